What follows belongs to an exercise in optimizing a design on an open flow for small area, a short achievable clock period and few clock cycles per item; a production flow would make more cautious choices.
At most, simulation tests tie the RTL to the original design; equivalence was not proved.
Runs are listed by start time; runs that overlapped did not see each other's results, and the first one shown may already differ from the original design.
Some runs may be left out. An edit can pass the tests and still lose a function that they never use.
Function not checked in runs 4 to 8, 10, 12 to 15, 23 and 28: the RTL went through the layout flow alone.
Power figures rest on the tool's default switching activity, not on a simulated workload.

$ cat config.mk
export PLATFORM = sky130hd
export DESIGN_NAME = arp_cache_lru_unit
export DESIGN_NICKNAME = arp_cache_lru_unit
export VERILOG_FILES = /design/flow/design.v
export SDC_FILE = /design/flow/constraint.sdc
export NUM_CORES = 4
export LEC_CHECK = 0
export CAP_MARGIN = 20
export CORE_MARGIN = 2
export CORE_UTILIZATION = 40
export SLEW_MARGIN = 20
$ cat run.sh
#!/bin/bash
# synth_recipe.tcl (not shown) runs the flow's synth.tcl, then flattens the netlist and writes it again
# the make line also repeats each setting of config.mk as NAME=value (left out here)
make -C /OpenROAD-flow-scripts/flow DESIGN_CONFIG=/design/flow/config.mk WORK_HOME=/design/flow/orfs CLKGATE_MAP_FILE= SYNTH_SCRIPT=/design/flow/synth_recipe.tcl finish
$ cat design.v
`timescale 1ns / 1ps
package acl_pkg;
	localparam int ENTRIES = 16;
	localparam int IDX_W   = 4;
	localparam int IP_W    = 32;
	localparam int MAC_W   = 48;
	localparam int SLOT_W  = 4;
	localparam int CFG_W   = 32;
	localparam logic CFG_OWN_IP = 1'b0;
	localparam logic CFG_MASK   = 1'b1;
	localparam logic CMD_LOOKUP = 1'b0;
	localparam logic CMD_LEARN  = 1'b1;
endpackage
`timescale 1ns / 1ps
module acl_cell (
	input  logic                       clk,
	input  logic                       we,
	input  logic [acl_pkg::IP_W-1:0]   wr_ip,
	input  logic [acl_pkg::MAC_W-1:0]  wr_mac,
	input  logic [acl_pkg::IP_W-1:0]   cmp_ip,
	output logic                       eq,
	output logic [acl_pkg::MAC_W-1:0]  mac
);
	logic [acl_pkg::IP_W-1:0] ip_q;
	logic [acl_pkg::MAC_W-1:0] mac_q;
	always_ff @(posedge clk) begin
		if (we) begin
			ip_q  <= wr_ip;
			mac_q <= wr_mac;
		end
	end
	assign eq  = (ip_q == cmp_ip);
	assign mac = mac_q;
endmodule
`timescale 1ns / 1ps
module arp_cache_lru_unit (
	input  logic              clk,
	input  logic              arst_n,
	input  logic              in_valid,
	output logic              in_stall,
	input  logic              command,
	input  logic [acl_pkg::IP_W-1:0]   ip_addr,
	input  logic [acl_pkg::MAC_W-1:0]  mac_addr,
	output logic              out_valid,
	input  logic              out_stall,
	output logic [acl_pkg::MAC_W-1:0]  found_mac,
	output logic              hit,
	output logic              is_bcast,
	output logic [acl_pkg::SLOT_W-1:0] slot_used,
	input  logic              cfg_we,
	input  logic              cfg_index,
	input  logic [acl_pkg::CFG_W-1:0]  cfg_data
);
	localparam int N     = acl_pkg::ENTRIES;
	localparam int IP_W  = acl_pkg::IP_W;
	localparam int MAC_W = acl_pkg::MAC_W;
	logic [IP_W-1:0]  own_ip_q;
	logic [IP_W-1:0]  mask_q;
	logic             w_vld_q;
	logic             w_cmd_q;
	logic             w_acc_q;
	logic             w_bcast_q;
	logic             w_same_q;
	logic [N-1:0]     w_match_q;
	logic [IP_W-1:0]  w_ip_q;
	logic [MAC_W-1:0] w_mac_q;
	logic [N-1:0]     prev_we_q;
	logic [N-1:0]     used_q;
	logic             newer_q [N][N];
	logic             out_valid_q;
	logic [MAC_W-1:0] found_q;
	logic             hit_q;
	logic             bcast_q;
	logic [3:0]       slot_q;
	logic             stall;
	logic             in_xfer;
	logic [N-1:0]     eq;
	logic [MAC_W-1:0] ent_mac [N];
	logic [N-1:0]     in_match;
	logic             in_bcast;
	logic             in_acc;
	logic [N-1:0]     mf;
	logic             w_hit;
	logic [N-1:0]     first_empty;
	logic [N-1:0]     victim;
	logic [N-1:0]     target;
	logic [N-1:0]     we;
	logic [3:0]       tgt_idx;
	logic [MAC_W-1:0] sel_mac;
	assign stall    = out_valid_q && out_stall;
	assign in_stall = stall;
	assign in_xfer  = in_valid && !stall;
	always_ff @(posedge clk or negedge arst_n) begin
		if (!arst_n) begin
			own_ip_q <= '0;
			mask_q   <= '0;
		end else if (cfg_we) begin
			if (cfg_index == acl_pkg::CFG_MASK) mask_q <= cfg_data;
			else                                own_ip_q <= cfg_data;
		end
	end
	for (genvar g = 0; g < N; g++) begin : g_ent
		acl_cell u_cell (
			.clk    (clk),
			.we     (we[g]),
			.wr_ip  (w_ip_q),
			.wr_mac (w_mac_q),
			.cmp_ip (ip_addr),
			.eq     (eq[g]),
			.mac    (ent_mac[g])
		);
	end
	assign in_match = eq & used_q;
	assign in_bcast = (ip_addr == '1) ||
		((mask_q != '0) && (ip_addr == (own_ip_q | ~mask_q)));
	assign in_acc   = (command == acl_pkg::CMD_LEARN) && (ip_addr != '0) &&
		(mac_addr != '0) && (mac_addr != '1);
	always_ff @(posedge clk or negedge arst_n) begin
		if (!arst_n) begin
			w_vld_q   <= 1'b0;
			prev_we_q <= '0;
		end else if (!stall) begin
			w_vld_q   <= in_xfer;
			prev_we_q <= we;
		end
	end
	always_ff @(posedge clk) begin
		if (in_xfer) begin
			w_cmd_q   <= command;
			w_acc_q   <= in_acc;
			w_bcast_q <= in_bcast;
			w_same_q  <= (ip_addr == w_ip_q);
			w_match_q <= in_match;
			w_ip_q    <= ip_addr;
			w_mac_q   <= mac_addr;
		end
	end
	assign mf    = (w_match_q & ~prev_we_q) | (prev_we_q & {N{w_same_q}});
	assign w_hit = |mf;
	always_comb begin
		for (int i = 0; i < N; i++) begin
			first_empty[i] = !used_q[i] && ((i == 0) || used_q[(i == 0) ? 0 : i-1]);
			victim[i] = 1'b1;
			for (int j = 0; j < N; j++) begin
				if (j > i) victim[i] = victim[i] && !newer_q[i][j];
				if (j < i) victim[i] = victim[i] &&  newer_q[j][i];
			end
		end
	end
	assign target = w_hit ? mf : (used_q[N-1] ? victim : first_empty);
	assign we     = target & {N{w_vld_q && w_acc_q}};
	always_ff @(posedge clk or negedge arst_n) begin
		if (!arst_n) begin
			used_q <= '0;
		end else if (!stall) begin
			used_q <= used_q | we;
		end
	end
	always_ff @(posedge clk) begin
		if (!stall) begin
			for (int i = 0; i < N; i++) begin
				for (int j = i + 1; j < N; j++) begin
					if (we[i])      newer_q[i][j] <= 1'b1;
					else if (we[j]) newer_q[i][j] <= 1'b0;
				end
			end
		end
	end
	always_comb begin
		tgt_idx = '0;
		sel_mac = '0;
		for (int i = 0; i < N; i++) begin
			if (target[i]) tgt_idx = tgt_idx | 4'(i);
			if (mf[i])     sel_mac = sel_mac | ent_mac[i];
		end
	end
	always_ff @(posedge clk or negedge arst_n) begin
		if (!arst_n) begin
			out_valid_q <= 1'b0;
		end else if (!stall) begin
			out_valid_q <= w_vld_q;
		end
	end
	always_ff @(posedge clk) begin
		if (!stall) begin
			if (w_cmd_q == acl_pkg::CMD_LOOKUP) begin
				found_q <= w_bcast_q ? '1 : sel_mac;
				hit_q   <= w_bcast_q || w_hit;
				bcast_q <= w_bcast_q;
				slot_q  <= (w_bcast_q || !w_hit) ? 4'd0 : tgt_idx;
			end else begin
				found_q <= '0;
				hit_q   <= w_acc_q;
				bcast_q <= 1'b0;
				slot_q  <= w_acc_q ? tgt_idx : 4'd0;
			end
		end
	end
	assign out_valid = out_valid_q;
	assign found_mac = found_q;
	assign hit       = hit_q;
	assign is_bcast  = bcast_q;
	assign slot_used = slot_q;
endmodule
$ cat constraint.sdc
create_clock -name core_clock -period 5.0 [get_ports {clk}]
set_input_delay 1.0000 -clock core_clock [delete_from_list [all_inputs] [get_ports {clk}]]
set_output_delay 1.0000 -clock core_clock [all_outputs]
set_load 0.01 [all_outputs]
==> flow_metrics.tcl, run 1 <==
set metrics [dict create \
    drt_initial_violations 5038 \
    startpoint_type "input pin" \
    post_synth_instance_area_um2 63700 \
    placement.io_buffers 174 \
    vias_per_cell 6.00 \
    worstSetupPathType "in -> reg" \
    end_kind "register" \
    post_route_clock_skew_ns 0.0587 \
    core-area_um2 158000 \
    route.antenna.remaining_nets 0 \
    setup_viol_count_final 0 \
    slowest_stage "sky130_fd_sc_hd__clkdlybuf4s50_1" \
    first_pass_grt_wire_length_um 275000 \
    cts_tree "built" \
    cts_buffers 169 \
    final.min_clock_period_ns 3.96 \
    clkSlewWorstSetupHoldPaths_ns 0.06 \
    syn_nets 3839 \
    worst_pin_slew_ns 1.13 \
    die_width_um 403 \
    area_delta_synth_final_pct 16.6 \
    cp_slowest_stage_delay_ns 1.14 \
    synth_cells 3720 \
    placer_congestion_estimate 0.858 \
    synth-edff-count 1554 \
    layout_setup_ws_ns 1.04 \
    peak_clock_frequency_supported_by_timing_mhz 253 \
    effective_utilization_at_floorplan 0.402 \
    required_time_of_the_critical_path_ns 5.47 \
    netlist_top_cells_area "sky130_fd_sc_hd__edfxtp_1, sky130_fd_sc_hd__xnor2_1, sky130_fd_sc_hd__dfrtp_1, sky130_fd_sc_hd__nand4_1, sky130_fd_sc_hd__a22oi_1" \
    worstPathCellList "clkdlybuf4s50_1 -> buf_4 -> xnor2_1 -> nand4_1 -> nor4_1 -> nand4_1 -> nor4_1" \
    synth.yosys.seq_area_share 0.771 \
    antenna_violations_before_repair 10 \
    timing.final.crit_share 0.791 \
    synthMostInstantiatedCell "sky130_fd_sc_hd__edfxtp_1" \
    grt_overflow 0 \
    worst_r2r_startpoint "w_same_q" \
    finalHoldViolations 0 \
    post_cts_resize_count 0 \
    cap_violations 0 \
    via_count 37400 \
    top_level_ports 175 \
    vias_in_the_first_global_route 35700 \
    cts_num_sinks 1652 \
    dpl_worst_slack_ns 0.282 \
    synth_top_area_cell "sky130_fd_sc_hd__edfxtp_1" \
    worst_ir_drop_vdd_v 0.000259 \
    nNetsFinal 4142 \
    placementRows 146 \
    yosys_most_used_dff "sky130_fd_sc_hd__edfxtp_1" \
    drt_first_pass_iters 6 \
    synth_cell_types 55 \
    finalMaxSlewViolations 0 \
    worst-endpoint-arrival_ns 4.43 \
    final_core_util 0.469 \
    global_route.usage.total 0.238 \
    die_area_um2 162000 \
    post_drt_wl_per_cell_um 31.5 \
    async_reset_ff_frac 0.0593 \
    biggest_fanout_along_the_worst_timing_path 10 \
    die_height_um 403 \
    clock_tree.root_cell "sky130_fd_sc_hd__clkbuf_16" \
    p_leak_nw 24.1 \
    netlist.area_leader.share 0.733 \
    clk-insertion-delay-late_ns 0.81 \
    critPathLaunch "ip_addr[14]" \
    post_synth.cell_area_avg_um2 17.1 \
    dp_hpwl_um 114000 \
    hold_buffers 0 \
    timing.max_slew.rel_slack 0.229 \
    clock_tree.buffer_depth 3 \
    ys_ff_latch 1652 \
    synth-warning-count 5 \
    grt_setup_unrepaired "false" \
    drc_errors 0 \
    layout-drive-gt1-share 0.124 \
    finalWirelength_um 196000 \
    synthTopCellsByCount "sky130_fd_sc_hd__edfxtp_1, sky130_fd_sc_hd__xnor2_1, sky130_fd_sc_hd__nand4_1" \
    post_cts.repair.setup_buffers 0 \
    total_power_density_per_cell_area_nw_per_um2 425 \
    htree_depth 4 \
    outcome "timing/DRC/antenna clean" \
    grt_start_max_net_pins 95 \
    type_of_the_most_critical_hold_path "in -> async" \
]
-- metal layers --
| layer | track usage | share of wire | up-vias |
|---|---|---|---|
| met5 | 0 | 0.00013 | - |
| met3 | 0.0412 | 0.089 | 310 |
| met1 | 0.341 | 0.42 | 19700 |
| li1 | - | - | 15300 |
| met4 | 0.0651 | 0.026 | 4 |
| met2 | 0.376 | 0.47 | 2088 |
-- state kept, by name (all words and copies together), names as in the netlist, 4 cells and up --
signal,count
g_ent.u_cell.mac_q,768
g_ent.u_cell.ip_q,512
newer_q,120
found_q,48
w_mac_q,48
mask_q,32
own_ip_q,32
w_ip_q,32
prev_we_q,16
used_q,16
w_match_q,16
slot_q,4
-- per-stage QoR --
stage	total power [W]	instance area, um2	setup TNS, ns	instances	hold slack (ns)
3_5_place_dp	0.0194	68800	0	5923	0.496
6_report	0.0316	74200	0	6230	0.380
3_3_place_gp	0.0194	68800	0	5923	0.491
5_1_grt	0.0324	74200	0	6228	0.405
4_1_cts	0.0317	74200	0	6227	0.360
2_1_floorplan	0.0180	63700	-266.93	3720	0.456
-- final cells by class --
type	instances	area (um2)
Antenna cell	2	5.00
Clock buffer	221	4540
Clock inverter	83	857
Fill cell	13400	84000
Inverter	4	15.0
Multi-Input combinational cell	1868	14000
Sequential cell	1652	49100
Tap cell	2072	2590
Timing Repair Buffer	328	3080
-- critical path, delay by kind of cell --
family	cells	cell delay, ns
buffers and inverters	2	1.47
AND/OR/NAND/NOR	4	1.81
XOR/XNOR	1	0.13
-- cell usage in the layout, fill, tap and decap left out, types with 43 or more instances in the layout --
cell type / Yosys / final
sky130_fd_sc_hd__edfxtp_1: 1554 / 1554
sky130_fd_sc_hd__xnor2_1: 480 / 480
sky130_fd_sc_hd__nand4_1: 188 / 188
sky130_fd_sc_hd__clkbuf_16: 0 / 171
sky130_fd_sc_hd__nand2_1: 175 / 166
sky130_fd_sc_hd__a22oi_1: 151 / 151
sky130_fd_sc_hd__clkdlybuf4s50_1: 0 / 150
sky130_fd_sc_hd__buf_4: 3 / 130
sky130_fd_sc_hd__nor4_1: 116 / 115
sky130_fd_sc_hd__dfrtp_1: 98 / 98
sky130_fd_sc_hd__xor2_1: 96 / 96
sky130_fd_sc_hd__a221oi_1: 70 / 70
sky130_fd_sc_hd__a22o_1: 69 / 69
sky130_fd_sc_hd__mux2_2: 68 / 64
sky130_fd_sc_hd__nand3_1: 62 / 62
sky130_fd_sc_hd__a222oi_1: 48 / 48
sky130_fd_sc_hd__nor2_1: 57 / 48
sky130_fd_sc_hd__clkbuf_1: 132 / 43
-- cell families after synthesis --
family / Yosys count / synth area share
compound gates: 487 / 0.0611
simple gates: 736 / 0.0636
buf+inv: 200 / 0.0123
flops: 1652 / 0.771
xor+xnor: 576 / 0.0792
mux: 69 / 0.0122
-- power breakdown --
| group | total [W] | switching, W | leakage [nW] | internal, W |
|---|---|---|---|---|
| Combinational | 0.00276 | 0.00185 | 6.00 | 0.000910 |
| Sequential | 0.0164 | 0.000401 | 15.4 | 0.0160 |
| Clock | 0.0124 | 0.00530 | 2.63 | 0.00713 |
-- final timing paths --
kind | to | slack [ns] | depth (start not counted)
max | w_match_q[13] | 1.04 | 7
min | mask_q[1] | 0.38 | 1
max reg2reg | g_ent[12].u_cell.ip_q[13] | 1.12 | 7
min reg2reg | own_ip_q[2] | 0.51 | 1
max in group asynchronous | used_q[10] | 3.57 | 2
min in group core_clock | own_ip_q[2] | 0.51 | 1
Testbench counts, summed over its fixed seeds: cycles 8,016, items 8,000.
==> inputs of run 2 (changes only) <==
--- a/config.mk
+++ b/config.mk
@@ -7,2 +7,3 @@
 export LEC_CHECK = 0
+export ABC_CLOCK_PERIOD_IN_PS = 2000
 export CAP_MARGIN = 20
@@ -10,2 +11,3 @@
 export CORE_UTILIZATION = 40
+export SETUP_SLACK_MARGIN = 3.0
 export SLEW_MARGIN = 20
==> run 2 against run 1 <==
  * Still clean
  * Sequential power hardly changed
  * Flip-flop and latch count is the same
  * Critical path depth grew 4
  * Critical path type is now reg -> reg
  * Critical endpoint is now newer_q[104]
==> flow_metrics.tcl, run 2 <==
set metrics [dict create \
    outcome "timing/DRC/antenna clean" \
    synth.yosys.seq_area_share 0.771 \
    post_route_clock_skew_ns 0.0649 \
    syn_nets 3839 \
    dpl_worst_slack_ns 0.506 \
    first_pass_grt_wire_length_um 311000 \
    yosys.area_share.simple 0.0636 \
    post_synth_instance_area_um2 63700 \
    grt_overflow 0 \
    worst_ir_drop_vdd_v 0.000295 \
    worst-endpoint-arrival_ns 3.76 \
    clk-insertion-delay-late_ns 0.84 \
    clkSlewWorstSetupHoldPaths_ns 0.07 \
    cp_slowest_stage_delay_ns 0.45 \
    p_leak_nw 28.5 \
    fillers 12200 \
    nNetsFinal 4588 \
    placer_congestion_estimate 0.863 \
    cts_tree "built" \
    post_drt_wl_per_cell_um 37.0 \
    finalNonFillerCells 6687 \
    hold_buffers 0 \
    finalWirelength_um 248000 \
    synth_top_area_cell "sky130_fd_sc_hd__edfxtp_1" \
    synth_xor_area_frac 0.0792 \
    vias_per_cell 6.36 \
    global_route.usage.total 0.275 \
    route.antenna.remaining_nets 0 \
    dp_hpwl_um 113000 \
    async_reset_ff_frac 0.0593 \
    leading_cell_type_in_the_layout_fill_and_taps_excluded "sky130_fd_sc_hd__edfxtp_1" \
    cts_num_sinks 1652 \
    fin_area_um2 84100 \
    total_power_density_per_cell_area_nw_per_um2 391 \
    adder_and_majority_cell_fraction_of_the_synthesized_area 0 \
    finalMaxSlewViolations 0 \
    drt_first_pass_iters 9 \
    synth_compound_gate_area_share 0.0611 \
    die_width_um 403 \
    final.min_clock_period_ns 3.23 \
    via_count 42500 \
    antenna_violations_before_repair 10 \
    largest_reg_flops 768 \
    die_area_um2 162000 \
    placement.io_buffers 174 \
    worstPathCellList "o41ai_2 -> nand4_1 -> buf_4 -> nor4_4 -> buf_6 -> buf_6 -> a21oi_4 -> buf_6 -> a2111o_2 -> buf_12 -> nand2_1" \
    synth-warning-count 5 \
    effective_utilization_at_floorplan 0.402 \
    clock_tree.buffer_depth 3 \
    clock_tree.root_cell "sky130_fd_sc_hd__clkbuf_16" \
    cp.buffers_inverters 5 \
    grt_start_max_net_pins 63 \
    netlist.area_leader.share 0.733 \
    placementRows 146 \
    netlist_top_cells_area "sky130_fd_sc_hd__edfxtp_1, sky130_fd_sc_hd__xnor2_1, sky130_fd_sc_hd__dfrtp_1, sky130_fd_sc_hd__nand4_1, sky130_fd_sc_hd__a22oi_1" \
    setup_viol_count_final 0 \
    critical_path.most_common_cell "sky130_fd_sc_hd__buf_6" \
    cap_violations 0 \
    yosys_most_used_dff "sky130_fd_sc_hd__edfxtp_1" \
    largest_registers "g_ent.u_cell.mac_q x768, g_ent.u_cell.ip_q x512, newer_q x120" \
    synth_cell_types 55 \
    layout_setup_ws_ns 1.77 \
    mostFrequentLayoutCells "sky130_fd_sc_hd__edfxtp_1, sky130_fd_sc_hd__xnor2_1, sky130_fd_sc_hd__clkbuf_16" \
    worstRegToRegCells 11 \
    largest_family_of_logic_cells_by_synthesized_area "XOR/XNOR gates" \
    startpoint_type "register" \
    tns_ns 0 \
    regToRegSetupSlack_ns 1.77 \
    area_delta_synth_final_pct 32.1 \
    timing.final.crit_share 0.645 \
    synthTopCellsByCount "sky130_fd_sc_hd__edfxtp_1, sky130_fd_sc_hd__xnor2_1, sky130_fd_sc_hd__nand4_1" \
    vias_in_the_first_global_route 38900 \
    hold_slack_ns 0.230 \
    path_delay_family "compound AO/OA/AOI/OAI gates" \
    end_kind "register" \
    cts_buffers 168 \
    timing.max_slew.rel_slack 0.295 \
    slowest_stage "sky130_fd_sc_hd__o41ai_2" \
    peak_clock_frequency_supported_by_timing_mhz 310 \
    drt_initial_violations 7234 \
    synthMostInstantiatedCell "sky130_fd_sc_hd__edfxtp_1" \
    finalHoldViolations 0 \
    r2r-end "newer_q[104]" \
    worstSetupPathType "reg -> reg" \
    drc_errors 0 \
    post_synth.cell_area_avg_um2 17.1 \
    synth_cells 3720 \
    top_level_ports 175 \
    worst_pin_slew_ns 1.06 \
    grt_setup_unrepaired "true" \
    layout-drive-gt1-share 0.258 \
    die_height_um 403 \
    biggest_fanout_along_the_worst_timing_path 8 \
    post-place-cells 5923 \
    worst_r2r_startpoint "prev_we_q[9]" \
    postPlaceCellArea_um2 68900 \
    ys_ff_latch 1652 \
    top_register "g_ent.u_cell.mac_q" \
    htree_depth 4 \
    synth-edff-count 1554 \
    core-area_um2 158000 \
    synth.mux.area_fraction 0.0122 \
    type_of_the_most_critical_hold_path "in -> async" \
    required_time_of_the_critical_path_ns 5.53 \
]
run 2: cell count changes in the layout (fill, tap and decap cells not counted), moves of 39 or more:
cell	change
sky130_fd_sc_hd__clkbuf_16	+60
sky130_fd_sc_hd__buf_4	+76
sky130_fd_sc_hd__buf_12	+119
sky130_fd_sc_hd__clkdlybuf4s50_1	-67
sky130_fd_sc_hd__buf_16	+106
sky130_fd_sc_hd__buf_6	+66
sky130_fd_sc_hd__nor4_1	-39
run 2: cells by family (layout without fill, tap and decap cells):
logic type                Yosys count  count (layout)
DFF                              1652            1652
and+or+nand+nor                   736             745
xor gates and xnor gates          576             576
AOI/OAI and AO/OA                 487             489
buffers and inverters             200            1078
muxes                              69              69
other                               0               6
run 2: worst max path at each step:
stage / start / end / slack (ns) / cells past startpoint
3_3_place_gp: ip_addr[19] / w_match_q[13] / 0.54 / 6
4_1_cts: w_same_q / found_q[30] / 2.08 / 9
2_1_floorplan: prev_we_q[12] / newer_q[103] / 0.68 / 7
3_5_place_dp: ip_addr[19] / w_match_q[13] / 0.51 / 6
6_report: prev_we_q[9] / newer_q[104] / 1.77 / 11
5_1_grt: prev_we_q[9] / slot_q[3] / 1.80 / 10
run 2: stage by stage:
| stage | util | total power, W |
|---|---|---|
| 3_5_place_dp | 0.436 | 0.0194 |
| 6_report | 0.531 | 0.0329 |
| 2_1_floorplan | - | 0.0180 |
| 5_1_grt | 0.531 | 0.0335 |
| 3_3_place_gp | 0.435 | 0.0194 |
| 4_1_cts | 0.507 | 0.0323 |
run 2: area by class of cell:
class,instances,area (um2),area share
sequential,1652,49100,0.584
antenna,6,15.0,0.000179
clock buffer,207,4430,0.0527
timing repair buffer,764,11500,0.137
multi-input combinational,1879,15500,0.184
tap,2072,2590,0.0308
inverter,4,15.0,0.000179
clock inverter,103,911,0.0108
run 2: report_power, final:
part | total [W] | internal (W) | switching [W]
registers | 0.0164 | 0.0160 | 0.000425
logic | 0.00405 | 0.00163 | 0.00242
clock network | 0.0124 | 0.00694 | 0.00548
total | 0.0329 | 0.0246 | 0.00832
run 2: routing by layer:
layer | up-vias | wire, um | GRT usage
li1 | 16400 | - | -
met1 | 21700 | 87300 | 0.374
met2 | 3625 | 110000 | 0.427
met3 | 887 | 34600 | 0.0623
met4 | 6 | 16000 | 0.117
met5 | - | 41 | 0
run 2: what timing repair did:
action                                  in CTS  in global routing
gates resized for setup                    750                269
cloned                                      87                 85
pin swaps                                   68                 72
endpoints found under the setup margin    1769               1679
setup buffers                              186                 90
run 2: worst reg2reg max path, cell delays in order, from the launching register on:
cell and delay (ns):
sky130_fd_sc_hd__dfrtp_1 0.40, sky130_fd_sc_hd__o41ai_2 0.45, sky130_fd_sc_hd__nand4_1 0.22, sky130_fd_sc_hd__buf_4 0.20, sky130_fd_sc_hd__nor4_4 0.29, sky130_fd_sc_hd__buf_6 0.22
sky130_fd_sc_hd__buf_6 0.13, sky130_fd_sc_hd__a21oi_4 0.07, sky130_fd_sc_hd__buf_6 0.17, sky130_fd_sc_hd__a2111o_2 0.42, sky130_fd_sc_hd__buf_12 0.19, sky130_fd_sc_hd__nand2_1 0.17
==> inputs of run 3 (changes only) <==
--- a/config.mk
+++ b/config.mk
@@ -7,3 +7,3 @@
 export LEC_CHECK = 0
-export ABC_CLOCK_PERIOD_IN_PS = 2000
+export ABC_CLOCK_PERIOD_IN_PS = 2500
 export CAP_MARGIN = 20
@@ -11,3 +11,3 @@
 export CORE_UTILIZATION = 40
-export SETUP_SLACK_MARGIN = 3.0
+export SETUP_SLACK_MARGIN = 2.5
 export SLEW_MARGIN = 20
==> run 3 against run 2 <==
  * Highest routed layer unchanged
  * Final cell count down 0.66%
  * Flip-flop and latch count unchanged
  * Still clean
  * Largest cell class unchanged
  * Worst setup slack got worse by 0.055 ns
  * Synthesized area unchanged
==> flow_metrics.tcl, run 3 <==
set metrics [dict create \
    synth_cell_types 55 \
    synthMostInstantiatedCell "sky130_fd_sc_hd__edfxtp_1" \
    finalMaxSlewViolations 0 \
    synth-warning-count 5 \
    cp_slowest_stage_delay_ns 0.52 \
    worstPathCellList "nand2b_2 -> nand4_1 -> nor4_4 -> buf_6 -> buf_6 -> a21oi_4 -> a211oi_4 -> buf_12 -> buf_12 -> buf_12 -> buf_8" \
    power_switching_w 0.00830 \
    nNetsFinal 4545 \
    cts_buffers 168 \
    grt_start_max_net_pins 63 \
    dp_hpwl_um 113000 \
    cp.buffers_inverters 6 \
    worstSetupPathType "reg -> reg" \
    p_leak_nw 28.0 \
    via_count 42600 \
    fin_area_um2 83400 \
    total_power_density_per_cell_area_nw_per_um2 393 \
    slowest_stage "sky130_fd_sc_hd__dfrtp_2" \
    setup_viol_count_final 0 \
    synthTopCellsByCount "sky130_fd_sc_hd__edfxtp_1, sky130_fd_sc_hd__xnor2_1, sky130_fd_sc_hd__nand4_1" \
    async_reset_ff_frac 0.0593 \
    type_of_the_most_critical_hold_path "in -> async" \
    worst_ir_drop_vdd_v 0.000364 \
    sequentialPowerShare 0.500 \
    grt_overflow 0 \
    finalWirelength_um 249000 \
    seq_area_um2 49100 \
    post_synth_instance_area_um2 63700 \
    largest_reg_flops 768 \
    drt_initial_violations 7393 \
    largest_registers "g_ent.u_cell.mac_q x768, g_ent.u_cell.ip_q x512, newer_q x120" \
    placementRows 146 \
    die_height_um 403 \
    cts_num_sinks 1652 \
    finalHoldViolations 0 \
    placement.io_buffers 174 \
    area_delta_synth_final_pct 30.9 \
    netlist.area_leader.share 0.733 \
    antenna_violations_before_repair 9 \
    synth_cells 3720 \
    top_signal_layer_used "met5" \
    dr_wl_met3_um 36400 \
    drt_first_pass_iters 9 \
    synth.yosys.seq_area_share 0.771 \
    postPlaceCellArea_um2 68900 \
    synth-edff-count 1554 \
    worst_pin_slew_ns 1.22 \
    core-area_um2 158000 \
    biggest_fanout_along_the_worst_timing_path 8 \
    required_time_of_the_critical_path_ns 5.53 \
    tns_ns 0 \
    cap_violations 0 \
    peak_clock_frequency_supported_by_timing_mhz 305 \
    die_area_um2 162000 \
    regToRegSetupSlack_ns 1.72 \
    hold_buffers 0 \
    top_register "g_ent.u_cell.mac_q" \
    clkSlewWorstSetupHoldPaths_ns 0.06 \
    leading_cell_type_in_the_layout_fill_and_taps_excluded "sky130_fd_sc_hd__edfxtp_1" \
    layout-drive-gt1-share 0.238 \
    worst-endpoint-arrival_ns 3.81 \
    die_width_um 403 \
    netlist_top_cells_area "sky130_fd_sc_hd__edfxtp_1, sky130_fd_sc_hd__xnor2_1, sky130_fd_sc_hd__dfrtp_1, sky130_fd_sc_hd__nand4_1, sky130_fd_sc_hd__a22oi_1" \
    syn_nets 3839 \
    final.min_clock_period_ns 3.28 \
    power.share.clock 0.378 \
    power_switching_share 0.253 \
    timing.max_slew.rel_slack 0.190 \
    critical_path.most_common_cell "sky130_fd_sc_hd__buf_12" \
    internal_power_w 0.0245 \
    ys_ff_latch 1652 \
    clock_tree.buffer_depth 3 \
    first_pass_grt_wire_length_um 308000 \
    path_delay_family "buffers and inverters" \
    yosys_most_used_dff "sky130_fd_sc_hd__edfxtp_1" \
    post_route_clock_skew_ns 0.0612 \
    effective_utilization_at_floorplan 0.402 \
    cts_tree "built" \
    route.antenna.remaining_nets 0 \
    outcome "timing/DRC/antenna clean" \
    clock_tree.root_cell "sky130_fd_sc_hd__clkbuf_16" \
    end_kind "register" \
    vias_per_cell 6.41 \
    clk-insertion-delay-late_ns 0.83 \
    wl_met1_um 86800 \
    vias_in_the_first_global_route 38200 \
    grt_setup_unrepaired "true" \
    fillers 12200 \
    placer_congestion_estimate 0.863 \
    htree_depth 4 \
    synth_top_area_cell "sky130_fd_sc_hd__edfxtp_1" \
    startpoint_type "register" \
    multi_input_comb_area_um2 15400 \
    top_level_ports 175 \
    post_synth.cell_area_avg_um2 17.1 \
    mostFrequentLayoutCells "sky130_fd_sc_hd__edfxtp_1, sky130_fd_sc_hd__xnor2_1, sky130_fd_sc_hd__clkbuf_16" \
    timing.final.crit_share 0.656 \
    post_drt_wl_per_cell_um 37.4 \
    fin_total_pwr_w 0.0328 \
    share_comb_of_total_power 0.122 \
    drc_errors 0 \
    global_route.usage.total 0.272 \
    routed-wl-met2_um 109000 \
]
==> run 3: cell counts after synthesis <==
Identical to the previous run, type by type.
==> run 3: logic make-up after synthesis <==
kind of cell	after synthesis	share of synthesized area
mux	69	0.0122
xor+xnor	576	0.0792
buf+inv	200	0.0123
compound gates	487	0.0611
flops	1652	0.771
simple gates	736	0.0636
==> run 3: repair_timing <==
| item | CTS | global route |
|---|---|---|
| resized for setup | 465 | 323 |
| pin swaps | 39 | 67 |
| gates cloned | 86 | 93 |
| hold endpoints to repair | 0 | 0 |
| endpoints found under the setup margin | 1680 | 1633 |
| setup buffers | 124 | 101 |
==> run 3: worst reg2reg max path, stage by stage, from the launching register on <==
cell and delay, ns:
sky130_fd_sc_hd__dfrtp_2 0.52, sky130_fd_sc_hd__nand2b_2 0.34, sky130_fd_sc_hd__nand4_1 0.29, sky130_fd_sc_hd__nor4_4 0.31, sky130_fd_sc_hd__buf_6 0.21, sky130_fd_sc_hd__buf_6 0.12
sky130_fd_sc_hd__a21oi_4 0.07, sky130_fd_sc_hd__a211oi_4 0.51, sky130_fd_sc_hd__buf_12 0.19, sky130_fd_sc_hd__buf_12 0.17, sky130_fd_sc_hd__buf_12 0.15, sky130_fd_sc_hd__buf_8 0.11
==> run 3: path summary, 6_finish.rpt <==
kind	from	endpoint	depth (start not counted)
setup / recovery	prev_we_q[2]	g_ent[6].u_cell.mac_q[39]	11
hold / removal	arst_n	own_ip_q[29]	1
setup reg to reg	prev_we_q[2]	g_ent[6].u_cell.mac_q[39]	11
hold reg to reg	w_ip_q[13]	g_ent[1].u_cell.ip_q[13]	0
max in group asynchronous	arst_n	own_ip_q[10]	2
min in group core_clock	w_ip_q[13]	g_ent[1].u_cell.ip_q[13]	0
==> run 3: power by group through the flow <==
stage	Sequential, W	Clock (W)	Combinational (W)
after floorplan	0.0166	0	0.00139
after global placement	0.0167	0	0.00273
after detailed placement	0.0167	0	0.00275
after CTS	0.0164	0.0124	0.00335
after global routing	0.0165	0.0130	0.00405
final	0.0164	0.0124	0.00400
==> run 3: through the flow <==
| stage | utilization | instances | setup WS, ns | hold slack, ns |
|---|---|---|---|---|
| global placement | 0.435 | 5922 | 0.542 | 0.432 |
| finish | 0.527 | 6643 | 1.72 | 0.236 |
| floorplan | - | 3720 | 0.679 | 0.456 |
| global route | 0.527 | 6638 | 1.76 | 0.239 |
| detailed placement | 0.436 | 5923 | 0.506 | 0.436 |
| CTS | 0.501 | 6443 | 2.08 | 0.208 |
==> run 3: cell type report <==
cell class	instances	area share
clock buffer	207	0.0532
timing repair buffer	717	0.130
antenna	5	0.000150
inverter	4	0.000180
sequential	1652	0.589
clock inverter	103	0.0109
multi-input combinational	1883	0.185
tap	2072	0.0311
==> run 3: routing by layer <==
layer | up-vias | track usage
met5 | - | 0
met4 | 8 | 0.108
met3 | 914 | 0.0617
li1 | 16300 | -
met1 | 21700 | 0.372
met2 | 3712 | 0.423
==> inputs of run 4 (changes only) <==
--- a/design.v
+++ b/design.v
@@ -67,2 +67,6 @@
 	logic [N-1:0]     prev_we_q;
+	logic             w_hitraw_q;
+	logic             w_mvict_q;
+	logic             prev_any_q;
+	logic             prev_evict_q;
 	logic [N-1:0]     used_q;
@@ -90,4 +94,4 @@
 	assign stall    = out_valid_q && out_stall;
-	assign in_stall = stall;
-	assign in_xfer  = in_valid && !stall;
+	assign in_stall = out_stall;
+	assign in_xfer  = in_valid && !out_stall;
 	always_ff @(posedge clk or negedge arst_n) begin
@@ -119,7 +123,11 @@
 		if (!arst_n) begin
-			w_vld_q   <= 1'b0;
-			prev_we_q <= '0;
+			w_vld_q      <= 1'b0;
+			prev_we_q    <= '0;
+			prev_any_q   <= 1'b0;
+			prev_evict_q <= 1'b0;
 		end else if (!stall) begin
-			w_vld_q   <= in_xfer;
-			prev_we_q <= we;
+			w_vld_q      <= in_xfer;
+			prev_we_q    <= we;
+			prev_any_q   <= w_vld_q && w_acc_q;
+			prev_evict_q <= w_vld_q && w_acc_q && !w_hit && used_q[N-1];
 		end
@@ -133,2 +141,4 @@
 			w_match_q <= in_match;
+			w_hitraw_q <= |in_match;
+			w_mvict_q  <= |(in_match & victim);
 			w_ip_q    <= ip_addr;
@@ -138,3 +148,3 @@
 	assign mf    = (w_match_q & ~prev_we_q) | (prev_we_q & {N{w_same_q}});
-	assign w_hit = |mf;
+	assign w_hit = (w_same_q && prev_any_q) || (w_hitraw_q && !(w_mvict_q && prev_evict_q));
 	always_comb begin
--- a/config.mk
+++ b/config.mk
@@ -7,3 +7,3 @@
 export LEC_CHECK = 0
-export ABC_CLOCK_PERIOD_IN_PS = 2500
+export ABC_CLOCK_PERIOD_IN_PS = 2200
 export CAP_MARGIN = 20
@@ -11,3 +11,3 @@
 export CORE_UTILIZATION = 40
-export SETUP_SLACK_MARGIN = 2.5
+export SETUP_SLACK_MARGIN = 2.8
 export SLEW_MARGIN = 20
==> run 4 against run 3 <==
  * Clock skew is 0.044 ns higher
  * Worst hold slack better by 0.025 ns
  * Via count is 13% higher
  * Largest power group unchanged
  * Maximum frequency is 6.2% higher
  * Synthesized area is 0.85% higher
  * Flip-flop and latch count is 4 higher
  * First-iteration DRC count is 33% higher
  * Critical path depth is 3 lower
  * Count of clock-buffer cells in the layout is 19 higher
  * Utilization is 4.4 points higher
  * Worst setup slack better by 0.19 ns
  * Final cell count is 6.7% higher
==> flow_metrics.tcl, run 4 <==
set metrics [dict create \
    startpoint_type "register" \
    area_delta_synth_final_pct 42.3 \
    globalRouteMet3Util 0.129 \
    ys_ff_latch 1656 \
    top_register "g_ent.u_cell.mac_q" \
    clk-insertion-delay-late_ns 0.90 \
    grt_setup_unrepaired "true" \
    timing.max_slew.rel_slack 0.255 \
    r2r-end "found_q[31]" \
    slowest_stage "sky130_fd_sc_hd__dfrtp_2" \
    clock_tree.root_cell "sky130_fd_sc_hd__clkbuf_16" \
    vias_in_the_first_global_route 43700 \
    timing.final.crit_share 0.618 \
    regToRegSetupSlack_ns 1.91 \
    placementRows 147 \
    synth_top_area_cell "sky130_fd_sc_hd__edfxtp_1" \
    worst_pin_slew_ns 1.11 \
    outcome "timing/DRC/antenna clean" \
    clkSlewWorstSetupHoldPaths_ns 0.07 \
    worstSetupPathType "reg -> reg" \
    synth-edff-count 1556 \
    post_synth_instance_area_um2 64200 \
    p_leak_nw 31.3 \
    synth_cells 3786 \
    finalHoldViolations 0 \
    fin_total_pwr_w 0.0322 \
    grt_overflow 0 \
    peak_clock_frequency_supported_by_timing_mhz 324 \
    global_route.usage.total 0.337 \
    syn_nets 3905 \
    worst-endpoint-arrival_ns 3.66 \
    largest_reg_flops 768 \
    drt_first_pass_iters 10 \
    die_height_um 405 \
    final_core_util 0.571 \
    netlist_top_cells_area "sky130_fd_sc_hd__edfxtp_1, sky130_fd_sc_hd__xnor2_1, sky130_fd_sc_hd__dfrtp_1, sky130_fd_sc_hd__a22oi_1, sky130_fd_sc_hd__nand4_1" \
    required_time_of_the_critical_path_ns 5.57 \
    layout-drive-gt1-share 0.354 \
    finalMaxSlewViolations 0 \
    worstRegToRegCells 8 \
    largest_registers "g_ent.u_cell.mac_q x768, g_ent.u_cell.ip_q x512, newer_q x120" \
    first_pass_grt_wire_length_um 373000 \
    post_route_clock_skew_ns 0.105 \
    synth_cell_types 61 \
    synth.yosys.seq_area_share 0.767 \
    via_count 48300 \
    async_reset_ff_frac 0.0604 \
    drt_initial_violations 9856 \
    dp_hpwl_um 116000 \
    clock_tree.buffer_depth 3 \
    total_power_density_per_cell_area_nw_per_um2 352 \
    biggest_fanout_along_the_worst_timing_path 8 \
    synthTopCellsByCount "sky130_fd_sc_hd__edfxtp_1, sky130_fd_sc_hd__xnor2_1, sky130_fd_sc_hd__a22oi_1" \
    die_area_um2 164000 \
    netlist.area_leader.share 0.728 \
    placement.io_buffers 174 \
    finalWirelength_um 308000 \
    cts_num_sinks 1656 \
    worstPathCellList "mux2_8 -> buf_12 -> buf_4 -> buf_8 -> a222oi_1 -> nand3_1 -> a2111oi_2 -> nor2_1" \
    cap_violations 0 \
    final.min_clock_period_ns 3.09 \
    hold_buffers 0 \
    vias_per_cell 6.81 \
    met2_routing_resource_usage_after_global_routing 0.487 \
    type_of_the_most_critical_hold_path "in -> async" \
    top_level_ports 175 \
    core-area_um2 160000 \
    synth-warning-count 5 \
    top_usage_layer "met2" \
    post_drt_wl_per_cell_um 43.5 \
    synthMostInstantiatedCell "sky130_fd_sc_hd__edfxtp_1" \
    die_width_um 405 \
    worst_r2r_startpoint "prev_we_q[13]" \
    nNetsFinal 4973 \
    postPlaceCellArea_um2 69100 \
    cp_slowest_stage_delay_ns 0.82 \
    fin_area_um2 91300 \
    placer_congestion_estimate 0.925 \
    end_kind "register" \
    grt_start_max_net_pins 67 \
    leading_cell_type_in_the_layout_fill_and_taps_excluded "sky130_fd_sc_hd__edfxtp_1" \
    yosys_most_used_dff "sky130_fd_sc_hd__edfxtp_1" \
    worst_ir_drop_vdd_v 0.000397 \
    post_synth.cell_area_avg_um2 17.0 \
    drc_errors 0 \
    grt_util_met1 0.408 \
    effective_utilization_at_floorplan 0.401 \
    antenna_violations_before_repair 40 \
    cts_buffers 170 \
    htree_depth 4 \
    tns_ns 0 \
    route.antenna.remaining_nets 0 \
    mostFrequentLayoutCells "sky130_fd_sc_hd__edfxtp_1, sky130_fd_sc_hd__xnor2_1, sky130_fd_sc_hd__buf_4" \
    setup_viol_count_final 0 \
    cts_tree "built" \
]
[run 4: cell count changes in the layout (fill, tap and decap cells not counted), moves of 42 or more]
cell                       previous run  this run
sky130_fd_sc_hd__buf_4              167       259
sky130_fd_sc_hd__a221oi_1            67         1
sky130_fd_sc_hd__buf_6               79       162
sky130_fd_sc_hd__nand2_1            134        40
sky130_fd_sc_hd__buf_2               12        54
sky130_fd_sc_hd__buf_16             103       192
sky130_fd_sc_hd__nor4_1              98        52
sky130_fd_sc_hd__nand2_2              8        95
sky130_fd_sc_hd__nand3_1             49        93
sky130_fd_sc_hd__buf_12             106       207
[run 4: cells by family (layout without fill, tap and decap cells)]
group / count (synthesis) / after routing / share of synthesized area
buf+inv: 220 / 1383 / 0.0170
xor+xnor: 558 / 558 / 0.0761
mux: 84 / 101 / 0.0147
other cells: 0 / 20 / 0
simple gates: 823 / 839 / 0.0694
compound gates: 445 / 445 / 0.0561
flops: 1656 / 1656 / 0.767
[run 4: metrics by stage]
| step | hold WS, ns | std cells | setup WS (ns) |
|---|---|---|---|
| 2_1_floorplan | 0.455 | 3786 | 1.76 |
| 3_3_place_gp | 0.435 | 5995 | 1.09 |
| 3_5_place_dp | 0.449 | 5995 | 1.10 |
| 4_1_cts | 0.300 | 6868 | 2.28 |
| 5_1_grt | 0.341 | 7073 | 1.90 |
| 6_report | 0.260 | 7088 | 1.91 |
[run 4: area by class of cell]
class,count,area [um2]
clock buffers,226,4510
clock inverters,74,850
repair inverters,1,7.51
diodes,20,50.0
inverters,20,80.1
well taps,2086,2610
multi-input cells,1943,17600
fillers,11300,68700
flip-flops and latches,1656,49200
repair buffers,1062,16300
[run 4: repair_timing]
item,4_1_cts,5_1_grt
endpoints found under the setup margin,1760,1672
pin swaps,226,208
resized for setup,1221,413
setup buffers,377,162
gates cloned,196,38
[run 4: worst max-delay path: cells and delay by family, from the launching register on]
family	cells	cell delay, ns
compound gates	2	0.69
mux	1	0.54
flops	1	0.82
buf+inv	3	0.45
simple gates	2	0.32
[run 4: worst max path at each step]
| stage | from | endpoint | slack [ns] | cells after the start |
|---|---|---|---|---|
| floorplan | newer_q[174] | newer_q[171] | 1.76 | 5 |
| global placement | ip_addr[14] | w_hitraw_q | 1.09 | 7 |
| detailed placement | ip_addr[14] | w_hitraw_q | 1.10 | 7 |
| CTS | newer_q[173] | g_ent[10].u_cell.ip_q[27] | 2.28 | 7 |
| global route | prev_we_q[13] | found_q[31] | 1.90 | 8 |
| finish | prev_we_q[13] | found_q[31] | 1.91 | 8 |
[run 4: routing by layer]
layer / wire length [um] / share of wire / vias to the layer above
met3: 54400 / 0.18 / 2004
met4: 33700 / 0.11 / 32
met2: 126000 / 0.41 / 5494
li1: - / - / 17200
met5: 297 / 0.00096 / -
met1: 94000 / 0.30 / 23600
[run 4: power by group]
part	switching, W	total (W)	leakage [nW]	internal [W]
clock network	0.00598	0.0128	2.59	0.00679
logic	0.00196	0.00331	13.3	0.00135
registers	0.000396	0.0161	15.4	0.0157
==> inputs of run 5 (changes only) <==
--- a/config.mk
+++ b/config.mk
@@ -7,3 +7,3 @@
 export LEC_CHECK = 0
-export ABC_CLOCK_PERIOD_IN_PS = 2200
+export ABC_AREA = 1
 export CAP_MARGIN = 20
==> run 5 against run 4 <==
  * Non-clock buffer count down 189
  * Design area down 0.72%
  * Synthesized area is 5.3% higher
  * Clock power is essentially flat
  * Synthesized cell count up 47%
  * Routed wire length shrank 6.9%
  * Critical endpoint is now found_mac[38]
  * Power fell by 1.0%
  * Flip-flop and latch count is the same
  * First-iteration DRC count fell by 10%
  * Maximum frequency grew 16%
  * Global-route usage fell by 4.7 points
  * Sequential power barely moved
==> flow_metrics.tcl, run 5 <==
set metrics [dict create \
    outcome "timing/DRC/antenna clean" \
    setup_viol_count_final 0 \
    route.antenna.remaining_nets 0 \
    placementRows 150 \
    via_count 52500 \
    post_synth_instance_area_um2 67600 \
    synth_cells 5578 \
    type_of_the_most_critical_hold_path "in -> async" \
    synthTopCellsByCount "sky130_fd_sc_hd__nand2_1, sky130_fd_sc_hd__edfxtp_1, sky130_fd_sc_hd__inv_1" \
    timing.max_slew.rel_slack 0.395 \
    drc_errors 0 \
    cts_num_sinks 1656 \
    worstPathCellList "buf_2" \
    top_level_ports 175 \
    finalWirelength_um 287000 \
    synth.yosys.seq_area_share 0.728 \
    worstSetupPathType "reg -> out" \
    leading_cell_type_in_the_layout_fill_and_taps_excluded "sky130_fd_sc_hd__edfxtp_1" \
    hold_buffers 0 \
    cts_tree "built" \
    htree_depth 4 \
    finalHoldViolations 0 \
    grt_setup_unrepaired "true" \
    post_drt_wl_per_cell_um 32.7 \
    seq_area_um2 49200 \
    final.min_clock_period_ns 2.67 \
    cts_buffers 171 \
    async_reset_ff_frac 0.0604 \
    netlist_top_cells_area "sky130_fd_sc_hd__edfxtp_1, sky130_fd_sc_hd__nand2_1, sky130_fd_sc_hd__dfrtp_1, sky130_fd_sc_hd__inv_1, sky130_fd_sc_hd__nor2_1" \
    drt_first_pass_iters 9 \
    clkSlewWorstSetupHoldPaths_ns 0.06 \
    drt_initial_violations 8824 \
    clk-insertion-delay-late_ns 0.85 \
    path_delay_family "flip-flops" \
    global_route.usage.total 0.290 \
    placer_congestion_estimate 0.938 \
    largest_reg_flops 768 \
    layout-drive-gt1-share 0.241 \
    netlist.area_leader.share 0.691 \
    ys_ff_latch 1656 \
    finalNonFillerCells 8784 \
    top_register "g_ent.u_cell.mac_q" \
    worst_ir_drop_vdd_v 0.000372 \
    required_time_of_the_critical_path_ns 4.00 \
    post-place-cells 7882 \
    biggest_fanout_along_the_worst_timing_path 1 \
    die_width_um 415 \
    synth-edff-count 1556 \
    cap_violations 0 \
    multi_input_comb_area_um2 18100 \
    largest_registers "g_ent.u_cell.mac_q x768, g_ent.u_cell.ip_q x512, newer_q x120" \
    first_pass_grt_wire_length_um 352000 \
    clock_tree.root_cell "sky130_fd_sc_hd__clkbuf_16" \
    total_power_density_per_cell_area_nw_per_um2 351 \
    synth_cell_types 51 \
    die_area_um2 172000 \
    yosys_most_used_dff "sky130_fd_sc_hd__edfxtp_1" \
    grt_overflow 0 \
    synth-warning-count 5 \
    worst-endpoint-arrival_ns 1.67 \
    startpoint_type "register" \
    p_leak_nw 34.7 \
    timing.final.crit_share 0.533 \
    slowest_stage "sky130_fd_sc_hd__edfxtp_1" \
    die_height_um 415 \
    placement.io_buffers 174 \
    finalMaxSlewViolations 0 \
    nNetsFinal 6555 \
    post_synth.cell_area_avg_um2 12.1 \
    antenna_violations_before_repair 16 \
    grt_start_max_net_pins 65 \
    core-area_um2 168000 \
    effective_utilization_at_floorplan 0.403 \
    vias_per_cell 5.98 \
    clock_tree.buffer_depth 3 \
    vias_in_the_first_global_route 46200 \
    cp.buffers_inverters 1 \
    cp_slowest_stage_delay_ns 0.61 \
    fillers 13200 \
    mostFrequentLayoutCells "sky130_fd_sc_hd__edfxtp_1, sky130_fd_sc_hd__nand2_1, sky130_fd_sc_hd__inv_1" \
    tns_ns 0 \
    worst_pin_slew_ns 0.907 \
    post_route_clock_skew_ns 0.0853 \
    peak_clock_frequency_supported_by_timing_mhz 375 \
    area_delta_synth_final_pct 34.1 \
    syn_nets 5697 \
    synthMostInstantiatedCell "sky130_fd_sc_hd__nand2_1" \
    end_kind "primary output" \
    synth_top_area_cell "sky130_fd_sc_hd__edfxtp_1" \
    dp_hpwl_um 132000 \
]
run 5: logic make-up (layout without fill, tap and decap cells):
family                 Yosys count  count (layout)  share of synthesized area
other                            0              11                          0
buffers and inverters          690            1664                     0.0445
XOR/XNOR                       182             182                     0.0236
AND/OR/NAND/NOR               2418            2432                      0.145
AO/OA/AOI/OAI                  632             635                     0.0582
flip-flops                    1656            1656                      0.728
run 5: layer usage:
layer / vias to the layer above / global-route usage / wire, um
li1: 21100 / - / -
met1: 25400 / 0.372 / 95200
met2: 4683 / 0.450 / 123000
met3: 1315 / 0.0700 / 43500
met4: 10 / 0.165 / 25000
met5: - / 0 / 157
run 5: worst paths after layout:
kind	from	end	slack, ns	cells after the start
setup / recovery	found_q[38]	found_mac[38]	2.33	1
max in group asynchronous	arst_n	mask_q[23]	3.63	2
hold / removal	arst_n	mask_q[3]	0.21	1
hold reg to reg	w_ip_q[19]	g_ent[10].u_cell.ip_q[19]	0.46	0
min in group core_clock	w_ip_q[19]	g_ent[10].u_cell.ip_q[19]	0.46	0
setup reg to reg	newer_q[125]	g_ent[7].u_cell.mac_q[33]	2.41	12
run 5: where the power goes:
group          total, W  leakage, nW  internal (W)  switching (W)
Clock            0.0128         2.65       0.00704        0.00577
Combinational   0.00311         16.6       0.00113        0.00198
Sequential       0.0159         15.4        0.0156       0.000291
Total            0.0318         34.7        0.0238        0.00804
run 5: per-stage QoR:
| step | util | area [um2] | hold slack [ns] | total power [W] | setup WS [ns] |
|---|---|---|---|---|---|
| floorplan | - | 67800 | 0.434 | 0.0171 | 1.76 |
| global placement | 0.432 | 72300 | 0.437 | 0.0182 | 0.757 |
| detailed placement | 0.432 | 72300 | 0.436 | 0.0182 | 0.756 |
| CTS | 0.505 | 84600 | 0.221 | 0.0312 | 2.38 |
| global route | 0.541 | 90700 | 0.257 | 0.0324 | 2.37 |
| finish | 0.541 | 90700 | 0.214 | 0.0318 | 2.33 |
run 5: area by class of cell:
| class | count | share of cell area |
|---|---|---|
| diodes | 11 | 0.000304 |
| well taps | 2204 | 0.0304 |
| multi-input cells | 3249 | 0.199 |
| flip-flops and latches | 1656 | 0.543 |
| inverters | 472 | 0.0235 |
| repair buffers | 873 | 0.141 |
| clock inverters | 84 | 0.0117 |
| repair inverters | 13 | 0.00152 |
| clock buffers | 222 | 0.0494 |
run 5: timing repair:
item | 4_1_cts | 5_1_grt
pin swaps | 111 | 166
resized for setup | 986 | 562
setup endpoints to repair | 1724 | 1528
cloned | 86 | 107
hold endpoints to repair | 0 | 0
setup buffers | 232 | 158
==> inputs of run 6 (changes only) <==
--- a/design.v
+++ b/design.v
@@ -73,2 +73,3 @@
 	logic             newer_q [N][N];
+	logic [N-1:0]     oldest_q;
 	logic             out_valid_q;
@@ -88,3 +89,4 @@
 	logic [N-1:0]     first_empty;
-	logic [N-1:0]     victim;
+	logic [N-1:0]     second;
+	logic [N-1:0]     alt;
 	logic [N-1:0]     target;
@@ -142,3 +144,3 @@
 			w_hitraw_q <= |in_match;
-			w_mvict_q  <= |(in_match & victim);
+			w_mvict_q  <= |(in_match & oldest_q);
 			w_ip_q    <= ip_addr;
@@ -152,10 +154,11 @@
 			first_empty[i] = !used_q[i] && ((i == 0) || used_q[(i == 0) ? 0 : i-1]);
-			victim[i] = 1'b1;
+			second[i] = used_q[i] && !oldest_q[i];
 			for (int j = 0; j < N; j++) begin
-				if (j > i) victim[i] = victim[i] && !newer_q[i][j];
-				if (j < i) victim[i] = victim[i] &&  newer_q[j][i];
-			end
-		end
-	end
-	assign target = w_hit ? mf : (used_q[N-1] ? victim : first_empty);
+				if (j > i) second[i] = second[i] && (!used_q[j] || oldest_q[j] || !newer_q[i][j]);
+				if (j < i) second[i] = second[i] && (!used_q[j] || oldest_q[j] ||  newer_q[j][i]);
+			end
+		end
+	end
+	assign alt    = used_q[N-1] ? oldest_q : first_empty;
+	assign target = w_hit ? mf : alt;
 	assign we     = target & {N{w_vld_q && w_acc_q}};
@@ -166,2 +169,11 @@
 			used_q <= used_q | we;
+		end
+	end
+	always_ff @(posedge clk) begin
+		if (!stall) begin
+			if (!used_q[0] && w_vld_q && w_acc_q) begin
+				oldest_q <= N'(1);
+			end else if (used_q[1] && |(we & oldest_q)) begin
+				oldest_q <= second;
+			end
 		end
--- a/config.mk
+++ b/config.mk
@@ -10,3 +10,3 @@
 export CORE_MARGIN = 2
-export CORE_UTILIZATION = 40
+export CORE_UTILIZATION = 60
 export SETUP_SLACK_MARGIN = 2.8
==> run 6 against run 5 <==
  * Utilization up 21 points
  * First-iteration DRC count down 4.0%
  * Sequential power up 3%
  * Worst setup slack better by 0.18 ns
  * Design area down 4.8%
  * Via count up 0.52%
  * Critical path depth up 5
  * Clock power about the same
  * Combinational power up 33%
  * Critical endpoint is now w_same_q
  * Largest power group unchanged
==> flow_metrics.tcl, run 6 <==
set metrics [dict create \
    finalNonFillerCells 8067 \
    p_leak_nw 33.3 \
    fin_total_pwr_w 0.0331 \
    top_register "g_ent.u_cell.mac_q" \
    share_comb_of_total_power 0.125 \
    final.min_clock_period_ns 2.48 \
    synthMostInstantiatedCell "sky130_fd_sc_hd__nand2_1" \
    ys_ff_latch 1672 \
    synth-warning-count 5 \
    placer_congestion_estimate 1.05 \
    finalWirelength_um 277000 \
    r2r-end "found_q[8]" \
    total_power_density_per_cell_area_nw_per_um2 383 \
    first_pass_grt_wire_length_um 352000 \
    mostFrequentLayoutCells "sky130_fd_sc_hd__nand2_1, sky130_fd_sc_hd__edfxtp_1, sky130_fd_sc_hd__inv_1" \
    clock_tree.root_cell "sky130_fd_sc_hd__clkbuf_16" \
    cts_num_sinks 1672 \
    core-area_um2 115000 \
    dp_hpwl_um 139000 \
    syn_nets 5912 \
    end_kind "register" \
    layout-drive-gt1-share 0.189 \
    nNetsFinal 6531 \
    async_reset_ff_frac 0.0598 \
    drc_errors 0 \
    post_synth_instance_area_um2 69400 \
    startpoint_type "input pin" \
    hold_slack_ns 0.370 \
    top_level_ports 175 \
    synth_top_area_cell "sky130_fd_sc_hd__edfxtp_1" \
    synth.yosys.seq_area_share 0.717 \
    synth_cell_types 51 \
    clkSlewWorstSetupHoldPaths_ns 0.06 \
    worst_r2r_startpoint "w_same_q" \
    power_switching_w 0.00857 \
    netlist_top_cells_area "sky130_fd_sc_hd__edfxtp_1, sky130_fd_sc_hd__nand2_1, sky130_fd_sc_hd__dfrtp_1, sky130_fd_sc_hd__inv_1, sky130_fd_sc_hd__nor2_1" \
    area_delta_synth_final_pct 24.5 \
    drt_first_pass_iters 9 \
    synth_cells 5793 \
    grt_start_max_net_pins 69 \
    post_drt_wl_per_cell_um 34.4 \
    worstSetupPathType "in -> reg" \
    antenna_violations_before_repair 11 \
    timing.final.crit_share 0.497 \
    timing.max_slew.rel_slack 0.101 \
    multi_input_comb_area_um2 18300 \
    finalMaxSlewViolations 0 \
    grt_overflow 0 \
    synth-edff-count 1572 \
    worst_pin_slew_ns 1.35 \
    cap_violations 0 \
    seq_area_um2 49700 \
    cts_tree "built" \
    regToRegSetupSlack_ns 2.63 \
    synthTopCellsByCount "sky130_fd_sc_hd__nand2_1, sky130_fd_sc_hd__edfxtp_1, sky130_fd_sc_hd__inv_1" \
    leading_cell_type_in_the_layout_fill_and_taps_excluded "sky130_fd_sc_hd__nand2_1" \
    peak_clock_frequency_supported_by_timing_mhz 403 \
    worst_ir_drop_vdd_v 0.000335 \
    type_of_the_most_critical_hold_path "in -> async" \
    power.share.clock 0.379 \
    largest_registers "g_ent.u_cell.mac_q x768, g_ent.u_cell.ip_q x512, newer_q x120" \
    setup_viol_count_final 0 \
    drt_initial_violations 8474 \
    sequentialPowerShare 0.496 \
    htree_depth 4 \
    fillers 7315 \
    effective_utilization_at_floorplan 0.606 \
    die_height_um 344 \
    die_width_um 344 \
    tns_ns 0 \
    biggest_fanout_along_the_worst_timing_path 7 \
    global_route.usage.total 0.435 \
    worst-endpoint-arrival_ns 3.12 \
    worstRegToRegCells 12 \
    final_core_util 0.754 \
    placement.io_buffers 174 \
    via_count 52800 \
    required_time_of_the_critical_path_ns 5.64 \
    post_synth.cell_area_avg_um2 12.0 \
    route.antenna.remaining_nets 0 \
    post-place-cells 7376 \
    finalHoldViolations 0 \
    post_route_clock_skew_ns 0.0437 \
    cts_buffers 170 \
    power_switching_share 0.259 \
    outcome "timing/DRC/antenna clean" \
    netlist.area_leader.share 0.681 \
    vias_in_the_first_global_route 46700 \
    vias_per_cell 6.55 \
    largest_reg_flops 768 \
    internal_power_w 0.0245 \
    grt_setup_unrepaired "true" \
    yosys_most_used_dff "sky130_fd_sc_hd__edfxtp_1" \
    die_area_um2 118000 \
    clock_tree.buffer_depth 3 \
    clk-insertion-delay-late_ns 0.80 \
    placementRows 124 \
]
[run 6: stage by stage]
step,area (um2),setup WS (ns)
2_1_floorplan,69700,1.58
3_3_place_gp,72900,0.946
4_1_cts,82600,2.57
5_1_grt,86300,2.55
6_report,86300,2.52
3_5_place_dp,72900,0.957
[run 6: worst max path at each step]
stage / from / endpoint / slack [ns] / depth (start not counted)
after global placement: ip_addr[21] / w_hitraw_q / 0.95 / 14
after global routing: ip_addr[22] / w_same_q / 2.55 / 6
final: ip_addr[22] / w_same_q / 2.52 / 6
after CTS: found_q[31] / found_mac[31] / 2.57 / 1
after floorplan: prev_evict_q / newer_q[18] / 1.58 / 9
after detailed placement: ip_addr[21] / w_hitraw_q / 0.96 / 14
[run 6: kinds of logic (layout without fill, tap and decap cells)]
family | Yosys count | count (layout) | synth area share
and+or+nand+nor | 2560 | 2566 | 0.151
buffers and inverters | 703 | 1451 | 0.0464
xor gates and xnor gates | 203 | 203 | 0.0256
other | 0 | 8 | 0
DFF | 1672 | 1672 | 0.717
AOI/OAI and AO/OA | 655 | 655 | 0.0605
[run 6: worst max-delay path, cell delays in order]
cell                            delay [ns]
sky130_fd_sc_hd__dlygate4sd2_1        0.32
sky130_fd_sc_hd__buf_6                0.19
sky130_fd_sc_hd__xnor2_1              0.64
sky130_fd_sc_hd__nand4_1              0.19
sky130_fd_sc_hd__or4_1                0.64
sky130_fd_sc_hd__nor2_1               0.13
[run 6: timing repair]
action                                  4_1_cts  5_1_grt
setup buffers                               138      129
cloned                                       48       60
endpoints found under the hold margin         0        0
pin swaps                                    38      117
hold buffers                                  0        0
resized for setup                           777      412
endpoints found under the setup margin     1762     1128
[run 6: layout make-up]
cell class | instances | share of cell area
multi-input cells | 3424 | 0.212
well taps | 1512 | 0.0219
flip-flops and latches | 1672 | 0.576
diodes | 8 | 0.000232
clock buffers | 236 | 0.0545
clock inverters | 71 | 0.00819
repair buffers | 645 | 0.0947
inverters | 472 | 0.0290
repair inverters | 27 | 0.00320
[run 6: power by group through the flow]
stage	sequential [W]	clock (W)	combinational, W
after floorplan	0.0166	0	0.00149
final	0.0164	0.0125	0.00413
after global placement	0.0167	0	0.00285
after detailed placement	0.0167	0	0.00287
after CTS	0.0164	0.0125	0.00343
after global routing	0.0164	0.0130	0.00417
[run 6: metal layers]
layer,routed length (um),vias to the layer above,track usage
met4,27400,6,0.287
met5,38,-,0
met3,41800,1299,0.107
met2,119000,5005,0.657
li1,-,21400,-
met1,88900,25100,0.565
==> inputs of run 7 (changes only) <==
--- a/config.mk
+++ b/config.mk
@@ -10,3 +10,3 @@
 export CORE_MARGIN = 2
-export CORE_UTILIZATION = 60
+export CORE_UTILIZATION = 40
 export SETUP_SLACK_MARGIN = 2.8
==> run 7 against run 6 <==
  * Via count shrank 3.8%
  * Clock power is essentially flat
  * Synthesized cell count is the same
  * Maximum frequency shrank 0.71%
  * Worst setup slack lost 0.018 ns
  * Critical endpoint is now found_mac[19]
  * Largest cell class unchanged
==> flow_metrics.tcl, run 7 <==
set metrics [dict create \
    outcome "timing/DRC/antenna clean" \
    finalHoldViolations 0 \
    effective_utilization_at_floorplan 0.403 \
    synthMostInstantiatedCell "sky130_fd_sc_hd__nand2_1" \
    synth-warning-count 5 \
    top_level_ports 175 \
    cts_num_sinks 1672 \
    placer_congestion_estimate 0.976 \
    mostFrequentLayoutCells "sky130_fd_sc_hd__nand2_1, sky130_fd_sc_hd__edfxtp_1, sky130_fd_sc_hd__inv_1" \
    largest_reg_flops 768 \
    finalNonFillerCells 8752 \
    power.share.clock 0.384 \
    yosys_most_used_dff "sky130_fd_sc_hd__edfxtp_1" \
    timing.final.crit_share 0.500 \
    die_area_um2 177000 \
    post_synth.cell_area_avg_um2 12.0 \
    hold_buffers 0 \
    via_count 50800 \
    area_delta_synth_final_pct 23.3 \
    biggest_fanout_along_the_worst_timing_path 1 \
    vias_in_the_first_global_route 46900 \
    worstSetupPathType "reg -> out" \
    clock_tree.root_cell "sky130_fd_sc_hd__clkbuf_16" \
    ys_ff_latch 1672 \
    sequentialPowerShare 0.500 \
    syn_nets 5912 \
    synth.yosys.seq_area_share 0.717 \
    vias_per_cell 5.80 \
    finalWirelength_um 269000 \
    grt_start_max_net_pins 90 \
    slowest_stage "sky130_fd_sc_hd__edfxtp_1" \
    required_time_of_the_critical_path_ns 4.00 \
    grt_setup_unrepaired "true" \
    type_of_the_most_critical_hold_path "in -> async" \
    final.min_clock_period_ns 2.50 \
    power_switching_share 0.261 \
    post_drt_wl_per_cell_um 30.8 \
    internal_power_w 0.0242 \
    clock_tree.buffer_depth 3 \
    synthTopCellsByCount "sky130_fd_sc_hd__nand2_1, sky130_fd_sc_hd__edfxtp_1, sky130_fd_sc_hd__inv_1" \
    power_switching_w 0.00855 \
    nNetsFinal 6412 \
    async_reset_ff_frac 0.0598 \
    first_pass_grt_wire_length_um 359000 \
    dpl_worst_slack_ns 0.998 \
    worstPathCellList "buf_2" \
    largest_registers "g_ent.u_cell.mac_q x768, g_ent.u_cell.ip_q x512, newer_q x120" \
    cp_slowest_stage_delay_ns 0.49 \
    peak_clock_frequency_supported_by_timing_mhz 400 \
    total_power_density_per_cell_area_nw_per_um2 383 \
    placementRows 152 \
    p_leak_nw 32.4 \
    timing.max_slew.rel_slack 0.310 \
    clkSlewWorstSetupHoldPaths_ns 0.06 \
    synth_cell_types 51 \
    dp_hpwl_um 144000 \
    antenna_violations_before_repair 12 \
    global_route.usage.total 0.291 \
    cts_buffers 171 \
    route.antenna.remaining_nets 0 \
    post-place-cells 8166 \
    worst_pin_slew_ns 1.03 \
    placement.io_buffers 174 \
    startpoint_type "register" \
    synth_cells 5793 \
    netlist_top_cells_area "sky130_fd_sc_hd__edfxtp_1, sky130_fd_sc_hd__nand2_1, sky130_fd_sc_hd__dfrtp_1, sky130_fd_sc_hd__inv_1, sky130_fd_sc_hd__nor2_1" \
    post_route_clock_skew_ns 0.0516 \
    post_synth_instance_area_um2 69400 \
    worst_ir_drop_vdd_v 0.000405 \
    layout_setup_ws_ns 2.50 \
    critPathLaunch "found_q[19]" \
    htree_depth 4 \
    tns_ns 0 \
    postPlaceCellArea_um2 73900 \
    netlist.area_leader.share 0.681 \
    die_height_um 420 \
    path_delay_family "flip-flops" \
    synth-edff-count 1572 \
    worst-endpoint-arrival_ns 1.50 \
    clk-insertion-delay-late_ns 0.84 \
    hold_slack_ns 0.281 \
    grt_overflow 0 \
    drt_initial_violations 7866 \
    core-area_um2 172000 \
    leading_cell_type_in_the_layout_fill_and_taps_excluded "sky130_fd_sc_hd__nand2_1" \
    worst_r2r_startpoint "out_valid_q" \
    die_width_um 420 \
    cap_violations 0 \
    synth_top_area_cell "sky130_fd_sc_hd__edfxtp_1" \
    cts_tree "built" \
    top_register "g_ent.u_cell.mac_q" \
    fin_area_um2 85500 \
    end_kind "primary output" \
    setup_viol_count_final 0 \
    cp.buffers_inverters 1 \
    layout-drive-gt1-share 0.173 \
    share_comb_of_total_power 0.116 \
    drc_errors 0 \
    drt_first_pass_iters 7 \
    finalMaxSlewViolations 0 \
]
==> run 7: area by class of cell <==
class                           instances  area [um2]
Antenna cell                            9        22.5
Inverter                              472        2430
Tap cell                             2310        2890
Timing Repair Buffer                  536        6670
Clock buffer                          229        4580
Clock inverter                         84         856
Sequential cell                      1672       49700
Fill cell                           14900       86400
Timing Repair inverter                 22         255
Multi-Input combinational cell       3418       18100
==> run 7: timing repair <==
action | 4_1_cts | 5_1_grt
pin swaps | 40 | 104
endpoints found under the setup margin | 1714 | 991
gates resized for setup | 795 | 340
cloned | 41 | 31
setup buffers | 121 | 71
==> run 7: per-stage QoR <==
step / util / total power [W]
4_1_cts: 0.483 / 0.0324
2_1_floorplan: - / 0.0181
5_1_grt: 0.497 / 0.0335
3_3_place_gp: 0.430 / 0.0195
3_5_place_dp: 0.430 / 0.0196
6_report: 0.497 / 0.0328
==> run 7: power by group through the flow <==
stage	Sequential (W)	Clock (W)	Combinational (W)
5_1_grt	0.0164	0.0132	0.00392
3_5_place_dp	0.0167	0	0.00290
2_1_floorplan	0.0166	0	0.00149
4_1_cts	0.0164	0.0126	0.00341
3_3_place_gp	0.0167	0	0.00287
6_report	0.0164	0.0126	0.00381
==> run 7: logic make-up (layout without fill, tap and decap cells) <==
group	after synthesis	after routing	share of synthesized area
flops	1672	1672	0.717
simple gates	2560	2560	0.151
xor+xnor	203	203	0.0256
compound gates	655	655	0.0605
other cells	0	9	0
buf+inv	703	1343	0.0464
==> run 7: path summary, 6_finish.rpt <==
| kind | to | slack [ns] | depth (start not counted) |
|---|---|---|---|
| worst max-delay path | found_mac[19] | 2.50 | 1 |
| worst min register to register | own_ip_q[2] | 0.48 | 2 |
| worst max register to register | newer_q[69] | 2.54 | 3 |
| worst min-delay path | mask_q[11] | 0.28 | 1 |
| max in group asynchronous | used_q[15] | 3.61 | 2 |
| min in group core_clock | own_ip_q[2] | 0.48 | 2 |
==> run 7: layer usage <==
metal	share of wire	vias to the layer above	GRT usage
met5	0.00019	-	0
met4	0.063	4	0.152
met3	0.12	770	0.0609
met2	0.45	3750	0.457
met1	0.36	25100	0.382
li1	-	21200	-
==> inputs of run 8 (changes only) <==
--- a/design.v
+++ b/design.v
@@ -60,13 +60,14 @@
 	logic             w_cmd_q;
-	logic             w_acc_q;
+	logic             w_learn_q;      
+	logic             w_mac_nz_q;
+	logic             w_mac_n1_q;
 	logic             w_bcast_q;
-	logic             w_same_q;
-	logic [N-1:0]     w_match_q;
+	logic             w_same_q;       
+	logic [N-1:0]     w_match_q;      
+	logic             w_hitraw_q;     
+	logic             w_mvict_q;      
 	logic [IP_W-1:0]  w_ip_q;
 	logic [MAC_W-1:0] w_mac_q;
-	logic [N-1:0]     prev_we_q;
-	logic             w_hitraw_q;
-	logic             w_mvict_q;
-	logic             prev_any_q;
-	logic             prev_evict_q;
+	logic             prev_any_q;     
+	logic             prev_evict_q;   
 	logic [N-1:0]     used_q;
@@ -84,6 +85,8 @@
 	logic [N-1:0]     in_match;
+	logic             in_same;
 	logic             in_bcast;
-	logic             in_acc;
-	logic [N-1:0]     mf;
+	logic             w_acc;
 	logic             w_hit;
+	logic             wr_hit;
+	logic             wr_miss;
 	logic [N-1:0]     first_empty;
@@ -95,2 +98,6 @@
 	logic [MAC_W-1:0] sel_mac;
+	logic [MAC_W-1:0] res_found;
+	logic             res_hit;
+	logic             res_bcast;
+	logic [3:0]       res_slot;
 	assign stall    = out_valid_q && out_stall;
@@ -119,6 +126,5 @@
 	assign in_match = eq & used_q;
+	assign in_same  = (ip_addr == w_ip_q);
 	assign in_bcast = (ip_addr == '1) ||
 		((mask_q != '0) && (ip_addr == (own_ip_q | ~mask_q)));
-	assign in_acc   = (command == acl_pkg::CMD_LEARN) && (ip_addr != '0) &&
-		(mac_addr != '0) && (mac_addr != '1);
 	always_ff @(posedge clk or negedge arst_n) begin
@@ -126,3 +132,2 @@
 			w_vld_q      <= 1'b0;
-			prev_we_q    <= '0;
 			prev_any_q   <= 1'b0;
@@ -131,5 +136,4 @@
 			w_vld_q      <= in_xfer;
-			prev_we_q    <= we;
-			prev_any_q   <= w_vld_q && w_acc_q;
-			prev_evict_q <= w_vld_q && w_acc_q && !w_hit && used_q[N-1];
+			prev_any_q   <= w_vld_q && w_acc;
+			prev_evict_q <= w_vld_q && w_acc && !w_hit && used_q[N-1];
 		end
@@ -138,14 +142,16 @@
 		if (in_xfer) begin
-			w_cmd_q   <= command;
-			w_acc_q   <= in_acc;
-			w_bcast_q <= in_bcast;
-			w_same_q  <= (ip_addr == w_ip_q);
-			w_match_q <= in_match;
+			w_cmd_q    <= command;
+			w_learn_q  <= (command == acl_pkg::CMD_LEARN) && (ip_addr != '0);
+			w_mac_nz_q <= (mac_addr != '0);
+			w_mac_n1_q <= (mac_addr != '1);
+			w_bcast_q  <= in_bcast;
+			w_same_q   <= in_same;
+			w_match_q  <= (in_match & ~we) | (we & {N{in_same}});
 			w_hitraw_q <= |in_match;
 			w_mvict_q  <= |(in_match & oldest_q);
-			w_ip_q    <= ip_addr;
-			w_mac_q   <= mac_addr;
-		end
-	end
-	assign mf    = (w_match_q & ~prev_we_q) | (prev_we_q & {N{w_same_q}});
+			w_ip_q     <= ip_addr;
+			w_mac_q    <= mac_addr;
+		end
+	end
+	assign w_acc = w_learn_q && w_mac_nz_q && w_mac_n1_q;
 	assign w_hit = (w_same_q && prev_any_q) || (w_hitraw_q && !(w_mvict_q && prev_evict_q));
@@ -161,5 +167,7 @@
 	end
-	assign alt    = used_q[N-1] ? oldest_q : first_empty;
-	assign target = w_hit ? mf : alt;
-	assign we     = target & {N{w_vld_q && w_acc_q}};
+	assign alt     = used_q[N-1] ? oldest_q : first_empty;
+	assign wr_hit  = w_vld_q && w_acc && w_hit;
+	assign wr_miss = w_vld_q && w_acc && !w_hit;
+	assign we      = ({N{wr_hit}} & w_match_q) | ({N{wr_miss}} & alt);
+	assign target  = w_hit ? w_match_q : alt;
 	always_ff @(posedge clk or negedge arst_n) begin
@@ -173,3 +181,3 @@
 		if (!stall) begin
-			if (!used_q[0] && w_vld_q && w_acc_q) begin
+			if (!used_q[0] && w_vld_q && w_acc) begin
 				oldest_q <= N'(1);
@@ -194,4 +202,17 @@
 		for (int i = 0; i < N; i++) begin
-			if (target[i]) tgt_idx = tgt_idx | 4'(i);
-			if (mf[i])     sel_mac = sel_mac | ent_mac[i];
+			if (target[i])    tgt_idx = tgt_idx | 4'(i);
+			if (w_match_q[i]) sel_mac = sel_mac | ent_mac[i];
+		end
+	end
+	always_comb begin
+		if (w_cmd_q == acl_pkg::CMD_LOOKUP) begin
+			res_found = w_bcast_q ? '1 : sel_mac;
+			res_hit   = w_bcast_q || w_hit;
+			res_bcast = w_bcast_q;
+			res_slot  = (w_bcast_q || !w_hit) ? 4'd0 : tgt_idx;
+		end else begin
+			res_found = '0;
+			res_hit   = w_acc;
+			res_bcast = 1'b0;
+			res_slot  = w_acc ? tgt_idx : 4'd0;
 		end
@@ -206,15 +227,6 @@
 	always_ff @(posedge clk) begin
-		if (!stall) begin
-			if (w_cmd_q == acl_pkg::CMD_LOOKUP) begin
-				found_q <= w_bcast_q ? '1 : sel_mac;
-				hit_q   <= w_bcast_q || w_hit;
-				bcast_q <= w_bcast_q;
-				slot_q  <= (w_bcast_q || !w_hit) ? 4'd0 : tgt_idx;
-			end else begin
-				found_q <= '0;
-				hit_q   <= w_acc_q;
-				bcast_q <= 1'b0;
-				slot_q  <= w_acc_q ? tgt_idx : 4'd0;
-			end
-		end
+		found_q <= (found_q & {MAC_W{stall}}) | (res_found & {MAC_W{!stall}});
+		hit_q   <= (hit_q & stall) | (res_hit & !stall);
+		bcast_q <= (bcast_q & stall) | (res_bcast & !stall);
+		slot_q  <= (slot_q & {4{stall}}) | (res_slot & {4{!stall}});
 	end
==> run 8 against run 7 <==
  * Flip-flop and latch count is 14 lower
  * Die area fell by 1.3%
  * Power fell by 5.8%
  * Via count is 0.37% higher
  * Worst hold slack got worse by 0.095 ns
  * Routed wire length up 3.3%
  * Utilization increased by 1.2 points
  * Final cell count decreased by 1.1%
  * Still clean
  * Synthesized area shrank 1.3%
==> flow_metrics.tcl, run 8 <==
set metrics [dict create \
    outcome "timing/DRC/antenna clean" \
    largest_reg_flops 768 \
    critPathLaunch "w_learn_q" \
    post-place-cells 7982 \
    drt_first_pass_iters 7 \
    synth_top_area_cell "sky130_fd_sc_hd__edfxtp_1" \
    worstSetupPathType "reg -> reg" \
    peak_clock_frequency_supported_by_timing_mhz 399 \
    die_width_um 418 \
    drc_errors 0 \
    core-area_um2 170000 \
    ys_ff_latch 1658 \
    biggest_fanout_along_the_worst_timing_path 8 \
    dpl_worst_slack_ns 0.854 \
    regToRegSetupSlack_ns 2.50 \
    route.antenna.remaining_nets 0 \
    syn_nets 5775 \
    top_register "g_ent.u_cell.mac_q" \
    effective_utilization_at_floorplan 0.404 \
    async_reset_ff_frac 0.0507 \
    slowest_stage "sky130_fd_sc_hd__edfxtp_1" \
    synth_cell_types 56 \
    clock_tree.buffer_depth 3 \
    leading_cell_type_in_the_layout_fill_and_taps_excluded "sky130_fd_sc_hd__nand2_1" \
    antenna_violations_before_repair 15 \
    htree_depth 4 \
    post_synth_instance_area_um2 68500 \
    finalHoldViolations 0 \
    type_of_the_most_critical_hold_path "in -> async" \
    setup_viol_count_final 0 \
    finalMaxSlewViolations 0 \
    cp_slowest_stage_delay_ns 0.57 \
    vias_in_the_first_global_route 46200 \
    final_core_util 0.509 \
    vias_per_cell 5.89 \
    worst_pin_slew_ns 1.05 \
    drt_initial_violations 8089 \
    grt_setup_unrepaired "true" \
    critical_path_cell_count 12 \
    placer_congestion_estimate 0.969 \
    dp_hpwl_um 150000 \
    cts_num_sinks 1658 \
    cp.buffers_inverters 4 \
    required_time_of_the_critical_path_ns 5.56 \
    first_pass_grt_wire_length_um 361000 \
    cts_buffers 174 \
    worstPathCellList "nand3_2 -> nor2_4 -> buf_6 -> bufbuf_16 -> nand4_1 -> nand2_1 -> nor2_1 -> nand2_1 -> o21ai_2 -> a21oi_4 -> buf_6 -> buf_12" \
    total_power_density_per_cell_area_nw_per_um2 357 \
    synthTopCellsByCount "sky130_fd_sc_hd__nand2_1, sky130_fd_sc_hd__edfxtp_1, sky130_fd_sc_hd__inv_1" \
    post_synth.cell_area_avg_um2 12.1 \
    clk-insertion-delay-late_ns 0.84 \
    largest_registers "g_ent.u_cell.mac_q x768, g_ent.u_cell.ip_q x512, newer_q x120" \
    cap_violations 0 \
    grt_start_max_net_pins 65 \
    startpoint_type "register" \
    nNetsFinal 6408 \
    layout-drive-gt1-share 0.176 \
    synthMostInstantiatedCell "sky130_fd_sc_hd__nand2_1" \
    path_delay_family "simple AND/OR/NAND/NOR gates" \
    finalWirelength_um 278000 \
    timing.final.crit_share 0.501 \
    grt_overflow 0 \
    clkSlewWorstSetupHoldPaths_ns 0.06 \
    end_kind "register" \
    cts_tree "built" \
    netlist.area_leader.share 0.690 \
    yosys_most_used_dff "sky130_fd_sc_hd__edfxtp_1" \
    worst_ir_drop_vdd_v 0.000382 \
    finalNonFillerCells 8659 \
    top_level_ports 175 \
    via_count 51000 \
    global_route.usage.total 0.298 \
    final.min_clock_period_ns 2.50 \
    clock_tree.root_cell "sky130_fd_sc_hd__clkbuf_16" \
    r2r-end "oldest_q[14]" \
    timing.max_slew.rel_slack 0.297 \
    worstRegToRegCells 12 \
    die_height_um 418 \
    tns_ns 0 \
    worst_r2r_startpoint "w_learn_q" \
    area_delta_synth_final_pct 26.2 \
    placementRows 151 \
    synth.yosys.seq_area_share 0.721 \
    placement.io_buffers 174 \
    worst-endpoint-arrival_ns 3.06 \
    die_area_um2 174000 \
    timing.critical_path.to "oldest_q[14]" \
    synth-edff-count 1574 \
    post_route_clock_skew_ns 0.0535 \
    synth_cells 5656 \
    layout_setup_ws_ns 2.50 \
    synth-warning-count 5 \
    p_leak_nw 32.6 \
    mostFrequentLayoutCells "sky130_fd_sc_hd__nand2_1, sky130_fd_sc_hd__edfxtp_1, sky130_fd_sc_hd__inv_1" \
    netlist_top_cells_area "sky130_fd_sc_hd__edfxtp_1, sky130_fd_sc_hd__nand2_1, sky130_fd_sc_hd__dfrtp_1, sky130_fd_sc_hd__inv_1, sky130_fd_sc_hd__nor2_1" \
    post_drt_wl_per_cell_um 32.1 \
]
[run 8: cell types whose count changed in the layout (fill, tap and decap cells not counted), sizes merged, moves of 13 or more]
cell / before / now
buf: 398 / 505
nor2: 413 / 358
a211oi: 64 / 35
xor2: 72 / 99
xnor2: 131 / 105
inv: 463 / 440
o21ai: 292 / 269
a22o: 57 / 78
a221oi: 65 / 82
dfrtp: 100 / 84
a31oi: 16 / 2
a41oi: 0 / 14
a21oi: 69 / 56
nor4: 36 / 49
[run 8: power breakdown]
group / total [W] / internal [W] / leakage, nW / switching [W]
combinational: 0.00199 / 0.000614 / 14.4 / 0.00138
sequential: 0.0156 / 0.0154 / 15.4 / 0.000202
clock: 0.0132 / 0.00755 / 2.79 / 0.00569
total: 0.0309 / 0.0236 / 32.6 / 0.00727
[run 8: how the worst min path moves through the flow]
| stage | start | end | slack [ns] | cells past startpoint |
|---|---|---|---|---|
| finish | arst_n | mask_q[24] | 0.19 | 1 |
| floorplan | own_ip_q[0] | own_ip_q[0] | 0.45 | 2 |
| detailed placement | own_ip_q[22] | own_ip_q[22] | 0.48 | 2 |
| CTS | arst_n | mask_q[24] | 0.15 | 1 |
| global route | arst_n | mask_q[11] | 0.21 | 1 |
| global placement | own_ip_q[10] | own_ip_q[10] | 0.47 | 2 |
[run 8: metal layers]
metal | GRT usage | vias up | routed length [um]
met5 | 0 | - | 40
met4 | 0.131 | 6 | 15200
met3 | 0.0567 | 723 | 35600
met2 | 0.456 | 3751 | 122000
met1 | 0.413 | 25400 | 105000
li1 | - | 21100 | -
[run 8: cell type report]
| class | count | area (um2) |
|---|---|---|
| Antenna cell | 7 | 17.5 |
| Clock buffer | 220 | 4600 |
| Clock inverter | 101 | 1180 |
| Fill cell | 14300 | 83300 |
| Inverter | 454 | 2150 |
| Multi-Input combinational cell | 3326 | 17500 |
| Sequential cell | 1658 | 49400 |
| Tap cell | 2218 | 2780 |
| Timing Repair Buffer | 666 | 8710 |
| Timing Repair inverter | 9 | 98.8 |
[run 8: through the flow]
step | total power (W) | cell area, um2 | hold WS [ns]
global placement | 0.0176 | 73400 | 0.467
detailed placement | 0.0176 | 73400 | 0.476
global route | 0.0315 | 86400 | 0.209
floorplan | 0.0166 | 68700 | 0.453
finish | 0.0309 | 86400 | 0.187
CTS | 0.0308 | 82900 | 0.152
[run 8: kinds of logic after synthesis]
| kind of cell | Yosys count | share of synthesized area |
|---|---|---|
| flip-flops | 1658 | 0.721 |
| buffers and inverters | 684 | 0.0434 |
| XOR/XNOR | 204 | 0.0261 |
| AO/OA/AOI/OAI | 629 | 0.0606 |
| AND/OR/NAND/NOR | 2481 | 0.149 |
[run 8: timing repair]
action,in CTS,in global routing
hold buffers,0,0
gates cloned,36,72
pin swaps,41,64
resized for setup,659,352
setup buffers,152,88
endpoints found under the setup margin,1727,949
hold endpoints to repair,0,0
==> inputs of run 9 (changes only) <==
--- a/design.v
+++ b/design.v
@@ -96,2 +96,4 @@
 	logic [N-1:0]     we;
+	logic             hit_oldest;
+	logic             renew_oldest;
 	logic [3:0]       tgt_idx;
@@ -179,2 +181,4 @@
 	end
+	assign hit_oldest   = |(w_match_q & oldest_q);
+	assign renew_oldest = used_q[1] && ((wr_hit && hit_oldest) || (wr_miss && used_q[N-1]));
 	always_ff @(posedge clk) begin
@@ -183,3 +187,3 @@
 				oldest_q <= N'(1);
-			end else if (used_q[1] && |(we & oldest_q)) begin
+			end else if (renew_oldest) begin
 				oldest_q <= second;
--- a/config.mk
+++ b/config.mk
@@ -10,4 +10,4 @@
 export CORE_MARGIN = 2
-export CORE_UTILIZATION = 40
-export SETUP_SLACK_MARGIN = 2.8
+export CORE_UTILIZATION = 50
+export SETUP_SLACK_MARGIN = 3.0
 export SLEW_MARGIN = 20
==> run 9 against run 8 <==
  * Clock skew shrank 0.020 ns
  * Largest cell class unchanged
  * Routed wire length increased by 8.6%
  * Still clean on timing, DRC and antenna
  * Combinational power increased by 9.5%
  * Design area is 7.7% higher
  * Register-to-register slack worse by 0.19 ns
==> flow_metrics.tcl, run 9 <==
set metrics [dict create \
    post_synth.cell_area_avg_um2 12.0 \
    effective_utilization_at_floorplan 0.504 \
    die_width_um 374 \
    cp.buffers_inverters 9 \
    vias_in_the_first_global_route 49600 \
    finalWirelength_um 302000 \
    cts_tree "built" \
    regToRegSetupSlack_ns 2.31 \
    type_of_the_most_critical_hold_path "in -> async" \
    finalHoldViolations 0 \
    nNetsFinal 6819 \
    drc_errors 0 \
    cap_violations 0 \
    power_switching_share 0.237 \
    worst_pin_slew_ns 0.854 \
    leading_cell_type_in_the_layout_fill_and_taps_excluded "sky130_fd_sc_hd__edfxtp_1" \
    timing.critical_path.to "g_ent[4].u_cell.mac_q[21]" \
    startpoint_type "register" \
    placer_congestion_estimate 0.966 \
    end_kind "register" \
    fin_area_um2 93100 \
    worstPathCellList "nand2_1 -> nand2_2 -> o21ai_4 -> buf_4 -> buf_6 -> buf_6 -> inv_12 -> buf_12 -> o21ai_4 -> nor2_4 -> buf_12 -> buf_16 -> buf_4 -> buf_16" \
    synth.yosys.seq_area_share 0.723 \
    slowest_stage "sky130_fd_sc_hd__edfxtp_1" \
    placement.io_buffers 174 \
    power.share.clock 0.421 \
    worstRegToRegCells 14 \
    peak_clock_frequency_supported_by_timing_mhz 371 \
    clock_tree.root_cell "sky130_fd_sc_hd__clkbuf_16" \
    ys_ff_latch 1658 \
    finalMaxSlewViolations 0 \
    cts_num_sinks 1658 \
    htree_depth 4 \
    r2r-end "g_ent[4].u_cell.mac_q[21]" \
    total_power_density_per_cell_area_nw_per_um2 331 \
    vias_per_cell 6.44 \
    syn_nets 5794 \
    timing.final.crit_share 0.538 \
    fillers 9041 \
    final_core_util 0.687 \
    async_reset_ff_frac 0.0507 \
    synth-warning-count 5 \
    die_height_um 374 \
    core-area_um2 135000 \
    largest_registers "g_ent.u_cell.mac_q x768, g_ent.u_cell.ip_q x512, newer_q x120" \
    netlist_top_cells_area "sky130_fd_sc_hd__edfxtp_1, sky130_fd_sc_hd__nand2_1, sky130_fd_sc_hd__dfrtp_1, sky130_fd_sc_hd__inv_1, sky130_fd_sc_hd__nor2_1" \
    required_time_of_the_critical_path_ns 5.57 \
    cts_buffers 174 \
    tns_ns 0 \
    grt_setup_unrepaired "true" \
    final.min_clock_period_ns 2.69 \
    sequentialPowerShare 0.508 \
    power_switching_w 0.00729 \
    timing.max_slew.rel_slack 0.431 \
    internal_power_w 0.0235 \
    route.antenna.remaining_nets 0 \
    synthTopCellsByCount "sky130_fd_sc_hd__nand2_1, sky130_fd_sc_hd__edfxtp_1, sky130_fd_sc_hd__inv_1" \
    placementRows 135 \
    post_synth_instance_area_um2 68300 \
    top_register "g_ent.u_cell.mac_q" \
    p_leak_nw 35.4 \
    antenna_violations_before_repair 12 \
    drt_first_pass_iters 7 \
    layout_setup_ws_ns 2.31 \
    path_delay_family "buffers and inverters" \
    mostFrequentLayoutCells "sky130_fd_sc_hd__edfxtp_1, sky130_fd_sc_hd__nand2_1, sky130_fd_sc_hd__inv_1" \
    setup_viol_count_final 0 \
    biggest_fanout_along_the_worst_timing_path 11 \
    area_delta_synth_final_pct 36.3 \
    worstSetupPathType "reg -> reg" \
    drt_initial_violations 10600 \
    clkSlewWorstSetupHoldPaths_ns 0.06 \
    synth_cells 5675 \
    netlist.area_leader.share 0.692 \
    yosys_most_used_dff "sky130_fd_sc_hd__edfxtp_1" \
    postPlaceCellArea_um2 72700 \
    share_comb_of_total_power 0.071 \
    grt_overflow 0 \
    die_area_um2 140000 \
    post_route_clock_skew_ns 0.0334 \
    critical_path_cell_count 14 \
    global_route.usage.total 0.390 \
    largest_reg_flops 768 \
    grt_start_max_net_pins 65 \
    via_count 55600 \
    clk-insertion-delay-late_ns 0.84 \
    top_level_ports 175 \
    synth_cell_types 55 \
    worst-endpoint-arrival_ns 3.26 \
    worst_ir_drop_vdd_v 0.000338 \
    clock_tree.buffer_depth 3 \
    critPathLaunch "w_mvict_q" \
    first_pass_grt_wire_length_um 378000 \
    synthMostInstantiatedCell "sky130_fd_sc_hd__nand2_1" \
    synth-edff-count 1574 \
    outcome "timing/DRC/antenna clean" \
    dp_hpwl_um 138000 \
    dpl_worst_slack_ns 0.930 \
    worst_r2r_startpoint "w_mvict_q" \
    layout-drive-gt1-share 0.255 \
    synth_top_area_cell "sky130_fd_sc_hd__edfxtp_1" \
    cp_slowest_stage_delay_ns 0.43 \
    post_drt_wl_per_cell_um 35.0 \
]
[run 9: metal layers]
layer | routed length, um | track usage | vias up
met1 | 101000 | 0.531 | 26800
met2 | 124000 | 0.571 | 5306
met3 | 51800 | 0.121 | 1472
li1 | - | - | 22000
met4 | 24700 | 0.191 | 10
met5 | 137 | 0 | -
[run 9: worst min-delay path by stage]
stage / cells past startpoint / startpoint / endpoint / slack (ns)
after global routing: 1 / arst_n / mask_q[11] / 0.27
after CTS: 1 / arst_n / mask_q[12] / 0.22
after floorplan: 2 / prev_evict_q / prev_evict_q / 0.45
final: 1 / arst_n / mask_q[11] / 0.21
after global placement: 0 / w_ip_q[14] / g_ent[1].u_cell.ip_q[14] / 0.43
after detailed placement: 0 / w_ip_q[14] / g_ent[1].u_cell.ip_q[14] / 0.44
[run 9: final cells by class]
cell class,instances,area (um2),area share
diodes,2,5.00,0.0000538
clock buffers,235,4800,0.0516
clock inverters,81,791,0.00849
inverters,449,2070,0.0223
multi-input cells,3349,18600,0.199
flip-flops and latches,1658,49400,0.530
well taps,1781,2230,0.0239
repair buffers,1052,15000,0.161
repair inverters,16,267,0.00286
[run 9: power groups by stage]
| stage | logic [W] | clock network [W] | registers [W] |
|---|---|---|---|
| after CTS | 0.00190 | 0.0128 | 0.0156 |
| final | 0.00218 | 0.0130 | 0.0156 |
| after floorplan | 0.000687 | 0 | 0.0159 |
| after detailed placement | 0.00160 | 0 | 0.0159 |
| after global placement | 0.00159 | 0 | 0.0159 |
| after global routing | 0.00221 | 0.0134 | 0.0157 |
[run 9: cell families (layout without fill, tap and decap cells)]
logic type,after synthesis,after routing,share of synthesized area
and+or+nand+nor,2486,2505,0.149
DFF,1658,1658,0.723
buffers and inverters,688,1833,0.0415
AOI/OAI and AO/OA,660,661,0.0634
xor gates and xnor gates,183,183,0.0235
other,0,2,0
[run 9: worst register-to-register path: stages (launching register included)]
cell                       delay [ns]
sky130_fd_sc_hd__edfxtp_1        0.43
sky130_fd_sc_hd__nand2_1         0.11
sky130_fd_sc_hd__nand2_2         0.07
sky130_fd_sc_hd__o21ai_4         0.13
sky130_fd_sc_hd__buf_4           0.18
sky130_fd_sc_hd__buf_6           0.08
sky130_fd_sc_hd__buf_6           0.11
sky130_fd_sc_hd__inv_12          0.05
sky130_fd_sc_hd__buf_12          0.13
sky130_fd_sc_hd__o21ai_4         0.38
sky130_fd_sc_hd__nor2_4          0.09
sky130_fd_sc_hd__buf_12          0.15
sky130_fd_sc_hd__buf_16          0.15
sky130_fd_sc_hd__buf_4           0.17
sky130_fd_sc_hd__buf_16          0.17
[run 9: through the flow]
| step | hold WS [ns] | cells | power [W] |
|---|---|---|---|
| floorplan | 0.453 | 5675 | 0.0166 |
| global placement | 0.432 | 7555 | 0.0175 |
| detailed placement | 0.435 | 7556 | 0.0175 |
| CTS | 0.225 | 8367 | 0.0304 |
| global route | 0.270 | 8621 | 0.0313 |
| finish | 0.212 | 8623 | 0.0308 |
[run 9: repair_timing]
action | in CTS | in global routing
hold endpoints to repair | 0 | 0
setup buffers | 367 | 166
hold buffers | 0 | 0
pin swaps | 108 | 181
endpoints found under the setup margin | 1808 | 1634
cloned | 128 | 87
gates resized for setup | 1276 | 493
Testbench counts for the RTL of run 9, summed over its fixed seeds: cycles 8,016, items 8,000.
==> inputs of run 10 (changes only) <==
--- a/design.v
+++ b/design.v
@@ -226,11 +226,13 @@
 			out_valid_q <= 1'b0;
+			found_q     <= '0;
+			hit_q       <= 1'b0;
+			bcast_q     <= 1'b0;
+			slot_q      <= '0;
 		end else if (!stall) begin
 			out_valid_q <= w_vld_q;
-		end
-	end
-	always_ff @(posedge clk) begin
-		found_q <= (found_q & {MAC_W{stall}}) | (res_found & {MAC_W{!stall}});
-		hit_q   <= (hit_q & stall) | (res_hit & !stall);
-		bcast_q <= (bcast_q & stall) | (res_bcast & !stall);
-		slot_q  <= (slot_q & {4{stall}}) | (res_slot & {4{!stall}});
+			found_q     <= res_found;
+			hit_q       <= res_hit;
+			bcast_q     <= res_bcast;
+			slot_q      <= res_slot;
+		end
 	end
--- a/config.mk
+++ b/config.mk
@@ -10,4 +10,4 @@
 export CORE_MARGIN = 2
-export CORE_UTILIZATION = 50
-export SETUP_SLACK_MARGIN = 3.0
+export CORE_UTILIZATION = 40
+export SETUP_SLACK_MARGIN = 2.8
 export SLEW_MARGIN = 20
==> run 10 against run 9 <==
  * Clock power about the same
  * Worst hold slack got worse by 0.15 ns
  * Via count decreased by 11%
  * Routed wire length decreased by 16%
  * Die area increased by 25%
  * Critical path depth decreased by 13
  * Flip-flop and latch count unchanged
  * Count of clock-buffer cells in the layout increased by 2
  * Clock skew increased by 0.0037 ns
  * Synthesized cell count increased by 1.4%
  * Non-clock buffer count decreased by 524
  * Power decreased by 1.2%
==> flow_metrics.tcl, run 10 <==
set metrics [dict create \
    die_area_um2 174000 \
    syn_nets 5875 \
    setup_viol_count_final 0 \
    dp_hpwl_um 135000 \
    peak_clock_frequency_supported_by_timing_mhz 399 \
    cp.buffers_inverters 1 \
    worst-endpoint-arrival_ns 1.50 \
    placer_congestion_estimate 0.939 \
    netlist.area_leader.share 0.668 \
    cap_violations 0 \
    slowest_stage "sky130_fd_sc_hd__dfrtp_2" \
    tns_ns 0 \
    post_synth.cell_area_avg_um2 11.9 \
    p_leak_nw 31.1 \
    htree_depth 4 \
    clock_tree.root_cell "sky130_fd_sc_hd__clkbuf_16" \
    worstSetupPathType "reg -> out" \
    vias_in_the_first_global_route 46000 \
    grt_overflow 0 \
    die_height_um 417 \
    largest_reg_flops 768 \
    hold_buffers 0 \
    layout-drive-gt1-share 0.155 \
    synth_cell_types 55 \
    finalNonFillerCells 8598 \
    top_register "g_ent.u_cell.mac_q" \
    grt_start_max_net_pins 105 \
    top_level_ports 175 \
    nNetsFinal 6347 \
    required_time_of_the_critical_path_ns 4.00 \
    global_route.usage.total 0.277 \
    drt_initial_violations 7317 \
    worst_ir_drop_vdd_v 0.000381 \
    timing.final.crit_share 0.501 \
    biggest_fanout_along_the_worst_timing_path 2 \
    outcome "timing/DRC/antenna clean" \
    total_power_density_per_cell_area_nw_per_um2 366 \
    finalWirelength_um 254000 \
    leading_cell_type_in_the_layout_fill_and_taps_excluded "sky130_fd_sc_hd__nand2_1" \
    placementRows 151 \
    clk-insertion-delay-late_ns 0.84 \
    post-place-cells 8036 \
    route.antenna.remaining_nets 0 \
    cts_buffers 174 \
    core-area_um2 169000 \
    finalHoldViolations 0 \
    mostFrequentLayoutCells "sky130_fd_sc_hd__nand2_1, sky130_fd_sc_hd__edfxtp_1, sky130_fd_sc_hd__inv_1" \
    post_drt_wl_per_cell_um 29.5 \
    worstPathCellList "buf_6" \
    yosys_most_used_dff "sky130_fd_sc_hd__edfxtp_1" \
    path_delay_family "flip-flops" \
    netlist_top_cells_area "sky130_fd_sc_hd__edfxtp_1, sky130_fd_sc_hd__nand2_1, sky130_fd_sc_hd__dfrtp_1, sky130_fd_sc_hd__o21ai_0, sky130_fd_sc_hd__nor2_1" \
    worst_pin_slew_ns 1.03 \
    synth-warning-count 5 \
    synth-edff-count 1520 \
    timing.max_slew.rel_slack 0.312 \
    first_pass_grt_wire_length_um 342000 \
    synthMostInstantiatedCell "sky130_fd_sc_hd__nand2_1" \
    clkSlewWorstSetupHoldPaths_ns 0.06 \
    via_count 49700 \
    placement.io_buffers 174 \
    type_of_the_most_critical_hold_path "in -> async" \
    antenna_violations_before_repair 13 \
    post_synth_instance_area_um2 68300 \
    finalMaxSlewViolations 0 \
    effective_utilization_at_floorplan 0.403 \
    synth_cells 5756 \
    grt_setup_unrepaired "true" \
    cp_slowest_stage_delay_ns 0.51 \
    end_kind "primary output" \
    die_width_um 417 \
    final.min_clock_period_ns 2.50 \
    clock_tree.buffer_depth 3 \
    vias_per_cell 5.78 \
    drt_first_pass_iters 6 \
    largest_registers "g_ent.u_cell.mac_q x768, g_ent.u_cell.ip_q x512, newer_q x120" \
    synthTopCellsByCount "sky130_fd_sc_hd__nand2_1, sky130_fd_sc_hd__edfxtp_1, sky130_fd_sc_hd__nor2_1" \
    ys_ff_latch 1658 \
    post_route_clock_skew_ns 0.0370 \
    area_delta_synth_final_pct 21.7 \
    async_reset_ff_frac 0.0832 \
    startpoint_type "register" \
    drc_errors 0 \
    synth_top_area_cell "sky130_fd_sc_hd__edfxtp_1" \
    synth.yosys.seq_area_share 0.718 \
    cts_tree "built" \
    cts_num_sinks 1658 \
]
run 10: cell types whose count changed after synthesis, sizes merged, moves of 15 or more:
cell	previous run	this run
dfrtp	84	138
a211oi	33	11
nand4	116	143
a221oi	78	50
nand3	156	171
nor3	25	67
o21ai	277	334
xor2	41	67
edfxtp	1574	1520
xnor2	142	123
inv	448	372
nand2	1741	1828
run 10: stage by stage:
| step | util | hold slack (ns) | area [um2] | worst slack [ns] | total power, W |
|---|---|---|---|---|---|
| global placement | 0.431 | 0.433 | 73000 | 0.675 | 0.0175 |
| finish | 0.491 | 0.0597 | 83200 | 2.50 | 0.0304 |
| detailed placement | 0.431 | 0.433 | 73000 | 0.701 | 0.0175 |
| floorplan | - | 0.453 | 68700 | 1.73 | 0.0166 |
| CTS | 0.480 | 0.0253 | 81300 | 2.45 | 0.0304 |
| global route | 0.491 | 0.0564 | 83200 | 2.48 | 0.0311 |
run 10: timing repair:
action                     in CTS  in global routing
gates cloned                   29                 27
pin swaps                      22                 32
resized for setup             659                198
setup buffers                 100                 77
setup endpoints to repair    1765                926
run 10: area by class of cell:
cell class | instances | area [um2]
antenna | 7 | 17.5
clock buffer | 237 | 4760
clock inverter | 84 | 825
fill | 14600 | 86300
inverter | 372 | 1830
multi-input combinational | 3482 | 17500
sequential | 1658 | 49100
tap | 2218 | 2780
timing repair buffer | 528 | 6230
timing repair inverter | 12 | 116
run 10: kinds of logic (layout without fill, tap and decap cells):
kind of cell | after synthesis | count (layout) | share of synthesized area
buffers and inverters | 619 | 1233 | 0.0402
other | 0 | 7 | 0
AOI/OAI and AO/OA | 620 | 620 | 0.0555
DFF | 1658 | 1658 | 0.718
xor gates and xnor gates | 190 | 190 | 0.0243
muxes | 1 | 1 | 0.000146
and+or+nand+nor | 2668 | 2671 | 0.161
run 10: layer usage:
layer	GRT usage	vias up	wire [um]
li1	-	21000	-
met1	0.373	24600	95100
met2	0.421	3371	111000
met3	0.0690	679	32600
met4	0.136	8	14600
met5	0	-	42
run 10: worst paths after layout:
check / startpoint / to / slack (ns) / depth (start not counted)
worst max-delay path: found_q[4] / found_mac[4] / 2.50 / 1
worst min-delay path: arst_n / own_ip_q[11] / 0.06 / 1
worst max register to register: prev_evict_q / g_ent[11].u_cell.mac_q[11] / 2.60 / 11
worst min register to register: w_ip_q[0] / g_ent[1].u_cell.ip_q[0] / 0.45 / 0
max in group asynchronous: arst_n / found_q[11] / 3.71 / 2
min in group core_clock: w_ip_q[0] / g_ent[1].u_cell.ip_q[0] / 0.45 / 0
run 10: where the power goes:
part / switching, W / internal, W
clock: 0.00557 / 0.00732
sequential: 0.000234 / 0.0154
combinational: 0.00128 / 0.000646
==> inputs of run 11 (changes only) <==
--- a/design.v
+++ b/design.v
@@ -226,13 +226,11 @@
 			out_valid_q <= 1'b0;
-			found_q     <= '0;
-			hit_q       <= 1'b0;
-			bcast_q     <= 1'b0;
-			slot_q      <= '0;
 		end else if (!stall) begin
 			out_valid_q <= w_vld_q;
-			found_q     <= res_found;
-			hit_q       <= res_hit;
-			bcast_q     <= res_bcast;
-			slot_q      <= res_slot;
-		end
+		end
+	end
+	always_ff @(posedge clk) begin
+		found_q <= (found_q & {MAC_W{stall}}) | (res_found & {MAC_W{!stall}});
+		hit_q   <= (hit_q & stall) | (res_hit & !stall);
+		bcast_q <= (bcast_q & stall) | (res_bcast & !stall);
+		slot_q  <= (slot_q & {4{stall}}) | (res_slot & {4{!stall}});
 	end
==> run 11 against run 10 <==
  * Flip-flop and latch count unchanged
  * Register-to-register slack better by 0.09 ns
  * First-iteration DRC count down 3.8%
  * Global-route usage down 0.81 points
  * Largest power group unchanged
  * Critical path depth unchanged
  * Routed wire length down 4.6%
  * Combinational power down 6%
  * Sequential power about the same
  * Utilization down 0.57 points
==> flow_metrics.tcl, run 11 <==
set metrics [dict create \
    layout-drive-gt1-share 0.146 \
    ys_ff_latch 1658 \
    grt_setup_unrepaired "true" \
    cp.buffers_inverters 1 \
    cts_num_sinks 1658 \
    clk-insertion-delay-late_ns 0.84 \
    p_leak_nw 30.7 \
    layout_setup_ws_ns 2.49 \
    clock_tree.buffer_depth 3 \
    total_power_density_per_cell_area_nw_per_um2 369 \
    synthTopCellsByCount "sky130_fd_sc_hd__nand2_1, sky130_fd_sc_hd__edfxtp_1, sky130_fd_sc_hd__inv_1" \
    die_width_um 417 \
    first_pass_grt_wire_length_um 333000 \
    post_drt_wl_per_cell_um 28.4 \
    synth_cell_types 55 \
    mostFrequentLayoutCells "sky130_fd_sc_hd__nand2_1, sky130_fd_sc_hd__edfxtp_1, sky130_fd_sc_hd__inv_1" \
    startpoint_type "register" \
    synth_top_area_cell "sky130_fd_sc_hd__edfxtp_1" \
    worstSetupPathType "reg -> out" \
    peak_clock_frequency_supported_by_timing_mhz 398 \
    grt_start_max_net_pins 105 \
    clkSlewWorstSetupHoldPaths_ns 0.06 \
    cts_tree "built" \
    placement.io_buffers 174 \
    hold_buffers 0 \
    clock_tree.root_cell "sky130_fd_sc_hd__clkbuf_16" \
    outcome "timing/DRC/antenna clean" \
    yosys_most_used_dff "sky130_fd_sc_hd__edfxtp_1" \
    multi_input_comb_area_um2 17000 \
    worstPathCellList "buf_2" \
    r2r-end "g_ent[2].u_cell.mac_q[47]" \
    cap_violations 0 \
    slowest_stage "sky130_fd_sc_hd__edfxtp_1" \
    dpl_worst_slack_ns 1.04 \
    drt_initial_violations 7040 \
    type_of_the_most_critical_hold_path "in -> async" \
    route.antenna.remaining_nets 0 \
    cp_slowest_stage_delay_ns 0.50 \
    core-area_um2 169000 \
    drc_errors 0 \
    placer_congestion_estimate 0.961 \
    die_area_um2 174000 \
    global_route.usage.total 0.269 \
    worst-endpoint-arrival_ns 1.51 \
    synth_cells 5675 \
    netlist_top_cells_area "sky130_fd_sc_hd__edfxtp_1, sky130_fd_sc_hd__nand2_1, sky130_fd_sc_hd__dfrtp_1, sky130_fd_sc_hd__inv_1, sky130_fd_sc_hd__nor2_1" \
    async_reset_ff_frac 0.0507 \
    area_delta_synth_final_pct 20.4 \
    synth-edff-count 1574 \
    synthMostInstantiatedCell "sky130_fd_sc_hd__nand2_1" \
    drt_first_pass_iters 6 \
    regToRegSetupSlack_ns 2.69 \
    netlist.area_leader.share 0.692 \
    syn_nets 5794 \
    die_height_um 417 \
    largest_reg_flops 768 \
    vias_in_the_first_global_route 45500 \
    largest_registers "g_ent.u_cell.mac_q x768, g_ent.u_cell.ip_q x512, newer_q x120" \
    vias_per_cell 5.74 \
    via_count 48900 \
    finalWirelength_um 242000 \
    synth-warning-count 5 \
    effective_utilization_at_floorplan 0.403 \
    worstRegToRegCells 9 \
    fillers 14600 \
    final.min_clock_period_ns 2.51 \
    timing.final.crit_share 0.503 \
    required_time_of_the_critical_path_ns 4.00 \
    finalHoldViolations 0 \
    nNetsFinal 6265 \
    post_synth_instance_area_um2 68300 \
    post_synth.cell_area_avg_um2 12.0 \
    leading_cell_type_in_the_layout_fill_and_taps_excluded "sky130_fd_sc_hd__nand2_1" \
    cts_buffers 172 \
    antenna_violations_before_repair 9 \
    top_register "g_ent.u_cell.mac_q" \
    setup_viol_count_final 0 \
    dp_hpwl_um 138000 \
    worst_pin_slew_ns 1.03 \
    worst_ir_drop_vdd_v 0.000370 \
    tns_ns 0 \
    finalMaxSlewViolations 0 \
    placementRows 151 \
    grt_overflow 0 \
    path_delay_family "flip-flops" \
    end_kind "primary output" \
    htree_depth 4 \
    post_route_clock_skew_ns 0.0542 \
    seq_area_um2 49400 \
    synth.yosys.seq_area_share 0.723 \
    worst_r2r_startpoint "prev_evict_q" \
    top_level_ports 175 \
    biggest_fanout_along_the_worst_timing_path 1 \
    timing.max_slew.rel_slack 0.315 \
]
-- run 11: power by group --
part	internal (W)	total (W)	switching, W
clock network	0.00732	0.0129	0.00554
registers	0.0154	0.0156	0.000201
logic	0.000562	0.00181	0.00125
total	0.0233	0.0303	0.00698
-- run 11: how the worst max path moves through the flow --
stage | from | end | slack (ns) | depth (start not counted)
after floorplan | w_same_q | newer_q[15] | 1.76 | 7
after global placement | ip_addr[9] | w_learn_q | 1.02 | 7
after detailed placement | ip_addr[21] | w_hitraw_q | 1.04 | 13
after CTS | register | found_mac[43] | 2.43 | 1
after global routing | register | found_mac[43] | 2.45 | 1
final | register | found_mac[43] | 2.49 | 1
-- run 11: cell families (layout without fill, tap and decap cells) --
kind of cell           Yosys count  count (layout)  share of synthesized area
other                            0               8                          0
flip-flops                    1658            1658                      0.723
AND/OR/NAND/NOR               2486            2493                      0.149
AO/OA/AOI/OAI                  660             660                     0.0634
XOR/XNOR                       183             183                     0.0235
buffers and inverters          688            1298                     0.0415
-- run 11: metal layers --
metal	track usage	part of all wire
met5	0	0.00017
met2	0.416	0.45
met3	0.0625	0.12
met4	0.113	0.046
met1	0.366	0.38
-- run 11: cell type report --
type	count	area share
Antenna cell	8	0.000244
Tap cell	2218	0.0338
Clock buffer	233	0.0574
Inverter	449	0.0241
Timing Repair Buffer	520	0.0661
Clock inverter	87	0.0107
Sequential cell	1658	0.600
Multi-Input combinational cell	3336	0.206
Timing Repair inverter	9	0.000944
-- run 11: metrics by stage --
stage / hold slack [ns] / power, W / std cells / instance area (um2) / util
after floorplan: 0.453 / 0.0166 / 5675 / 68500 / -
after global placement: 0.433 / 0.0175 / 7985 / 73100 / 0.432
after detailed placement: 0.445 / 0.0175 / 7986 / 73200 / 0.432
after CTS: 0.220 / 0.0303 / 8440 / 81000 / 0.478
after global routing: 0.279 / 0.0310 / 8511 / 82200 / 0.485
final: 0.232 / 0.0303 / 8518 / 82200 / 0.485
-- run 11: timing repair --
item                        CTS  global route
gates resized for setup     612           184
pin swaps                    38            31
setup buffers               116            57
hold endpoints to repair      0             0
setup endpoints to repair  1628           599
cloned                       18            12
Testbench counts for the RTL of run 11, summed over its fixed seeds: cycles 8,016, items 8,000.
==> inputs of run 12 (changes only) <==
--- a/design.v
+++ b/design.v
@@ -73,4 +73,3 @@
 	logic [N-1:0]     used_q;
-	logic             newer_q [N][N];
-	logic [N-1:0]     oldest_q;
+	logic [3:0]       lru_q [N];
 	logic             out_valid_q;
@@ -92,3 +91,6 @@
 	logic [N-1:0]     first_empty;
-	logic [N-1:0]     second;
+	logic [N-1:0]     lru_dec [N];
+	logic [N-1:0]     oldest;
+	logic [N-1:0]     pos_hit;
+	logic [N-1:0]     shift;
 	logic [N-1:0]     alt;
@@ -96,4 +98,2 @@
 	logic [N-1:0]     we;
-	logic             hit_oldest;
-	logic             renew_oldest;
 	logic [3:0]       tgt_idx;
@@ -152,3 +152,3 @@
 			w_hitraw_q <= |in_match;
-			w_mvict_q  <= |(in_match & oldest_q);
+			w_mvict_q  <= |(in_match & oldest);
 			w_ip_q     <= ip_addr;
@@ -162,10 +162,9 @@
 			first_empty[i] = !used_q[i] && ((i == 0) || used_q[(i == 0) ? 0 : i-1]);
-			second[i] = used_q[i] && !oldest_q[i];
-			for (int j = 0; j < N; j++) begin
-				if (j > i) second[i] = second[i] && (!used_q[j] || oldest_q[j] || !newer_q[i][j]);
-				if (j < i) second[i] = second[i] && (!used_q[j] || oldest_q[j] ||  newer_q[j][i]);
-			end
-		end
-	end
-	assign alt     = used_q[N-1] ? oldest_q : first_empty;
+		end
+		for (int m = 0; m < N; m++) begin
+			lru_dec[m] = N'(1) << lru_q[m];
+		end
+	end
+	assign oldest  = lru_dec[0];
+	assign alt     = used_q[N-1] ? oldest : first_empty;
 	assign wr_hit  = w_vld_q && w_acc && w_hit;
@@ -181,21 +180,16 @@
 	end
-	assign hit_oldest   = |(w_match_q & oldest_q);
-	assign renew_oldest = used_q[1] && ((wr_hit && hit_oldest) || (wr_miss && used_q[N-1]));
+	always_comb begin
+		for (int m = 0; m < N; m++) begin
+			pos_hit[m] = used_q[N-1-m] && |(lru_dec[m] & w_match_q);
+		end
+		for (int m = 0; m < N; m++) begin
+			shift[m] = wr_miss || (wr_hit && |(pos_hit & ~(N'('1) << (m + 1))));
+		end
+	end
 	always_ff @(posedge clk) begin
 		if (!stall) begin
-			if (!used_q[0] && w_vld_q && w_acc) begin
-				oldest_q <= N'(1);
-			end else if (renew_oldest) begin
-				oldest_q <= second;
+			for (int m = 0; m < N-1; m++) begin
+				if (shift[m]) lru_q[m] <= lru_q[m+1];
 			end
-		end
-	end
-	always_ff @(posedge clk) begin
-		if (!stall) begin
-			for (int i = 0; i < N; i++) begin
-				for (int j = i + 1; j < N; j++) begin
-					if (we[i])      newer_q[i][j] <= 1'b1;
-					else if (we[j]) newer_q[i][j] <= 1'b0;
-				end
-			end
+			if (shift[N-1]) lru_q[N-1] <= tgt_idx;
 		end
@@ -226,11 +220,13 @@
 			out_valid_q <= 1'b0;
+			found_q     <= '0;
+			hit_q       <= 1'b0;
+			bcast_q     <= 1'b0;
+			slot_q      <= '0;
 		end else if (!stall) begin
 			out_valid_q <= w_vld_q;
-		end
-	end
-	always_ff @(posedge clk) begin
-		found_q <= (found_q & {MAC_W{stall}}) | (res_found & {MAC_W{!stall}});
-		hit_q   <= (hit_q & stall) | (res_hit & !stall);
-		bcast_q <= (bcast_q & stall) | (res_bcast & !stall);
-		slot_q  <= (slot_q & {4{stall}}) | (res_slot & {4{!stall}});
+			found_q     <= res_found;
+			hit_q       <= res_hit;
+			bcast_q     <= res_bcast;
+			slot_q      <= res_slot;
+		end
 	end
==> run 12 against run 11 <==
  * Count of clock-buffer cells in the layout fell by 6
  * Combinational power rose by 13%
  * Worst hold slack got worse by 0.044 ns
  * Non-clock buffer count rose by 390
  * Register-to-register slack got worse by 0.26 ns
  * Global-route usage rose by 3.0 points
  * Routed wire length rose by 12%
  * Synthesized cell count fell by 4.6%
  * Via count rose by 6.8%
  * Final cell count rose by 0.49%
  * Design area rose by 7.1%
  * Sequential share of layout area fell by 6.7 points
  * Highest routed layer unchanged
==> flow_metrics.tcl, run 12 <==
set metrics [dict create \
    drt_initial_violations 8422 \
    leading_cell_type_in_the_layout_fill_and_taps_excluded "sky130_fd_sc_hd__edfxtp_1" \
    power_switching_share 0.235 \
    die_area_um2 169000 \
    peak_clock_frequency_supported_by_timing_mhz 390 \
    placement.io_buffers 174 \
    cts_tree "built" \
    top_register "g_ent.u_cell.mac_q" \
    timing.final.crit_share 0.513 \
    clkSlewWorstSetupHoldPaths_ns 0.06 \
    type_of_the_most_critical_hold_path "in -> async" \
    yosys_most_used_dff "sky130_fd_sc_hd__edfxtp_1" \
    layout-drive-gt1-share 0.222 \
    setup_viol_count_final 0 \
    critPathLaunch "lru_q[0][2]" \
    startpoint_type "register" \
    p_leak_nw 31.9 \
    critical_path_cell_count 10 \
    tns_ns 0 \
    outcome "timing/DRC/antenna clean" \
    final.min_clock_period_ns 2.57 \
    effective_utilization_at_floorplan 0.403 \
    post_route_clock_skew_ns 0.0536 \
    worstRegToRegCells 10 \
    cp.buffers_inverters 5 \
    placementRows 149 \
    core-area_um2 165000 \
    finalNonFillerCells 8560 \
    hold_buffers 0 \
    post_synth.cell_area_avg_um2 12.3 \
    synth-edff-count 1448 \
    cp_slowest_stage_delay_ns 0.48 \
    worst_pin_slew_ns 1.04 \
    clock_tree.buffer_depth 3 \
    top_level_ports 175 \
    worst_ir_drop_vdd_v 0.000406 \
    finalMaxSlewViolations 0 \
    async_reset_ff_frac 0.0870 \
    required_time_of_the_critical_path_ns 5.54 \
    netlist_top_cells_area "sky130_fd_sc_hd__edfxtp_1, sky130_fd_sc_hd__nand2_1, sky130_fd_sc_hd__dfrtp_1, sky130_fd_sc_hd__nand4_1, sky130_fd_sc_hd__nor2_1" \
    cts_num_sinks 1586 \
    synth_cell_types 57 \
    grt_overflow 0 \
    post_synth_instance_area_um2 66400 \
    timing.max_slew.rel_slack 0.306 \
    worstSetupPathType "reg -> reg" \
    placer_congestion_estimate 0.921 \
    dp_hpwl_um 136000 \
    drc_errors 0 \
    path_delay_family "buffers and inverters" \
    r2r-end "g_ent[1].u_cell.mac_q[26]" \
    route.antenna.remaining_nets 0 \
    synth-warning-count 7 \
    regToRegSetupSlack_ns 2.43 \
    biggest_fanout_along_the_worst_timing_path 8 \
    synthTopCellsByCount "sky130_fd_sc_hd__edfxtp_1, sky130_fd_sc_hd__nand2_1, sky130_fd_sc_hd__nor2_1" \
    worst_r2r_startpoint "lru_q[0][2]" \
    mostFrequentLayoutCells "sky130_fd_sc_hd__edfxtp_1, sky130_fd_sc_hd__nand2_1, sky130_fd_sc_hd__nor2_1" \
    clock_tree.root_cell "sky130_fd_sc_hd__clkbuf_16" \
    sequentialPowerShare 0.506 \
    end_kind "register" \
    clk-insertion-delay-late_ns 0.84 \
    fillers 13200 \
    worst-endpoint-arrival_ns 3.10 \
    slowest_stage "sky130_fd_sc_hd__edfxtp_1" \
    internal_power_w 0.0226 \
    synth.yosys.seq_area_share 0.707 \
    hold_slack_ns 0.188 \
    first_pass_grt_wire_length_um 356000 \
    die_width_um 411 \
    ys_ff_latch 1586 \
    vias_in_the_first_global_route 47100 \
    cap_violations 0 \
    synthMostInstantiatedCell "sky130_fd_sc_hd__edfxtp_1" \
    vias_per_cell 6.10 \
    grt_start_max_net_pins 81 \
    largest_registers "g_ent.u_cell.mac_q x768, g_ent.u_cell.ip_q x512, lru_q x64" \
    antenna_violations_before_repair 14 \
    share_comb_of_total_power 0.069 \
    finalHoldViolations 0 \
    global_route.usage.total 0.299 \
    finalWirelength_um 271000 \
    syn_nets 5535 \
    cts_buffers 165 \
    die_height_um 411 \
    worstPathCellList "buf_6 -> buf_6 -> nor4_4 -> nand2_1 -> o211ai_1 -> o21ai_2 -> nor2_4 -> buf_12 -> buf_12 -> buf_16" \
    post_drt_wl_per_cell_um 31.7 \
    fin_total_pwr_w 0.0296 \
    total_power_density_per_cell_area_nw_per_um2 336 \
    nNetsFinal 6348 \
    grt_setup_unrepaired "true" \
    area_delta_synth_final_pct 32.6 \
    htree_depth 4 \
    power.share.clock 0.425 \
    netlist.area_leader.share 0.655 \
    synth_cells 5416 \
    via_count 52200 \
    synth_top_area_cell "sky130_fd_sc_hd__edfxtp_1" \
    final_core_util 0.534 \
    post-place-cells 7663 \
    drt_first_pass_iters 10 \
    largest_reg_flops 768 \
    power_switching_w 0.00694 \
    timing.critical_path.to "g_ent[1].u_cell.mac_q[26]" \
]
[run 12: cell types whose count changed in the layout (fill, tap and decap cells not counted), sizes merged, moves of 126 or more]
cell,delta
nand3,+129
edfxtp,-126
buf,+344
nand2,-554
inv,-134
nand4,+172
[run 12: per-stage QoR]
step / cell area, um2 / setup WS, ns
finish: 88000 / 2.43
global placement: 71100 / 0.929
global route: 88000 / 2.38
CTS: 84000 / 2.50
detailed placement: 71100 / 0.934
floorplan: 66700 / 2.03
[run 12: final cells by class]
cell class	instances	area (um2)	area share
flip-flops and latches	1586	47000	0.533
multi-input cells	3244	18300	0.208
repair buffers	910	12800	0.145
clock buffers	227	4520	0.0514
well taps	2189	2740	0.0311
inverters	308	1710	0.0195
clock inverters	77	917	0.0104
repair inverters	14	128	0.00145
diodes	5	12.5	0.000142
[run 12: how the worst min path moves through the flow]
stage | end | slack (ns) | startpoint | cells past startpoint
2_1_floorplan | lru_q[0][3] | 0.42 | lru_q[1][3] | 0
3_3_place_gp | lru_q[10][3] | 0.45 | lru_q[11][3] | 0
3_5_place_dp | lru_q[2][3] | 0.44 | lru_q[3][3] | 0
4_1_cts | found_q[24] | 0.21 | arst_n | 1
5_1_grt | found_q[24] | 0.24 | arst_n | 1
6_report | found_q[24] | 0.19 | arst_n | 1
[run 12: cells by family (layout without fill, tap and decap cells)]
kind of cell / count (synthesis) / count (layout) / share of synthesized area
compound gates: 713 / 713 / 0.0695
xor+xnor: 213 / 213 / 0.0281
buf+inv: 588 / 1536 / 0.0407
flops: 1586 / 1586 / 0.707
other cells: 0 / 5 / 0
simple gates: 2316 / 2318 / 0.155
[run 12: metal layers]
metal	global-route usage	up-vias	wire length (um)
met5	0	-	68
li1	-	21400	-
met4	0.148	10	18400
met1	0.398	25600	96400
met2	0.450	4333	116000
met3	0.0858	918	40200
[run 12: power by group through the flow]
| stage | clock network (W) | registers (W) | logic [W] |
|---|---|---|---|
| global placement | 0 | 0.0152 | 0.00159 |
| CTS | 0.0125 | 0.0149 | 0.00186 |
| global route | 0.0131 | 0.0150 | 0.00209 |
| detailed placement | 0 | 0.0152 | 0.00160 |
| finish | 0.0126 | 0.0149 | 0.00205 |
| floorplan | 0 | 0.0152 | 0.000712 |
[run 12: timing repair]
| item | 4_1_cts | 5_1_grt |
|---|---|---|
| setup endpoints to repair | 1560 | 1438 |
| setup buffers | 309 | 119 |
| resized for setup | 947 | 363 |
| pin swaps | 91 | 70 |
| cloned | 90 | 70 |
==> inputs of run 13 (changes only) <==
--- a/config.mk
+++ b/config.mk
@@ -11,3 +11,3 @@
 export CORE_UTILIZATION = 40
-export SETUP_SLACK_MARGIN = 2.8
+export SETUP_SLACK_MARGIN = 2.6
 export SLEW_MARGIN = 20
==> run 13 against run 12 <==
  * Still clean
  * First-iteration DRC count decreased by 10%
  * Power decreased by 0.97%
  * Synthesized cell count unchanged
  * Count of clock-buffer cells in the layout unchanged
  * Final cell count decreased by 3.3%
  * Routed wire length decreased by 9.7%
  * Critical path depth increased by 3
  * Combinational power decreased by 9%
  * Sequential power about the same
  * Synthesized area unchanged
  * Register-to-register slack improved by 0.04 ns
  * Utilization decreased by 3.8 points
  * Critical endpoint is now g_ent[8].u_cell.mac_q[30]
==> flow_metrics.tcl, run 13 <==
set metrics [dict create \
    synth_cells 5416 \
    post_synth_instance_area_um2 66400 \
    synth_top_area_cell "sky130_fd_sc_hd__edfxtp_1" \
    synth_xor_area_frac 0.0281 \
    post_drt_wl_per_cell_um 29.6 \
    top_register "g_ent.u_cell.mac_q" \
    worst_ir_drop_vdd_v 0.000386 \
    route.antenna.remaining_nets 0 \
    clock_tree.root_cell "sky130_fd_sc_hd__clkbuf_16" \
    fillers 14200 \
    placement.io_buffers 174 \
    die_area_um2 169000 \
    slowest_stage "sky130_fd_sc_hd__edfxtp_1" \
    nNetsFinal 6067 \
    synth_compound_gate_area_share 0.0695 \
    layout_setup_ws_ns 2.48 \
    leading_cell_type_in_the_layout_fill_and_taps_excluded "sky130_fd_sc_hd__edfxtp_1" \
    post_synth.cell_area_avg_um2 12.3 \
    vias_per_cell 5.97 \
    antenna_violations_before_repair 12 \
    async_reset_ff_frac 0.0870 \
    required_time_of_the_critical_path_ns 5.53 \
    worst-endpoint-arrival_ns 3.05 \
    dpl_worst_slack_ns 0.934 \
    dp_hpwl_um 136000 \
    vias_in_the_first_global_route 45000 \
    area_delta_synth_final_pct 23.1 \
    core-area_um2 165000 \
    post_route_clock_skew_ns 0.0545 \
    p_leak_nw 29.2 \
    first_pass_grt_wire_length_um 331000 \
    largest_registers "g_ent.u_cell.mac_q x768, g_ent.u_cell.ip_q x512, lru_q x64" \
    cts_tree "built" \
    mostFrequentLayoutCells "sky130_fd_sc_hd__edfxtp_1, sky130_fd_sc_hd__nand2_1, sky130_fd_sc_hd__nor2_1" \
    type_of_the_most_critical_hold_path "in -> async" \
    synth.mux.area_fraction 0 \
    critPathLaunch "lru_q[0][1]" \
    placer_congestion_estimate 0.921 \
    synth-warning-count 7 \
    biggest_fanout_along_the_worst_timing_path 8 \
    ys_ff_latch 1586 \
    tns_ns 0 \
    clk-insertion-delay-late_ns 0.84 \
    timing.max_slew.rel_slack 0.310 \
    startpoint_type "register" \
    peak_clock_frequency_supported_by_timing_mhz 397 \
    worst_r2r_startpoint "lru_q[0][1]" \
    worstSetupPathType "reg -> reg" \
    grt_setup_unrepaired "true" \
    final.min_clock_period_ns 2.52 \
    yosys_most_used_dff "sky130_fd_sc_hd__edfxtp_1" \
    synthTopCellsByCount "sky130_fd_sc_hd__edfxtp_1, sky130_fd_sc_hd__nand2_1, sky130_fd_sc_hd__nor2_1" \
    total_power_density_per_cell_area_nw_per_um2 358 \
    grt_start_max_net_pins 81 \
    grt_overflow 0 \
    final_core_util 0.496 \
    cts_buffers 165 \
    finalHoldViolations 0 \
    htree_depth 4 \
    global_route.usage.total 0.276 \
    hold_buffers 0 \
    top_level_ports 175 \
    largest_family_of_logic_cells_by_synthesized_area "simple AND/OR/NAND/NOR gates" \
    adder_and_majority_cell_fraction_of_the_synthesized_area 0 \
    end_kind "register" \
    die_height_um 411 \
    placementRows 149 \
    outcome "timing/DRC/antenna clean" \
    netlist_top_cells_area "sky130_fd_sc_hd__edfxtp_1, sky130_fd_sc_hd__nand2_1, sky130_fd_sc_hd__dfrtp_1, sky130_fd_sc_hd__nand4_1, sky130_fd_sc_hd__nor2_1" \
    synth-edff-count 1448 \
    yosys.area_share.simple 0.155 \
    clkSlewWorstSetupHoldPaths_ns 0.06 \
    synthMostInstantiatedCell "sky130_fd_sc_hd__edfxtp_1" \
    layout-drive-gt1-share 0.167 \
    finalWirelength_um 245000 \
    worst_pin_slew_ns 1.03 \
    setup_viol_count_final 0 \
    finalMaxSlewViolations 0 \
    hold_slack_ns 0.202 \
    largest_reg_flops 768 \
    drt_first_pass_iters 6 \
    via_count 49500 \
    timing.final.crit_share 0.504 \
    clock_tree.buffer_depth 3 \
    synth.yosys.seq_area_share 0.707 \
    effective_utilization_at_floorplan 0.403 \
    path_delay_family "buffers and inverters" \
    drt_initial_violations 7569 \
    syn_nets 5535 \
    die_width_um 411 \
    cp_slowest_stage_delay_ns 0.43 \
    cp.buffers_inverters 6 \
    cts_num_sinks 1586 \
    synth_cell_types 57 \
    worstPathCellList "buf_6 -> buf_6 -> nor2_4 -> buf_6 -> nand2_4 -> nor2_4 -> nand2_2 -> o311ai_2 -> o21ai_2 -> nor2_4 -> buf_12 -> buf_12 -> clkbuf_16" \
    drc_errors 0 \
    netlist.area_leader.share 0.655 \
    cap_violations 0 \
]
-- run 13: cell count changes in the layout (fill, tap and decap cells not counted), sizes merged --
cell	before	now
clkdlybuf4s15	2	6
buf	742	495
inv	298	293
bufbuf	1	0
dlygate4sd2	6	4
clkdlybuf4s50	80	86
clkdlybuf4s18	0	1
diode	5	4
bufinv	27	26
clkbuf	302	260
dlymetal6s2s	4	12
clkinvlp	18	16
-- run 13: power by group --
part	internal (W)	switching (W)
clock	0.00720	0.00527
sequential	0.0147	0.000233
combinational	0.000612	0.00124
-- run 13: per-stage QoR --
stage	instances	cell area, um2	total power [W]
floorplan	5416	66700	0.0159
global placement	7662	71100	0.0168
detailed placement	7663	71100	0.0168
CTS	8126	79200	0.0292
global route	8275	81700	0.0300
finish	8278	81700	0.0293
-- run 13: path summary, 6_finish.rpt --
check | end | slack [ns] | cells past startpoint
max | g_ent[8].u_cell.mac_q[30] | 2.48 | 13
min | found_q[24] | 0.20 | 1
max reg2reg | g_ent[8].u_cell.mac_q[30] | 2.48 | 13
min reg2reg | lru_q[10][3] | 0.47 | 0
max in group asynchronous | used_q[15] | 3.83 | 2
min in group core_clock | lru_q[10][3] | 0.47 | 0
-- run 13: routing by layer --
layer,GRT usage,vias up,part of all wire
met3,0.0674,647,0.13
met5,0,-,0.00017
met1,0.376,24500,0.38
li1,-,20700,-
met2,0.420,3564,0.44
met4,0.118,6,0.049
-- run 13: logic make-up after synthesis --
logic type	Yosys count
flops	1586
simple gates	2316
compound gates	713
xor+xnor	213
buf+inv	588
-- run 13: area by class of cell --
type	instances	area, um2	share of cell area
antenna	4	10.0	0.000122
clock buffer	227	4520	0.0554
clock inverter	77	917	0.0112
inverter	308	1640	0.0201
multi-input combinational	3244	17600	0.216
sequential	1586	47000	0.574
tap	2189	2740	0.0335
timing repair buffer	637	7250	0.0887
timing repair inverter	6	55.1	0.000674
-- run 13: repair_timing --
action | 4_1_cts | 5_1_grt
endpoints found under the hold margin | 0 | 0
cloned | 20 | 32
setup buffers | 139 | 116
endpoints found under the setup margin | 1476 | 982
pin swaps | 32 | 43
gates resized for setup | 517 | 242
==> inputs of run 14 (changes only) <==
--- a/design.v
+++ b/design.v
@@ -16,3 +16,4 @@
 	input  logic                       clk,
-	input  logic                       we,
+	input  logic                       we_ip,
+	input  logic                       we_mac,
 	input  logic [acl_pkg::IP_W-1:0]   wr_ip,
@@ -26,6 +27,4 @@
 	always_ff @(posedge clk) begin
-		if (we) begin
-			ip_q  <= wr_ip;
-			mac_q <= wr_mac;
-		end
+		if (we_ip)  ip_q  <= wr_ip;
+		if (we_mac) mac_q <= wr_mac;
 	end
@@ -73,3 +72,4 @@
 	logic [N-1:0]     used_q;
-	logic [3:0]       lru_q [N];
+	logic [3:0]       lru_q [1:N-1];
+	logic [N-1:0]     oldest_q;       
 	logic             out_valid_q;
@@ -91,3 +91,3 @@
 	logic [N-1:0]     first_empty;
-	logic [N-1:0]     lru_dec [N];
+	logic [3:0]       match_idx;
 	logic [N-1:0]     oldest;
@@ -98,2 +98,3 @@
 	logic [N-1:0]     we;
+	logic [N-1:0]     we_ip;
 	logic [3:0]       tgt_idx;
@@ -119,3 +120,4 @@
 			.clk    (clk),
-			.we     (we[g]),
+			.we_ip  (we_ip[g]),
+			.we_mac (we[g]),
 			.wr_ip  (w_ip_q),
@@ -163,7 +165,4 @@
 		end
-		for (int m = 0; m < N; m++) begin
-			lru_dec[m] = N'(1) << lru_q[m];
-		end
-	end
-	assign oldest  = lru_dec[0];
+	end
+	assign oldest  = oldest_q;
 	assign alt     = used_q[N-1] ? oldest : first_empty;
@@ -172,2 +171,3 @@
 	assign we      = ({N{wr_hit}} & w_match_q) | ({N{wr_miss}} & alt);
+	assign we_ip   = {N{wr_miss}} & alt;
 	assign target  = w_hit ? w_match_q : alt;
@@ -181,4 +181,9 @@
 	always_comb begin
-		for (int m = 0; m < N; m++) begin
-			pos_hit[m] = used_q[N-1-m] && |(lru_dec[m] & w_match_q);
+		match_idx = '0;
+		for (int i = 0; i < N; i++) begin
+			if (w_match_q[i]) match_idx = match_idx | 4'(i);
+		end
+		pos_hit[0] = used_q[N-1] && |(oldest_q & w_match_q);
+		for (int m = 1; m < N; m++) begin
+			pos_hit[m] = used_q[N-1-m] && (lru_q[m] == match_idx);
 		end
@@ -190,3 +195,4 @@
 		if (!stall) begin
-			for (int m = 0; m < N-1; m++) begin
+			if (shift[0]) oldest_q <= N'(1) << lru_q[1];
+			for (int m = 1; m < N-1; m++) begin
 				if (shift[m]) lru_q[m] <= lru_q[m+1];
--- a/config.mk
+++ b/config.mk
@@ -11,3 +11,3 @@
 export CORE_UTILIZATION = 40
-export SETUP_SLACK_MARGIN = 2.6
+export SETUP_SLACK_MARGIN = 2.8
 export SLEW_MARGIN = 20
==> run 14 against run 13 <==
  * Global-route usage is 1.0 points higher
  * Via count decreased by 6.0%
  * Register-to-register slack about the same
  * Non-clock buffer count is 9 lower
  * Routed wire length is 2.3% lower
  * Worst hold slack gained 0.0078 ns
  * Largest cell class unchanged
  * Highest routed layer unchanged
==> flow_metrics.tcl, run 14 <==
set metrics [dict create \
    outcome "timing/DRC/antenna clean" \
    grt_start_max_net_pins 105 \
    finalMaxSlewViolations 0 \
    synth_top_area_cell "sky130_fd_sc_hd__edfxtp_1" \
    drc_errors 0 \
    grt_setup_unrepaired "true" \
    postPlaceCellArea_um2 69800 \
    worstPathCellList "buf_12 -> nor2_4 -> nand2_4 -> buf_4 -> o21ai_1 -> nand2_2 -> nand3_4 -> nor2_4 -> nor2_4 -> nand2_2 -> nor2_2 -> nand2_2 -> nand2_4 -> nand3_4" \
    effective_utilization_at_floorplan 0.403 \
    biggest_fanout_along_the_worst_timing_path 5 \
    synth-warning-count 5 \
    netlist_top_cells_area "sky130_fd_sc_hd__edfxtp_1, sky130_fd_sc_hd__nand2_1, sky130_fd_sc_hd__dfrtp_1, sky130_fd_sc_hd__o21ai_0, sky130_fd_sc_hd__nor2_1" \
    ys_ff_latch 1598 \
    clock_tree.root_cell "sky130_fd_sc_hd__clkbuf_16" \
    via_count 46500 \
    p_leak_nw 29.1 \
    post-place-cells 7478 \
    area_delta_synth_final_pct 24.5 \
    nNetsFinal 5931 \
    synth_cells 5222 \
    path_delay_family "simple AND/OR/NAND/NOR gates" \
    dp_hpwl_um 134000 \
    cp.buffers_inverters 2 \
    end_kind "register" \
    htree_depth 4 \
    core-area_um2 161000 \
    fillers 13900 \
    vias_per_cell 5.73 \
    async_reset_ff_frac 0.0864 \
    worst-endpoint-arrival_ns 3.05 \
    peak_clock_frequency_supported_by_timing_mhz 395 \
    slowest_stage "sky130_fd_sc_hd__edfxtp_1" \
    setup_viol_count_final 0 \
    fin_total_pwr_w 0.0296 \
    cap_violations 0 \
    cts_buffers 170 \
    startpoint_type "register" \
    die_height_um 407 \
    post_synth_instance_area_um2 64900 \
    worst_ir_drop_vdd_v 0.000372 \
    syn_nets 5341 \
    worst_pin_slew_ns 0.934 \
    global_route.usage.total 0.286 \
    placement.io_buffers 174 \
    finalNonFillerCells 8116 \
    worst_r2r_startpoint "w_match_q[13]" \
    clk-insertion-delay-late_ns 0.85 \
    hold_slack_ns 0.210 \
    timing.final.crit_share 0.506 \
    route.antenna.remaining_nets 0 \
    antenna_violations_before_repair 16 \
    synthMostInstantiatedCell "sky130_fd_sc_hd__edfxtp_1" \
    synth_cell_types 51 \
    drt_first_pass_iters 7 \
    top_level_ports 175 \
    netlist.area_leader.share 0.676 \
    largest_reg_flops 768 \
    cp_slowest_stage_delay_ns 0.53 \
    first_pass_grt_wire_length_um 330000 \
    synth.yosys.seq_area_share 0.729 \
    clkSlewWorstSetupHoldPaths_ns 0.07 \
    placer_congestion_estimate 0.970 \
    final.min_clock_period_ns 2.53 \
    synth-edff-count 1460 \
    largest_registers "g_ent.u_cell.mac_q x768, g_ent.u_cell.ip_q x512, lru_q x60" \
    post_drt_wl_per_cell_um 29.5 \
    grt_overflow 0 \
    clock_tree.buffer_depth 3 \
    top_register "g_ent.u_cell.mac_q" \
    cts_num_sinks 1598 \
    mostFrequentLayoutCells "sky130_fd_sc_hd__edfxtp_1, sky130_fd_sc_hd__nand2_1, sky130_fd_sc_hd__buf_4" \
    yosys_most_used_dff "sky130_fd_sc_hd__edfxtp_1" \
    finalHoldViolations 0 \
    placementRows 147 \
    timing.max_slew.rel_slack 0.377 \
    post_synth.cell_area_avg_um2 12.4 \
    die_area_um2 165000 \
    total_power_density_per_cell_area_nw_per_um2 367 \
    hold_buffers 0 \
    finalWirelength_um 239000 \
    layout-drive-gt1-share 0.189 \
    drt_initial_violations 6665 \
    worstRegToRegCells 14 \
    worstSetupPathType "reg -> reg" \
    type_of_the_most_critical_hold_path "in -> async" \
    fin_area_um2 80700 \
    regToRegSetupSlack_ns 2.47 \
    leading_cell_type_in_the_layout_fill_and_taps_excluded "sky130_fd_sc_hd__edfxtp_1" \
    r2r-end "lru_q[14][2]" \
    tns_ns 0 \
    cts_tree "built" \
    synthTopCellsByCount "sky130_fd_sc_hd__edfxtp_1, sky130_fd_sc_hd__nand2_1, sky130_fd_sc_hd__nor2_1" \
    die_width_um 407 \
    post_route_clock_skew_ns 0.101 \
    vias_in_the_first_global_route 43200 \
    required_time_of_the_critical_path_ns 5.52 \
]
## run 14: cell types whose count changed in the layout (fill, tap and decap cells not counted), sizes merged, moves of 29 or more
cell,before,now
a22o,100,59
inv,293,253
nand2,1188,1423
nand3,285,193
nand4,288,147
nor2,386,357
o21ai,282,335
o22ai,91,52
## run 14: cells by family (layout without fill, tap and decap cells)
logic type                after synthesis  in the layout  synth area share
other                                   0              1                 0
and+or+nand+nor                      2254           2265             0.147
muxes                                   1              1          0.000154
buffers and inverters                 498           1220            0.0331
AOI/OAI and AO/OA                     613            613            0.0562
DFF                                  1598           1598             0.729
xor gates and xnor gates              258            258            0.0348
## run 14: area by class of cell
type                       count  area (um2)  share of cell area
timing repair buffer         628        6900              0.0855
antenna                        1        2.50           0.0000310
clock inverter                84         940              0.0116
sequential                  1598       47300               0.586
timing repair inverter        10        72.6            0.000899
inverter                     267        1300              0.0161
multi-input combinational   3137       16800               0.209
tap                         2160        2700              0.0335
clock buffer                 231        4650              0.0577
## run 14: how the worst max path moves through the flow
stage / from / endpoint / depth (start not counted)
floorplan: in_valid / w_bcast_q / 2
global placement: ip_addr[21] / w_mvict_q / 12
detailed placement: ip_addr[21] / w_hitraw_q / 11
CTS: found_q[6] / found_mac[6] / 1
global route: w_match_q[13] / lru_q[14][2] / 14
finish: w_match_q[13] / lru_q[14][2] / 14
## run 14: metrics by stage
step           setup slack (ns)  utilization
2_1_floorplan              2.03            -
3_3_place_gp              0.429        0.434
3_5_place_dp              0.402        0.434
4_1_cts                    2.50        0.493
5_1_grt                    2.38        0.502
6_report                   2.47        0.502
## run 14: power by group
group | switching, W | internal [W]
clock | 0.00554 | 0.00703
sequential | 0.000248 | 0.0148
combinational | 0.00127 | 0.000676
## run 14: timing repair
item	in CTS	in global routing
setup buffers	203	76
resized for setup	751	213
pin swaps	79	69
endpoints found under the hold margin	0	0
cloned	35	8
setup endpoints to repair	1491	694
## run 14: metal layers
layer | part of all wire | GRT usage | up-vias
met4 | 0.049 | 0.121 | 2
met2 | 0.43 | 0.423 | 3072
li1 | - | - | 19600
met5 | 0.000067 | 0 | -
met3 | 0.13 | 0.0664 | 591
met1 | 0.39 | 0.404 | 23200
==> inputs of run 15 (changes only) <==
--- a/config.mk
+++ b/config.mk
@@ -11,3 +11,3 @@
 export CORE_UTILIZATION = 40
-export SETUP_SLACK_MARGIN = 2.8
+export SETUP_SLACK_MARGIN = 2.6
 export SLEW_MARGIN = 20
==> run 15 against run 14 <==
  * Still clean
  * Final cell count decreased by 0.78%
  * Design area decreased by 1.2%
  * Sequential power about the same
  * Sequential share of layout area increased by 0.70 points
  * Combinational power decreased by 4%
  * Clock power about the same
  * Worst hold slack got worse by 0.040 ns
  * Highest routed layer unchanged
==> flow_metrics.tcl, run 15 <==
set metrics [dict create \
    largest_reg_flops 768 \
    type_of_the_most_critical_hold_path "in -> async" \
    ys_ff_latch 1598 \
    adder_and_majority_cell_fraction_of_the_synthesized_area 0 \
    mostFrequentLayoutCells "sky130_fd_sc_hd__edfxtp_1, sky130_fd_sc_hd__nand2_1, sky130_fd_sc_hd__o21ai_0" \
    finalWirelength_um 232000 \
    timing.final.crit_share 0.499 \
    via_count 45700 \
    cts_tree "built" \
    clock_tree.buffer_depth 3 \
    total_power_density_per_cell_area_nw_per_um2 371 \
    power.share.clock 0.428 \
    syn_nets 5341 \
    largest_registers "g_ent.u_cell.mac_q x768, g_ent.u_cell.ip_q x512, lru_q x60" \
    placementRows 147 \
    first_pass_grt_wire_length_um 319000 \
    share_comb_of_total_power 0.063 \
    required_time_of_the_critical_path_ns 5.52 \
    biggest_fanout_along_the_worst_timing_path 3 \
    cts_num_sinks 1598 \
    dp_hpwl_um 134000 \
    regToRegSetupSlack_ns 2.52 \
    synth_compound_gate_area_share 0.0562 \
    top_level_ports 175 \
    clkSlewWorstSetupHoldPaths_ns 0.06 \
    effective_utilization_at_floorplan 0.403 \
    finalHoldViolations 0 \
    synth-edff-count 1460 \
    layout-drive-gt1-share 0.169 \
    post_route_clock_skew_ns 0.0616 \
    nNetsFinal 5868 \
    internal_power_w 0.0226 \
    leading_cell_type_in_the_layout_fill_and_taps_excluded "sky130_fd_sc_hd__edfxtp_1" \
    grt_start_max_net_pins 105 \
    p_leak_nw 28.8 \
    top_register "g_ent.u_cell.mac_q" \
    placer_congestion_estimate 0.961 \
    startpoint_type "input pin" \
    synth_xor_area_frac 0.0348 \
    placement.io_buffers 174 \
    clock_tree.root_cell "sky130_fd_sc_hd__clkbuf_16" \
    clk-insertion-delay-late_ns 0.85 \
    timing.max_slew.rel_slack 0.314 \
    finalMaxSlewViolations 0 \
    peak_clock_frequency_supported_by_timing_mhz 401 \
    final.min_clock_period_ns 2.50 \
    worstSetupPathType "in -> reg" \
    drt_initial_violations 6543 \
    synth_cell_types 51 \
    power_switching_share 0.236 \
    netlist_top_cells_area "sky130_fd_sc_hd__edfxtp_1, sky130_fd_sc_hd__nand2_1, sky130_fd_sc_hd__dfrtp_1, sky130_fd_sc_hd__o21ai_0, sky130_fd_sc_hd__nor2_1" \
    worst_ir_drop_vdd_v 0.000324 \
    fin_total_pwr_w 0.0296 \
    synth.mux.area_fraction 0.000154 \
    vias_per_cell 5.68 \
    core-area_um2 161000 \
    worstRegToRegCells 12 \
    die_height_um 407 \
    hold_buffers 0 \
    r2r-end "w_mvict_q" \
    die_width_um 407 \
    post_synth.cell_area_avg_um2 12.4 \
    global_route.usage.total 0.275 \
    synth_cells 5222 \
    grt_setup_unrepaired "true" \
    synth-warning-count 5 \
    cap_violations 0 \
    fin_area_um2 79800 \
    area_delta_synth_final_pct 23.0 \
    tns_ns 0 \
    worst_pin_slew_ns 1.03 \
    die_area_um2 165000 \
    post_synth_instance_area_um2 64900 \
    drc_errors 0 \
    route.antenna.remaining_nets 0 \
    synthTopCellsByCount "sky130_fd_sc_hd__edfxtp_1, sky130_fd_sc_hd__nand2_1, sky130_fd_sc_hd__nor2_1" \
    async_reset_ff_frac 0.0864 \
    worst_r2r_startpoint "used_q[0]" \
    yosys_most_used_dff "sky130_fd_sc_hd__edfxtp_1" \
    netlist.area_leader.share 0.676 \
    cts_buffers 167 \
    drt_first_pass_iters 6 \
    setup_viol_count_final 0 \
    grt_overflow 0 \
    antenna_violations_before_repair 8 \
    post_drt_wl_per_cell_um 28.8 \
    postPlaceCellArea_um2 69800 \
    vias_in_the_first_global_route 42600 \
    synthMostInstantiatedCell "sky130_fd_sc_hd__edfxtp_1" \
    synth.yosys.seq_area_share 0.729 \
    power_switching_w 0.00699 \
    yosys.area_share.simple 0.147 \
    largest_family_of_logic_cells_by_synthesized_area "simple AND/OR/NAND/NOR gates" \
    outcome "timing/DRC/antenna clean" \
    htree_depth 4 \
    worst-endpoint-arrival_ns 3.02 \
    end_kind "register" \
    sequentialPowerShare 0.510 \
    synth_top_area_cell "sky130_fd_sc_hd__edfxtp_1" \
]
==> run 15: power groups by stage <==
stage | registers [W] | clock network (W) | logic, W
global route | 0.0151 | 0.0133 | 0.00193
floorplan | 0.0153 | 0 | 0.000692
detailed placement | 0.0154 | 0 | 0.00161
CTS | 0.0151 | 0.0128 | 0.00174
global placement | 0.0154 | 0 | 0.00160
finish | 0.0151 | 0.0127 | 0.00186
==> run 15: timing repair <==
action / in CTS / in global routing
cloned: 17 / 10
pin swaps: 50 / 59
endpoints found under the setup margin: 1508 / 751
resized for setup: 595 / 186
setup buffers: 159 / 63
==> run 15: area by class of cell <==
class                   instances  area (um2)
well taps                    2160        2700
fillers                     13900       81000
inverters                     267        1210
diodes                          1        2.50
multi-input cells            3132       16500
repair buffers                579        6390
flip-flops and latches       1598       47300
repair inverters                4        31.3
clock inverters               105        1210
clock buffers                 207        4420
==> run 15: kinds of logic (layout without fill, tap and decap cells) <==
family,after synthesis,after routing
AO/OA/AOI/OAI,613,613
XOR/XNOR,258,258
buffers and inverters,498,1162
flip-flops,1598,1598
multiplexers,1,1
other,0,1
AND/OR/NAND/NOR,2254,2260
==> run 15: through the flow <==
| stage | hold WS (ns) | util | instances | setup slack, ns |
|---|---|---|---|---|
| after floorplan | 0.426 | - | 5222 | 2.03 |
| after detailed placement | 0.435 | 0.435 | 7488 | 0.803 |
| after CTS | 0.190 | 0.487 | 7976 | 2.51 |
| final | 0.171 | 0.496 | 8053 | 2.50 |
| after global placement | 0.432 | 0.433 | 7481 | 0.831 |
| after global routing | 0.211 | 0.496 | 8052 | 2.44 |
==> run 15: how the worst max path moves through the flow <==
stage,startpoint,endpoint,cells after the start
6_report,mac_addr[14],w_mac_nz_q,4
5_1_grt,w_match_q[11],lru_q[12][2],15
4_1_cts,found_q[3],found_mac[3],1
3_5_place_dp,ip_addr[17],w_hitraw_q,12
3_3_place_gp,ip_addr[17],w_hitraw_q,12
2_1_floorplan,in_valid,w_bcast_q,2
==> run 15: routing by layer <==
metal  GRT usage  vias to the layer above  routed length [um]
li1            -                    19500                   -
met1       0.381                    22800               90700
met2       0.411                     2907              102000
met3      0.0638                      587               27200
met4       0.126                        2               12100
met5           0                        -                  10
==> run 15: critical path, stage by stage <==
cell	delay, ns
sky130_fd_sc_hd__clkdlybuf4s50_1	0.66
sky130_fd_sc_hd__nor4_2	0.51
sky130_fd_sc_hd__nand4_1	0.27
sky130_fd_sc_hd__or3_1	0.56
==> inputs of run 16 (changes only) <==
--- a/design.v
+++ b/design.v
@@ -154,3 +154,3 @@
 			w_hitraw_q <= |in_match;
-			w_mvict_q  <= |(in_match & oldest);
+			w_mvict_q  <= |(eq & oldest);
 			w_ip_q     <= ip_addr;
==> run 16 against run 15 <==
  * Combinational power shrank 9.7%
  * Power shrank 1.9%
  * Critical path depth grew 11
  * Global-route usage shrank 2.8 points
  * Register-to-register slack is essentially flat
  * Routed wire length shrank 10%
  * Sequential power is essentially flat
  * Sequential share of layout area grew 0.91 points
  * Die area shrank 0.18%
  * Worst setup slack gained 0.0074 ns
  * Highest routed layer unchanged
==> flow_metrics.tcl, run 16 <==
set metrics [dict create \
    syn_nets 5110 \
    cts_buffers 169 \
    finalMaxSlewViolations 0 \
    timing.max_slew.rel_slack 0.314 \
    async_reset_ff_frac 0.0864 \
    global_route.usage.total 0.246 \
    cp.buffers_inverters 3 \
    finalWirelength_um 208000 \
    top_register "g_ent.u_cell.mac_q" \
    clock_tree.root_cell "sky130_fd_sc_hd__clkbuf_16" \
    largest_reg_flops 768 \
    finalHoldViolations 0 \
    timing.final.crit_share 0.498 \
    die_area_um2 165000 \
    synth-edff-count 1460 \
    netlist.area_leader.share 0.677 \
    worst_r2r_startpoint "w_match_q[11]" \
    finalNonFillerCells 7785 \
    vias_per_cell 5.50 \
    post_synth_instance_area_um2 64700 \
    vias_in_the_first_global_route 40300 \
    worst-endpoint-arrival_ns 3.01 \
    layout-drive-gt1-share 0.173 \
    fillers 13800 \
    largest_registers "g_ent.u_cell.mac_q x768, g_ent.u_cell.ip_q x512, lru_q x60" \
    die_height_um 406 \
    worst_ir_drop_vdd_v 0.000318 \
    synthMostInstantiatedCell "sky130_fd_sc_hd__edfxtp_1" \
    via_count 42800 \
    regToRegSetupSlack_ns 2.51 \
    total_power_density_per_cell_area_nw_per_um2 370 \
    final.min_clock_period_ns 2.49 \
    postPlaceCellArea_um2 69600 \
    mostFrequentLayoutCells "sky130_fd_sc_hd__edfxtp_1, sky130_fd_sc_hd__nand2_1, sky130_fd_sc_hd__xnor2_1" \
    cts_tree "built" \
    worstPathCellList "buf_6 -> nor2_4 -> nand2_4 -> buf_6 -> buf_4 -> o21ai_2 -> nand2_1 -> nand3_2 -> nor2_2 -> nor2_4 -> nand2_2 -> nor2_2 -> nand2_2 -> nand2_4 -> nand3_4" \
    hold_buffers 0 \
    multi_input_comb_area_um2 16500 \
    worstSetupPathType "reg -> reg" \
    synth_cells 4991 \
    synth_cell_types 49 \
    clkSlewWorstSetupHoldPaths_ns 0.06 \
    grt_setup_unrepaired "true" \
    synth-warning-count 5 \
    synth.yosys.seq_area_share 0.731 \
    area_delta_synth_final_pct 21.3 \
    dp_hpwl_um 116000 \
    placementRows 147 \
    setup_viol_count_final 0 \
    die_width_um 406 \
    seq_area_um2 47300 \
    worstRegToRegCells 15 \
    post-place-cells 7234 \
    netlist_top_cells_area "sky130_fd_sc_hd__edfxtp_1, sky130_fd_sc_hd__nand2_1, sky130_fd_sc_hd__dfrtp_1, sky130_fd_sc_hd__xnor2_1, sky130_fd_sc_hd__xor2_1" \
    leading_cell_type_in_the_layout_fill_and_taps_excluded "sky130_fd_sc_hd__edfxtp_1" \
    slowest_stage "sky130_fd_sc_hd__edfxtp_1" \
    clock_tree.buffer_depth 3 \
    p_leak_nw 27.9 \
    end_kind "register" \
    nNetsFinal 5604 \
    effective_utilization_at_floorplan 0.403 \
    cp_slowest_stage_delay_ns 0.46 \
    synth_top_area_cell "sky130_fd_sc_hd__edfxtp_1" \
    cap_violations 0 \
    grt_overflow 0 \
    post_route_clock_skew_ns 0.0550 \
    yosys_most_used_dff "sky130_fd_sc_hd__edfxtp_1" \
    outcome "timing/DRC/antenna clean" \
    clk-insertion-delay-late_ns 0.83 \
    startpoint_type "register" \
    r2r-end "lru_q[14][0]" \
    synthTopCellsByCount "sky130_fd_sc_hd__edfxtp_1, sky130_fd_sc_hd__nand2_1, sky130_fd_sc_hd__xnor2_1" \
    critical_path_cell_count 15 \
    top_level_ports 175 \
    placement.io_buffers 174 \
    grt_start_max_net_pins 82 \
    path_delay_family "simple AND/OR/NAND/NOR gates" \
    drt_first_pass_iters 7 \
    fin_area_um2 78500 \
    peak_clock_frequency_supported_by_timing_mhz 402 \
    core-area_um2 161000 \
    post_synth.cell_area_avg_um2 13.0 \
    worst_pin_slew_ns 1.03 \
    critPathLaunch "w_match_q[11]" \
    type_of_the_most_critical_hold_path "in -> async" \
    placer_congestion_estimate 0.890 \
    hold_slack_ns 0.210 \
    ys_ff_latch 1598 \
    route.antenna.remaining_nets 0 \
    cts_num_sinks 1598 \
    first_pass_grt_wire_length_um 291000 \
    timing.critical_path.to "lru_q[14][0]" \
    tns_ns 0 \
    htree_depth 4 \
    drc_errors 0 \
    drt_initial_violations 5088 \
    required_time_of_the_critical_path_ns 5.53 \
    antenna_violations_before_repair 6 \
    post_drt_wl_per_cell_um 26.7 \
    biggest_fanout_along_the_worst_timing_path 5 \
]
-- run 16: cell types whose count changed after synthesis, moves of 16 or more --
cell / previous run / this run
sky130_fd_sc_hd__o21ai_0: 313 / 140
sky130_fd_sc_hd__o22ai_1: 52 / 26
sky130_fd_sc_hd__or2_2: 10 / 100
sky130_fd_sc_hd__nand3_1: 188 / 249
sky130_fd_sc_hd__xnor2_1: 124 / 251
sky130_fd_sc_hd__inv_1: 249 / 215
sky130_fd_sc_hd__a21oi_1: 79 / 56
sky130_fd_sc_hd__nor3_1: 73 / 119
sky130_fd_sc_hd__xor2_1: 134 / 150
sky130_fd_sc_hd__nor2_1: 332 / 197
sky130_fd_sc_hd__nand2_1: 1413 / 1258
-- run 16: per-layer routing --
metal,part of all wire,wire length (um),global-route usage
met5,0.00032,66,0
met3,0.094,19500,0.0414
met4,0.034,7030,0.0824
met2,0.45,94000,0.382
met1,0.42,87000,0.353
-- run 16: final cells by class --
cell class                 instances  area share
inverter                         225      0.0130
clock inverter                    79      0.0113
multi-input combinational       2950       0.209
timing repair buffer             529      0.0706
antenna                            2   0.0000637
sequential                      1598       0.602
tap                             2160      0.0344
clock buffer                     230      0.0577
timing repair inverter            12     0.00112
-- run 16: how the worst min path moves through the flow --
stage / start / endpoint / cells after the start
after global routing: arst_n / mask_q[28] / 1
after global placement: lru_q[13][3] / lru_q[12][3] / 0
final: arst_n / mask_q[28] / 1
after detailed placement: lru_q[13][3] / lru_q[12][3] / 0
after floorplan: lru_q[12][3] / lru_q[11][3] / 0
after CTS: arst_n / mask_q[28] / 1
-- run 16: cells by family (layout without fill, tap and decap cells) --
kind of cell / Yosys count / in the layout / share of synthesized area
AOI/OAI and AO/OA: 373 / 373 / 0.0372
DFF: 1598 / 1598 / 0.731
buffers and inverters: 448 / 1075 / 0.0293
muxes: 15 / 15 / 0.00232
xor gates and xnor gates: 402 / 402 / 0.0545
and+or+nand+nor: 2155 / 2160 / 0.146
other: 0 / 2 / 0
-- run 16: power breakdown --
group | switching [W] | internal [W]
Sequential | 0.000246 | 0.0148
Combinational | 0.00107 | 0.000617
Clock | 0.00536 | 0.00694
-- run 16: metrics by stage --
| stage | setup slack (ns) | utilization | power [W] |
|---|---|---|---|
| 3_5_place_dp | 0.877 | 0.434 | 0.0168 |
| 5_1_grt | 2.41 | 0.489 | 0.0298 |
| 3_3_place_gp | 0.844 | 0.433 | 0.0168 |
| 6_report | 2.51 | 0.489 | 0.0291 |
| 2_1_floorplan | 2.03 | - | 0.0160 |
| 4_1_cts | 2.48 | 0.483 | 0.0291 |
-- run 16: worst reg2reg max path: stages (launching register included) --
cell	delay (ns)
sky130_fd_sc_hd__edfxtp_1	0.46
sky130_fd_sc_hd__buf_6	0.16
sky130_fd_sc_hd__nor2_4	0.21
sky130_fd_sc_hd__nand2_4	0.09
sky130_fd_sc_hd__buf_6	0.14
sky130_fd_sc_hd__buf_4	0.13
sky130_fd_sc_hd__o21ai_2	0.10
sky130_fd_sc_hd__nand2_1	0.07
sky130_fd_sc_hd__nand3_2	0.08
sky130_fd_sc_hd__nor2_2	0.05
sky130_fd_sc_hd__nor2_4	0.17
sky130_fd_sc_hd__nand2_2	0.11
sky130_fd_sc_hd__nor2_2	0.12
sky130_fd_sc_hd__nand2_2	0.07
sky130_fd_sc_hd__nand2_4	0.15
sky130_fd_sc_hd__nand3_4	0.13
-- run 16: what timing repair did --
action / 4_1_cts / 5_1_grt
resized for setup: 550 / 139
hold endpoints to repair: 0 / 0
pin swaps: 28 / 40
cloned: 22 / 12
endpoints found under the setup margin: 1460 / 816
setup buffers: 168 / 38
Testbench counts for the RTL of run 16, summed over its fixed seeds: cycles 8,016, items 8,000.
==> inputs of run 17 (changes only) <==
--- a/config.mk
+++ b/config.mk
@@ -11,2 +11,4 @@
 export CORE_UTILIZATION = 40
+export CTS_CLUSTER_DIAMETER = 120
+export CTS_CLUSTER_SIZE = 20
 export SETUP_SLACK_MARGIN = 2.6
==> run 17 against run 16 <==
  * Worst hold slack better by 0.035 ns
  * Non-clock buffer count grew 29
  * Combinational power is essentially flat
  * Largest cell class unchanged
==> flow_metrics.tcl, run 17 <==
set metrics [dict create \
    setup_viol_count_final 0 \
    power.share.clock 0.323 \
    top_level_ports 175 \
    die_height_um 406 \
    layout_setup_ws_ns 2.51 \
    finalNonFillerCells 7664 \
    post_route_clock_skew_ns 0.0994 \
    grt_setup_unrepaired "true" \
    nNetsFinal 5553 \
    internal_power_w 0.0190 \
    outcome "timing/DRC/antenna clean" \
    power_switching_w 0.00577 \
    postPlaceCellArea_um2 69600 \
    largest_reg_flops 768 \
    clock_tree.buffer_depth 3 \
    biggest_fanout_along_the_worst_timing_path 5 \
    type_of_the_most_critical_hold_path "in -> async" \
    top_register "g_ent.u_cell.mac_q" \
    synthTopCellsByCount "sky130_fd_sc_hd__edfxtp_1, sky130_fd_sc_hd__nand2_1, sky130_fd_sc_hd__xnor2_1" \
    worstRegToRegCells 14 \
    placer_congestion_estimate 0.890 \
    post-place-cells 7234 \
    r2r-end "lru_q[12][0]" \
    vias_in_the_first_global_route 39700 \
    post_synth_instance_area_um2 64700 \
    cap_violations 0 \
    htree_depth 3 \
    synth-edff-count 1460 \
    clk-insertion-delay-late_ns 0.78 \
    peak_clock_frequency_supported_by_timing_mhz 401 \
    startpoint_type "register" \
    async_reset_ff_frac 0.0864 \
    placement.io_buffers 174 \
    cts_num_sinks 1598 \
    finalMaxSlewViolations 0 \
    die_area_um2 165000 \
    die_width_um 406 \
    timing.final.crit_share 0.499 \
    sequentialPowerShare 0.608 \
    worst-endpoint-arrival_ns 2.94 \
    vias_per_cell 5.54 \
    grt_overflow 0 \
    drt_first_pass_iters 5 \
    clock_tree.root_cell "sky130_fd_sc_hd__clkbuf_16" \
    effective_utilization_at_floorplan 0.403 \
    cts_tree "built" \
    synth.yosys.seq_area_share 0.731 \
    mostFrequentLayoutCells "sky130_fd_sc_hd__edfxtp_1, sky130_fd_sc_hd__nand2_1, sky130_fd_sc_hd__buf_4" \
    antenna_violations_before_repair 6 \
    netlist.area_leader.share 0.677 \
    synth-warning-count 5 \
    dp_hpwl_um 116000 \
    ys_ff_latch 1598 \
    first_pass_grt_wire_length_um 288000 \
    timing.max_slew.rel_slack 0.308 \
    p_leak_nw 26.8 \
    cts_buffers 91 \
    synth_top_area_cell "sky130_fd_sc_hd__edfxtp_1" \
    post_drt_wl_per_cell_um 27.0 \
    drc_errors 0 \
    placementRows 147 \
    via_count 42500 \
    total_power_density_per_cell_area_nw_per_um2 324 \
    hold_slack_ns 0.244 \
    dpl_worst_slack_ns 0.877 \
    worstSetupPathType "reg -> reg" \
    yosys_most_used_dff "sky130_fd_sc_hd__edfxtp_1" \
    fillers 13900 \
    synth_cell_types 49 \
    global_route.usage.total 0.244 \
    required_time_of_the_critical_path_ns 5.44 \
    power_switching_share 0.233 \
    worst_pin_slew_ns 1.04 \
    drt_initial_violations 5355 \
    netlist_top_cells_area "sky130_fd_sc_hd__edfxtp_1, sky130_fd_sc_hd__nand2_1, sky130_fd_sc_hd__dfrtp_1, sky130_fd_sc_hd__xnor2_1, sky130_fd_sc_hd__xor2_1" \
    grt_start_max_net_pins 82 \
    finalWirelength_um 207000 \
    synthMostInstantiatedCell "sky130_fd_sc_hd__edfxtp_1" \
    syn_nets 5110 \
    area_delta_synth_final_pct 18.0 \
    route.antenna.remaining_nets 0 \
    share_comb_of_total_power 0.069 \
    layout-drive-gt1-share 0.163 \
    final.min_clock_period_ns 2.49 \
    end_kind "register" \
    tns_ns 0 \
    fin_area_um2 76400 \
    core-area_um2 161000 \
    leading_cell_type_in_the_layout_fill_and_taps_excluded "sky130_fd_sc_hd__edfxtp_1" \
    worst_ir_drop_vdd_v 0.000290 \
    largest_registers "g_ent.u_cell.mac_q x768, g_ent.u_cell.ip_q x512, lru_q x60" \
    worst_r2r_startpoint "w_match_q[14]" \
    finalHoldViolations 0 \
    post_synth.cell_area_avg_um2 13.0 \
    multi_input_comb_area_um2 16600 \
    clkSlewWorstSetupHoldPaths_ns 0.09 \
    synth_cells 4991 \
    seq_area_um2 47300 \
    regToRegSetupSlack_ns 2.51 \
]
==> run 17: cell counts after synthesis <==
Identical to the previous run, type by type.
==> run 17: worst max-delay path by stage <==
stage | slack [ns] | startpoint | end | depth (start not counted)
after floorplan | 2.03 | in_valid | w_bcast_q | 2
after global placement | 0.84 | ip_addr[22] | w_learn_q | 5
after detailed placement | 0.88 | ip_addr[1] | w_learn_q | 5
after CTS | 2.52 | w_match_q[10] | lru_q[12][0] | 14
after global routing | 2.38 | w_match_q[11] | lru_q[12][3] | 14
final | 2.51 | w_match_q[14] | lru_q[12][0] | 14
==> run 17: metrics by stage <==
step	utilization	power (W)
final	0.476	0.0248
after global routing	0.476	0.0255
after CTS	0.468	0.0248
after detailed placement	0.434	0.0168
after global placement	0.433	0.0168
after floorplan	-	0.0160
==> run 17: layout make-up <==
type,count,share of cell area
antenna,2,0.0000655
clock buffer,149,0.0327
clock inverter,12,0.00316
inverter,225,0.0137
multi-input combinational,2949,0.217
sequential,1598,0.619
tap,2160,0.0354
timing repair buffer,558,0.0773
timing repair inverter,11,0.00108
==> run 17: per-layer routing <==
layer	GRT usage	share of wire	up-vias
met1	0.353	0.42	21600
met2	0.378	0.45	2063
met4	0.0775	0.035	6
li1	-	-	18500
met3	0.0371	0.091	368
met5	0	0.00023	-
==> run 17: power groups by stage <==
| stage | combinational (W) | clock (W) | sequential, W |
|---|---|---|---|
| 6_report | 0.00170 | 0.00800 | 0.0150 |
| 3_5_place_dp | 0.00148 | 0 | 0.0154 |
| 3_3_place_gp | 0.00147 | 0 | 0.0154 |
| 5_1_grt | 0.00181 | 0.00858 | 0.0151 |
| 4_1_cts | 0.00162 | 0.00812 | 0.0151 |
| 2_1_floorplan | 0.000709 | 0 | 0.0153 |
==> run 17: what timing repair did <==
item | CTS | global route
hold buffers | 0 | 0
pin swaps | 31 | 53
endpoints found under the setup margin | 1460 | 419
gates resized for setup | 560 | 142
setup buffers | 178 | 55
cloned | 22 | 12
==> run 17: worst max-delay path: stages, from the launching register on <==
cell,delay (ns)
sky130_fd_sc_hd__edfxtp_1,0.56
sky130_fd_sc_hd__nor2_4,0.17
sky130_fd_sc_hd__nand2_4,0.10
sky130_fd_sc_hd__nor2_4,0.16
sky130_fd_sc_hd__buf_6,0.12
sky130_fd_sc_hd__buf_8,0.11
sky130_fd_sc_hd__buf_12,0.10
sky130_fd_sc_hd__nand2_1,0.05
sky130_fd_sc_hd__a21oi_1,0.17
sky130_fd_sc_hd__nand3_2,0.13
sky130_fd_sc_hd__nand3_4,0.13
sky130_fd_sc_hd__nor2_2,0.04
sky130_fd_sc_hd__nand2_2,0.10
sky130_fd_sc_hd__nand2_8,0.11
sky130_fd_sc_hd__o21ai_4,0.12
==> run 17: kinds of logic after synthesis <==
group                  count (synthesis)  share of synthesized area
AND/OR/NAND/NOR                     2155                      0.146
flip-flops                          1598                      0.731
buffers and inverters                448                     0.0293
XOR/XNOR                             402                     0.0545
AO/OA/AOI/OAI                        373                     0.0372
multiplexers                          15                    0.00232
==> inputs of run 18 (changes only) <==
--- a/config.mk
+++ b/config.mk
@@ -13,3 +13,3 @@
 export CTS_CLUSTER_SIZE = 20
-export SETUP_SLACK_MARGIN = 2.6
+export SETUP_SLACK_MARGIN = 2.8
 export SLEW_MARGIN = 20
==> run 18 against run 17 <==
  * Non-clock buffer count up 52
  * Clock power is 1% lower
  * Maximum frequency fell by 3.9%
  * Clock skew shrank 0.041 ns
  * Critical endpoint is now lru_q[5][3]
  * Routed wire length rose by 2.7%
==> flow_metrics.tcl, run 18 <==
set metrics [dict create \
    outcome "timing/DRC/antenna clean" \
    post_synth_instance_area_um2 64700 \
    worstRegToRegCells 15 \
    dp_hpwl_um 121000 \
    placement.io_buffers 174 \
    clkSlewWorstSetupHoldPaths_ns 0.09 \
    effective_utilization_at_floorplan 0.403 \
    tns_ns 0 \
    finalMaxSlewViolations 0 \
    hold_buffers 0 \
    grt_setup_unrepaired "true" \
    clk-insertion-delay-late_ns 0.76 \
    hold_slack_ns 0.269 \
    post_drt_wl_per_cell_um 27.6 \
    worstPathCellList "buf_4 -> buf_6 -> buf_16 -> nand2_1 -> nand4_1 -> nor2_1 -> nand2_1 -> nand2_2 -> nand2_2 -> nor2_4 -> nand2_4 -> nor2_4 -> nand2_2 -> nor2_2 -> nor2_4" \
    largest_reg_flops 768 \
    ys_ff_latch 1598 \
    nNetsFinal 5604 \
    drt_initial_violations 5424 \
    cts_buffers 90 \
    first_pass_grt_wire_length_um 295000 \
    top_level_ports 175 \
    area_delta_synth_final_pct 19.1 \
    netlist_top_cells_area "sky130_fd_sc_hd__edfxtp_1, sky130_fd_sc_hd__nand2_1, sky130_fd_sc_hd__dfrtp_1, sky130_fd_sc_hd__xnor2_1, sky130_fd_sc_hd__xor2_1" \
    dpl_worst_slack_ns 0.941 \
    vias_in_the_first_global_route 40000 \
    syn_nets 5110 \
    final.min_clock_period_ns 2.60 \
    mostFrequentLayoutCells "sky130_fd_sc_hd__edfxtp_1, sky130_fd_sc_hd__nand2_1, sky130_fd_sc_hd__buf_4" \
    worst-endpoint-arrival_ns 3.10 \
    synth_cells 4991 \
    cp_slowest_stage_delay_ns 0.44 \
    route.antenna.remaining_nets 0 \
    post_synth.cell_area_avg_um2 13.0 \
    cts_num_sinks 1598 \
    worstSetupPathType "reg -> reg" \
    yosys_most_used_dff "sky130_fd_sc_hd__edfxtp_1" \
    layout-drive-gt1-share 0.180 \
    placementRows 147 \
    finalNonFillerCells 7710 \
    core-area_um2 161000 \
    netlist.area_leader.share 0.677 \
    synth-warning-count 5 \
    die_area_um2 165000 \
    clock_tree.buffer_depth 3 \
    timing.final.crit_share 0.519 \
    drc_errors 0 \
    total_power_density_per_cell_area_nw_per_um2 320 \
    clock_tree.root_cell "sky130_fd_sc_hd__clkbuf_16" \
    global_route.usage.total 0.252 \
    worst_pin_slew_ns 1.03 \
    synth_cell_types 49 \
    startpoint_type "register" \
    placer_congestion_estimate 0.912 \
    finalHoldViolations 0 \
    critical_path_cell_count 15 \
    layout_setup_ws_ns 2.40 \
    cts_tree "built" \
    die_width_um 406 \
    finalWirelength_um 213000 \
    p_leak_nw 27.1 \
    grt_overflow 0 \
    setup_viol_count_final 0 \
    end_kind "register" \
    timing.max_slew.rel_slack 0.309 \
    drt_first_pass_iters 6 \
    type_of_the_most_critical_hold_path "in -> async" \
    async_reset_ff_frac 0.0864 \
    antenna_violations_before_repair 7 \
    die_height_um 406 \
    grt_start_max_net_pins 78 \
    synthTopCellsByCount "sky130_fd_sc_hd__edfxtp_1, sky130_fd_sc_hd__nand2_1, sky130_fd_sc_hd__xnor2_1" \
    cp.buffers_inverters 3 \
    path_delay_family "simple AND/OR/NAND/NOR gates" \
    leading_cell_type_in_the_layout_fill_and_taps_excluded "sky130_fd_sc_hd__edfxtp_1" \
    htree_depth 3 \
    post-place-cells 7241 \
    via_count 42900 \
    largest_registers "g_ent.u_cell.mac_q x768, g_ent.u_cell.ip_q x512, lru_q x60" \
    required_time_of_the_critical_path_ns 5.50 \
    peak_clock_frequency_supported_by_timing_mhz 385 \
    synth_top_area_cell "sky130_fd_sc_hd__edfxtp_1" \
    post_route_clock_skew_ns 0.0587 \
    biggest_fanout_along_the_worst_timing_path 25 \
    slowest_stage "sky130_fd_sc_hd__edfxtp_1" \
    cap_violations 0 \
    worst_ir_drop_vdd_v 0.000267 \
    synthMostInstantiatedCell "sky130_fd_sc_hd__edfxtp_1" \
    synth.yosys.seq_area_share 0.731 \
    top_register "g_ent.u_cell.mac_q" \
    vias_per_cell 5.56 \
    synth-edff-count 1460 \
]
## run 18: cell types whose count changed in the layout (fill, tap and decap cells not counted), moves of 11 or more
cell,previous run,this run
sky130_fd_sc_hd__nand2_2,19,32
sky130_fd_sc_hd__nor2_2,22,33
sky130_fd_sc_hd__clkdlybuf4s50_1,88,73
sky130_fd_sc_hd__buf_12,59,81
sky130_fd_sc_hd__nand2_1,1232,1220
sky130_fd_sc_hd__buf_4,249,270
sky130_fd_sc_hd__buf_6,46,59
## run 18: cell type report
type                    count  area [um2]
diodes                      5        12.5
clock buffers             144        2480
clock inverters             8         174
fillers                 13800       83400
inverters                 225        1040
multi-input cells        2952       16700
flip-flops and latches   1598       47300
well taps                2160        2700
repair buffers            610        6670
repair inverters            8        61.3
## run 18: repair_timing
item,4_1_cts,5_1_grt
gates cloned,28,13
pin swaps,69,50
gates resized for setup,690,193
setup endpoints to repair,1577,981
setup buffers,198,73
## run 18: worst register-to-register path: cells and delay by family (launching register included)
family	cells	cell delay, ns
DFF	1	0.44
buffers and inverters	3	0.51
and+or+nand+nor	12	1.39
## run 18: final timing paths
path	start	endpoint	slack, ns
setup reg to reg	w_match_q[15]	lru_q[5][3]	2.40
setup / recovery	w_match_q[15]	lru_q[5][3]	2.40
min in group core_clock	lru_q[13][3]	lru_q[12][3]	0.45
max in group asynchronous	arst_n	found_q[6]	3.72
hold reg to reg	lru_q[13][3]	lru_q[12][3]	0.45
hold / removal	arst_n	own_ip_q[30]	0.27
## run 18: per-layer routing
metal	wire length, um	track usage	vias to the layer above
li1	-	-	18600
met2	96400	0.393	2191
met1	88000	0.362	21700
met5	35	0	-
met4	7310	0.0734	6
met3	21000	0.0417	393
## run 18: cells by family (layout without fill, tap and decap cells)
group | Yosys count | in the layout | synth area share
AND/OR/NAND/NOR | 2155 | 2162 | 0.146
flip-flops | 1598 | 1598 | 0.731
buffers and inverters | 448 | 995 | 0.0293
XOR/XNOR | 402 | 402 | 0.0545
AO/OA/AOI/OAI | 373 | 373 | 0.0372
multiplexers | 15 | 15 | 0.00232
other | 0 | 5 | 0
## run 18: through the flow
stage	instance area, um2	util	power (W)
after global routing	77100	0.480	0.0254
after CTS	75700	0.471	0.0247
after global placement	69600	0.434	0.0168
after floorplan	65200	-	0.0160
after detailed placement	69700	0.434	0.0169
final	77100	0.480	0.0247
## run 18: report_power, final
group          internal, W  total (W)  switching, W
logic             0.000661    0.00178       0.00112
registers           0.0148     0.0150      0.000237
clock network      0.00346    0.00790       0.00443
==> inputs of run 19 (changes only) <==
--- a/config.mk
+++ b/config.mk
@@ -10,6 +10,6 @@
 export CORE_MARGIN = 2
-export CORE_UTILIZATION = 40
+export CORE_UTILIZATION = 50
 export CTS_CLUSTER_DIAMETER = 120
-export CTS_CLUSTER_SIZE = 20
-export SETUP_SLACK_MARGIN = 2.8
+export CTS_CLUSTER_SIZE = 25
+export SETUP_SLACK_MARGIN = 2.6
 export SLEW_MARGIN = 20
==> run 19 against run 18 <==
  * Combinational power is 3% lower
  * Sequential power hardly changed
  * Worst setup slack better by 0.079 ns
  * Still clean on timing, DRC and antenna
  * Worst hold slack better by 0.078 ns
  * First-iteration DRC count is 11% higher
  * Critical endpoint is now lru_q[5][0]
  * Die area is 20% lower
  * Flip-flop and latch count stayed put
  * Critical path depth is 2 lower
  * Synthesized cell count stayed put
==> flow_metrics.tcl, run 19 <==
set metrics [dict create \
    outcome "timing/DRC/antenna clean" \
    post_drt_wl_per_cell_um 28.9 \
    type_of_the_most_critical_hold_path "in -> async" \
    route.antenna.remaining_nets 0 \
    wl_met1_um 86500 \
    dr_wl_met3_um 22100 \
    finalHoldViolations 0 \
    synth_cell_types 49 \
    cts_tree "built" \
    synthTopCellsByCount "sky130_fd_sc_hd__edfxtp_1, sky130_fd_sc_hd__nand2_1, sky130_fd_sc_hd__xnor2_1" \
    worst-endpoint-arrival_ns 2.92 \
    area_delta_synth_final_pct 15.9 \
    post_synth.cell_area_avg_um2 13.0 \
    end_kind "register" \
    timing.final.crit_share 0.503 \
    grt_start_max_net_pins 76 \
    netlist_top_cells_area "sky130_fd_sc_hd__edfxtp_1, sky130_fd_sc_hd__nand2_1, sky130_fd_sc_hd__dfrtp_1, sky130_fd_sc_hd__xnor2_1, sky130_fd_sc_hd__xor2_1" \
    final.min_clock_period_ns 2.52 \
    multi_input_comb_area_um2 16500 \
    hold_slack_ns 0.348 \
    leading_cell_type_in_the_layout_fill_and_taps_excluded "sky130_fd_sc_hd__edfxtp_1" \
    antenna_violations_before_repair 3 \
    grt_setup_unrepaired "true" \
    slowest_stage "sky130_fd_sc_hd__edfxtp_1" \
    cp_slowest_stage_delay_ns 0.56 \
    global_route.usage.total 0.311 \
    synth-warning-count 5 \
    die_height_um 364 \
    die_area_um2 132000 \
    drc_errors 0 \
    nNetsFinal 5514 \
    placement.io_buffers 174 \
    startpoint_type "register" \
    post_synth_instance_area_um2 64700 \
    async_reset_ff_frac 0.0864 \
    die_width_um 364 \
    clk-insertion-delay-late_ns 0.72 \
    syn_nets 5110 \
    tns_ns 0 \
    worst_ir_drop_vdd_v 0.000263 \
    drt_initial_violations 6040 \
    htree_depth 3 \
    first_pass_grt_wire_length_um 291000 \
    setup_viol_count_final 0 \
    top_register "g_ent.u_cell.mac_q" \
    finalWirelength_um 208000 \
    total_power_density_per_cell_area_nw_per_um2 318 \
    required_time_of_the_critical_path_ns 5.41 \
    dp_hpwl_um 121000 \
    drt_first_pass_iters 8 \
    seq_area_um2 47300 \
    worstPathCellList "nor2_4 -> nand2_4 -> nor2_4 -> clkinvlp_4 -> nand2_2 -> nand2_1 -> nor2_1 -> nand3_2 -> nand2_2 -> nor2_4 -> nand2_1 -> nor2_1 -> nor2_2" \
    ys_ff_latch 1598 \
    finalMaxSlewViolations 0 \
    largest_registers "g_ent.u_cell.mac_q x768, g_ent.u_cell.ip_q x512, lru_q x60" \
    fillers 10300 \
    effective_utilization_at_floorplan 0.502 \
    peak_clock_frequency_supported_by_timing_mhz 397 \
    cts_buffers 73 \
    routed-wl-met2_um 91800 \
    synth_cells 4991 \
    placer_congestion_estimate 0.920 \
    vias_per_cell 5.94 \
    worstSetupPathType "reg -> reg" \
    cp.buffers_inverters 1 \
    layout-drive-gt1-share 0.149 \
    path_delay_family "simple AND/OR/NAND/NOR gates" \
    critical_path.most_common_cell "sky130_fd_sc_hd__nor2_4" \
    clock_tree.root_cell "sky130_fd_sc_hd__clkbuf_16" \
    grt_overflow 0 \
    vias_in_the_first_global_route 39200 \
    timing.max_slew.rel_slack 0.290 \
    yosys_most_used_dff "sky130_fd_sc_hd__edfxtp_1" \
    top_signal_layer_used "met4" \
    hold_buffers 0 \
    largest_reg_flops 768 \
    via_count 42700 \
    synth.yosys.seq_area_share 0.731 \
    cap_violations 0 \
    mostFrequentLayoutCells "sky130_fd_sc_hd__edfxtp_1, sky130_fd_sc_hd__nand2_1, sky130_fd_sc_hd__xnor2_1" \
    top_level_ports 175 \
    p_leak_nw 26.3 \
    biggest_fanout_along_the_worst_timing_path 8 \
    netlist.area_leader.share 0.677 \
    synthMostInstantiatedCell "sky130_fd_sc_hd__edfxtp_1" \
    clock_tree.buffer_depth 3 \
    cts_num_sinks 1598 \
    core-area_um2 129000 \
    clkSlewWorstSetupHoldPaths_ns 0.12 \
    worst_pin_slew_ns 1.06 \
    synth-edff-count 1460 \
    placementRows 132 \
    post_route_clock_skew_ns 0.0370 \
    synth_top_area_cell "sky130_fd_sc_hd__edfxtp_1" \
]
## run 19: worst paths after layout
check / start / depth (start not counted) / endpoint / slack [ns]
worst min register to register: w_ip_q[6] / 0 / g_ent[8].u_cell.ip_q[6] / 0.46
worst max-delay path: w_match_q[3] / 13 / lru_q[5][0] / 2.48
worst min-delay path: arst_n / 1 / own_ip_q[27] / 0.35
worst max register to register: w_match_q[3] / 13 / lru_q[5][0] / 2.48
min in group core_clock: w_ip_q[6] / 0 / g_ent[8].u_cell.ip_q[6] / 0.46
max in group asynchronous: arst_n / 2 / found_q[20] / 3.54
## run 19: what timing repair did
item | 4_1_cts | 5_1_grt
pin swaps | 46 | 47
gates resized for setup | 484 | 129
endpoints found under the setup margin | 1426 | 494
cloned | 29 | 5
setup buffers | 154 | 50
hold endpoints to repair | 0 | 0
## run 19: cells by family (layout without fill, tap and decap cells)
| logic type | after synthesis | after routing | synth area share |
|---|---|---|---|
| AO/OA/AOI/OAI | 373 | 373 | 0.0372 |
| XOR/XNOR | 402 | 402 | 0.0545 |
| buffers and inverters | 448 | 892 | 0.0293 |
| flip-flops | 1598 | 1598 | 0.731 |
| multiplexers | 15 | 15 | 0.00232 |
| other | 0 | 1 | 0 |
| AND/OR/NAND/NOR | 2155 | 2163 | 0.146 |
## run 19: area by class of cell
cell class              count  share of cell area
repair buffers            532              0.0770
well taps                1742              0.0291
flip-flops and latches   1598               0.631
clock inverters             5             0.00100
clock buffers             118              0.0275
multi-input cells        2953               0.220
repair inverters           12             0.00122
diodes                      1           0.0000334
inverters                 225              0.0136
## run 19: per-stage QoR
step,worst slack [ns],total power [W],cell area (um2),cells,utilization
floorplan,2.03,0.0160,64900,4991,-
global placement,1.03,0.0168,69100,6821,0.536
detailed placement,0.971,0.0169,69200,6823,0.536
CTS,2.55,0.0238,74100,7129,0.575
global route,2.36,0.0245,75000,7185,0.581
finish,2.48,0.0238,75000,7186,0.581
## run 19: where the power goes
group	switching, W	internal (W)
Clock	0.00417	0.00289
Combinational	0.00110	0.000628
Sequential	0.000247	0.0148
## run 19: metal layers
layer	track usage	vias up
li1	-	18300
met1	0.466	21600
met2	0.466	2359
met3	0.0518	333
met4	0.101	0
met5	0	-
## run 19: worst reg2reg max path, cell delays in order (launching register included)
cell and delay (ns):
sky130_fd_sc_hd__edfxtp_1 0.56, sky130_fd_sc_hd__nor2_4 0.23, sky130_fd_sc_hd__nand2_4 0.08, sky130_fd_sc_hd__nor2_4 0.17
sky130_fd_sc_hd__clkinvlp_4 0.25, sky130_fd_sc_hd__nand2_2 0.10, sky130_fd_sc_hd__nand2_1 0.05, sky130_fd_sc_hd__nor2_1 0.11
sky130_fd_sc_hd__nand3_2 0.14, sky130_fd_sc_hd__nand2_2 0.14, sky130_fd_sc_hd__nor2_4 0.05, sky130_fd_sc_hd__nand2_1 0.07
sky130_fd_sc_hd__nor2_1 0.05, sky130_fd_sc_hd__nor2_2 0.20
==> inputs of run 20 (changes only) <==
--- a/config.mk
+++ b/config.mk
@@ -10,6 +10,6 @@
 export CORE_MARGIN = 2
-export CORE_UTILIZATION = 50
+export CORE_UTILIZATION = 40
 export CTS_CLUSTER_DIAMETER = 120
 export CTS_CLUSTER_SIZE = 25
-export SETUP_SLACK_MARGIN = 2.6
+export SETUP_SLACK_MARGIN = 2.4
 export SLEW_MARGIN = 20
==> run 20 against run 19 <==
  * Worst hold slack worse by 0.065 ns
  * Die area up 25%
  * Synthesized area unchanged
  * Flip-flop and latch count unchanged
  * Design area down 0.33%
  * Critical path depth down 9
  * Combinational power down 6%
  * Synthesized cell count unchanged
  * Final cell count up 5.4%
  * Worst setup slack worse by 0.092 ns
  * Critical path type unchanged
  * Critical endpoint is now g_ent[5].u_cell.ip_q[9]
  * Largest power group unchanged
==> flow_metrics.tcl, run 20 <==
set metrics [dict create \
    grt_start_max_net_pins 77 \
    worstRegToRegCells 4 \
    core-area_um2 161000 \
    fin_area_um2 74800 \
    worst_ir_drop_vdd_v 0.000288 \
    vias_per_cell 5.57 \
    multi_input_comb_area_um2 16200 \
    outcome "timing/DRC/antenna clean" \
    adder_and_majority_cell_fraction_of_the_synthesized_area 0 \
    drt_first_pass_iters 6 \
    top_signal_layer_used "met5" \
    final.min_clock_period_ns 2.61 \
    seq_area_um2 47300 \
    antenna_violations_before_repair 4 \
    grt_setup_unrepaired "true" \
    first_pass_grt_wire_length_um 288000 \
    drc_errors 0 \
    end_kind "register" \
    dpl_worst_slack_ns 1.05 \
    effective_utilization_at_floorplan 0.403 \
    ys_ff_latch 1598 \
    largest_reg_flops 768 \
    tns_ns 0 \
    post_drt_wl_per_cell_um 27.6 \
    p_leak_nw 26.0 \
    netlist.area_leader.share 0.677 \
    hold_buffers 0 \
    postPlaceCellArea_um2 69700 \
    mostFrequentLayoutCells "sky130_fd_sc_hd__edfxtp_1, sky130_fd_sc_hd__nand2_1, sky130_fd_sc_hd__xnor2_1" \
    dr_wl_met3_um 20700 \
    layout_setup_ws_ns 2.39 \
    hold_slack_ns 0.283 \
    async_reset_ff_frac 0.0864 \
    synth_top_area_cell "sky130_fd_sc_hd__edfxtp_1" \
    cts_num_sinks 1598 \
    synthTopCellsByCount "sky130_fd_sc_hd__edfxtp_1, sky130_fd_sc_hd__nand2_1, sky130_fd_sc_hd__xnor2_1" \
    htree_depth 3 \
    finalHoldViolations 0 \
    worst-endpoint-arrival_ns 2.97 \
    worstSetupPathType "reg -> reg" \
    synth_xor_area_frac 0.0545 \
    largest_family_of_logic_cells_by_synthesized_area "simple AND/OR/NAND/NOR gates" \
    placement.io_buffers 174 \
    worst_pin_slew_ns 1.14 \
    top_register "g_ent.u_cell.mac_q" \
    layout-drive-gt1-share 0.130 \
    startpoint_type "register" \
    synth-warning-count 5 \
    cap_violations 0 \
    leading_cell_type_in_the_layout_fill_and_taps_excluded "sky130_fd_sc_hd__edfxtp_1" \
    critPathLaunch "used_q[4]" \
    routed-wl-met2_um 95300 \
    post_route_clock_skew_ns 0.0777 \
    yosys.area_share.simple 0.146 \
    wl_met1_um 87100 \
    clock_tree.buffer_depth 3 \
    via_count 42200 \
    synth.yosys.seq_area_share 0.731 \
    setup_viol_count_final 0 \
    fillers 14200 \
    synth.mux.area_fraction 0.00232 \
    finalMaxSlewViolations 0 \
    syn_nets 5110 \
    synth_cell_types 49 \
    die_width_um 406 \
    fin_total_pwr_w 0.0239 \
    placementRows 147 \
    total_power_density_per_cell_area_nw_per_um2 320 \
    placer_congestion_estimate 0.892 \
    post_synth_instance_area_um2 64700 \
    peak_clock_frequency_supported_by_timing_mhz 383 \
    biggest_fanout_along_the_worst_timing_path 14 \
    finalWirelength_um 209000 \
    drt_initial_violations 5318 \
    type_of_the_most_critical_hold_path "in -> async" \
    synthMostInstantiatedCell "sky130_fd_sc_hd__edfxtp_1" \
    required_time_of_the_critical_path_ns 5.36 \
    post_synth.cell_area_avg_um2 13.0 \
    synth_compound_gate_area_share 0.0372 \
    route.antenna.remaining_nets 0 \
    cts_tree "built" \
    top_level_ports 175 \
    grt_overflow 0 \
    timing.final.crit_share 0.522 \
    netlist_top_cells_area "sky130_fd_sc_hd__edfxtp_1, sky130_fd_sc_hd__nand2_1, sky130_fd_sc_hd__dfrtp_1, sky130_fd_sc_hd__xnor2_1, sky130_fd_sc_hd__xor2_1" \
    synth-edff-count 1460 \
    worst_r2r_startpoint "used_q[4]" \
    synth_cells 4991 \
    cts_buffers 75 \
    timing.max_slew.rel_slack 0.238 \
    area_delta_synth_final_pct 15.5 \
    global_route.usage.total 0.246 \
    die_height_um 406 \
    clock_tree.root_cell "sky130_fd_sc_hd__clkbuf_16" \
    clk-insertion-delay-late_ns 0.75 \
    largest_registers "g_ent.u_cell.mac_q x768, g_ent.u_cell.ip_q x512, lru_q x60" \
    clkSlewWorstSetupHoldPaths_ns 0.11 \
    die_area_um2 165000 \
    nNetsFinal 5475 \
    vias_in_the_first_global_route 38400 \
    yosys_most_used_dff "sky130_fd_sc_hd__edfxtp_1" \
    dp_hpwl_um 120000 \
]
-- run 20: cell counts after synthesis --
No cell type changed its count.
-- run 20: cell type report --
cell class,instances,share of cell area
Clock buffer,119,0.0273
Tap cell,2160,0.0362
Multi-Input combinational cell,2949,0.216
Timing Repair Buffer,493,0.0703
Inverter,225,0.0129
Sequential cell,1598,0.633
Clock inverter,11,0.00288
Antenna cell,2,0.0000669
Timing Repair inverter,14,0.00141
-- run 20: path summary, 6_finish.rpt --
check                                     endpoint  slack (ns)
min in group core_clock               lru_q[12][3]        0.46
max in group asynchronous              found_q[10]        3.72
setup / recovery           g_ent[5].u_cell.ip_q[9]        2.39
hold / removal                        own_ip_q[28]        0.28
setup reg to reg           g_ent[5].u_cell.ip_q[9]        2.39
hold reg to reg                       lru_q[12][3]        0.46
-- run 20: per-layer routing --
metal | vias to the layer above | track usage
met5 | - | 0
met4 | 2 | 0.0617
met3 | 257 | 0.0395
met2 | 2169 | 0.384
met1 | 21500 | 0.358
li1 | 18300 | -
-- run 20: kinds of logic (layout without fill, tap and decap cells) --
family / Yosys count / in the layout
compound gates: 373 / 373
xor+xnor: 402 / 402
buf+inv: 448 / 862
flops: 1598 / 1598
mux: 15 / 15
other cells: 0 / 2
simple gates: 2155 / 2159
-- run 20: metrics by stage --
step                utilization  cells
detailed placement        0.434   7249
global placement          0.434   7248
finish                    0.466   7571
global route              0.466   7569
CTS                       0.458   7486
floorplan                     -   4991
-- run 20: repair_timing --
action / 4_1_cts / 5_1_grt
gates resized for setup: 234 / 138
setup endpoints to repair: 1466 / 856
gates cloned: 19 / 13
setup buffers: 88 / 70
pin swaps: 18 / 37
-- run 20: critical path, stage by stage, from the launching register on --
cell and delay (ns):
sky130_fd_sc_hd__dfrtp_1 0.58, sky130_fd_sc_hd__inv_1 0.12, sky130_fd_sc_hd__o31ai_1 0.30, sky130_fd_sc_hd__nand2_2 0.26, sky130_fd_sc_hd__nor2_2 0.95
-- run 20: report_power, final --
part / total [W] / switching [W] / internal (W) / leakage [nW]
logic: 0.00162 / 0.00106 / 0.000565 / 10.1
clock network: 0.00727 / 0.00434 / 0.00293 / 1.07
registers: 0.0151 / 0.000250 / 0.0148 / 14.8
==> inputs of run 21 (changes only) <==
--- a/config.mk
+++ b/config.mk
@@ -13,3 +13,3 @@
 export CTS_CLUSTER_SIZE = 25
-export SETUP_SLACK_MARGIN = 2.4
+export SETUP_SLACK_MARGIN = 2.6
 export SLEW_MARGIN = 20
==> run 21 against run 20 <==
  * Synthesized area is the same
  * Final cell count grew 0.71%
  * Clock power shrank 1%
  * Critical endpoint is now g_ent[0].u_cell.mac_q[20]
  * Critical path type unchanged
  * Global-route usage shrank 0.17 points
==> flow_metrics.tcl, run 21 <==
set metrics [dict create \
    drt_initial_violations 5398 \
    p_leak_nw 26.5 \
    first_pass_grt_wire_length_um 288000 \
    fillers 14000 \
    largest_reg_flops 768 \
    synth-edff-count 1460 \
    post_route_clock_skew_ns 0.0764 \
    timing.final.crit_share 0.509 \
    placementRows 147 \
    yosys.area_share.simple 0.146 \
    worstSetupPathType "reg -> reg" \
    path_delay_family "buffers and inverters" \
    worst_ir_drop_vdd_v 0.000274 \
    layout_setup_ws_ns 2.45 \
    synth_cells 4991 \
    cp_slowest_stage_delay_ns 0.53 \
    synthTopCellsByCount "sky130_fd_sc_hd__edfxtp_1, sky130_fd_sc_hd__nand2_1, sky130_fd_sc_hd__xnor2_1" \
    synth.yosys.seq_area_share 0.731 \
    finalHoldViolations 0 \
    cp.buffers_inverters 3 \
    area_delta_synth_final_pct 16.9 \
    drc_errors 0 \
    effective_utilization_at_floorplan 0.403 \
    vias_per_cell 5.54 \
    vias_in_the_first_global_route 39300 \
    clock_tree.buffer_depth 3 \
    cap_violations 0 \
    largest_registers "g_ent.u_cell.mac_q x768, g_ent.u_cell.ip_q x512, lru_q x60" \
    grt_overflow 0 \
    setup_viol_count_final 0 \
    layout-drive-gt1-share 0.157 \
    via_count 42300 \
    grt_setup_unrepaired "true" \
    netlist_top_cells_area "sky130_fd_sc_hd__edfxtp_1, sky130_fd_sc_hd__nand2_1, sky130_fd_sc_hd__dfrtp_1, sky130_fd_sc_hd__xnor2_1, sky130_fd_sc_hd__xor2_1" \
    total_power_density_per_cell_area_nw_per_um2 316 \
    type_of_the_most_critical_hold_path "in -> async" \
    post_drt_wl_per_cell_um 27.1 \
    synth_compound_gate_area_share 0.0372 \
    synth_xor_area_frac 0.0545 \
    top_level_ports 175 \
    synth_top_area_cell "sky130_fd_sc_hd__edfxtp_1" \
    synth.mux.area_fraction 0.00232 \
    fin_total_pwr_w 0.0239 \
    cts_num_sinks 1598 \
    power_switching_share 0.234 \
    share_comb_of_total_power 0.071 \
    htree_depth 3 \
    finalWirelength_um 206000 \
    tns_ns 0 \
    biggest_fanout_along_the_worst_timing_path 24 \
    worst-endpoint-arrival_ns 2.95 \
    outcome "timing/DRC/antenna clean" \
    yosys_most_used_dff "sky130_fd_sc_hd__edfxtp_1" \
    peak_clock_frequency_supported_by_timing_mhz 393 \
    die_area_um2 165000 \
    placement.io_buffers 174 \
    post_synth.cell_area_avg_um2 13.0 \
    met2_routing_resource_usage_after_global_routing 0.380 \
    clock_tree.root_cell "sky130_fd_sc_hd__clkbuf_16" \
    ys_ff_latch 1598 \
    drt_first_pass_iters 8 \
    internal_power_w 0.0183 \
    finalMaxSlewViolations 0 \
    required_time_of_the_critical_path_ns 5.40 \
    sequentialPowerShare 0.629 \
    syn_nets 5110 \
    cts_tree "built" \
    clkSlewWorstSetupHoldPaths_ns 0.11 \
    die_height_um 406 \
    synth_cell_types 49 \
    async_reset_ff_frac 0.0864 \
    nNetsFinal 5528 \
    dp_hpwl_um 116000 \
    core-area_um2 161000 \
    mostFrequentLayoutCells "sky130_fd_sc_hd__edfxtp_1, sky130_fd_sc_hd__nand2_1, sky130_fd_sc_hd__xnor2_1" \
    antenna_violations_before_repair 6 \
    final.min_clock_period_ns 2.55 \
    clk-insertion-delay-late_ns 0.77 \
    dpl_worst_slack_ns 0.877 \
    top_usage_layer "met2" \
    power_switching_w 0.00560 \
    startpoint_type "register" \
    synthMostInstantiatedCell "sky130_fd_sc_hd__edfxtp_1" \
    grt_start_max_net_pins 82 \
    slowest_stage "sky130_fd_sc_hd__edfxtp_1" \
    placer_congestion_estimate 0.890 \
    power.share.clock 0.300 \
    netlist.area_leader.share 0.677 \
    globalRouteMet3Util 0.0398 \
    grt_util_met1 0.353 \
    cts_buffers 74 \
    route.antenna.remaining_nets 0 \
    adder_and_majority_cell_fraction_of_the_synthesized_area 0 \
    die_width_um 406 \
    synth-warning-count 5 \
    timing.max_slew.rel_slack 0.313 \
    global_route.usage.total 0.244 \
    post_synth_instance_area_um2 64700 \
    top_register "g_ent.u_cell.mac_q" \
    worst_pin_slew_ns 1.03 \
    regToRegSetupSlack_ns 2.45 \
    end_kind "register" \
    worstPathCellList "and3_1 -> nand2_2 -> buf_12 -> clkinvlp_4 -> nand2_1 -> o22ai_4 -> buf_6" \
    largest_family_of_logic_cells_by_synthesized_area "simple AND/OR/NAND/NOR gates" \
    leading_cell_type_in_the_layout_fill_and_taps_excluded "sky130_fd_sc_hd__edfxtp_1" \
]
==> run 21: path summary, 6_finish.rpt <==
path | cells past startpoint | to | start
min in group core_clock | 0 | lru_q[12][3] | lru_q[13][3]
max in group asynchronous | 2 | found_q[36] | arst_n
hold reg to reg | 0 | lru_q[12][3] | lru_q[13][3]
setup / recovery | 7 | g_ent[0].u_cell.mac_q[20] | w_mac_nz_q
hold / removal | 1 | mask_q[28] | arst_n
setup reg to reg | 7 | g_ent[0].u_cell.mac_q[20] | w_mac_nz_q
==> run 21: stage by stage <==
stage	util	std cells	cell area, um2	hold slack, ns
6_report	0.471	7625	75700	0.255
5_1_grt	0.471	7623	75700	0.303
4_1_cts	0.466	7568	74800	0.312
3_5_place_dp	0.434	7234	69600	0.437
3_3_place_gp	0.433	7232	69600	0.436
2_1_floorplan	-	4991	64900	0.426
==> run 21: cells by family after synthesis <==
logic type | Yosys count
multiplexers | 15
flip-flops | 1598
AO/OA/AOI/OAI | 373
XOR/XNOR | 402
AND/OR/NAND/NOR | 2155
buffers and inverters | 448
==> run 21: area by class of cell <==
type	instances	area (um2)	share of cell area
multi-input combinational	2950	16500	0.218
clock buffer	120	2020	0.0267
antenna	2	5.00	0.0000661
clock inverter	10	183	0.00241
tap	2160	2700	0.0357
timing repair buffer	550	5850	0.0773
inverter	225	1030	0.0136
timing repair inverter	10	77.6	0.00102
sequential	1598	47300	0.625
==> run 21: what timing repair did <==
action                                  in CTS  in global routing
setup buffers                              180                 43
pin swaps                                   37                 31
endpoints found under the setup margin    1460                503
endpoints found under the hold margin        0                  0
gates cloned                                24                 12
hold buffers                                 0                  0
resized for setup                          535                142
==> run 21: routing by layer <==
metal / part of all wire / up-vias / routed length [um]
met3: 0.096 / 340 / 19800
met4: 0.032 / 4 / 6610
met5: 0.00015 / - / 30
met1: 0.42 / 21400 / 86000
met2: 0.45 / 2131 / 93800
li1: - / 18400 / -
==> run 21: power groups by stage <==
stage | Combinational [W] | Clock [W] | Sequential, W
floorplan | 0.000709 | 0 | 0.0153
global placement | 0.00147 | 0 | 0.0154
detailed placement | 0.00148 | 0 | 0.0154
CTS | 0.00163 | 0.00725 | 0.0151
global route | 0.00180 | 0.00769 | 0.0151
finish | 0.00170 | 0.00717 | 0.0150
==> run 21: worst register-to-register path: cells and delay by family, from the launching register on <==
family                 cells  cell delay (ns)
buffers and inverters      3             0.77
flip-flops                 1             0.53
AND/OR/NAND/NOR            3             0.52
AO/OA/AOI/OAI              1             0.36
==> inputs of run 22 (changes only) <==
--- a/config.mk
+++ b/config.mk
@@ -13,2 +13,3 @@
 export CTS_CLUSTER_SIZE = 25
+export PLACE_DENSITY = 0.75
 export SETUP_SLACK_MARGIN = 2.6
==> run 22 against run 21 <==
  * Clock power down 3.1%
  * Critical path depth fell by 1
  * Power decreased by 0.96%
  * Critical path type unchanged
  * Synthesized cell count is the same
  * Highest routed layer unchanged
  * Still clean
  * Count of clock-buffer cells in the layout down 2
==> flow_metrics.tcl, run 22 <==
set metrics [dict create \
    netlist_top_cells_area "sky130_fd_sc_hd__edfxtp_1, sky130_fd_sc_hd__nand2_1, sky130_fd_sc_hd__dfrtp_1, sky130_fd_sc_hd__xnor2_1, sky130_fd_sc_hd__xor2_1" \
    timing.final.crit_share 0.527 \
    grt_overflow 0 \
    synth-edff-count 1460 \
    fillers 13500 \
    cts_buffers 73 \
    critPathLaunch "used_q[15]" \
    async_reset_ff_frac 0.0864 \
    setup_viol_count_final 0 \
    p_leak_nw 26.2 \
    post_synth.cell_area_avg_um2 13.0 \
    post_drt_wl_per_cell_um 26.5 \
    regToRegSetupSlack_ns 2.36 \
    drt_first_pass_iters 9 \
    worstSetupPathType "reg -> reg" \
    placement.io_buffers 174 \
    final_core_util 0.469 \
    vias_in_the_first_global_route 40700 \
    core-area_um2 161000 \
    worst_r2r_startpoint "used_q[15]" \
    biggest_fanout_along_the_worst_timing_path 8 \
    dp_hpwl_um 114000 \
    finalMaxSlewViolations 0 \
    cts_tree "built" \
    synth_top_area_cell "sky130_fd_sc_hd__edfxtp_1" \
    yosys_most_used_dff "sky130_fd_sc_hd__edfxtp_1" \
    startpoint_type "register" \
    hold_slack_ns 0.173 \
    worst_ir_drop_vdd_v 0.000226 \
    final.min_clock_period_ns 2.64 \
    finalHoldViolations 0 \
    cts_num_sinks 1598 \
    ys_ff_latch 1598 \
    effective_utilization_at_floorplan 0.403 \
    die_height_um 406 \
    layout-drive-gt1-share 0.144 \
    layout_setup_ws_ns 2.36 \
    htree_depth 3 \
    largest_registers "g_ent.u_cell.mac_q x768, g_ent.u_cell.ip_q x512, lru_q x60" \
    synthMostInstantiatedCell "sky130_fd_sc_hd__edfxtp_1" \
    r2r-end "lru_q[15][1]" \
    nNetsFinal 5504 \
    post_synth_instance_area_um2 64700 \
    clkSlewWorstSetupHoldPaths_ns 0.10 \
    drt_initial_violations 6186 \
    grt_setup_unrepaired "true" \
    worst_pin_slew_ns 0.995 \
    end_kind "register" \
    synthTopCellsByCount "sky130_fd_sc_hd__edfxtp_1, sky130_fd_sc_hd__nand2_1, sky130_fd_sc_hd__xnor2_1" \
    route.antenna.remaining_nets 0 \
    top_register "g_ent.u_cell.mac_q" \
    placementRows 147 \
    synth.yosys.seq_area_share 0.731 \
    top_level_ports 175 \
    die_area_um2 165000 \
    dpl_worst_slack_ns 1.04 \
    clock_tree.root_cell "sky130_fd_sc_hd__clkbuf_16" \
    vias_per_cell 5.70 \
    syn_nets 5110 \
    clock_tree.buffer_depth 3 \
    via_count 43300 \
    first_pass_grt_wire_length_um 281000 \
    post_route_clock_skew_ns 0.0382 \
    global_route.usage.total 0.235 \
    type_of_the_most_critical_hold_path "in -> async" \
    peak_clock_frequency_supported_by_timing_mhz 379 \
    finalWirelength_um 202000 \
    synth-warning-count 5 \
    largest_reg_flops 768 \
    grt_start_max_net_pins 105 \
    netlist.area_leader.share 0.677 \
    required_time_of_the_critical_path_ns 5.37 \
    clk-insertion-delay-late_ns 0.71 \
    cap_violations 0 \
    die_width_um 406 \
    worst-endpoint-arrival_ns 3.01 \
    placer_congestion_estimate 0.937 \
    timing.max_slew.rel_slack 0.334 \
    timing.critical_path.to "lru_q[15][1]" \
    antenna_violations_before_repair 14 \
    outcome "timing/DRC/antenna clean" \
    worstRegToRegCells 6 \
    area_delta_synth_final_pct 16.4 \
    mostFrequentLayoutCells "sky130_fd_sc_hd__edfxtp_1, sky130_fd_sc_hd__nand2_1, sky130_fd_sc_hd__xnor2_1" \
    synth_cells 4991 \
    leading_cell_type_in_the_layout_fill_and_taps_excluded "sky130_fd_sc_hd__edfxtp_1" \
    drc_errors 0 \
    tns_ns 0 \
    synth_cell_types 49 \
    total_power_density_per_cell_area_nw_per_um2 314 \
]
-- run 22: cell counts after synthesis --
Identical to the previous run, type by type.
-- run 22: report_power, final --
group          internal (W)  total (W)  switching, W
Clock               0.00286    0.00695       0.00409
Sequential           0.0148     0.0151      0.000265
Combinational      0.000614    0.00166       0.00105
Total                0.0183     0.0237       0.00540
-- run 22: layout make-up --
type | instances | area, um2 | area share
timing repair inverter | 13 | 96.3 | 0.00128
inverter | 225 | 975 | 0.0129
tap | 2160 | 2700 | 0.0359
clock inverter | 6 | 115 | 0.00153
antenna | 4 | 10.0 | 0.000133
clock buffer | 118 | 2030 | 0.0269
sequential | 1598 | 47300 | 0.628
multi-input combinational | 2951 | 16300 | 0.217
timing repair buffer | 523 | 5800 | 0.0769
-- run 22: critical path: stages, from the launching register on --
cell	delay, ns
sky130_fd_sc_hd__dfrtp_4	0.55
sky130_fd_sc_hd__clkinvlp_4	0.26
sky130_fd_sc_hd__o21ai_0	0.44
sky130_fd_sc_hd__o21ai_1	0.22
sky130_fd_sc_hd__buf_4	0.18
sky130_fd_sc_hd__nor3_1	0.36
sky130_fd_sc_hd__nand4_1	0.28
-- run 22: cells by family (layout without fill, tap and decap cells) --
group	count (synthesis)	in the layout	share of synthesized area
and+or+nand+nor	2155	2161	0.146
DFF	1598	1598	0.731
buffers and inverters	448	885	0.0293
xor gates and xnor gates	402	402	0.0545
AOI/OAI and AO/OA	373	373	0.0372
muxes	15	15	0.00232
other	0	4	0
-- run 22: worst min-delay path by stage --
stage	startpoint	end
final	arst_n	own_ip_q[27]
after detailed placement	lru_q[12][3]	lru_q[11][3]
after global placement	lru_q[12][3]	lru_q[11][3]
after floorplan	lru_q[12][3]	lru_q[11][3]
after global routing	arst_n	own_ip_q[27]
after CTS	arst_n	own_ip_q[27]
-- run 22: timing repair --
action | CTS | global route
gates cloned | 25 | 10
pin swaps | 41 | 45
setup buffers | 156 | 56
resized for setup | 465 | 122
hold buffers | 0 | 0
setup endpoints to repair | 1408 | 867
-- run 22: stage by stage --
stage	instances	power, W	cell area (um2)
after global routing	7595	0.0243	75400
final	7598	0.0237	75400
after floorplan	4991	0.0160	64900
after CTS	7527	0.0236	74300
after detailed placement	7222	0.0168	69400
after global placement	7221	0.0168	69400
-- run 22: metal layers --
layer  up-vias  global-route usage  part of all wire
li1      18300                   -                 -
met1     21200               0.304              0.35
met2      3146               0.360              0.44
met3       663              0.0635              0.14
met4        22               0.132             0.065
met5         -                   0           0.00067
==> inputs of run 23 (changes only) <==
--- a/design.v
+++ b/design.v
@@ -63,10 +63,6 @@
 	logic             w_bcast_q;
-	logic             w_same_q;       
 	logic [N-1:0]     w_match_q;      
-	logic             w_hitraw_q;     
-	logic             w_mvict_q;      
+	logic             w_hit_q;        
 	logic [IP_W-1:0]  w_ip_q;
 	logic [MAC_W-1:0] w_mac_q;
-	logic             prev_any_q;     
-	logic             prev_evict_q;   
 	logic [N-1:0]     used_q;
@@ -88,2 +84,5 @@
 	logic             w_hit;
+	logic             w_wr;
+	logic             w_evict;
+	logic             in_hit;
 	logic             wr_hit;
@@ -133,11 +132,10 @@
 		((mask_q != '0) && (ip_addr == (own_ip_q | ~mask_q)));
-	always_ff @(posedge clk or negedge arst_n) begin
-		if (!arst_n) begin
-			w_vld_q      <= 1'b0;
-			prev_any_q   <= 1'b0;
-			prev_evict_q <= 1'b0;
+	assign w_wr    = w_vld_q && w_acc;
+	assign w_evict = w_wr && !w_hit && used_q[N-1];
+	assign in_hit  = (in_same && w_wr) || (|in_match && !(|(eq & oldest) && w_evict));
+	always_ff @(posedge clk or negedge arst_n) begin
+		if (!arst_n) begin
+			w_vld_q <= 1'b0;
 		end else if (!stall) begin
-			w_vld_q      <= in_xfer;
-			prev_any_q   <= w_vld_q && w_acc;
-			prev_evict_q <= w_vld_q && w_acc && !w_hit && used_q[N-1];
+			w_vld_q <= in_xfer;
 		end
@@ -151,6 +149,4 @@
 			w_bcast_q  <= in_bcast;
-			w_same_q   <= in_same;
 			w_match_q  <= (in_match & ~we) | (we & {N{in_same}});
-			w_hitraw_q <= |in_match;
-			w_mvict_q  <= |(eq & oldest);
+			w_hit_q    <= in_hit;
 			w_ip_q     <= ip_addr;
@@ -160,3 +156,3 @@
 	assign w_acc = w_learn_q && w_mac_nz_q && w_mac_n1_q;
-	assign w_hit = (w_same_q && prev_any_q) || (w_hitraw_q && !(w_mvict_q && prev_evict_q));
+	assign w_hit = w_hit_q;
 	always_comb begin
==> flow/run.sh (new file) <==
#!/bin/bash
# The standard layout, except that port buffering uses a plain buffer cell
# instead of the delay cell it picks by default.
set -e
export BUFFER_PORTS_ARGS="-buffer_cell sky130_fd_sc_hd__buf_2"
bash standard.sh > standard.log 2>&1
==> standard.sh (new file) <==
#!/bin/bash
# synth_recipe.tcl (not shown) runs the flow's synth.tcl, then flattens the netlist and writes it again
# the make line also repeats each setting of config.mk as NAME=value (left out here)
make -C /OpenROAD-flow-scripts/flow DESIGN_CONFIG=/design/flow/config.mk WORK_HOME=/design/flow/orfs CLKGATE_MAP_FILE= SYNTH_SCRIPT=/design/flow/synth_recipe.tcl "${@:-finish}"
--- a/config.mk
+++ b/config.mk
@@ -13,3 +13,2 @@
 export CTS_CLUSTER_SIZE = 25
-export PLACE_DENSITY = 0.75
 export SETUP_SLACK_MARGIN = 2.6
removed: run.sh
==> run 23 against run 22 <==
  * Synthesized area grew 1.1%
  * Flip-flop and latch count down 4
  * Worst hold slack lost 0.075 ns
  * Maximum frequency rose by 2.2%
  * Non-clock buffer count down 54
  * Sequential share of layout area increased by 0.60 points
==> flow_metrics.tcl, run 23 <==
set metrics [dict create \
    post_synth.cell_area_avg_um2 12.3 \
    largest_registers "g_ent.u_cell.mac_q x768, g_ent.u_cell.ip_q x512, lru_q x60" \
    cts_num_sinks 1594 \
    clock_tree.buffer_depth 3 \
    synth.yosys.seq_area_share 0.721 \
    finalWirelength_um 210000 \
    critical_path.most_common_cell "sky130_fd_sc_hd__nor2_4" \
    path_delay_family "simple AND/OR/NAND/NOR gates" \
    p_leak_nw 26.8 \
    synth_cell_types 47 \
    mostFrequentLayoutCells "sky130_fd_sc_hd__nand2_1, sky130_fd_sc_hd__edfxtp_1, sky130_fd_sc_hd__xnor2_1" \
    finalHoldViolations 0 \
    fin_total_pwr_w 0.0237 \
    yosys_most_used_dff "sky130_fd_sc_hd__edfxtp_1" \
    hold_slack_ns 0.0983 \
    setup_viol_count_final 0 \
    power_switching_w 0.00560 \
    largest_reg_flops 768 \
    top_level_ports 175 \
    share_comb_of_total_power 0.067 \
    fillers 14600 \
    regToRegSetupSlack_ns 2.42 \
    total_power_density_per_cell_area_nw_per_um2 319 \
    timing.final.crit_share 0.516 \
    first_pass_grt_wire_length_um 294000 \
    top_register "g_ent.u_cell.mac_q" \
    worst_pin_slew_ns 1.08 \
    r2r-end "lru_q[13][2]" \
    timing.max_slew.rel_slack 0.279 \
    cts_buffers 74 \
    core-area_um2 163000 \
    drt_initial_violations 5567 \
    antenna_violations_before_repair 3 \
    drc_errors 0 \
    final_core_util 0.458 \
    cts_tree "built" \
    ys_ff_latch 1594 \
    tns_ns 0 \
    grt_overflow 0 \
    required_time_of_the_critical_path_ns 5.45 \
    internal_power_w 0.0181 \
    async_reset_ff_frac 0.0853 \
    die_height_um 408 \
    global_route.usage.total 0.244 \
    final.min_clock_period_ns 2.58 \
    syn_nets 5447 \
    post_route_clock_skew_ns 0.0741 \
    worstSetupPathType "reg -> reg" \
    leading_cell_type_in_the_layout_fill_and_taps_excluded "sky130_fd_sc_hd__nand2_1" \
    dp_hpwl_um 123000 \
    worstRegToRegCells 12 \
    peak_clock_frequency_supported_by_timing_mhz 388 \
    effective_utilization_at_floorplan 0.402 \
    synth-warning-count 5 \
    grt_setup_unrepaired "true" \
    worst_r2r_startpoint "w_match_q[11]" \
    sequentialPowerShare 0.632 \
    worst_ir_drop_vdd_v 0.000283 \
    startpoint_type "register" \
    die_width_um 408 \
    outcome "timing/DRC/antenna clean" \
    synth_cells 5328 \
    type_of_the_most_critical_hold_path "in -> async" \
    die_area_um2 167000 \
    clkSlewWorstSetupHoldPaths_ns 0.11 \
    area_delta_synth_final_pct 13.8 \
    power_switching_share 0.236 \
    synthMostInstantiatedCell "sky130_fd_sc_hd__nand2_1" \
    layout_setup_ws_ns 2.42 \
    vias_per_cell 5.48 \
    critPathLaunch "w_match_q[11]" \
    post_drt_wl_per_cell_um 26.6 \
    htree_depth 3 \
    worst-endpoint-arrival_ns 3.03 \
    cp_slowest_stage_delay_ns 0.55 \
    cp.buffers_inverters 1 \
    via_count 43200 \
    power.share.clock 0.300 \
    vias_in_the_first_global_route 39900 \
    clk-insertion-delay-late_ns 0.75 \
    placementRows 148 \
    synth_top_area_cell "sky130_fd_sc_hd__edfxtp_1" \
    finalMaxSlewViolations 0 \
    slowest_stage "sky130_fd_sc_hd__edfxtp_1" \
    netlist_top_cells_area "sky130_fd_sc_hd__edfxtp_1, sky130_fd_sc_hd__nand2_1, sky130_fd_sc_hd__dfrtp_1, sky130_fd_sc_hd__xnor2_1, sky130_fd_sc_hd__inv_1" \
    worstPathCellList "nor2_4 -> nand2_8 -> nor2_8 -> o21ai_0 -> nor2_1 -> nand3_2 -> nand2_2 -> nor2_4 -> nand2_4 -> buf_6 -> o21ai_4 -> a21oi_4" \
    synth-edff-count 1458 \
    clock_tree.root_cell "sky130_fd_sc_hd__clkbuf_16" \
    dpl_worst_slack_ns 1.11 \
    drt_first_pass_iters 8 \
    biggest_fanout_along_the_worst_timing_path 7 \
    post_synth_instance_area_um2 65400 \
    end_kind "register" \
    placer_congestion_estimate 0.989 \
    nNetsFinal 5784 \
    grt_start_max_net_pins 114 \
    placement.io_buffers 174 \
    cap_violations 0 \
    synthTopCellsByCount "sky130_fd_sc_hd__nand2_1, sky130_fd_sc_hd__edfxtp_1, sky130_fd_sc_hd__xnor2_1" \
    route.antenna.remaining_nets 0 \
    hold_buffers 0 \
    netlist.area_leader.share 0.669 \
    layout-drive-gt1-share 0.134 \
]
==> run 23: changes by cell type after synthesis, moves of 74 or more <==
cell	previous run	this run
sky130_fd_sc_hd__or2_2	100	12
sky130_fd_sc_hd__nor3_1	119	35
sky130_fd_sc_hd__inv_1	215	335
sky130_fd_sc_hd__nor2_1	197	287
sky130_fd_sc_hd__nand2_1	1258	1650
sky130_fd_sc_hd__xor2_1	150	50
sky130_fd_sc_hd__xnor2_1	251	359
sky130_fd_sc_hd__nand3_1	249	175
==> run 23: power by group through the flow <==
stage | Sequential, W | Clock, W | Combinational, W
3_5_place_dp | 0.0153 | 0 | 0.00143
4_1_cts | 0.0150 | 0.00721 | 0.00152
3_3_place_gp | 0.0153 | 0 | 0.00142
6_report | 0.0150 | 0.00713 | 0.00159
2_1_floorplan | 0.0153 | 0 | 0.000736
5_1_grt | 0.0151 | 0.00762 | 0.00169
==> run 23: through the flow <==
stage          instance area, um2  std cells
3_5_place_dp                69200       7562
5_1_grt                     74500       7886
4_1_cts                     73500       7822
6_report                    74500       7887
2_1_floorplan               65700       5328
3_3_place_gp                69200       7562
==> run 23: final cells by class <==
type                       count  area (um2)  share of cell area
timing repair inverter         4        30.0            0.000403
sequential                  1594       47200               0.634
tap                         2175        2720              0.0365
inverter                     347        1470              0.0198
clock inverter                10         205             0.00275
antenna                        1        2.50           0.0000336
clock buffer                 112        1990              0.0268
multi-input combinational   3175       16700               0.224
timing repair buffer         469        4180              0.0562
==> run 23: how the worst max path moves through the flow <==
stage          slack [ns]  cells past startpoint                         to
2_1_floorplan        2.06                      2                  w_bcast_q
3_3_place_gp         1.13                      5                  w_bcast_q
3_5_place_dp         1.11                      5                  w_bcast_q
4_1_cts              2.37                      9  g_ent[0].u_cell.mac_q[10]
5_1_grt              2.34                     13               lru_q[13][2]
6_report             2.42                     12               lru_q[13][2]
==> run 23: worst register-to-register path, delay by kind of cell (launching register included) <==
family	cells	cell delay (ns)
simple gates	8	1.26
buf+inv	1	0.12
flops	1	0.55
compound gates	3	0.37
==> run 23: cells by family (layout without fill, tap and decap cells) <==
logic type / count (synthesis) / in the layout / synth area share
AO/OA/AOI/OAI: 348 / 348 / 0.0343
XOR/XNOR: 409 / 409 / 0.0547
flip-flops: 1594 / 1594 / 0.721
AND/OR/NAND/NOR: 2411 / 2418 / 0.154
other: 0 / 1 / 0
buffers and inverters: 566 / 942 / 0.0358
==> run 23: what timing repair did <==
action / in CTS / in global routing
hold endpoints to repair: 0 / 0
setup buffers: 124 / 56
endpoints found under the setup margin: 1385 / 482
gates cloned: 14 / 8
pin swaps: 46 / 34
gates resized for setup: 192 / 105
==> run 23: layer usage <==
metal	share of wire	vias up	routed length, um	global-route usage
li1	-	18900	-	-
met1	0.41	21700	86600	0.346
met2	0.46	2271	95800	0.386
met3	0.099	324	20800	0.0459
met4	0.033	2	6970	0.0673
met5	0.000062	-	13	0
==> inputs of run 24 (changes only) <==
--- a/design.v
+++ b/design.v
@@ -65,2 +65,3 @@
 	logic             w_hit_q;        
+	logic [3:0]       w_midx_q;       
 	logic [IP_W-1:0]  w_ip_q;
@@ -90,3 +91,3 @@
 	logic [N-1:0]     first_empty;
-	logic [3:0]       match_idx;
+	logic [3:0]       in_idx;
 	logic [N-1:0]     oldest;
@@ -151,2 +152,3 @@
 			w_hit_q    <= in_hit;
+			w_midx_q   <= (in_same && w_wr) ? tgt_idx : in_idx;
 			w_ip_q     <= ip_addr;
@@ -177,9 +179,5 @@
 	always_comb begin
-		match_idx = '0;
-		for (int i = 0; i < N; i++) begin
-			if (w_match_q[i]) match_idx = match_idx | 4'(i);
-		end
 		pos_hit[0] = used_q[N-1] && |(oldest_q & w_match_q);
 		for (int m = 1; m < N; m++) begin
-			pos_hit[m] = used_q[N-1-m] && (lru_q[m] == match_idx);
+			pos_hit[m] = used_q[N-1-m] && (lru_q[m] == w_midx_q);
 		end
@@ -196,2 +194,8 @@
 			if (shift[N-1]) lru_q[N-1] <= tgt_idx;
+		end
+	end
+	always_comb begin
+		in_idx = '0;
+		for (int i = 0; i < N; i++) begin
+			if (in_match[i]) in_idx = in_idx | 4'(i);
 		end
--- a/config.mk
+++ b/config.mk
@@ -13,3 +13,3 @@
 export CTS_CLUSTER_SIZE = 25
-export SETUP_SLACK_MARGIN = 2.6
+export SETUP_SLACK_MARGIN = 2.8
 export SLEW_MARGIN = 20
==> run 24 against run 23 <==
  * Still clean on timing, DRC and antenna
  * Global-route usage about the same
  * Sequential power about the same
  * Power up 0.94%
  * Count of clock-buffer cells in the layout up 3
  * Flip-flop and latch count up 4
  * Worst hold slack better by 0.19 ns
  * Utilization up 0.24 points
  * Critical path depth down 1
  * Largest power group unchanged
  * Highest routed layer unchanged
==> flow_metrics.tcl, run 24 <==
set metrics [dict create \
    outcome "timing/DRC/antenna clean" \
    adder_and_majority_cell_fraction_of_the_synthesized_area 0 \
    setup_viol_count_final 0 \
    drt_initial_violations 5451 \
    drt_first_pass_iters 6 \
    worstRegToRegCells 11 \
    fin_area_um2 75100 \
    internal_power_w 0.0183 \
    layout-drive-gt1-share 0.151 \
    vias_in_the_first_global_route 39400 \
    worstSetupPathType "reg -> reg" \
    synth_xor_area_frac 0.0533 \
    biggest_fanout_along_the_worst_timing_path 6 \
    met2_routing_resource_usage_after_global_routing 0.375 \
    cts_buffers 74 \
    placement.io_buffers 174 \
    synth_compound_gate_area_share 0.0383 \
    synth-warning-count 5 \
    post_synth.cell_area_avg_um2 12.5 \
    antenna_violations_before_repair 5 \
    timing.max_slew.rel_slack 0.320 \
    power_switching_share 0.237 \
    effective_utilization_at_floorplan 0.404 \
    largest_registers "g_ent.u_cell.mac_q x768, g_ent.u_cell.ip_q x512, lru_q x60" \
    first_pass_grt_wire_length_um 293000 \
    end_kind "register" \
    finalHoldViolations 0 \
    mostFrequentLayoutCells "sky130_fd_sc_hd__nand2_1, sky130_fd_sc_hd__edfxtp_1, sky130_fd_sc_hd__xnor2_1" \
    syn_nets 5384 \
    peak_clock_frequency_supported_by_timing_mhz 415 \
    via_count 43100 \
    clkSlewWorstSetupHoldPaths_ns 0.10 \
    startpoint_type "register" \
    grt_overflow 0 \
    nNetsFinal 5735 \
    leading_cell_type_in_the_layout_fill_and_taps_excluded "sky130_fd_sc_hd__nand2_1" \
    antenna-diode-count 0 \
    final.min_clock_period_ns 2.41 \
    largest_reg_flops 768 \
    top_register "g_ent.u_cell.mac_q" \
    worst_pin_slew_ns 1.02 \
    synth_cells 5265 \
    required_time_of_the_critical_path_ns 5.50 \
    htree_depth 3 \
    core-area_um2 163000 \
    power.share.clock 0.302 \
    postPlaceCellArea_um2 69100 \
    cap_violations 0 \
    timing.final.crit_share 0.482 \
    cts_tree "built" \
    power_switching_w 0.00568 \
    dp_hpwl_um 121000 \
    post_drt_wl_per_cell_um 27.0 \
    top_level_ports 175 \
    grt_setup_unrepaired "true" \
    multi_input_comb_area_um2 16700 \
    die_height_um 410 \
    synthTopCellsByCount "sky130_fd_sc_hd__nand2_1, sky130_fd_sc_hd__edfxtp_1, sky130_fd_sc_hd__xnor2_1" \
    sequentialPowerShare 0.628 \
    type_of_the_most_critical_hold_path "in -> async" \
    synth.mux.area_fraction 0 \
    route.antenna.remaining_nets 0 \
    placementRows 148 \
    global_route.usage.total 0.244 \
    fillers 14400 \
    synth_cell_types 54 \
    grt_util_met1 0.350 \
    tns_ns 0 \
    netlist_top_cells_area "sky130_fd_sc_hd__edfxtp_1, sky130_fd_sc_hd__nand2_1, sky130_fd_sc_hd__dfrtp_1, sky130_fd_sc_hd__xnor2_1, sky130_fd_sc_hd__inv_1" \
    finalMaxSlewViolations 0 \
    regToRegSetupSlack_ns 2.59 \
    vias_per_cell 5.50 \
    yosys_most_used_dff "sky130_fd_sc_hd__edfxtp_1" \
    largest_family_of_logic_cells_by_synthesized_area "simple AND/OR/NAND/NOR gates" \
    synth_top_area_cell "sky130_fd_sc_hd__edfxtp_1" \
    seq_area_um2 47300 \
    post_synth_instance_area_um2 65900 \
    r2r-end "lru_q[10][2]" \
    async_reset_ff_frac 0.0851 \
    worst-endpoint-arrival_ns 2.91 \
    cts_num_sinks 1598 \
    clock_tree.buffer_depth 3 \
    ys_ff_latch 1598 \
    worst_ir_drop_vdd_v 0.000270 \
    p_leak_nw 27.0 \
    clock_tree.root_cell "sky130_fd_sc_hd__clkbuf_16" \
    synthMostInstantiatedCell "sky130_fd_sc_hd__nand2_1" \
    layout_setup_ws_ns 2.59 \
    drc_errors 0 \
    top_usage_layer "met2" \
    worst_r2r_startpoint "oldest_q[1]" \
    finalWirelength_um 212000 \
    dpl_worst_slack_ns 1.32 \
    share_comb_of_total_power 0.070 \
    hold_buffers 0 \
    die_area_um2 168000 \
    total_power_density_per_cell_area_nw_per_um2 319 \
    grt_start_max_net_pins 77 \
    synth-edff-count 1462 \
    placer_congestion_estimate 0.911 \
    yosys.area_share.simple 0.148 \
    globalRouteMet3Util 0.0418 \
    area_delta_synth_final_pct 14.1 \
    synth.yosys.seq_area_share 0.718 \
    post_route_clock_skew_ns 0.0916 \
    netlist.area_leader.share 0.667 \
    die_width_um 410 \
    clk-insertion-delay-late_ns 0.76 \
]
-- run 24: worst max path at each step --
stage | from | endpoint | slack (ns)
4_1_cts | w_hit_q | g_ent[3].u_cell.mac_q[18] | 2.49
5_1_grt | oldest_q[2] | lru_q[10][1] | 2.52
3_3_place_gp | ip_addr[3] | w_hit_q | 1.27
2_1_floorplan | in_valid | w_bcast_q | 2.00
6_report | oldest_q[1] | lru_q[10][2] | 2.59
3_5_place_dp | ip_addr[3] | w_hit_q | 1.32
-- run 24: cell type report --
type,instances,area share
flip-flops and latches,1598,0.630
multi-input cells,3093,0.223
repair buffers,478,0.0591
well taps,2175,0.0362
clock buffers,115,0.0267
inverters,364,0.0218
clock inverters,10,0.00280
repair inverters,7,0.000916
-- run 24: logic make-up after synthesis --
family | count (synthesis)
AOI/OAI and AO/OA | 381
xor gates and xnor gates | 400
buffers and inverters | 577
DFF | 1598
and+or+nand+nor | 2309
-- run 24: stage by stage --
stage / power [W] / util / instances / hold WS, ns
final: 0.0240 / 0.461 / 7840 / 0.293
after floorplan: 0.0161 / - / 5265 / 0.426
after CTS: 0.0240 / 0.451 / 7763 / 0.296
after global placement: 0.0168 / 0.424 / 7494 / 0.451
after detailed placement: 0.0168 / 0.424 / 7494 / 0.460
after global routing: 0.0246 / 0.461 / 7840 / 0.322
-- run 24: timing repair --
action	CTS	global route
cloned	10	10
setup buffers	134	66
setup endpoints to repair	1475	688
pin swaps	29	39
resized for setup	231	220
-- run 24: power groups by stage --
stage	logic, W	clock network (W)	registers (W)
6_report	0.00168	0.00723	0.0151
2_1_floorplan	0.000799	0	0.0153
3_5_place_dp	0.00142	0	0.0154
3_3_place_gp	0.00140	0	0.0154
4_1_cts	0.00160	0.00734	0.0151
5_1_grt	0.00179	0.00774	0.0151
-- run 24: worst max-delay path: stages, from the launching register on --
cell,delay (ns)
sky130_fd_sc_hd__edfxtp_1,0.52
sky130_fd_sc_hd__nand2_1,0.13
sky130_fd_sc_hd__nand2_2,0.06
sky130_fd_sc_hd__nor2_2,0.12
sky130_fd_sc_hd__nand4_1,0.21
sky130_fd_sc_hd__o21ai_4,0.31
sky130_fd_sc_hd__nand3_4,0.12
sky130_fd_sc_hd__nor2_4,0.21
sky130_fd_sc_hd__nand2_1,0.09
sky130_fd_sc_hd__nand2_2,0.12
sky130_fd_sc_hd__nand4_1,0.12
sky130_fd_sc_hd__buf_6,0.16
-- run 24: metal layers --
metal	up-vias	wire length, um
met1	21600	88200
met2	2338	94100
met3	376	21100
met5	-	45
li1	18800	-
met4	8	8380
Testbench counts for the RTL of run 24, summed over its fixed seeds: cycles 8,016, items 8,000.
==> inputs of run 25 (changes only) <==
--- a/config.mk
+++ b/config.mk
@@ -13,3 +13,3 @@
 export CTS_CLUSTER_SIZE = 25
-export SETUP_SLACK_MARGIN = 2.8
+export SETUP_SLACK_MARGIN = 2.6
 export SLEW_MARGIN = 20
==> run 25 against run 24 <==
  * Still clean on timing, DRC and antenna
  * Clock power increased by 0.6%
  * Power down 0.45%
  * Flip-flop and latch count stayed put
  * Critical endpoint is now slot_used[3]
  * Largest cell class unchanged
==> flow_metrics.tcl, run 25 <==
set metrics [dict create \
    synth-warning-count 5 \
    synthMostInstantiatedCell "sky130_fd_sc_hd__nand2_1" \
    grt_overflow 0 \
    slowest_stage "sky130_fd_sc_hd__dfrtp_1" \
    mostFrequentLayoutCells "sky130_fd_sc_hd__nand2_1, sky130_fd_sc_hd__edfxtp_1, sky130_fd_sc_hd__xnor2_1" \
    post_synth_instance_area_um2 65900 \
    finalHoldViolations 0 \
    yosys_most_used_dff "sky130_fd_sc_hd__edfxtp_1" \
    clock_tree.buffer_depth 3 \
    worst_pin_slew_ns 1.01 \
    outcome "timing/DRC/antenna clean" \
    worstSetupPathType "reg -> out" \
    total_power_density_per_cell_area_nw_per_um2 326 \
    worst_ir_drop_vdd_v 0.000304 \
    layout-drive-gt1-share 0.116 \
    required_time_of_the_critical_path_ns 4.00 \
    synth_cell_types 54 \
    vias_in_the_first_global_route 39500 \
    clkSlewWorstSetupHoldPaths_ns 0.10 \
    clk-insertion-delay-late_ns 0.75 \
    timing.final.crit_share 0.479 \
    placement.io_buffers 174 \
    synth.yosys.seq_area_share 0.718 \
    finalWirelength_um 204000 \
    layout_setup_ws_ns 2.61 \
    netlist.area_leader.share 0.667 \
    postPlaceCellArea_um2 69200 \
    startpoint_type "register" \
    netlist_top_cells_area "sky130_fd_sc_hd__edfxtp_1, sky130_fd_sc_hd__nand2_1, sky130_fd_sc_hd__dfrtp_1, sky130_fd_sc_hd__xnor2_1, sky130_fd_sc_hd__inv_1" \
    grt_start_max_net_pins 77 \
    worst-endpoint-arrival_ns 1.39 \
    async_reset_ff_frac 0.0851 \
    fin_area_um2 73200 \
    cap_violations 0 \
    vias_per_cell 5.47 \
    cts_tree "built" \
    grt_setup_unrepaired "true" \
    tns_ns 0 \
    htree_depth 3 \
    cts_buffers 75 \
    cp_slowest_stage_delay_ns 0.48 \
    peak_clock_frequency_supported_by_timing_mhz 418 \
    die_area_um2 168000 \
    via_count 42300 \
    leading_cell_type_in_the_layout_fill_and_taps_excluded "sky130_fd_sc_hd__nand2_1" \
    synth_top_area_cell "sky130_fd_sc_hd__edfxtp_1" \
    worstPathCellList "buf_2" \
    first_pass_grt_wire_length_um 287000 \
    synthTopCellsByCount "sky130_fd_sc_hd__nand2_1, sky130_fd_sc_hd__edfxtp_1, sky130_fd_sc_hd__xnor2_1" \
    route.antenna.remaining_nets 0 \
    drc_errors 0 \
    die_height_um 410 \
    post_drt_wl_per_cell_um 26.4 \
    type_of_the_most_critical_hold_path "in -> async" \
    final.min_clock_period_ns 2.39 \
    hold_buffers 0 \
    top_level_ports 175 \
    antenna_violations_before_repair 12 \
    timing.max_slew.rel_slack 0.326 \
    dpl_worst_slack_ns 1.31 \
    core-area_um2 163000 \
    synth-edff-count 1462 \
    cp.buffers_inverters 1 \
    final_core_util 0.449 \
    finalMaxSlewViolations 0 \
    synth_cells 5265 \
    drt_first_pass_iters 6 \
    dp_hpwl_um 121000 \
    syn_nets 5384 \
    placer_congestion_estimate 0.923 \
    cts_num_sinks 1598 \
    post_route_clock_skew_ns 0.0664 \
    effective_utilization_at_floorplan 0.404 \
    biggest_fanout_along_the_worst_timing_path 2 \
    top_register "g_ent.u_cell.mac_q" \
    placementRows 148 \
    hold_slack_ns 0.262 \
    nNetsFinal 5618 \
    largest_registers "g_ent.u_cell.mac_q x768, g_ent.u_cell.ip_q x512, lru_q x60" \
    die_width_um 410 \
    p_leak_nw 26.2 \
    area_delta_synth_final_pct 11.2 \
    path_delay_family "flip-flops" \
    clock_tree.root_cell "sky130_fd_sc_hd__clkbuf_16" \
    global_route.usage.total 0.238 \
    setup_viol_count_final 0 \
    largest_reg_flops 768 \
    end_kind "primary output" \
    drt_initial_violations 5437 \
    ys_ff_latch 1598 \
    post_synth.cell_area_avg_um2 12.5 \
]
run 25: worst paths after layout:
path	startpoint	to	slack [ns]	depth (start not counted)
min in group core_clock	mac_addr[47]	w_mac_q[47]	0.45	1
hold / removal	arst_n	found_q[43]	0.26	1
max in group asynchronous	arst_n	own_ip_q[16]	3.57	2
setup / recovery	slot_q[3]	slot_used[3]	2.61	1
hold reg to reg	lru_q[13][2]	lru_q[12][2]	0.46	0
setup reg to reg	w_bcast_q	found_q[15]	2.62	6
run 25: power breakdown:
group          total [W]  internal (W)  switching (W)
combinational    0.00155      0.000476        0.00107
sequential        0.0150        0.0148       0.000238
clock            0.00727       0.00293        0.00433
total             0.0239        0.0182        0.00564
run 25: per-layer routing:
layer	GRT usage	part of all wire	vias to the layer above
li1	-	-	18600
met1	0.347	0.42	21400
met2	0.370	0.45	2012
met3	0.0366	0.098	280
met4	0.0653	0.029	12
met5	0	0.00039	-
run 25: layout make-up:
| type | count | area (um2) |
|---|---|---|
| Multi-Input combinational cell | 3093 | 16300 |
| Antenna cell | 2 | 5.00 |
| Clock inverter | 11 | 228 |
| Clock buffer | 121 | 2050 |
| Timing Repair inverter | 1 | 11.3 |
| Fill cell | 14700 | 89900 |
| Sequential cell | 1598 | 47300 |
| Timing Repair Buffer | 366 | 3050 |
| Inverter | 364 | 1560 |
| Tap cell | 2175 | 2720 |
run 25: kinds of logic after synthesis:
group,Yosys count,synth area share
XOR/XNOR,400,0.0533
AND/OR/NAND/NOR,2309,0.148
AO/OA/AOI/OAI,381,0.0383
flip-flops,1598,0.718
buffers and inverters,577,0.0425
run 25: through the flow:
step           power, W  instances
2_1_floorplan    0.0161       5265
4_1_cts          0.0239       7698
5_1_grt          0.0245       7729
3_5_place_dp     0.0168       7504
3_3_place_gp     0.0168       7503
6_report         0.0239       7731
run 25: worst reg2reg max path, cell delays in order (launching register included):
cell	delay, ns
sky130_fd_sc_hd__edfxtp_1	0.52
sky130_fd_sc_hd__buf_6	0.51
sky130_fd_sc_hd__clkinv_2	0.54
sky130_fd_sc_hd__nand3_1	0.24
sky130_fd_sc_hd__a211oi_1	0.07
sky130_fd_sc_hd__nand3_1	0.26
sky130_fd_sc_hd__a22o_1	0.16
run 25: timing repair:
item	in CTS	in global routing
gates cloned	5	4
pin swaps	20	15
setup buffers	57	26
gates resized for setup	129	101
endpoints found under the setup margin	1328	456
==> inputs of run 26 (changes only) <==
--- a/config.mk
+++ b/config.mk
@@ -13,3 +13,3 @@
 export CTS_CLUSTER_SIZE = 25
-export SETUP_SLACK_MARGIN = 2.6
+export SETUP_SLACK_MARGIN = 2.7
 export SLEW_MARGIN = 20
==> run 26 against run 25 <==
  * Routed wire length grew 0.67%
  * Count of clock-buffer cells in the layout is 1 lower
  * Clock power fell by 2%
  * Clock skew shrank 0.0073 ns
  * Flip-flop and latch count stayed put
  * Combinational power rose by 5%
  * Utilization is 0.38 points higher
  * Global-route usage up 0.35 points
  * Worst hold slack worse by 0.074 ns
  * Final cell count increased by 0.58%
  * Maximum frequency is 1.0% higher
  * Critical endpoint is now lru_q[12][3]
  * Largest power group unchanged
==> flow_metrics.tcl, run 26 <==
set metrics [dict create \
    synth_cells 5265 \
    final_core_util 0.453 \
    yosys_most_used_dff "sky130_fd_sc_hd__edfxtp_1" \
    clock_tree.buffer_depth 3 \
    seq_area_um2 47300 \
    route.antenna.remaining_nets 0 \
    grt_start_max_net_pins 92 \
    multi_input_comb_area_um2 16500 \
    type_of_the_most_critical_hold_path "in -> async" \
    core-area_um2 163000 \
    global_route.usage.total 0.241 \
    fillers 14600 \
    post_synth.cell_area_avg_um2 12.5 \
    largest_registers "g_ent.u_cell.mac_q x768, g_ent.u_cell.ip_q x512, lru_q x60" \
    total_power_density_per_cell_area_nw_per_um2 323 \
    clock_tree.root_cell "sky130_fd_sc_hd__clkbuf_16" \
    die_width_um 410 \
    cp_slowest_stage_delay_ns 0.57 \
    synth_cell_types 54 \
    synth-warning-count 5 \
    hold_buffers 0 \
    synthMostInstantiatedCell "sky130_fd_sc_hd__nand2_1" \
    cts_buffers 74 \
    worstPathCellList "clkinv_4 -> buf_12 -> buf_6 -> a221oi_2 -> nand3_1 -> nand4_1 -> nor2_4 -> buf_6 -> nand2_1 -> nand2_2 -> a21oi_4" \
    cts_tree "built" \
    first_pass_grt_wire_length_um 290000 \
    biggest_fanout_along_the_worst_timing_path 4 \
    leading_cell_type_in_the_layout_fill_and_taps_excluded "sky130_fd_sc_hd__nand2_1" \
    end_kind "register" \
    required_time_of_the_critical_path_ns 5.40 \
    synth-edff-count 1462 \
    final.min_clock_period_ns 2.37 \
    timing.final.crit_share 0.474 \
    critical_path.most_common_cell "sky130_fd_sc_hd__buf_6" \
    mostFrequentLayoutCells "sky130_fd_sc_hd__nand2_1, sky130_fd_sc_hd__edfxtp_1, sky130_fd_sc_hd__xnor2_1" \
    netlist_top_cells_area "sky130_fd_sc_hd__edfxtp_1, sky130_fd_sc_hd__nand2_1, sky130_fd_sc_hd__dfrtp_1, sky130_fd_sc_hd__xnor2_1, sky130_fd_sc_hd__inv_1" \
    tns_ns 0 \
    grt_overflow 0 \
    drc_errors 0 \
    startpoint_type "register" \
    ys_ff_latch 1598 \
    worstRegToRegCells 11 \
    setup_viol_count_final 0 \
    netlist.area_leader.share 0.667 \
    antenna_violations_before_repair 8 \
    placement.io_buffers 174 \
    largest_reg_flops 768 \
    synth_top_area_cell "sky130_fd_sc_hd__edfxtp_1" \
    effective_utilization_at_floorplan 0.404 \
    outcome "timing/DRC/antenna clean" \
    drt_initial_violations 5197 \
    worstSetupPathType "reg -> reg" \
    finalMaxSlewViolations 0 \
    dp_hpwl_um 122000 \
    slowest_stage "sky130_fd_sc_hd__edfxtp_1" \
    htree_depth 3 \
    finalWirelength_um 206000 \
    timing.max_slew.rel_slack 0.307 \
    placementRows 148 \
    synthTopCellsByCount "sky130_fd_sc_hd__nand2_1, sky130_fd_sc_hd__edfxtp_1, sky130_fd_sc_hd__xnor2_1" \
    post_route_clock_skew_ns 0.0591 \
    worst_ir_drop_vdd_v 0.000275 \
    post_drt_wl_per_cell_um 26.5 \
    fin_total_pwr_w 0.0238 \
    finalNonFillerCells 7776 \
    die_area_um2 168000 \
    layout-drive-gt1-share 0.131 \
    grt_setup_unrepaired "true" \
    worst-endpoint-arrival_ns 2.77 \
    top_level_ports 175 \
    syn_nets 5384 \
    finalHoldViolations 0 \
    post_synth_instance_area_um2 65900 \
    top_register "g_ent.u_cell.mac_q" \
    clk-insertion-delay-late_ns 0.74 \
    peak_clock_frequency_supported_by_timing_mhz 422 \
    clkSlewWorstSetupHoldPaths_ns 0.11 \
    async_reset_ff_frac 0.0851 \
    vias_per_cell 5.43 \
    worst_pin_slew_ns 1.04 \
    vias_in_the_first_global_route 39600 \
    area_delta_synth_final_pct 12.1 \
    p_leak_nw 26.4 \
    nNetsFinal 5663 \
    post-place-cells 7499 \
    die_height_um 410 \
    placer_congestion_estimate 0.908 \
    cap_violations 0 \
    synth.yosys.seq_area_share 0.718 \
    drt_first_pass_iters 6 \
    cts_num_sinks 1598 \
    hold_slack_ns 0.188 \
    via_count 42200 \
]
==> run 26: final timing paths <==
path | slack [ns] | end | from
worst min register to register | 0.46 | lru_q[8][2] | lru_q[9][2]
worst max-delay path | 2.63 | lru_q[12][3] | w_midx_q[1]
worst min-delay path | 0.19 | found_q[43] | arst_n
max in group asynchronous | 3.76 | mask_q[28] | arst_n
worst max register to register | 2.63 | lru_q[12][3] | w_midx_q[1]
min in group core_clock | 0.46 | lru_q[8][2] | lru_q[9][2]
==> run 26: final cells by class <==
type,count,share of cell area
diodes,3,0.000102
repair inverters,3,0.000424
repair buffers,411,0.0476
well taps,2175,0.0368
multi-input cells,3092,0.223
flip-flops and latches,1598,0.641
clock inverters,10,0.00266
inverters,364,0.0212
clock buffers,120,0.0274
==> run 26: what timing repair did <==
item	4_1_cts	5_1_grt
gates cloned	5	2
pin swaps	20	24
endpoints found under the setup margin	1402	513
setup buffers	87	50
gates resized for setup	188	138
==> run 26: power by group <==
| group | internal [W] | switching (W) | total (W) |
|---|---|---|---|
| registers | 0.0148 | 0.000226 | 0.0150 |
| logic | 0.000529 | 0.00110 | 0.00163 |
| clock network | 0.00289 | 0.00427 | 0.00716 |
==> run 26: per-layer routing <==
layer  vias up  GRT usage  wire [um]  part of all wire
met4        10     0.0546       4480             0.022
met1     21300      0.350      86500              0.42
met2      2006      0.381      94700              0.46
li1      18700          -          -                 -
met5         -          0         71           0.00035
met3       226     0.0398      20100             0.098
==> run 26: logic make-up (layout without fill, tap and decap cells) <==
kind of cell              after synthesis  after routing  synth area share
buffers and inverters                 577            908            0.0425
xor gates and xnor gates              400            400            0.0533
AOI/OAI and AO/OA                     381            381            0.0383
and+or+nand+nor                      2309           2311             0.148
DFF                                  1598           1598             0.718
other                                   0              3                 0
==> run 26: metrics by stage <==
stage          setup slack, ns  cell area (um2)
3_5_place_dp              1.34            69200
3_3_place_gp              1.31            69200
6_report                  2.63            73900
5_1_grt                   2.54            73800
4_1_cts                   2.45            72900
2_1_floorplan             2.00            66200
==> run 26: critical path: cells and delay by family (launching register included) <==
kind                   cells  cell delay (ns)
buffers and inverters      4             0.50
and+or+nand+nor            5             0.52
DFF                        1             0.57
AOI/OAI and AO/OA          2             0.44
==> inputs of run 27 (changes only) <==
--- a/config.mk
+++ b/config.mk
@@ -10,6 +10,6 @@
 export CORE_MARGIN = 2
-export CORE_UTILIZATION = 40
+export CORE_UTILIZATION = 50
 export CTS_CLUSTER_DIAMETER = 120
 export CTS_CLUSTER_SIZE = 25
-export SETUP_SLACK_MARGIN = 2.7
+export SETUP_SLACK_MARGIN = 2.6
 export SLEW_MARGIN = 20
==> run 27 against run 26 <==
  * Still clean on timing, DRC and antenna
  * Critical path depth increased by 5
  * Worst hold slack improved by 0.17 ns
  * Power decreased by 1.3%
  * Count of clock-buffer cells in the layout decreased by 4
  * Clock skew decreased by 0.019 ns
  * Design area decreased by 2.1%
  * Maximum frequency decreased by 1.2%
==> flow_metrics.tcl, run 27 <==
set metrics [dict create \
    critPathLaunch "ip_addr[14]" \
    mostFrequentLayoutCells "sky130_fd_sc_hd__nand2_1, sky130_fd_sc_hd__edfxtp_1, sky130_fd_sc_hd__xnor2_1" \
    worst-endpoint-arrival_ns 2.89 \
    hold_slack_ns 0.355 \
    first_pass_grt_wire_length_um 286000 \
    fillers 11100 \
    dp_hpwl_um 118000 \
    synth_cells 5265 \
    p_leak_nw 26.0 \
    ys_ff_latch 1598 \
    clock_tree.buffer_depth 3 \
    cts_num_sinks 1598 \
    grt_setup_unrepaired "true" \
    netlist_top_cells_area "sky130_fd_sc_hd__edfxtp_1, sky130_fd_sc_hd__nand2_1, sky130_fd_sc_hd__dfrtp_1, sky130_fd_sc_hd__xnor2_1, sky130_fd_sc_hd__inv_1" \
    vias_in_the_first_global_route 39100 \
    effective_utilization_at_floorplan 0.502 \
    leading_cell_type_in_the_layout_fill_and_taps_excluded "sky130_fd_sc_hd__nand2_1" \
    largest_reg_flops 768 \
    timing.final.crit_share 0.480 \
    final.min_clock_period_ns 2.40 \
    core-area_um2 131000 \
    netlist.area_leader.share 0.667 \
    total_power_density_per_cell_area_nw_per_um2 325 \
    layout_setup_ws_ns 2.60 \
    end_kind "register" \
    biggest_fanout_along_the_worst_timing_path 19 \
    area_delta_synth_final_pct 9.72 \
    top_register "g_ent.u_cell.mac_q" \
    dpl_worst_slack_ns 1.40 \
    clock_tree.root_cell "sky130_fd_sc_hd__clkbuf_16" \
    synth_top_area_cell "sky130_fd_sc_hd__edfxtp_1" \
    cts_tree "built" \
    worst_ir_drop_vdd_v 0.000256 \
    post_synth.cell_area_avg_um2 12.5 \
    post_drt_wl_per_cell_um 27.5 \
    route.antenna.remaining_nets 0 \
    die_width_um 367 \
    grt_overflow 0 \
    layout-drive-gt1-share 0.111 \
    global_route.usage.total 0.295 \
    htree_depth 3 \
    die_height_um 367 \
    async_reset_ff_frac 0.0851 \
    post_route_clock_skew_ns 0.0397 \
    startpoint_type "input pin" \
    required_time_of_the_critical_path_ns 5.50 \
    largest_registers "g_ent.u_cell.mac_q x768, g_ent.u_cell.ip_q x512, lru_q x60" \
    antenna-diode-count 0 \
    hold_buffers 0 \
    setup_viol_count_final 0 \
    placement.io_buffers 174 \
    post_synth_instance_area_um2 65900 \
    placementRows 133 \
    synthMostInstantiatedCell "sky130_fd_sc_hd__nand2_1" \
    via_count 42400 \
    peak_clock_frequency_supported_by_timing_mhz 417 \
    drc_errors 0 \
    outcome "timing/DRC/antenna clean" \
    grt_start_max_net_pins 81 \
    finalWirelength_um 201000 \
    drt_first_pass_iters 6 \
    tns_ns 0 \
    regToRegSetupSlack_ns 2.62 \
    cts_buffers 73 \
    timing.max_slew.rel_slack 0.290 \
    clk-insertion-delay-late_ns 0.72 \
    synthTopCellsByCount "sky130_fd_sc_hd__nand2_1, sky130_fd_sc_hd__edfxtp_1, sky130_fd_sc_hd__xnor2_1" \
    syn_nets 5384 \
    antenna_violations_before_repair 5 \
    worstSetupPathType "in -> reg" \
    type_of_the_most_critical_hold_path "in -> async" \
    cap_violations 0 \
    top_level_ports 175 \
    finalHoldViolations 0 \
    synth-edff-count 1462 \
    synth_cell_types 54 \
    yosys_most_used_dff "sky130_fd_sc_hd__edfxtp_1" \
    fin_total_pwr_w 0.0235 \
    worst_pin_slew_ns 1.07 \
    die_area_um2 135000 \
    placer_congestion_estimate 0.941 \
    drt_initial_violations 5389 \
    vias_per_cell 5.81 \
    nNetsFinal 5610 \
    synth.yosys.seq_area_share 0.718 \
    finalMaxSlewViolations 0 \
    worst_r2r_startpoint "used_q[5]" \
    clkSlewWorstSetupHoldPaths_ns 0.12 \
    final_core_util 0.551 \
    synth-warning-count 5 \
]
run 27: cell count changes in the layout (fill, tap and decap cells not counted), moves of 9 or more:
cell	change
sky130_fd_sc_hd__buf_12	-10
sky130_fd_sc_hd__buf_2	+16
sky130_fd_sc_hd__buf_4	-39
sky130_fd_sc_hd__buf_6	-19
sky130_fd_sc_hd__buf_8	-10
sky130_fd_sc_hd__nand2_1	+12
sky130_fd_sc_hd__nand2_2	-9
sky130_fd_sc_hd__nor2_1	+18
sky130_fd_sc_hd__nor2_2	-11
run 27: logic make-up (layout without fill, tap and decap cells):
kind of cell              Yosys count  in the layout  synth area share
DFF                              1598           1598             0.718
AOI/OAI and AO/OA                 381            381            0.0383
and+or+nand+nor                  2309           2313             0.148
xor gates and xnor gates          400            400            0.0533
buffers and inverters             577            846            0.0425
run 27: final timing paths:
kind                                        endpoint  cells past startpoint
min in group core_clock                  lru_q[8][0]                      0
min                                     own_ip_q[20]                      1
max in group asynchronous                found_q[32]                      2
min reg2reg                              lru_q[8][0]                      0
max                                          w_hit_q                     16
max reg2reg                g_ent[6].u_cell.mac_q[34]                      7
run 27: layout make-up:
class,instances,area (um2),share of cell area
flip-flops and latches,1598,47300,0.655
multi-input cells,3094,16200,0.225
repair buffers,358,2940,0.0407
well taps,1755,2200,0.0304
clock buffers,116,1990,0.0275
inverters,364,1490,0.0206
clock inverters,6,85.1,0.00118
repair inverters,2,16.3,0.000225
run 27: power breakdown:
| part | leakage [nW] | internal [W] | switching (W) |
|---|---|---|---|
| Combinational | 10.2 | 0.000464 | 0.00106 |
| Clock | 0.990 | 0.00280 | 0.00414 |
| Sequential | 14.8 | 0.0148 | 0.000245 |
run 27: metal layers:
metal,vias up,track usage,part of all wire
li1,18600,-,-
met1,21500,0.463,0.44
met2,2060,0.430,0.43
met3,239,0.0468,0.10
met4,10,0.0777,0.025
met5,-,0,0.00031
run 27: critical path, stage by stage:
cell and delay, ns:
sky130_fd_sc_hd__buf_4 0.34, sky130_fd_sc_hd__inv_4 0.19, sky130_fd_sc_hd__nand2_1 0.10, sky130_fd_sc_hd__nand2_1 0.05
sky130_fd_sc_hd__inv_1 0.05, sky130_fd_sc_hd__nand2_1 0.04, sky130_fd_sc_hd__nor2_1 0.14, sky130_fd_sc_hd__nand2_1 0.06
sky130_fd_sc_hd__nor2_1 0.32, sky130_fd_sc_hd__nand3_1 0.13, sky130_fd_sc_hd__nand2_1 0.08, sky130_fd_sc_hd__nor2_1 0.04
sky130_fd_sc_hd__nand2_1 0.08, sky130_fd_sc_hd__o21ai_1 0.08, sky130_fd_sc_hd__nand2_1 0.07, sky130_fd_sc_hd__nand2_1 0.04
run 27: timing repair:
item	4_1_cts	5_1_grt
setup endpoints to repair	1395	603
gates cloned	8	4
resized for setup	117	76
setup buffers	53	28
pin swaps	20	10
run 27: stage by stage:
stage | cell area, um2 | cells
3_3_place_gp | 68600 | 7077
4_1_cts | 71700 | 7261
2_1_floorplan | 66100 | 5265
6_report | 72300 | 7293
5_1_grt | 72300 | 7293
3_5_place_dp | 68600 | 7078
==> inputs of run 28 (changes only) <==
--- a/design.v
+++ b/design.v
@@ -226,12 +226,12 @@
 			out_valid_q <= 1'b0;
-			found_q     <= '0;
-			hit_q       <= 1'b0;
-			bcast_q     <= 1'b0;
-			slot_q      <= '0;
 		end else if (!stall) begin
 			out_valid_q <= w_vld_q;
-			found_q     <= res_found;
-			hit_q       <= res_hit;
-			bcast_q     <= res_bcast;
-			slot_q      <= res_slot;
+		end
+	end
+	always_ff @(posedge clk) begin
+		if (!stall) begin
+			found_q <= res_found;
+			hit_q   <= res_hit;
+			bcast_q <= res_bcast;
+			slot_q  <= res_slot;
 		end
--- a/config.mk
+++ b/config.mk
@@ -10,3 +10,3 @@
 export CORE_MARGIN = 2
-export CORE_UTILIZATION = 50
+export CORE_UTILIZATION = 40
 export CTS_CLUSTER_DIAMETER = 120
==> run 28 against run 27 <==
  * Still clean on timing, DRC and antenna
  * Synthesized area fell by 0.76%
  * Maximum frequency fell by 3.1%
  * Clock power rose by 3.3%
  * First-iteration DRC count fell by 1.3%
  * Via count fell by 2.6%
  * Combinational power barely moved
  * Flip-flop and latch count did not move
  * Non-clock buffer count rose by 36
  * Final cell count rose by 3.9%
  * Routed wire length rose by 3.2%
  * Worst hold slack got worse by 0.077 ns
  * Largest cell class unchanged
  * Largest power group unchanged
==> flow_metrics.tcl, run 28 <==
set metrics [dict create \
    outcome "timing/DRC/antenna clean" \
    timing.final.crit_share 0.495 \
    grt_setup_unrepaired "true" \
    drc_errors 0 \
    postPlaceCellArea_um2 68900 \
    top_level_ports 175 \
    synth-edff-count 1516 \
    cts_tree "built" \
    synthMostInstantiatedCell "sky130_fd_sc_hd__edfxtp_1" \
    synth_cells 5100 \
    yosys.area_share.simple 0.133 \
    synth-warning-count 5 \
    top_register "g_ent.u_cell.mac_q" \
    timing.max_slew.rel_slack 0.146 \
    vias_per_cell 5.45 \
    mostFrequentLayoutCells "sky130_fd_sc_hd__edfxtp_1, sky130_fd_sc_hd__nand2_1, sky130_fd_sc_hd__inv_1" \
    worst-endpoint-arrival_ns 3.00 \
    biggest_fanout_along_the_worst_timing_path 19 \
    placementRows 148 \
    core-area_um2 163000 \
    effective_utilization_at_floorplan 0.402 \
    nNetsFinal 5493 \
    r2r-end "g_ent[9].u_cell.mac_q[29]" \
    required_time_of_the_critical_path_ns 5.52 \
    p_leak_nw 25.9 \
    global_route.usage.total 0.242 \
    post_route_clock_skew_ns 0.0444 \
    first_pass_grt_wire_length_um 289000 \
    antenna_violations_before_repair 6 \
    netlist_top_cells_area "sky130_fd_sc_hd__edfxtp_1, sky130_fd_sc_hd__nand2_1, sky130_fd_sc_hd__xnor2_1, sky130_fd_sc_hd__dfrtp_1, sky130_fd_sc_hd__inv_1" \
    worst_r2r_startpoint "used_q[8]" \
    fillers 14800 \
    placer_congestion_estimate 0.939 \
    worstSetupPathType "in -> reg" \
    multi_input_comb_area_um2 15700 \
    vias_in_the_first_global_route 38400 \
    dpl_worst_slack_ns 1.39 \
    finalHoldViolations 0 \
    netlist.area_leader.share 0.696 \
    drt_first_pass_iters 8 \
    post_drt_wl_per_cell_um 27.3 \
    post_synth.cell_area_avg_um2 12.8 \
    clkSlewWorstSetupHoldPaths_ns 0.11 \
    cap_violations 0 \
    setup_viol_count_final 0 \
    total_power_density_per_cell_area_nw_per_um2 325 \
    placement.io_buffers 174 \
    synthTopCellsByCount "sky130_fd_sc_hd__edfxtp_1, sky130_fd_sc_hd__nand2_1, sky130_fd_sc_hd__inv_1" \
    largest_family_of_logic_cells_by_synthesized_area "simple AND/OR/NAND/NOR gates" \
    post_synth_instance_area_um2 65400 \
    seq_area_um2 47600 \
    finalWirelength_um 207000 \
    final_core_util 0.449 \
    tns_ns 0 \
    fin_total_pwr_w 0.0238 \
    adder_and_majority_cell_fraction_of_the_synthesized_area 0 \
    clock_tree.buffer_depth 3 \
    cts_buffers 75 \
    syn_nets 5219 \
    via_count 41300 \
    grt_start_max_net_pins 65 \
    synth.mux.area_fraction 0 \
    regToRegSetupSlack_ns 2.56 \
    cts_num_sinks 1598 \
    ys_ff_latch 1598 \
    fin_area_um2 73100 \
    startpoint_type "input pin" \
    synth_xor_area_frac 0.0545 \
    hold_buffers 0 \
    synth_cell_types 52 \
    die_height_um 408 \
    synth_top_area_cell "sky130_fd_sc_hd__edfxtp_1" \
    async_reset_ff_frac 0.0513 \
    yosys_most_used_dff "sky130_fd_sc_hd__edfxtp_1" \
    type_of_the_most_critical_hold_path "in -> async" \
    leading_cell_type_in_the_layout_fill_and_taps_excluded "sky130_fd_sc_hd__edfxtp_1" \
    drt_initial_violations 5321 \
    largest_registers "g_ent.u_cell.mac_q x768, g_ent.u_cell.ip_q x512, lru_q x60" \
    htree_depth 3 \
    area_delta_synth_final_pct 11.8 \
    clock_tree.root_cell "sky130_fd_sc_hd__clkbuf_16" \
    die_width_um 408 \
    largest_reg_flops 768 \
    finalMaxSlewViolations 0 \
    synth.yosys.seq_area_share 0.728 \
    layout_setup_ws_ns 2.52 \
    clk-insertion-delay-late_ns 0.75 \
    synth_compound_gate_area_share 0.0437 \
    die_area_um2 167000 \
    end_kind "register" \
    route.antenna.remaining_nets 0 \
    dp_hpwl_um 123000 \
    worstRegToRegCells 7 \
    worst_ir_drop_vdd_v 0.000293 \
    peak_clock_frequency_supported_by_timing_mhz 404 \
    grt_overflow 0 \
    layout-drive-gt1-share 0.120 \
    worst_pin_slew_ns 1.27 \
    final.min_clock_period_ns 2.48 \
]
-- run 28: routing by layer --
layer / GRT usage / vias up / part of all wire
met5: 0 / - / 0.00017
met4: 0.0904 / 6 / 0.044
met3: 0.0388 / 343 / 0.085
met2: 0.385 / 1960 / 0.47
met1: 0.335 / 20800 / 0.40
li1: - / 18200 / -
-- run 28: worst max-delay path, cell delays in order --
cell and delay [ns]:
sky130_fd_sc_hd__buf_4 0.29, sky130_fd_sc_hd__inv_2 0.24, sky130_fd_sc_hd__or2_2 0.34, sky130_fd_sc_hd__nand3_1 0.16, sky130_fd_sc_hd__nor2_1 0.09, sky130_fd_sc_hd__nand2_1 0.07, sky130_fd_sc_hd__nor2_1 0.08, sky130_fd_sc_hd__nand3_1 0.13
sky130_fd_sc_hd__nand4_1 0.13, sky130_fd_sc_hd__nor2_1 0.21, sky130_fd_sc_hd__nand2_1 0.09, sky130_fd_sc_hd__nand2_1 0.07, sky130_fd_sc_hd__nand2_1 0.04
-- run 28: where the power goes --
part           total (W)  switching, W  internal [W]
clock            0.00717       0.00427       0.00290
sequential        0.0151      0.000228        0.0149
combinational    0.00149       0.00105      0.000442
total             0.0238       0.00554        0.0182
-- run 28: final cells by class --
class,count,area share
antenna,2,0.0000685
clock buffer,92,0.0271
clock inverter,11,0.00296
inverter,380,0.0211
multi-input combinational,2923,0.215
sequential,1598,0.651
tap,2175,0.0372
timing repair buffer,394,0.0454
timing repair inverter,2,0.000205
-- run 28: stage by stage --
stage | hold WS, ns | std cells
global placement | 0.454 | 7330
CTS | 0.249 | 7537
global route | 0.298 | 7575
floorplan | 0.426 | 5100
finish | 0.278 | 7577
detailed placement | 0.449 | 7335
-- run 28: how the worst max path moves through the flow --
stage | from | end | slack (ns) | depth (start not counted)
2_1_floorplan | w_hit_q | g_ent[14].u_cell.ip_q[0] | 1.98 | 5
3_3_place_gp | ip_addr[21] | w_midx_q[3] | 1.37 | 11
3_5_place_dp | ip_addr[8] | w_hit_q | 1.39 | 14
4_1_cts | found_q[33] | found_mac[33] | 2.51 | 1
5_1_grt | found_q[33] | found_mac[33] | 2.49 | 1
6_report | ip_addr[3] | w_hit_q | 2.52 | 13
-- run 28: timing repair --
| item | 4_1_cts | 5_1_grt |
|---|---|---|
| gates cloned | 9 | 5 |
| pin swaps | 28 | 6 |
| setup buffers | 90 | 33 |
| setup endpoints to repair | 1415 | 294 |
| gates resized for setup | 120 | 80 |
-- run 28: logic make-up (layout without fill, tap and decap cells) --
| logic type | count (synthesis) | in the layout |
|---|---|---|
| buffers and inverters | 585 | 879 |
| AO/OA/AOI/OAI | 417 | 417 |
| XOR/XNOR | 407 | 407 |
| flip-flops | 1598 | 1598 |
| other | 0 | 2 |
| AND/OR/NAND/NOR | 2093 | 2099 |
==> inputs of run 29 (changes only) <==
--- a/design.v
+++ b/design.v
@@ -226,12 +226,12 @@
 			out_valid_q <= 1'b0;
+			found_q     <= '0;
+			hit_q       <= 1'b0;
+			bcast_q     <= 1'b0;
+			slot_q      <= '0;
 		end else if (!stall) begin
 			out_valid_q <= w_vld_q;
-		end
-	end
-	always_ff @(posedge clk) begin
-		if (!stall) begin
-			found_q <= res_found;
-			hit_q   <= res_hit;
-			bcast_q <= res_bcast;
-			slot_q  <= res_slot;
+			found_q     <= res_found;
+			hit_q       <= res_hit;
+			bcast_q     <= res_bcast;
+			slot_q      <= res_slot;
 		end
==> flow/run.sh (replaced) <==
#!/bin/bash
# The standard layout, except that port buffering uses a plain buffer cell
# instead of the delay cell it picks by default, and clock tree synthesis adds
# no dummy loads.
set -e
export BUFFER_PORTS_ARGS="-buffer_cell sky130_fd_sc_hd__buf_2"
export CTS_ARGS="-sink_clustering_enable -repair_clock_nets -sink_clustering_size 25 -sink_clustering_max_diameter 120 -dont_use_dummy_load"
bash standard.sh > standard.log 2>&1
==> run 29 against run 28 <==
  * Sequential power about the same
  * Combinational power increased by 5%
  * Clock power decreased by 6.1%
  * Count of clock-buffer cells in the layout decreased by 17
  * Design area about the same
  * Largest power group unchanged
  * Final cell count increased by 1.4%
  * Register-to-register slack improved by 0.02 ns
  * Critical path depth decreased by 3
  * Sequential share of layout area decreased by 0.30 points
  * Non-clock buffer count decreased by 14
  * Largest cell class unchanged
  * Flip-flop and latch count unchanged
==> flow_metrics.tcl, run 29 <==
set metrics [dict create \
    finalHoldViolations 0 \
    total_power_density_per_cell_area_nw_per_um2 320 \
    startpoint_type "register" \
    type_of_the_most_critical_hold_path "in -> async" \
    routed-wl-met2_um 92200 \
    post_route_clock_skew_ns 0.103 \
    synth.mux.area_fraction 0 \
    synth_cell_types 54 \
    vias_in_the_first_global_route 39300 \
    grt_start_max_net_pins 77 \
    htree_depth 3 \
    worst_pin_slew_ns 0.992 \
    post_drt_wl_per_cell_um 26.5 \
    drc_errors 0 \
    largest_family_of_logic_cells_by_synthesized_area "simple AND/OR/NAND/NOR gates" \
    placer_congestion_estimate 0.923 \
    layout-drive-gt1-share 0.121 \
    hold_buffers 0 \
    wl_met1_um 87100 \
    worstRegToRegCells 10 \
    power_switching_share 0.229 \
    end_kind "register" \
    synth_compound_gate_area_share 0.0383 \
    grt_overflow 0 \
    nNetsFinal 5632 \
    effective_utilization_at_floorplan 0.404 \
    outcome "timing/DRC/antenna clean" \
    mostFrequentLayoutCells "sky130_fd_sc_hd__nand2_1, sky130_fd_sc_hd__edfxtp_1, sky130_fd_sc_hd__xnor2_1" \
    worstPathCellList "nand2_1 -> nand2_1 -> nor2_2 -> nand4_1 -> o21ai_4 -> nand3_4 -> nor2_4 -> nand2_2 -> nand2_2 -> nand4_1" \
    die_width_um 410 \
    vias_per_cell 5.49 \
    synth-edff-count 1462 \
    netlist_top_cells_area "sky130_fd_sc_hd__edfxtp_1, sky130_fd_sc_hd__nand2_1, sky130_fd_sc_hd__dfrtp_1, sky130_fd_sc_hd__xnor2_1, sky130_fd_sc_hd__inv_1" \
    dp_hpwl_um 121000 \
    worst-endpoint-arrival_ns 2.77 \
    critical_path_cell_count 10 \
    timing.final.crit_share 0.483 \
    clock_tree.root_cell "sky130_fd_sc_hd__clkbuf_16" \
    p_leak_nw 26.1 \
    clk-insertion-delay-late_ns 0.75 \
    cts_num_sinks 1598 \
    route.antenna.remaining_nets 0 \
    setup_viol_count_final 0 \
    worst_ir_drop_vdd_v 0.000244 \
    global_route.usage.total 0.238 \
    dpl_worst_slack_ns 1.31 \
    worstSetupPathType "reg -> reg" \
    synth_xor_area_frac 0.0533 \
    layout_setup_ws_ns 2.58 \
    clkSlewWorstSetupHoldPaths_ns 0.10 \
    post_synth.cell_area_avg_um2 12.5 \
    largest_registers "g_ent.u_cell.mac_q x768, g_ent.u_cell.ip_q x512, lru_q x60" \
    synth_cells 5265 \
    timing.max_slew.rel_slack 0.336 \
    synth_top_area_cell "sky130_fd_sc_hd__edfxtp_1" \
    netlist.area_leader.share 0.667 \
    hold_slack_ns 0.265 \
    sequentialPowerShare 0.645 \
    cap_violations 0 \
    yosys.area_share.simple 0.148 \
    cts_buffers 75 \
    adder_and_majority_cell_fraction_of_the_synthesized_area 0 \
    power_switching_w 0.00534 \
    antenna-diode-count 0 \
    ys_ff_latch 1598 \
    syn_nets 5384 \
    top_register "g_ent.u_cell.mac_q" \
    final.min_clock_period_ns 2.42 \
    path_delay_family "simple AND/OR/NAND/NOR gates" \
    drt_first_pass_iters 6 \
    required_time_of_the_critical_path_ns 5.35 \
    async_reset_ff_frac 0.0851 \
    biggest_fanout_along_the_worst_timing_path 6 \
    peak_clock_frequency_supported_by_timing_mhz 414 \
    grt_setup_unrepaired "true" \
    finalWirelength_um 204000 \
    dr_wl_met3_um 18700 \
    placementRows 148 \
    internal_power_w 0.0180 \
    synth-warning-count 5 \
    first_pass_grt_wire_length_um 287000 \
    via_count 42200 \
    die_height_um 410 \
    leading_cell_type_in_the_layout_fill_and_taps_excluded "sky130_fd_sc_hd__nand2_1" \
    drt_initial_violations 5324 \
    placement.io_buffers 174 \
    synth.yosys.seq_area_share 0.718 \
    post_synth_instance_area_um2 65900 \
    synthTopCellsByCount "sky130_fd_sc_hd__nand2_1, sky130_fd_sc_hd__edfxtp_1, sky130_fd_sc_hd__xnor2_1" \
    share_comb_of_total_power 0.067 \
    cp.buffers_inverters 0 \
    tns_ns 0 \
    yosys_most_used_dff "sky130_fd_sc_hd__edfxtp_1" \
    cp_slowest_stage_delay_ns 0.56 \
    slowest_stage "sky130_fd_sc_hd__edfxtp_1" \
    largest_reg_flops 768 \
    top_level_ports 175 \
    antenna_violations_before_repair 9 \
    area_delta_synth_final_pct 10.9 \
    core-area_um2 163000 \
    clock_tree.buffer_depth 3 \
    cts_tree "built" \
    top_signal_layer_used "met5" \
    power.share.clock 0.288 \
    die_area_um2 168000 \
    synthMostInstantiatedCell "sky130_fd_sc_hd__nand2_1" \
    finalMaxSlewViolations 0 \
]
[run 29: changes by cell type in the layout (fill, tap and decap cells not counted), moves of 16 or more]
cell / delta
sky130_fd_sc_hd__xor2_1: -21
sky130_fd_sc_hd__a2111oi_0: -17
sky130_fd_sc_hd__edfxtp_1: -54
sky130_fd_sc_hd__nand2_1: +129
sky130_fd_sc_hd__nor2_2: +16
sky130_fd_sc_hd__or2_1: +20
sky130_fd_sc_hd__nor3_1: +27
sky130_fd_sc_hd__nor2_1: -56
sky130_fd_sc_hd__nand2_2: +18
sky130_fd_sc_hd__a221oi_1: -30
sky130_fd_sc_hd__dfrtp_1: +47
sky130_fd_sc_hd__nand3_1: +60
sky130_fd_sc_hd__inv_1: -29
[run 29: cell type report]
class                      instances  area, um2
clock buffer                      75       1880
multi-input combinational       3093      16300
fill                           14700      90100
timing repair buffer             380       3180
inverter                         364       1560
timing repair inverter             1       11.3
sequential                      1598      47300
tap                             2175       2720
[run 29: kinds of logic (layout without fill, tap and decap cells)]
family / count (synthesis) / after routing
simple gates: 2309 / 2311
flops: 1598 / 1598
compound gates: 381 / 382
xor+xnor: 400 / 400
buf+inv: 577 / 820
[run 29: stage by stage]
stage	cells	area (um2)	total power [W]	util
2_1_floorplan	5265	66100	0.0161	-
3_3_place_gp	7503	69200	0.0168	0.424
3_5_place_dp	7504	69200	0.0168	0.424
4_1_cts	7641	72100	0.0234	0.442
5_1_grt	7686	73000	0.0240	0.448
6_report	7686	73000	0.0233	0.448
[run 29: worst register-to-register path: cells and delay by family, from the launching register on]
family	cells	cell delay [ns]
AND/OR/NAND/NOR	9	1.27
flip-flops	1	0.56
AO/OA/AOI/OAI	1	0.29
[run 29: routing by layer]
layer / vias up / track usage
met3: 266 / 0.0329
li1: 18600 / -
met1: 21400 / 0.348
met5: - / 0
met4: 10 / 0.0643
met2: 1960 / 0.371
[run 29: final timing paths]
check | startpoint | end | slack [ns]
hold / removal | arst_n | found_q[43] | 0.26
hold reg to reg | w_ip_q[13] | g_ent[8].u_cell.ip_q[13] | 0.42
min in group core_clock | w_ip_q[13] | g_ent[8].u_cell.ip_q[13] | 0.42
setup / recovery | oldest_q[0] | lru_q[10][3] | 2.58
setup reg to reg | oldest_q[0] | lru_q[10][3] | 2.58
max in group asynchronous | arst_n | mask_q[6] | 3.49
[run 29: timing repair]
action,4_1_cts,5_1_grt
resized for setup,132,120
setup buffers,57,40
pin swaps,19,19
setup endpoints to repair,1291,405
gates cloned,5,4
[run 29: power by group through the flow]
| stage | combinational (W) | clock [W] | sequential [W] |
|---|---|---|---|
| floorplan | 0.000786 | 0 | 0.0153 |
| global placement | 0.00142 | 0 | 0.0154 |
| detailed placement | 0.00143 | 0 | 0.0154 |
| CTS | 0.00150 | 0.00682 | 0.0150 |
| global route | 0.00166 | 0.00722 | 0.0151 |
| finish | 0.00156 | 0.00673 | 0.0150 |
Testbench counts for the RTL of run 29, summed over its fixed seeds: cycles 8,016, items 8,000.

## what the ideal ports hide
Ports are ideal in the flow. The routed layouts listed here were re-timed in OpenROAD.
Step 1 assumes that a clkbuf_16 drives the clock port and a buf_2 every other input.
Step 2 times the ports against the registers' clock, not the clock port: input delays grow and output delays shrink by t, the midpoint of the rising clock arrivals with the driver on.
Three values: ideal, step 1, step 2; two values: the first two.
run | t (ns) | slack for setup (ns) | hold WS [ns] | pins driven straight from the clock port
run 1 | 0.861 | 1.044 / 1.101 / 0.240 | 0.380 / 0.323 / 0.505 | 1
run 2 | 0.889 | 1.774 / 1.774 / 1.707 | 0.230 / 0.169 / 0.451 | 1
run 3 | 0.885 | 1.719 / 1.719 / 1.585 | 0.236 / 0.173 / 0.454 | 1
run 4 | 0.926 | 1.910 / 1.910 / 1.055 | 0.260 / 0.206 / 0.473 | 1
run 5 | 0.897 | 2.335 / 2.254 / 1.574 | 0.214 / 0.162 / 0.455 | 1
run 6 | 0.862 | 2.516 / 2.477 / 1.615 | 0.370 / 0.311 / 0.452 | 1
run 7 | 0.897 | 2.498 / 2.416 / 1.829 | 0.281 / 0.230 / 0.483 | 1
run 8 | 0.904 | 2.496 / 2.442 / 1.917 | 0.187 / 0.125 / 0.483 | 1
run 9 | 0.914 | 2.308 / 2.308 / 1.978 | 0.212 / 0.151 / 0.471 | 1
run 10 | 0.903 | 2.496 / 2.418 / 1.830 | 0.060 / 0.019 / 0.453 | 1
run 11 | 0.901 | 2.486 / 2.399 / 1.940 | 0.232 / 0.172 / 0.467 | 1
run 12 | 0.901 | 2.434 / 2.434 / 1.806 | 0.188 / 0.141 / 0.472 | 1
run 13 | 0.889 | 2.479 / 2.468 / 1.706 | 0.202 / 0.160 / 0.466 | 1
run 14 | 0.881 | 2.469 / 2.465 / 1.939 | 0.210 / 0.169 / 0.458 | 1
run 15 | 0.892 | 2.504 / 2.467 / 1.668 | 0.171 / 0.129 / 0.449 | 1
run 16 | 0.881 | 2.512 / 2.497 / 1.687 | 0.210 / 0.168 / 0.451 | 1
run 17 | 0.808 | 2.506 / 2.499 / 1.837 | 0.244 / 0.202 / 0.457 | 1
run 18 | 0.819 | 2.404 / 2.404 / 1.995 | 0.269 / 0.220 / 0.454 | 1
run 19 | 0.778 | 2.483 / 2.483 / 1.896 | 0.348 / 0.304 / 0.462 | 1
run 20 | 0.792 | 2.391 / 2.366 / 1.666 | 0.283 / 0.243 / 0.460 | 1
run 21 | 0.809 | 2.453 / 2.453 / 1.822 | 0.255 / 0.212 / 0.461 | 1
run 22 | 0.778 | 2.363 / 2.363 / 1.884 | 0.173 / 0.151 / 0.461 | 1
run 23 | 0.799 | 2.420 / 2.420 / 1.803 | 0.098 / 0.052 / 0.446 | 1
run 24 | 0.797 | 2.589 / 2.524 / 2.000 | 0.293 / 0.245 / 0.484 | 1
run 25 | 0.793 | 2.607 / 2.533 / 1.899 | 0.262 / 0.231 / 0.459 | 1
run 26 | 0.790 | 2.631 / 2.563 / 1.993 | 0.188 / 0.145 / 0.459 | 1
run 27 | 0.787 | 2.602 / 2.549 / 1.836 | 0.355 / 0.311 / 0.481 | 1
run 28 | 0.812 | 2.524 / 2.446 / 1.756 | 0.278 / 0.222 / 0.471 | 1
run 29 | 0.776 | 2.583 / 2.518 / 1.887 | 0.265 / 0.223 / 0.424 | 1
After both steps setup and hold are still met in every run listed. The setup slack of run 6, which loses most, moves by -0.039 ns with the drivers and by -0.901 ns with both steps.
